From an optimization exercise on the open Yosys and OpenROAD flow, aimed at small area, a short achievable clock period and few clock cycles; shortcuts taken in it are not production practice. At most, simulation tests tie the RTL to the original design; equivalence was not proved. Runs are listed by start time; runs that overlapped did not see each other's results, and the first one shown may already differ from the original design. The series may have gaps, and a smaller design here may also do less where the tests do not look. Only the layout flow was run in runs 3 and 4; the RTL was not checked for function there.

<file path="config.mk">
export PLATFORM = sky130hd
export DESIGN_NAME = beep_and_melody_sequencer
export DESIGN_NICKNAME = beep_and_melody_sequencer
export VERILOG_FILES = /design/flow/design.v
export SDC_FILE = /design/flow/constraint.sdc
export NUM_CORES = 4
export LEC_CHECK = 0
export CAP_MARGIN = 20
export CORE_MARGIN = 2
export CORE_UTILIZATION = 35
export PLACE_DENSITY = 0.5
export SLEW_MARGIN = 20
export SYNTH_MEMORY_MAX_BITS = 8192
</file>
<file path="constraint.sdc">
create_clock -name core_clock -period 8.0 [get_ports {clk}]
set_input_delay 1.6000 -clock core_clock [delete_from_list [all_inputs] [get_ports {clk}]]
set_output_delay 1.6000 -clock core_clock [all_outputs]
set_load 0.01 [all_outputs]
</file>
<file path="design.v">
package bms_pkg;
  localparam int NOTE_DEPTH = 256;
  localparam int NOTE_AW    = $clog2(NOTE_DEPTH);
  localparam int POS_W      = $clog2(NOTE_DEPTH + 1);
  localparam int FREQ_W     = 16;
  localparam int NDIV_W     = 7;
  localparam int ENTRY_W    = FREQ_W + NDIV_W;
  localparam int ELAPSED_W  = 24;
  localparam int REP_W      = 16;
  localparam int TEMPO_W    = 10;
  localparam int MLEN_W     = 9;
  localparam int CFG_W      = 24;
  localparam int WHOLE_W    = 18;
  localparam int LEN_W      = WHOLE_W + 1;
  localparam int SCALE_W    = 16;
  localparam int DIV_CNT_W  = $clog2(WHOLE_W);
  localparam int MUL_CNT_W  = $clog2(SCALE_W);
  localparam logic [WHOLE_W-1:0] WHOLE_NUM   = WHOLE_W'(240000);
  localparam logic [SCALE_W-1:0] TONE_SCALE  = SCALE_W'(58982);
  localparam logic [NDIV_W-1:0]  QUARTER_DIV = NDIV_W'(4);
  typedef enum logic [2:0] {
    OP_TICK   = 3'd0,
    OP_BEEP   = 3'd1,
    OP_MELODY = 3'd2,
    OP_STOP   = 3'd3,
    OP_WRITE  = 3'd4
  } op_t;
  typedef enum logic [1:0] {
    MODE_IDLE   = 2'd0,
    MODE_GAP    = 2'd1,
    MODE_BEEP   = 2'd2,
    MODE_MELODY = 2'd3
  } mode_t;
  typedef enum logic [2:0] {
    CFG_BEEP_FREQ = 3'd0,
    CFG_BEEP_ON   = 3'd1,
    CFG_BEEP_GAP  = 3'd2,
    CFG_REPEATS   = 3'd3,
    CFG_INIT_GAP  = 3'd4,
    CFG_TEMPO     = 3'd5,
    CFG_MEL_LEN   = 3'd6
  } cfg_idx_t;
  typedef enum logic [2:0] {
    ST_IDLE,
    ST_DIV_WHOLE,
    ST_NOTE_CHECK,
    ST_NOTE_READ,
    ST_DIV_NOTE,
    ST_MUL,
    ST_DONE
  } state_t;
  typedef struct packed {
    logic ready;
    logic div_start;
    logic mul_start;
    logic mem_re;
    logic out_load;
  } seq_ctl_t;
endpackage
import bms_pkg::*;
module bms_notes (
  input  logic               clk,
  input  logic               we,
  input  logic [NOTE_AW-1:0] waddr,
  input  logic [ENTRY_W-1:0] wdata,
  input  logic               re,
  input  logic [NOTE_AW-1:0] raddr,
  output logic [ENTRY_W-1:0] rdata
);
  logic [ENTRY_W-1:0] mem [NOTE_DEPTH];
  always_ff @(posedge clk) begin
    if (we) begin
      mem[waddr] <= wdata;
    end
    if (re) begin
      rdata <= mem[raddr];
    end
  end
endmodule
import bms_pkg::*;
module bms_div (
  input  logic               clk,
  input  logic               rst,
  input  logic               start,
  input  logic [WHOLE_W-1:0] dividend,
  input  logic [TEMPO_W-1:0] divisor,
  output logic               done,
  output logic [WHOLE_W-1:0] quotient
);
  logic                 busy;
  logic [DIV_CNT_W-1:0] cnt;
  logic [WHOLE_W-1:0]   q;
  logic [TEMPO_W-1:0]   r;
  logic [TEMPO_W-1:0]   d;
  logic [TEMPO_W:0]     trial;
  logic [TEMPO_W:0]     diff;
  logic                 ge;
  assign trial    = {r, q[WHOLE_W-1]};
  assign diff     = trial - {1'b0, d};
  assign ge       = trial >= {1'b0, d};
  assign quotient = q;
  always_ff @(posedge clk) begin
    if (rst) begin
      busy <= 1'b0;
      done <= 1'b0;
      cnt  <= '0;
    end else begin
      done <= 1'b0;
      if (start) begin
        busy <= 1'b1;
        cnt  <= '0;
      end else if (busy) begin
        cnt <= cnt + DIV_CNT_W'(1);
        if (cnt == DIV_CNT_W'(WHOLE_W - 1)) begin
          busy <= 1'b0;
          done <= 1'b1;
        end
      end
    end
  end
  always_ff @(posedge clk) begin
    if (start) begin
      q <= dividend;
      r <= '0;
      d <= divisor;
    end else if (busy) begin
      r <= ge ? diff[TEMPO_W-1:0] : trial[TEMPO_W-1:0];
      q <= {q[WHOLE_W-2:0], ge};
    end
  end
endmodule
import bms_pkg::*;
module bms_mul (
  input  logic             clk,
  input  logic             rst,
  input  logic             start,
  input  logic [LEN_W-1:0] len,
  output logic             done,
  output logic [LEN_W-1:0] product
);
  logic                 busy;
  logic [MUL_CNT_W-1:0] cnt;
  logic [LEN_W-1:0]     m;
  logic [LEN_W:0]       hi;
  logic [SCALE_W-1:0]   lo;
  logic [LEN_W+1:0]     sum;
  assign sum     = {1'b0, hi} + (lo[0] ? (LEN_W+2)'(m) : '0);
  assign product = hi[LEN_W-1:0];
  always_ff @(posedge clk) begin
    if (rst) begin
      busy <= 1'b0;
      done <= 1'b0;
      cnt  <= '0;
    end else begin
      done <= 1'b0;
      if (start) begin
        busy <= 1'b1;
        cnt  <= '0;
      end else if (busy) begin
        cnt <= cnt + MUL_CNT_W'(1);
        if (cnt == MUL_CNT_W'(SCALE_W - 1)) begin
          busy <= 1'b0;
          done <= 1'b1;
        end
      end
    end
  end
  always_ff @(posedge clk) begin
    if (start) begin
      m  <= len;
      hi <= '0;
      lo <= TONE_SCALE;
    end else if (busy) begin
      hi <= sum[LEN_W+1:1];
      lo <= {sum[0], lo[SCALE_W-1:1]};
    end
  end
endmodule
import bms_pkg::*;
module beep_and_melody_sequencer (
  input  logic             clk,
  input  logic             rst,
  input  logic             s_tvalid,
  output logic             s_tready,
  input  logic [31:0]      s_tdata,    
  input  logic [2:0]       s_tuser,    
  output logic             m_tvalid,
  input  logic             m_tready,
  output logic [47:0]      m_tdata,    
  input  logic             cfg_we,
  input  logic [2:0]       cfg_index,
  input  logic [CFG_W-1:0] cfg_data
);
  bms_pkg::state_t   state, state_next;
  bms_pkg::seq_ctl_t ctl;
  logic [FREQ_W-1:0]    beep_frequency;
  logic [ELAPSED_W-1:0] beep_on_ms;
  logic [ELAPSED_W-1:0] beep_gap_ms;
  logic [REP_W-1:0]     beep_repeats;
  logic                 beep_initial_gap;
  logic [TEMPO_W-1:0]   tempo_bpm;
  logic [MLEN_W-1:0]    melody_length;
  bms_pkg::mode_t                mode_reg;
  logic [ELAPSED_W-1:0] elapsed_ms;
  logic [REP_W-1:0]     repeats_left;
  logic [WHOLE_W-1:0]   whole_note_ms;
  logic [POS_W-1:0]     note_pos;
  logic [LEN_W-1:0]     note_wait_ms;
  logic                 tone_active;
  logic [FREQ_W-1:0]    tone_freq_reg;
  logic [LEN_W-1:0]     tone_limit_reg;
  logic [FREQ_W-1:0]    note_freq;
  logic                 note_dotted;
  logic [2:0]           op;
  logic                 s_accept;
  logic [ELAPSED_W-1:0] elapsed_inc;
  logic                 gap_hit, on_hit, note_hit;
  logic [REP_W-1:0]     rep_dec;
  logic [POS_W-1:0]     eff_len;
  logic                 melody_end;
  logic [TEMPO_W-1:0]   tempo_eff;
  logic [ENTRY_W-1:0]   rd_entry;
  logic [NDIV_W-1:0]    ndiv, ndiv_mag, ndiv_eff;
  logic [WHOLE_W-1:0]   div_dividend;
  logic [TEMPO_W-1:0]   div_divisor;
  logic                 div_done;
  logic [WHOLE_W-1:0]   div_q;
  logic [LEN_W-1:0]     note_len;
  logic                 mul_done;
  logic [LEN_W-1:0]     mul_p;
  assign op          = s_tuser;
  assign s_tready    = ctl.ready;
  assign s_accept    = s_tvalid && ctl.ready;
  assign elapsed_inc = (elapsed_ms == '1) ? elapsed_ms : elapsed_ms + ELAPSED_W'(1);
  assign gap_hit     = elapsed_inc >= beep_gap_ms;
  assign on_hit      = elapsed_inc >= beep_on_ms;
  assign note_hit    = elapsed_inc >= ELAPSED_W'(note_wait_ms);
  assign rep_dec     = repeats_left - REP_W'(1);
  assign eff_len     = (32'(melody_length) > NOTE_DEPTH) ? POS_W'(NOTE_DEPTH)
                                                         : POS_W'(melody_length);
  assign melody_end  = note_pos >= eff_len;
  assign tempo_eff   = (tempo_bpm == '0) ? TEMPO_W'(1) : tempo_bpm;
  assign ndiv     = rd_entry[ENTRY_W-1:FREQ_W];
  assign ndiv_mag = ndiv[NDIV_W-1] ? NDIV_W'(-ndiv) : ndiv;
  assign ndiv_eff = (ndiv == '0) ? QUARTER_DIV : ndiv_mag;
  assign div_dividend = (state == ST_IDLE) ? WHOLE_NUM : whole_note_ms;
  assign div_divisor  = (state == ST_IDLE) ? tempo_eff : TEMPO_W'(ndiv_eff);
  assign note_len     = LEN_W'(div_q) + (note_dotted ? LEN_W'(div_q[WHOLE_W-1:1]) : '0);
  bms_notes u_notes (
    .clk   (clk),
    .we    (s_accept && op == OP_WRITE),
    .waddr (NOTE_AW'(s_tdata[7:0])),
    .wdata ({s_tdata[30:24], s_tdata[23:8]}),
    .re    (ctl.mem_re),
    .raddr (note_pos[NOTE_AW-1:0]),
    .rdata (rd_entry)
  );
  bms_div u_div (
    .clk      (clk),
    .rst      (rst),
    .start    (ctl.div_start),
    .dividend (div_dividend),
    .divisor  (div_divisor),
    .done     (div_done),
    .quotient (div_q)
  );
  bms_mul u_mul (
    .clk     (clk),
    .rst     (rst),
    .start   (ctl.mul_start),
    .len     (note_len),
    .done    (mul_done),
    .product (mul_p)
  );
  always_comb begin
    state_next = state;
    unique case (state)
      ST_IDLE: begin
        if (s_tvalid) begin
          if (op == OP_MELODY) begin
            state_next = ST_DIV_WHOLE;
          end else if (op == OP_TICK && mode_reg == MODE_MELODY && note_hit) begin
            state_next = ST_NOTE_CHECK;
          end else begin
            state_next = ST_DONE;
          end
        end
      end
      ST_DIV_WHOLE:  if (div_done) state_next = ST_NOTE_CHECK;
      ST_NOTE_CHECK: state_next = melody_end ? ST_DONE : ST_NOTE_READ;
      ST_NOTE_READ:  state_next = ST_DIV_NOTE;
      ST_DIV_NOTE:   if (div_done) state_next = ST_MUL;
      ST_MUL:        if (mul_done) state_next = ST_DONE;
      ST_DONE:       if (!m_tvalid || m_tready) state_next = ST_IDLE;
      default:       state_next = ST_IDLE;
    endcase
  end
  always_comb begin
    ctl = '0;
    unique case (state)
      ST_IDLE: begin
        ctl.ready     = 1'b1;
        ctl.div_start = s_tvalid && op == OP_MELODY;
      end
      ST_NOTE_CHECK: ctl.mem_re    = !melody_end;
      ST_NOTE_READ:  ctl.div_start = 1'b1;
      ST_DIV_NOTE:   ctl.mul_start = div_done;
      ST_DONE:       ctl.out_load  = !m_tvalid || m_tready;
      default:       ctl = '0;
    endcase
  end
  always_ff @(posedge clk) begin
    if (rst) begin
      state            <= ST_IDLE;
      beep_frequency   <= '0;
      beep_on_ms       <= '0;
      beep_gap_ms      <= '0;
      beep_repeats     <= REP_W'(1);
      beep_initial_gap <= 1'b0;
      tempo_bpm        <= TEMPO_W'(120);
      melody_length    <= '0;
      mode_reg         <= MODE_IDLE;
      elapsed_ms       <= '0;
      repeats_left     <= '0;
      whole_note_ms    <= '0;
      note_pos         <= '0;
      note_wait_ms     <= '0;
      tone_active      <= 1'b0;
      tone_freq_reg    <= '0;
      tone_limit_reg   <= '0;
      m_tvalid         <= 1'b0;
    end else begin
      state <= state_next;
      if (cfg_we) begin
        unique case (cfg_index)
          CFG_BEEP_FREQ: beep_frequency   <= cfg_data[FREQ_W-1:0];
          CFG_BEEP_ON:   beep_on_ms       <= cfg_data[ELAPSED_W-1:0];
          CFG_BEEP_GAP:  beep_gap_ms      <= cfg_data[ELAPSED_W-1:0];
          CFG_REPEATS:   beep_repeats     <= cfg_data[REP_W-1:0];
          CFG_INIT_GAP:  beep_initial_gap <= cfg_data[0];
          CFG_TEMPO:     tempo_bpm        <= cfg_data[TEMPO_W-1:0];
          CFG_MEL_LEN:   melody_length    <= cfg_data[MLEN_W-1:0];
          default: ;
        endcase
      end
      if (s_accept) begin
        unique case (op)
          OP_TICK: begin
            unique case (mode_reg)
              MODE_IDLE: ;
              MODE_GAP: begin
                if (gap_hit) begin
                  mode_reg       <= MODE_BEEP;
                  elapsed_ms     <= '0;
                  tone_active    <= 1'b1;
                  tone_freq_reg  <= beep_frequency;
                  tone_limit_reg <= '0;
                end else begin
                  elapsed_ms <= elapsed_inc;
                end
              end
              MODE_BEEP: begin
                if (on_hit) begin
                  tone_active    <= 1'b0;
                  tone_freq_reg  <= '0;
                  tone_limit_reg <= '0;
                  repeats_left   <= rep_dec;
                  if (rep_dec != '0) begin
                    mode_reg   <= MODE_GAP;
                    elapsed_ms <= '0;
                  end else begin
                    mode_reg   <= MODE_IDLE;
                    elapsed_ms <= elapsed_inc;
                  end
                end else begin
                  elapsed_ms <= elapsed_inc;
                end
              end
              MODE_MELODY: begin
                elapsed_ms <= elapsed_inc;
                if (note_hit) begin
                  tone_active    <= 1'b0;
                  tone_freq_reg  <= '0;
                  tone_limit_reg <= '0;
                  note_pos       <= note_pos + POS_W'(1);
                end
              end
              default: ;
            endcase
          end
          OP_BEEP: begin
            repeats_left   <= (beep_repeats == '0) ? REP_W'(1) : beep_repeats;
            elapsed_ms     <= '0;
            tone_limit_reg <= '0;
            if (beep_initial_gap) begin
              mode_reg      <= MODE_GAP;
              tone_active   <= 1'b0;
              tone_freq_reg <= '0;
            end else begin
              mode_reg      <= MODE_BEEP;
              tone_active   <= 1'b1;
              tone_freq_reg <= beep_frequency;
            end
          end
          OP_MELODY: begin
            tone_active    <= 1'b0;
            tone_freq_reg  <= '0;
            tone_limit_reg <= '0;
            note_pos       <= '0;
            note_wait_ms   <= '0;
            elapsed_ms     <= '0;
            mode_reg       <= MODE_MELODY;
          end
          OP_STOP: begin
            tone_active    <= 1'b0;
            tone_freq_reg  <= '0;
            tone_limit_reg <= '0;
            mode_reg       <= MODE_IDLE;
          end
          default: ;
        endcase
      end
      if (state == ST_DIV_WHOLE && div_done) begin
        whole_note_ms <= div_q;
      end
      if (state == ST_NOTE_CHECK && melody_end) begin
        tone_active    <= 1'b0;
        tone_freq_reg  <= '0;
        tone_limit_reg <= '0;
        mode_reg       <= MODE_IDLE;
      end
      if (state == ST_DIV_NOTE && div_done) begin
        note_wait_ms <= note_len;
      end
      if (state == ST_MUL && mul_done) begin
        tone_active    <= 1'b1;
        tone_freq_reg  <= note_freq;
        tone_limit_reg <= mul_p;
        elapsed_ms     <= '0;
      end
      if (ctl.out_load) begin
        m_tvalid <= 1'b1;
      end else if (m_tready) begin
        m_tvalid <= 1'b0;
      end
    end
  end
  always_ff @(posedge clk) begin
    if (state == ST_NOTE_READ) begin
      note_freq   <= rd_entry[FREQ_W-1:0];
      note_dotted <= ndiv[NDIV_W-1];
    end
    if (ctl.out_load) begin
      m_tdata <= {1'b0,
                  (mode_reg == MODE_MELODY) ? 9'(note_pos) : 9'd0,
                  mode_reg,
                  tone_limit_reg,
                  tone_freq_reg,
                  tone_active};
    end
  end
endmodule
</file>
<file path="run.sh">
#!/bin/bash
# synth_recipe.tcl (not shown) runs the flow's synth.tcl, then flattens the netlist and writes it again
# the make line also repeats each setting of config.mk as NAME=value (left out here)
make -C /OpenROAD-flow-scripts/flow DESIGN_CONFIG=/design/flow/config.mk WORK_HOME=/design/flow/orfs CLKGATE_MAP_FILE= SYNTH_SCRIPT=/design/flow/synth_recipe.tcl finish
</file>
==> results of run 1 <==
[per-layer routing]
layer,track usage,part of all wire
met1,0.260,0.42
met2,0.317,0.49
met3,0.0282,0.061
met4,0.0442,0.025
met5,0,0.000066
[cell families after synthesis]
logic type | synth area share
compound gates | 0.0141
flops | 0.763
mux | 0.182
fa+ha+maj | 0.00705
simple gates | 0.0200
xor+xnor | 0.00222
other cells | 0.0000153
buf+inv | 0.0113
[worst max-delay path: stages, from the launching register on]
cell,delay [ns]
dfxtp_1,0.41
inv_1,0.21
nand2_1,0.44
inv_1,0.51
buf_4,0.31
nand4_1,0.80
nor3_1,1.04
nand2_1,0.86
nor2_4,1.15
[cell usage in the layout, fill, tap and decap left out, types with 52 or more instances in the layout]
cell / Yosys / layout
edfxtp_1: 6022 / 6022
mux4_2: 1953 / 1953
clkbuf_16: 0 / 676
nand2_1: 408 / 395
dfxtp_1: 287 / 278
buf_4: 2 / 230
a21oi_1: 201 / 201
nor2_4: 0 / 174
clkinv_1: 1 / 156
clkbuf_1: 388 / 155
nor2_1: 409 / 149
ha_1: 133 / 133
inv_1: 126 / 126
clkinv_2: 0 / 111
o21ai_0: 106 / 106
clkdlybuf4s50_1: 0 / 90
nor2_2: 0 / 86
nand3_1: 71 / 61
buf_12: 0 / 52
[cell type report]
type,instances,share of cell area
Antenna cell,48,0.000427
Inverter,129,0.00173
Multi-Input combinational cell,3866,0.202
Tap cell,9240,0.0411
Clock buffer,837,0.0625
Sequential cell,6309,0.663
Clock inverter,383,0.0133
Timing Repair Buffer,410,0.0157
[worst max-delay path by stage]
stage,startpoint,to,slack [ns],depth (start not counted)
after floorplan,elapsed_ms[0],elapsed_ms[12],3.33,19
after global placement,s_tuser[0],u_notes.mem[254][15],1.21,8
after detailed placement,s_tuser[0],u_notes.mem[23][1],1.18,6
after CTS,state[2],u_notes.mem[23][4],1.63,8
after global routing,state[2],u_notes.mem[20][4],1.48,8
final,state[2],u_notes.mem[20][4],1.75,8
[through the flow]
stage | util | std cells
5_1_grt | 0.404 | 21177
2_1_floorplan | - | 10875
3_3_place_gp | 0.373 | 19934
4_1_cts | 0.404 | 21157
3_5_place_dp | 0.373 | 19937
6_report | 0.405 | 21222
==> impl_metrics.json, run 1 <==
{
  "regMostFlops": "u_notes.mem",
  "drt_iter0_drc": 13602,
  "clkTransAtPathRegs_ns": 0.07,
  "synth_cell_type_count": 79,
  "holdPathEnd": "note_freq[7]",
  "coreArea_um2": 695000,
  "grt_usage": 0.188,
  "gp_congestion": 0.808,
  "maxSlewHeadroom": 0.153,
  "yosysMostFrequentCell": "edfxtp_1",
  "grt_setup_unrepaired": "false",
  "r2r_cells": 8,
  "rr_startpoint": "state[2]",
  "cts_htree_levels": 6,
  "r2r_slack_ns": 1.75,
  "clockBufferDepth": 4,
  "slew_viol_final": 0,
  "root_buffer": "clkbuf_16",
  "dpl_worst_slack_ns": 1.18,
  "maxClockFrequency_mhz": 160,
  "vias_per_cell": 5.45,
  "fin_skew_ns": 0.0730,
  "synth.top_cell.area_share": 0.740,
  "clk_latency_ns": 1.14,
  "boundaryPins": 117,
  "min-delay-start": "u_notes.rdata[7]",
  "clkSinkCount": 6309,
  "dp_hpwl_um": 392000,
  "largest_register_ffs": 5888,
  "drt-total-wl_um": 679000,
  "multi_input_area_um2": 56800,
  "place_area_um2": 259000,
  "worst-path-max-fanout": 23,
  "critPathRequiredTime_ns": 8.69,
  "grt_max_degree": 177,
  "hold_path_class": "flip-flop to flip-flop",
  "synth_top_area_cell": "edfxtp_1",
  "final_nets": 11587,
  "area_growth_pct": 15.1,
  "setup-violations-final": 0,
  "syn_area_um2": 244000,
  "arrival_ns": 6.94,
  "syn_inst": 10875,
  "cts.repair.resized": 0,
  "r2r-end": "u_notes.mem[20][4]",
  "synth_edf_count": 6022,
  "route.vias.total": 115667,
  "syn_avg_cell_area_um2": 22.5,
  "hold_ws_ns": 0.420,
  "chipWidth_um": 840,
  "max_cap_violations": 0,
  "setup_slack_ns": 1.75,
  "rows": 306,
  "design_area_um2": 281000,
  "synth-warning-count": 4,
  "antenna_found_initial": 63,
  "fill_cells": 60516,
  "wl_per_cell_um": 32.0,
  "dr.pass1.iters": 7,
  "numPortBuffers": 114,
  "period_needed_ns": 6.25,
  "end_kind": "flip-flop",
  "synthTopCellsByCount": "6022 x edfxtp_1, 1953 x mux4_2, 409 x nor2_1",
  "postCtsSetupRepairBufs": 0,
  "grt_overflow": 0,
  "worst_slew_pin_slew_ns": 1.27,
  "hold_viol": 0,
  "cts_buffers": 668,
  "cts_tree": "done",
  "period_share": 0.781,
  "ctsHoldBuffers": 0,
  "async_flop_share": 0,
  "status": "complete, no violations",
  "finalSetupTns_ns": 0,
  "register_area_um2": 187000,
  "drc": 0,
  "syn_nets": 11078,
  "drive_above_1_share": 0.294,
  "grt_pass1_wl_um": 939000,
  "cp-start-kind": "flip-flop",
  "top_regs": "u_notes.mem x5888, m_tdata x47",
  "synth-seq-cells": 6309,
  "ys_seq_area_frac": 0.763,
  "die_h_um": 840,
  "synth_ff_type": "edfxtp_1",
  "ant_nets": 0,
  "critical_path_class": "flip-flop to flip-flop",
  "netlist_top_cells_area": "edfxtp_1 74%, mux4_2 18%, dfxtp_1 2.4%",
  "start_util": 0.352,
  "min_path_cells": 0,
  "grt_pass1_vias": 118667,
  "dieArea_um2": 705000
}
Testbench counts, summed over its fixed seeds: cycles 39,434.
Power of run 1 is not shown: the default activity estimate is doubtful for this run.
==> run 2: changes to the inputs <==
==> design.v (replaced) <==
package bms_pkg;
  localparam int NOTE_DEPTH = 256;
  localparam int NOTE_AW    = 8;
  localparam int POS_W      = 9;
  localparam int FREQ_W     = 16;
  localparam int NDIV_W     = 7;
  localparam int DM1_W      = 6;
  localparam int ENTRY_W    = FREQ_W + 1 + DM1_W;
  localparam int ELAPSED_W  = 24;
  localparam int REP_W      = 16;
  localparam int TEMPO_W    = 10;
  localparam int MLEN_W     = 9;
  localparam int CFG_W      = 24;
  localparam int WHOLE_W    = 18;
  localparam int LEN_W      = WHOLE_W + 1;
  localparam int DIV_K      = 3;
  localparam int NCH        = (WHOLE_W + DIV_K - 1) / DIV_K;
  localparam int DQ_W       = NCH * DIV_K;
  localparam logic [31:0] WHOLE_NUM  = 32'd240000;
  localparam logic [15:0] TONE_SCALE = 16'd58982;
  localparam logic [1:0] MODE_IDLE   = 2'd0;
  localparam logic [1:0] MODE_GAP    = 2'd1;
  localparam logic [1:0] MODE_BEEP   = 2'd2;
  localparam logic [1:0] MODE_MELODY = 2'd3;
endpackage
import bms_pkg::*;
module bms_notes (
  input  logic               clk,
  input  logic               we,
  input  logic [NOTE_AW-1:0] waddr,
  input  logic [ENTRY_W-1:0] wdata,
  input  logic [NOTE_AW-1:0] raddr,
  output logic [ENTRY_W-1:0] rdata
);
  logic [ENTRY_W-1:0] mem [NOTE_DEPTH];
  always_ff @(posedge clk) begin
    if (we) begin
      mem[waddr] <= wdata;
    end
  end
  assign rdata = mem[raddr];
endmodule
import bms_pkg::*;
module bms_div (
  input  logic [TEMPO_W-1:0] dvm1,
  input  logic [TEMPO_W-1:0] r_in,
  input  logic [DQ_W-1:0]    q_in,
  output logic [TEMPO_W-1:0] r_out,
  output logic [DQ_W-1:0]    q_out
);
  always_comb begin
    logic [TEMPO_W-1:0] r;
    logic [DQ_W-1:0]    q;
    logic [TEMPO_W:0]   trial;
    logic [TEMPO_W+1:0] diff;
    r = r_in;
    q = q_in;
    for (int i = 0; i < DIV_K; i++) begin
      trial = {r, q[DQ_W-1]};
      diff  = {1'b0, trial} + {1'b0, ~{1'b0, dvm1}};
      q     = {q[DQ_W-2:0], diff[TEMPO_W+1]};
      r     = diff[TEMPO_W+1] ? diff[TEMPO_W-1:0] : trial[TEMPO_W-1:0];
    end
    r_out = r;
    q_out = q;
  end
endmodule
import bms_pkg::*;
module bms_mul (
  input  logic [WHOLE_W-1:0] q,
  input  logic               dotted,
  output logic [LEN_W-1:0]   len,
  output logic [LEN_W-1:0]   limit
);
  logic [LEN_W+15:0] prod;
  assign len   = LEN_W'(q) + (dotted ? LEN_W'(q[WHOLE_W-1:1]) : '0);
  assign prod  = (LEN_W+16)'(len) * (LEN_W+16)'(TONE_SCALE);
  assign limit = prod[LEN_W+15:16];
endmodule
import bms_pkg::*;
module beep_and_melody_sequencer (
  input  logic             clk,
  input  logic             rst,
  input  logic             s_tvalid,
  output logic             s_tready,
  input  logic [31:0]      s_tdata,    
  input  logic [2:0]       s_tuser,    
  output logic             m_tvalid,
  input  logic             m_tready,
  output logic [47:0]      m_tdata,    
  input  logic             cfg_we,
  input  logic [2:0]       cfg_index,
  input  logic [CFG_W-1:0] cfg_data
);
  localparam logic [2:0] E_IDLE  = 3'd0;
  localparam logic [2:0] E_WDIV  = 3'd1;
  localparam logic [2:0] E_RD    = 3'd2;
  localparam logic [2:0] E_DIV   = 3'd3;
  localparam logic [2:0] E_LS    = 3'd4;
  localparam logic [2:0] E_VALID = 3'd5;
  localparam int SK_W  = $clog2(NCH);
  localparam int CNT_W = $clog2(NCH + 1);
  function automatic logic [SK_W-1:0] whole_skip(input logic [TEMPO_W-1:0] tm1);
    logic [31:0] t;
    whole_skip = '0;
    t = 32'(tm1) + 32'd1;
    for (int m = 1; m < NCH; m++) begin
      if ((64'(t) << (DQ_W - DIV_K * m)) > 64'(WHOLE_NUM)) whole_skip = SK_W'(m);
    end
  endfunction
  logic [FREQ_W-1:0]    beep_frequency;
  logic [ELAPSED_W-1:0] beep_on_ms;
  logic [ELAPSED_W-1:0] beep_gap_ms;
  logic [REP_W-1:0]     beep_repeats;
  logic                 beep_initial_gap;
  logic [TEMPO_W-1:0]   tempo_m1;         
  logic [SK_W-1:0]      tempo_sk;
  logic [MLEN_W-1:0]    melody_length;
  logic [1:0]           mode;
  logic [ELAPSED_W-1:0] cnt;
  logic [REP_W-1:0]     rl;
  logic [POS_W-1:0]     pos;
  logic                 tone;
  logic [FREQ_W-1:0]    tfreq;
  logic [LEN_W-1:0]     tlimit;
  logic [WHOLE_W-1:0]   whole_mel;
  logic [SK_W-1:0]      sk_mel;
  logic [2:0]           est;
  logic [NOTE_AW-1:0]   ea;
  logic [ENTRY_W-1:0]   ent;
  logic [TEMPO_W-1:0]   dvm1;
  logic [TEMPO_W-1:0]   dr;
  logic [DQ_W-1:0]      dq;
  logic [CNT_W-1:0]     dcnt;
  logic [LEN_W-1:0]     nn_wait;
  logic [LEN_W-1:0]     nn_limit;
  logic                 s_rdy;
  logic                 ns_pend;
  logic                 pend_s;
  logic                 accept, complete, emit, o_free;
  logic [ELAPSED_W-1:0] inc;
  logic                 gap_hit, on_hit, mel_hit;
  logic [POS_W-1:0]     pos_inc;
  logic                 mel_end;
  logic [MLEN_W-1:0]    eff_len;
  logic [1:0]           nx_mode;
  logic [ELAPSED_W-1:0] nx_cnt;
  logic [REP_W-1:0]     nx_rl;
  logic [POS_W-1:0]     nx_pos;
  logic                 nx_tone;
  logic [FREQ_W-1:0]    nx_tfreq;
  logic [LEN_W-1:0]     nx_tlimit;
  logic                 pend_set, consume, mel_start;
  logic [ENTRY_W-1:0]   wdata, rdata;
  logic [NDIV_W-1:0]    wdiv, wmag, weff;
  logic                 we, wr_hit;
  logic [TEMPO_W-1:0]   st_r;
  logic [DQ_W-1:0]      st_q;
  logic [LEN_W-1:0]     ls_len, ls_limit;
  assign s_tready = s_rdy;
  assign accept   = s_tvalid && s_rdy;
  assign complete = ns_pend && est == E_VALID;
  assign o_free   = !m_tvalid || m_tready;
  assign inc      = (cnt == '1) ? cnt : cnt + ELAPSED_W'(1);
  assign gap_hit  = inc >= beep_gap_ms;
  assign on_hit   = inc >= beep_on_ms;
  assign mel_hit  = cnt == ELAPSED_W'(1);
  assign pos_inc  = pos + POS_W'(1);
  assign eff_len  = (melody_length > MLEN_W'(NOTE_DEPTH)) ? MLEN_W'(NOTE_DEPTH) : melody_length;
  assign mel_end  = pos_inc >= eff_len;
  assign wdiv  = s_tdata[30:24];
  assign wmag  = wdiv[NDIV_W-1] ? NDIV_W'(-wdiv) : wdiv;
  assign weff  = (wdiv == '0) ? NDIV_W'(4) : wmag;
  assign wdata = {s_tdata[23:8], wdiv[NDIV_W-1], DM1_W'(weff - NDIV_W'(1))};
  assign we    = accept && s_tuser == 3'd4;
  assign wr_hit = we && s_tdata[7:0] == ea && est != E_IDLE && est != E_WDIV;
  bms_notes u_notes (
    .clk   (clk),
    .we    (we),
    .waddr (s_tdata[7:0]),
    .wdata (wdata),
    .raddr (ea),
    .rdata (rdata)
  );
  bms_div u_div (
    .dvm1  (dvm1),
    .r_in  (dr),
    .q_in  (dq),
    .r_out (st_r),
    .q_out (st_q)
  );
  bms_mul u_mul (
    .q      (WHOLE_W'(dq)),
    .dotted (ent[DM1_W]),
    .len    (ls_len),
    .limit  (ls_limit)
  );
  always_comb begin
    nx_mode   = mode;
    nx_cnt    = cnt;
    nx_rl     = rl;
    nx_pos    = pos;
    nx_tone   = tone;
    nx_tfreq  = tfreq;
    nx_tlimit = tlimit;
    pend_set  = 1'b0;
    consume   = 1'b0;
    mel_start = 1'b0;
    if (complete) begin
      nx_tone   = 1'b1;
      nx_tfreq  = ent[ENTRY_W-1:DM1_W+1];
      nx_tlimit = nn_limit;
      nx_cnt    = ELAPSED_W'(nn_wait);
      consume   = 1'b1;
    end else if (accept) begin
      case (s_tuser)
        3'd0: begin
          case (mode)
            MODE_GAP: begin
              if (gap_hit) begin
                nx_mode   = MODE_BEEP;
                nx_cnt    = '0;
                nx_tone   = 1'b1;
                nx_tfreq  = beep_frequency;
                nx_tlimit = '0;
              end else begin
                nx_cnt = inc;
              end
            end
            MODE_BEEP: begin
              if (on_hit) begin
                nx_tone   = 1'b0;
                nx_tfreq  = '0;
                nx_tlimit = '0;
                nx_rl     = rl - REP_W'(1);
                if (rl != REP_W'(1)) begin
                  nx_mode = MODE_GAP;
                  nx_cnt  = '0;
                end else begin
                  nx_mode = MODE_IDLE;
                end
              end else begin
                nx_cnt = inc;
              end
            end
            MODE_MELODY: begin
              if (mel_hit) begin
                nx_tone   = 1'b0;
                nx_tfreq  = '0;
                nx_tlimit = '0;
                nx_pos    = pos_inc;
                if (mel_end) begin
                  nx_mode = MODE_IDLE;
                  nx_pos  = '0;
                end else if (est == E_VALID) begin
                  nx_tone   = 1'b1;
                  nx_tfreq  = ent[ENTRY_W-1:DM1_W+1];
                  nx_tlimit = nn_limit;
                  nx_cnt    = ELAPSED_W'(nn_wait);
                  consume   = 1'b1;
                end else begin
                  pend_set = 1'b1;
                end
              end else begin
                nx_cnt = cnt - ELAPSED_W'(1);
              end
            end
            default: ;
          endcase
        end
        3'd1: begin
          nx_rl     = (beep_repeats == '0) ? REP_W'(1) : beep_repeats;
          nx_cnt    = '0;
          nx_tlimit = '0;
          nx_pos    = '0;
          if (beep_initial_gap) begin
            nx_mode  = MODE_GAP;
            nx_tone  = 1'b0;
            nx_tfreq = '0;
          end else begin
            nx_mode  = MODE_BEEP;
            nx_tone  = 1'b1;
            nx_tfreq = beep_frequency;
          end
        end
        3'd2: begin
          nx_tone   = 1'b0;
          nx_tfreq  = '0;
          nx_tlimit = '0;
          nx_pos    = '0;
          if (melody_length == '0) begin
            nx_mode = MODE_IDLE;
          end else begin
            nx_mode   = MODE_MELODY;
            pend_set  = 1'b1;
            mel_start = 1'b1;
          end
        end
        3'd3: begin
          nx_tone   = 1'b0;
          nx_tfreq  = '0;
          nx_tlimit = '0;
          nx_mode   = MODE_IDLE;
          nx_pos    = '0;
        end
        default: ;
      endcase
    end
  end
  assign emit = complete || (accept && !pend_set);
  always_ff @(posedge clk) begin
    if (rst) begin
      beep_frequency   <= '0;
      beep_on_ms       <= '0;
      beep_gap_ms      <= '0;
      beep_repeats     <= REP_W'(1);
      beep_initial_gap <= 1'b0;
      tempo_m1         <= TEMPO_W'(119);
      tempo_sk         <= whole_skip(TEMPO_W'(119));
      melody_length    <= '0;
    end else if (cfg_we) begin
      case (cfg_index)
        3'd0: beep_frequency   <= cfg_data[FREQ_W-1:0];
        3'd1: beep_on_ms       <= cfg_data[ELAPSED_W-1:0];
        3'd2: beep_gap_ms      <= cfg_data[ELAPSED_W-1:0];
        3'd3: beep_repeats     <= cfg_data[REP_W-1:0];
        3'd4: beep_initial_gap <= cfg_data[0];
        3'd5: begin
          tempo_m1 <= (cfg_data[TEMPO_W-1:0] == '0) ? '0 : cfg_data[TEMPO_W-1:0] - TEMPO_W'(1);
          tempo_sk <= whole_skip((cfg_data[TEMPO_W-1:0] == '0) ? '0
                                 : cfg_data[TEMPO_W-1:0] - TEMPO_W'(1));
        end
        3'd6: melody_length    <= cfg_data[MLEN_W-1:0];
        default: ;
      endcase
    end
  end
  always_ff @(posedge clk) begin
    if (rst) begin
      mode   <= MODE_IDLE;
      pos    <= '0;
      tone   <= 1'b0;
      tfreq  <= '0;
      tlimit <= '0;
    end else begin
      mode   <= nx_mode;
      pos    <= nx_pos;
      tone   <= nx_tone;
      tfreq  <= nx_tfreq;
      tlimit <= nx_tlimit;
    end
    cnt <= nx_cnt;
    rl  <= nx_rl;
  end
  always_ff @(posedge clk) begin
    if (rst) begin
      est <= E_IDLE;
    end else if (mel_start) begin
      est    <= E_WDIV;
      ea     <= '0;
      sk_mel <= tempo_sk;
      dvm1   <= tempo_m1;
      dr     <= TEMPO_W'(WHOLE_NUM >> (DQ_W - DIV_K * int'(tempo_sk)));
      dq     <= DQ_W'(WHOLE_NUM << (DIV_K * int'(tempo_sk)));
      dcnt   <= CNT_W'(NCH - int'(tempo_sk));
    end else if (consume) begin
      est <= E_RD;
      ea  <= ea + NOTE_AW'(1);
    end else if (wr_hit) begin
      est <= E_RD;
    end else begin
      case (est)
        E_WDIV: begin
          dr   <= st_r;
          dq   <= st_q;
          dcnt <= dcnt - CNT_W'(1);
          if (dcnt == CNT_W'(1)) begin
            whole_mel <= WHOLE_W'(st_q);
            est       <= E_RD;
          end
        end
        E_RD: begin
          ent  <= rdata;
          dvm1 <= TEMPO_W'(rdata[DM1_W-1:0]);
          dr   <= '0;
          dq   <= DQ_W'(whole_mel) << (DIV_K * int'(sk_mel));
          dcnt <= CNT_W'(NCH - int'(sk_mel));
          est  <= E_DIV;
        end
        E_DIV: begin
          dr   <= st_r;
          dq   <= st_q;
          dcnt <= dcnt - CNT_W'(1);
          if (dcnt == CNT_W'(1)) est <= E_LS;
        end
        E_LS: begin
          nn_wait  <= ls_len;
          nn_limit <= ls_limit;
          est      <= E_VALID;
        end
        default: ;
      endcase
    end
  end
  always_ff @(posedge clk) begin
    if (rst) begin
      ns_pend  <= 1'b0;
      pend_s   <= 1'b0;
      m_tvalid <= 1'b0;
      s_rdy    <= 1'b1;
    end else begin
      if (pend_set) ns_pend <= 1'b1;
      else if (complete) ns_pend <= 1'b0;
      if (emit) begin
        if (o_free) m_tvalid <= 1'b1;
        else pend_s <= 1'b1;
      end else if (pend_s && o_free) begin
        m_tvalid <= 1'b1;
        pend_s   <= 1'b0;
      end else if (o_free) begin
        m_tvalid <= 1'b0;
      end
      s_rdy <= !(pend_set || (ns_pend && !complete)) && !((emit && !o_free) || (pend_s && !o_free));
    end
  end
  always_ff @(posedge clk) begin
    if (emit && o_free) begin
      m_tdata <= {1'b0, nx_pos, nx_mode, nx_tlimit, nx_tfreq, nx_tone};
    end else if (!emit && pend_s && o_free) begin
      m_tdata <= {1'b0, pos, mode, tlimit, tfreq, tone};
    end
  end
endmodule
==> run 2 against run 1 <==
Compared with the run above: die area rose by 3.0%; synthesized cell count rose by 6.8%; global-route usage rose by 0.25 points; sequential share of layout area fell by 2.3 points; flip-flop and latch count fell by 46; first-iteration DRC count rose by 2.3%; wire length rose by 4.5%; critical endpoint is now nn_limit[18]; still clean on timing, DRC and antenna; critical path type unchanged; via count rose by 6.4%; hold slack improved by 0.037 ns.
==> impl_metrics.json, run 2 <==
{
  "holdPathEnd": "beep_gap_ms[19]",
  "syn_nets": 12041,
  "synth_top_area_cell": "edfxtp_1",
  "drt-total-wl_um": 710000,
  "synth_cell_type_count": 88,
  "synth-seq-cells": 6263,
  "cts_tree": "done",
  "vias_per_cell": 5.45,
  "arrival_ns": 8.57,
  "cpMaxStageDelayCell": "fa_1",
  "max_stage_delay_ns": 0.51,
  "clockBufferDepth": 4,
  "min-delay-start": "beep_gap_ms[19]",
  "max_cap_violations": 0,
  "synth_edf_count": 6094,
  "drc": 0,
  "end_kind": "flip-flop",
  "slew_viol_final": 0,
  "chipWidth_um": 852,
  "antenna_found_initial": 55,
  "drive_above_1_share": 0.304,
  "r2r_slack_ns": 0.23,
  "ys_seq_area_frac": 0.740,
  "grt_setup_unrepaired": "true",
  "syn_inst": 11619,
  "die_h_um": 852,
  "critical_path_class": "flip-flop to flip-flop",
  "synth-warning-count": 3,
  "synthTopCellsByCount": "6094 x edfxtp_1, 1961 x mux4_2, 478 x nor2_1",
  "yosysMostFrequentCell": "edfxtp_1",
  "cp-start-kind": "flip-flop",
  "netlist_top_cells_area": "edfxtp_1 73%, mux4_2 18%, dfxtp_1 1.3%",
  "largest_register_ffs": 5888,
  "cts_htree_levels": 6,
  "period_share": 0.972,
  "clk_latency_ns": 1.13,
  "regMostFlops": "u_notes.mem",
  "root_buffer": "clkbuf_16",
  "boundaryPins": 117,
  "grt_pass1_wl_um": 990000,
  "status": "complete, no violations",
  "hold_viol": 0,
  "maxClockFrequency_mhz": 129,
  "grt_pass1_vias": 127798,
  "r2r-end": "nn_limit[18]",
  "final_common_cell": "edfxtp_1",
  "layout_common_cells": "6094 x edfxtp_1, 1961 x mux4_2, 684 x clkbuf_16",
  "route.vias.total": 123090,
  "setup_slack_ns": 0.226,
  "coreArea_um2": 717000,
  "maxSlewHeadroom": 0.0759,
  "final_nets": 12871,
  "ant_nets": 0,
  "cts_buffers": 672,
  "r2r_cells": 32,
  "gp_congestion": 0.806,
  "dieArea_um2": 726000,
  "wl_per_cell_um": 31.4,
  "clkSinkCount": 6263,
  "dpl_worst_slack_ns": -0.349,
  "synth_ff_type": "edfxtp_1",
  "grt_usage": 0.191,
  "drt_iter0_drc": 13914,
  "dp_hpwl_um": 415000,
  "min_path_cells": 2,
  "grt_overflow": 0,
  "syn_avg_cell_area_um2": 21.7,
  "fin_skew_ns": 0.0743,
  "hold_path_class": "flip-flop to flip-flop",
  "top_regs": "u_notes.mem x5888, m_tdata x47",
  "synth.top_cell.area_share": 0.727,
  "worst_slew_pin_slew_ns": 1.39,
  "crit_top_cell": "fa_1",
  "final_core_util": 0.406,
  "clkTransAtPathRegs_ns": 0.06,
  "crit_buf_inv": 5,
  "start_util": 0.351,
  "fill_cells": 62533,
  "grt_max_degree": 192,
  "rows": 311,
  "critPathRequiredTime_ns": 8.80,
  "cp_top_family": "adder cells",
  "numPortBuffers": 114,
  "ctsHoldBuffers": 0,
  "cp.depth": 32,
  "rr_startpoint": "ent[6]",
  "setup-violations-final": 0,
  "async_flop_share": 0,
  "dr.pass1.iters": 8,
  "period_needed_ns": 7.77,
  "worst-path-max-fanout": 13,
  "area_growth_pct": 15.7,
  "syn_area_um2": 252000
}
-- run 2: cell count changes after synthesis, sizes merged, moves of 23 or more --
cell,delta
nand2,-30
a221o,+23
mux2,+30
buf,+46
edfxtp,+72
nor2,+70
xnor2,+72
fa,+83
ha,+136
inv,+101
dfxtp,-118
xor2,+58
a21o,+28
-- run 2: repair_timing --
item,in CTS,in global routing
pin swaps,3,36
setup buffers,1,11
setup endpoints to repair,9,11
resized for setup,12,49
-- run 2: cell families (layout without fill, tap and decap cells) --
family,Yosys count,in the layout,share of synthesized area
simple gates,1231,1231,0.0222
compound gates,697,697,0.0189
buf+inv,854,2224,0.0137
flops,6263,6263,0.740
other cells,1,34,0.0000149
xor+xnor,192,192,0.00668
mux,2022,2022,0.178
fa+ha+maj,359,359,0.0204
-- run 2: how the worst max path moves through the flow --
stage / startpoint / end / slack (ns)
floorplan: s_tdata[24] / u_notes.mem[0][3] / -2.71
global placement: ent[6] / nn_limit[18] / -0.51
detailed placement: ent[6] / nn_limit[18] / -0.35
CTS: ent[6] / nn_limit[18] / 0.02
global route: ent[6] / nn_limit[18] / -0.07
finish: ent[6] / nn_limit[18] / 0.23
-- run 2: metrics by stage --
stage / TNS, ns / hold slack, ns / cell area (um2) / cells
after CTS: 0 / 0.457 / 291000 / 22513
final: 0 / 0.457 / 291000 / 22568
after floorplan: -1886.25 / 0.427 / 252000 / 11619
after global routing: -0.164 / 0.483 / 291000 / 22537
after detailed placement: -1.30 / 0.448 / 269000 / 21298
after global placement: -2.49 / 0.442 / 269000 / 21291
-- run 2: cell type report --
class	count	area, um2	share of cell area
Inverter	232	878	0.00302
Timing Repair Buffer	778	7620	0.0262
Clock buffer	845	17800	0.0610
Tap cell	9546	11900	0.0410
Antenna cell	33	82.6	0.000283
Clock inverter	369	3350	0.0115
Multi-Input combinational cell	4502	63300	0.217
Sequential cell	6263	186000	0.640
-- run 2: tightest hold or removal path: stages (launching register included) --
cell     delay [ns]
dfxtp_1        0.31
nand2_1        0.05
a21oi_1        0.05
-- run 2: metal layers --
metal / wire length, um / up-vias / global-route usage
met4: 16800 / 16 / 0.0435
li1: - / 50455 / -
met3: 46200 / 920 / 0.0322
met1: 293000 / 67442 / 0.258
met5: 117 / - / 0
met2: 353000 / 4257 / 0.325
Testbench counts for the RTL of run 2, summed over its fixed seeds: cycles 12,526.
Power of run 2 is not shown: the default activity estimate is doubtful for this run.
==> run 3: changes to the inputs <==
==> design.v (replaced) <==
package bms_pkg;
  localparam int NOTE_DEPTH = 256;
  localparam int NOTE_AW    = 8;
  localparam int POS_W      = 9;
  localparam int FREQ_W     = 16;
  localparam int NDIV_W     = 7;
  localparam int DM1_W      = 6;
  localparam int ENTRY_W    = FREQ_W + 1 + DM1_W;
  localparam int ELAPSED_W  = 24;
  localparam int REP_W      = 16;
  localparam int TEMPO_W    = 10;
  localparam int MLEN_W     = 9;
  localparam int CFG_W      = 24;
  localparam int WHOLE_W    = 18;
  localparam int LEN_W      = WHOLE_W + 1;
  localparam int ACC_W      = LEN_W + 16;
  localparam int NK         = 3;
  localparam int NNCH       = (WHOLE_W + NK - 1) / NK;
  localparam int NQ_W       = NNCH * NK;
  localparam int WK         = 2;
  localparam int WNCH       = (WHOLE_W + WK - 1) / WK;
  localparam int WQ_W       = WNCH * WK;
  localparam logic [31:0] WHOLE_NUM = 32'd240000;
  localparam logic [1:0] MODE_IDLE   = 2'd0;
  localparam logic [1:0] MODE_GAP    = 2'd1;
  localparam logic [1:0] MODE_BEEP   = 2'd2;
  localparam logic [1:0] MODE_MELODY = 2'd3;
endpackage
import bms_pkg::*;
module bms_notes (
  input  logic               clk,
  input  logic               we,
  input  logic [NOTE_AW-1:0] waddr,
  input  logic [ENTRY_W-1:0] wdata,
  input  logic [15:0]        rsel_hi,
  input  logic [15:0]        rsel_lo,
  output logic [ENTRY_W-1:0] rdata_lo,
  output logic [ENTRY_W-1:0] rdata_hi
);
  logic [ENTRY_W-1:0] mem [NOTE_DEPTH];
  logic [ENTRY_W-1:0] rd_lo, rd_hi;
  always_ff @(posedge clk) begin
    if (we) begin
      mem[waddr] <= wdata;
    end
  end
  always_comb begin
    logic [ENTRY_W-1:0] grp;
    rd_lo = '0;
    rd_hi = '0;
    for (int h = 0; h < 16; h++) begin
      grp = '0;
      for (int l = 0; l < 16; l++) begin
        grp = grp | (mem[16 * h + l] & {ENTRY_W{rsel_lo[l]}});
      end
      if (h < 8) rd_lo = rd_lo | (grp & {ENTRY_W{rsel_hi[h]}});
      else       rd_hi = rd_hi | (grp & {ENTRY_W{rsel_hi[h]}});
    end
  end
  always_ff @(posedge clk) begin
    rdata_lo <= rd_lo;
    rdata_hi <= rd_hi;
  end
endmodule
import bms_pkg::*;
module bms_div #(
  parameter int RW = 6,    
  parameter int QW = 18,   
  parameter int K  = 3
) (
  input  logic [(2**K)*(RW+K)-1:0] mult,   
  input  logic [RW-1:0]            r_in,
  input  logic [QW-1:0]            q_in,
  output logic [RW-1:0]            r_out,
  output logic [QW-1:0]            q_out,
  output logic [K-1:0]             digit
);
  logic [RW+K-1:0] trial;
  logic [RW+K:0]   diff [2**K];
  logic [2**K-1:0] ge;
  assign trial = {r_in, q_in[QW-1:QW-K]};
  always_comb begin
    for (int k = 0; k < 2**K; k++) begin
      diff[k] = {1'b0, trial} - {1'b0, mult[k*(RW+K) +: RW+K]};
      ge[k]   = !diff[k][RW+K];
    end
    digit = '0;
    r_out = trial[RW-1:0];
    for (int k = 1; k < 2**K; k++) begin
      if (ge[k]) begin
        digit = K'(k);
        r_out = diff[k][RW-1:0];
      end
    end
    q_out = {q_in[QW-K-1:0], digit};
  end
endmodule
import bms_pkg::*;
module bms_mul (
  input  logic [ACC_W-1:0] acc,
  input  logic [NK-1:0]    digit,
  input  logic             dotted,
  input  logic             last,
  output logic [ACC_W-1:0] acc_next
);
  function automatic logic [ACC_W-1:0] term(input logic [NK-1:0] c, input logic d,
                                            input logic l);
    term = ACC_W'(c) * ACC_W'(d ? 32'd88473 : 32'd58982);
    if (d && l && c[0]) term = term - ACC_W'(29491);
  endfunction
  logic [ACC_W-1:0] t;
  always_comb begin
    t = '0;
    for (int i = 0; i < 2**(NK+2); i++) begin
      if ({digit, dotted, last} == (NK+2)'(i)) t = term(NK'(i >> 2), i[1], i[0]);
    end
  end
  assign acc_next = (acc << NK) + t;
endmodule
import bms_pkg::*;
module beep_and_melody_sequencer (
  input  logic             clk,
  input  logic             rst,
  input  logic             s_tvalid,
  output logic             s_tready,
  input  logic [31:0]      s_tdata,    
  input  logic [2:0]       s_tuser,    
  output logic             m_tvalid,
  input  logic             m_tready,
  output logic [47:0]      m_tdata,    
  input  logic             cfg_we,
  input  logic [2:0]       cfg_index,
  input  logic [CFG_W-1:0] cfg_data
);
  localparam logic [2:0] E_IDLE  = 3'd0;
  localparam logic [2:0] E_WAITW = 3'd1;
  localparam logic [2:0] E_RD1   = 3'd2;
  localparam logic [2:0] E_RD2   = 3'd3;
  localparam logic [2:0] E_DIV   = 3'd4;
  localparam logic [2:0] E_ACC   = 3'd5;
  localparam logic [2:0] E_VALID = 3'd6;
  localparam int NSK_W  = $clog2(NNCH);
  localparam int NCNT_W = $clog2(NNCH + 1);
  localparam int WSK_W  = $clog2(WNCH);
  localparam int WCNT_W = $clog2(WNCH + 1);
  function automatic int whole_skip(input logic [TEMPO_W-1:0] tm1, input int k, input int qw,
                                    input int nch);
    logic [63:0] t;
    whole_skip = 0;
    t = 64'(tm1) + 64'd1;
    for (int m = 1; m < nch; m++) begin
      if ((t << (qw - k * m)) > 64'(WHOLE_NUM)) whole_skip = m;
    end
  endfunction
  function automatic logic [TEMPO_W-1:0] tempo_m1(input logic [TEMPO_W-1:0] t);
    if (t == '0) tempo_m1 = '0;
    else tempo_m1 = t - TEMPO_W'(1);
  endfunction
  localparam int WMW = TEMPO_W + WK;    
  localparam int NMW = DM1_W + NK;      
  logic [FREQ_W-1:0]    beep_frequency;
  logic [ELAPSED_W-1:0] beep_on_ms;
  logic [ELAPSED_W-1:0] beep_gap_ms;
  logic [REP_W-1:0]     beep_repeats;
  logic                 beep_initial_gap;
  logic [MLEN_W-1:0]    melody_length;
  logic [WHOLE_W-1:0]   whole_new;
  logic [NSK_W-1:0]     nsk_new;
  logic                 whole_ok;
  logic [TEMPO_W-1:0]   wt;        
  logic [WMW-1:0]       wt3;
  logic [(2**WK)*WMW-1:0] wmult;
  logic [TEMPO_W-1:0]   wr;
  logic [WQ_W-1:0]      wq;
  logic [WCNT_W-1:0]    wcnt;
  logic [TEMPO_W-1:0]   wst_r;
  logic [WQ_W-1:0]      wst_q;
  logic [WK-1:0]        wst_d;
  logic [TEMPO_W-1:0]   cfg_t;
  logic [WSK_W-1:0]     cfg_wsk;
  logic [1:0]           mode;
  logic [ELAPSED_W-1:0] cnt;
  logic [REP_W-1:0]     rl;
  logic [POS_W-1:0]     pos;
  logic                 tone;
  logic [FREQ_W-1:0]    tfreq;
  logic [LEN_W-1:0]     tlimit;
  logic [WHOLE_W-1:0]   whole_mel;
  logic [NSK_W-1:0]     nsk_mel;
  logic                 hit;
  logic                 rl_is1;
  logic                 m_end;
  logic [2:0]           est;
  logic                 nn_valid;
  logic [NOTE_AW-1:0]   ea;
  logic [15:0]          rsel_hi, rsel_lo;
  logic [ENTRY_W-1:0]   ent;
  logic [ENTRY_W-1:0]   rd_lo, rd_hi, rd_ent;
  logic [DM1_W:0]       rd_d;
  logic [NMW-1:0]       nd1, nd3, nd5, nd7;
  logic [(2**NK)*NMW-1:0] nmult;
  logic [DM1_W-1:0]     dr;
  logic [NQ_W-1:0]      dq;
  logic [NCNT_W-1:0]    dcnt;
  logic [DM1_W-1:0]     st_r;
  logic [NQ_W-1:0]      st_q;
  logic [NK-1:0]        st_d;
  logic [NK-1:0]        chunk;
  logic                 chunk_last;
  logic [ACC_W-1:0]     acc, acc_next;
  logic [LEN_W-1:0]     nn_wait;
  logic [LEN_W-1:0]     nn_limit;
  logic [FREQ_W-1:0]    nn_freq;
  logic                 s_rdy;
  logic                 ns_pend;
  logic                 pend_s;
  logic                 accept, complete, emit, o_free;
  logic [ELAPSED_W-1:0] inc, inc2, dec;
  logic [ELAPSED_W-1:0] thr;
  logic                 ge2;
  logic [MLEN_W-1:0]    eff_len, cfg_eff_len;
  logic [POS_W-1:0]     pos_inc;
  logic [1:0]           nx_mode;
  logic [ELAPSED_W-1:0] nx_cnt;
  logic [REP_W-1:0]     nx_rl;
  logic [POS_W-1:0]     nx_pos;
  logic                 nx_tone;
  logic [FREQ_W-1:0]    nx_tfreq;
  logic [LEN_W-1:0]     nx_tlimit;
  logic                 nx_hit, nx_rl_is1, nx_m_end;
  logic                 pend_set, consume, mel_start;
  logic [ENTRY_W-1:0]   wdata;
  logic [NDIV_W-1:0]    wdiv, wmag, weff;
  logic                 we, wr_hit;
  logic                 wq_v;
  logic [NOTE_AW-1:0]   wq_a;
  logic [ENTRY_W-1:0]   wq_d;
  assign s_tready = s_rdy;
  assign accept   = s_tvalid && s_rdy;
  assign complete = ns_pend && nn_valid;
  assign o_free   = !m_tvalid || m_tready;
  assign inc      = (cnt == '1) ? cnt : cnt + ELAPSED_W'(1);
  assign inc2     = (cnt >= ELAPSED_W'(24'hFFFFFE)) ? '1 : cnt + ELAPSED_W'(2);
  assign dec      = cnt - ELAPSED_W'(1);
  assign thr      = (mode == MODE_GAP) ? beep_gap_ms : beep_on_ms;
  assign ge2      = inc2 >= thr;
  assign pos_inc  = pos + POS_W'(1);
  assign eff_len  = (melody_length > MLEN_W'(NOTE_DEPTH)) ? MLEN_W'(NOTE_DEPTH) : melody_length;
  assign cfg_eff_len = (cfg_data[MLEN_W-1:0] > MLEN_W'(NOTE_DEPTH)) ? MLEN_W'(NOTE_DEPTH)
                                                                    : cfg_data[MLEN_W-1:0];
  assign nn_freq  = ent[ENTRY_W-1:DM1_W+1];
  assign nn_limit = acc[ACC_W-1:16];
  assign wdiv   = s_tdata[30:24];
  assign wmag   = wdiv[NDIV_W-1] ? NDIV_W'(-wdiv) : wdiv;
  assign weff   = (wdiv == '0) ? NDIV_W'(4) : wmag;
  assign wdata  = {s_tdata[23:8], wdiv[NDIV_W-1], DM1_W'(weff - NDIV_W'(1))};
  assign we     = accept && s_tuser == 3'd4;
  assign wr_hit = ((we && s_tdata[7:0] == ea) || (wq_v && wq_a == ea))
                  && est != E_IDLE && est != E_WAITW;
  always_ff @(posedge clk) begin
    if (rst) wq_v <= 1'b0;
    else     wq_v <= we;
    wq_a <= s_tdata[7:0];
    wq_d <= wdata;
  end
  bms_notes u_notes (
    .clk      (clk),
    .we       (wq_v),
    .waddr    (wq_a),
    .wdata    (wq_d),
    .rsel_hi  (rsel_hi),
    .rsel_lo  (rsel_lo),
    .rdata_lo (rd_lo),
    .rdata_hi (rd_hi)
  );
  assign rd_ent = rd_lo | rd_hi;
  assign rd_d   = (DM1_W+1)'(rd_ent[DM1_W-1:0]) + (DM1_W+1)'(1);
  assign nmult = {nd7, NMW'({nd3, 1'b0}), nd5, NMW'({nd1, 2'b0}), nd3, NMW'({nd1, 1'b0}),
                  nd1, NMW'(0)};
  assign wmult = {wt3, WMW'({wt, 1'b0}), WMW'(wt), WMW'(0)};
  bms_div #(.RW(DM1_W), .QW(NQ_W), .K(NK)) u_ndiv (
    .mult  (nmult),
    .r_in  (dr),
    .q_in  (dq),
    .r_out (st_r),
    .q_out (st_q),
    .digit (st_d)
  );
  bms_div #(.RW(TEMPO_W), .QW(WQ_W), .K(WK)) u_wdiv (
    .mult  (wmult),
    .r_in  (wr),
    .q_in  (wq),
    .r_out (wst_r),
    .q_out (wst_q),
    .digit (wst_d)
  );
  bms_mul u_mul (
    .acc      (acc),
    .digit    (chunk),
    .dotted   (ent[DM1_W]),
    .last     (chunk_last),
    .acc_next (acc_next)
  );
  always_comb begin
    nx_mode   = mode;
    nx_cnt    = cnt;
    nx_rl     = rl;
    nx_pos    = pos;
    nx_tone   = tone;
    nx_tfreq  = tfreq;
    nx_tlimit = tlimit;
    nx_hit    = hit;
    nx_rl_is1 = rl_is1;
    nx_m_end  = m_end;
    pend_set  = 1'b0;
    consume   = 1'b0;
    mel_start = 1'b0;
    if (complete) begin
      nx_tone   = 1'b1;
      nx_tfreq  = nn_freq;
      nx_tlimit = nn_limit;
      nx_cnt    = ELAPSED_W'(nn_wait);
      nx_hit    = 1'b0;
      consume   = 1'b1;
    end else if (accept) begin
      case (s_tuser)
        3'd0: begin
          case (mode)
            MODE_GAP: begin
              if (hit) begin
                nx_mode   = MODE_BEEP;
                nx_cnt    = '0;
                nx_tone   = 1'b1;
                nx_tfreq  = beep_frequency;
                nx_tlimit = '0;
                nx_hit    = beep_on_ms <= ELAPSED_W'(1);
              end else begin
                nx_cnt = inc;
                nx_hit = ge2;
              end
            end
            MODE_BEEP: begin
              if (hit) begin
                nx_tone   = 1'b0;
                nx_tfreq  = '0;
                nx_tlimit = '0;
                nx_rl     = rl - REP_W'(1);
                nx_rl_is1 = rl == REP_W'(2);
                if (!rl_is1) begin
                  nx_mode = MODE_GAP;
                  nx_cnt  = '0;
                  nx_hit  = beep_gap_ms <= ELAPSED_W'(1);
                end else begin
                  nx_mode = MODE_IDLE;
                  nx_hit  = 1'b0;
                end
              end else begin
                nx_cnt = inc;
                nx_hit = ge2;
              end
            end
            MODE_MELODY: begin
              if (hit) begin
                nx_tone   = 1'b0;
                nx_tfreq  = '0;
                nx_tlimit = '0;
                nx_pos    = pos_inc;
                nx_hit    = 1'b0;
                nx_m_end  = POS_W'(pos_inc + POS_W'(1)) >= eff_len;
                if (m_end) begin
                  nx_mode = MODE_IDLE;
                  nx_pos  = '0;
                end else if (nn_valid) begin
                  nx_tone   = 1'b1;
                  nx_tfreq  = nn_freq;
                  nx_tlimit = nn_limit;
                  nx_cnt    = ELAPSED_W'(nn_wait);
                  consume   = 1'b1;
                end else begin
                  pend_set = 1'b1;
                end
              end else begin
                nx_cnt = dec;
                nx_hit = cnt == ELAPSED_W'(2);
              end
            end
            default: ;
          endcase
        end
        3'd1: begin
          nx_rl     = (beep_repeats == '0) ? REP_W'(1) : beep_repeats;
          nx_rl_is1 = beep_repeats <= REP_W'(1);
          nx_cnt    = '0;
          nx_tlimit = '0;
          nx_pos    = '0;
          if (beep_initial_gap) begin
            nx_mode  = MODE_GAP;
            nx_tone  = 1'b0;
            nx_tfreq = '0;
            nx_hit   = beep_gap_ms <= ELAPSED_W'(1);
          end else begin
            nx_mode  = MODE_BEEP;
            nx_tone  = 1'b1;
            nx_tfreq = beep_frequency;
            nx_hit   = beep_on_ms <= ELAPSED_W'(1);
          end
        end
        3'd2: begin
          nx_tone   = 1'b0;
          nx_tfreq  = '0;
          nx_tlimit = '0;
          nx_pos    = '0;
          nx_hit    = 1'b0;
          nx_m_end  = melody_length <= MLEN_W'(1);
          if (melody_length == '0) begin
            nx_mode = MODE_IDLE;
          end else begin
            nx_mode   = MODE_MELODY;
            pend_set  = 1'b1;
            mel_start = 1'b1;
          end
        end
        3'd3: begin
          nx_tone   = 1'b0;
          nx_tfreq  = '0;
          nx_tlimit = '0;
          nx_mode   = MODE_IDLE;
          nx_pos    = '0;
          nx_hit    = 1'b0;
        end
        default: ;
      endcase
    end else if (cfg_we) begin
      if (cfg_index == 3'd1 && mode == MODE_BEEP) nx_hit = inc >= cfg_data;
      if (cfg_index == 3'd2 && mode == MODE_GAP)  nx_hit = inc >= cfg_data;
      if (cfg_index == 3'd6) nx_m_end = pos_inc >= cfg_eff_len;
    end
  end
  assign emit = complete || (accept && !pend_set);
  always_ff @(posedge clk) begin
    if (rst) begin
      beep_frequency   <= '0;
      beep_on_ms       <= '0;
      beep_gap_ms      <= '0;
      beep_repeats     <= REP_W'(1);
      beep_initial_gap <= 1'b0;
      melody_length    <= '0;
    end else if (cfg_we) begin
      case (cfg_index)
        3'd0: beep_frequency   <= cfg_data[FREQ_W-1:0];
        3'd1: beep_on_ms       <= cfg_data[ELAPSED_W-1:0];
        3'd2: beep_gap_ms      <= cfg_data[ELAPSED_W-1:0];
        3'd3: beep_repeats     <= cfg_data[REP_W-1:0];
        3'd4: beep_initial_gap <= cfg_data[0];
        3'd6: melody_length    <= cfg_data[MLEN_W-1:0];
        default: ;
      endcase
    end
  end
  always_ff @(posedge clk) begin
    if (rst) begin
      mode   <= MODE_IDLE;
      pos    <= '0;
      tone   <= 1'b0;
      tfreq  <= '0;
      tlimit <= '0;
      hit    <= 1'b0;
    end else begin
      mode   <= nx_mode;
      pos    <= nx_pos;
      tone   <= nx_tone;
      tfreq  <= nx_tfreq;
      tlimit <= nx_tlimit;
      hit    <= nx_hit;
    end
    cnt    <= nx_cnt;
    rl     <= nx_rl;
    rl_is1 <= nx_rl_is1;
    m_end  <= nx_m_end;
  end
  assign cfg_t   = (cfg_data[TEMPO_W-1:0] == '0) ? TEMPO_W'(1) : cfg_data[TEMPO_W-1:0];
  assign cfg_wsk = WSK_W'(whole_skip(tempo_m1(cfg_data[TEMPO_W-1:0]), WK, WQ_W, WNCH));
  always_ff @(posedge clk) begin
    if (rst) begin
      whole_ok  <= 1'b1;
      whole_new <= WHOLE_W'(WHOLE_NUM / 120);
      nsk_new   <= NSK_W'(whole_skip(TEMPO_W'(119), NK, NQ_W, NNCH));
      wcnt      <= '0;
    end else if (cfg_we && cfg_index == 3'd5) begin
      whole_ok <= 1'b0;
      nsk_new  <= NSK_W'(whole_skip(tempo_m1(cfg_data[TEMPO_W-1:0]), NK, NQ_W, NNCH));
      wt       <= cfg_t;
      wt3      <= WMW'(cfg_t) + WMW'({cfg_t, 1'b0});
      for (int m = 0; m < WNCH; m++) begin
        if (cfg_wsk == WSK_W'(m)) begin
          wr   <= TEMPO_W'(WHOLE_NUM >> (WQ_W - WK * m));
          wq   <= WQ_W'(WHOLE_NUM << (WK * m));
          wcnt <= WCNT_W'(WNCH - m);
        end
      end
    end else if (wcnt != '0) begin
      wr   <= wst_r;
      wq   <= wst_q;
      wcnt <= wcnt - WCNT_W'(1);
      if (wcnt == WCNT_W'(1)) begin
        whole_new <= WHOLE_W'(wst_q);
        whole_ok  <= 1'b1;
      end
    end
  end
  always_ff @(posedge clk) begin
    if (rst) begin
      est      <= E_IDLE;
      nn_valid <= 1'b0;
    end else if (mel_start) begin
      est      <= E_WAITW;
      nn_valid <= 1'b0;
      ea       <= '0;
      rsel_lo  <= 16'd1;
      rsel_hi  <= 16'd1;
    end else if (consume) begin
      est      <= E_RD1;
      nn_valid <= 1'b0;
      ea       <= ea + NOTE_AW'(1);
      rsel_lo  <= {rsel_lo[14:0], rsel_lo[15]};
      if (rsel_lo[15]) rsel_hi <= {rsel_hi[14:0], rsel_hi[15]};
    end else if (wr_hit) begin
      est      <= E_RD1;
      nn_valid <= 1'b0;
    end else begin
      case (est)
        E_WAITW: begin
          if (whole_ok) begin
            whole_mel <= whole_new;
            nsk_mel   <= nsk_new;
            est       <= E_RD2;
          end
        end
        E_RD1: est <= E_RD2;
        E_RD2: begin
          ent   <= rd_ent;
          nd1   <= NMW'(rd_d);
          nd3   <= NMW'(rd_d) * NMW'(3);
          nd5   <= NMW'(rd_d) * NMW'(5);
          nd7   <= NMW'(rd_d) * NMW'(7);
          dr    <= '0;
          dq    <= NQ_W'(whole_mel) << (NK * int'(nsk_mel));
          dcnt  <= NCNT_W'(NNCH - int'(nsk_mel));
          chunk <= '0;
          acc   <= '0;
          est   <= E_DIV;
        end
        E_DIV: begin
          dr         <= st_r;
          dq         <= st_q;
          chunk      <= st_d;
          chunk_last <= dcnt == NCNT_W'(1);
          acc        <= acc_next;
          dcnt       <= dcnt - NCNT_W'(1);
          if (dcnt == NCNT_W'(1)) est <= E_ACC;
        end
        E_ACC: begin
          acc      <= acc_next;
          nn_wait  <= LEN_W'(dq[WHOLE_W-1:0]) + (ent[DM1_W] ? LEN_W'(dq[WHOLE_W-1:1]) : '0);
          est      <= E_VALID;
          nn_valid <= 1'b1;
        end
        default: ;
      endcase
    end
  end
  always_ff @(posedge clk) begin
    if (rst) begin
      ns_pend  <= 1'b0;
      pend_s   <= 1'b0;
      m_tvalid <= 1'b0;
      s_rdy    <= 1'b1;
    end else begin
      if (pend_set) ns_pend <= 1'b1;
      else if (complete) ns_pend <= 1'b0;
      if (emit) begin
        if (o_free) m_tvalid <= 1'b1;
        else pend_s <= 1'b1;
      end else if (pend_s && o_free) begin
        m_tvalid <= 1'b1;
        pend_s   <= 1'b0;
      end else if (o_free) begin
        m_tvalid <= 1'b0;
      end
      s_rdy <= !(pend_set || (ns_pend && !complete)) && !((emit && !o_free) || (pend_s && !o_free));
    end
  end
  always_ff @(posedge clk) begin
    if (emit && o_free) begin
      m_tdata <= {1'b0, nx_pos, nx_mode, nx_tlimit, nx_tfreq, nx_tone};
    end else if (!emit && pend_s && o_free) begin
      m_tdata <= {1'b0, pos, mode, tlimit, tfreq, tone};
    end
  end
endmodule
--- a/config.mk
+++ b/config.mk
@@ -10,4 +10,6 @@
 export CORE_UTILIZATION = 35
 export PLACE_DENSITY = 0.5
+export SETUP_SLACK_MARGIN = 4.3
 export SLEW_MARGIN = 20
 export SYNTH_MEMORY_MAX_BITS = 8192
+export TNS_END_PERCENT = 100
==> run 3 against run 2 <==
Compared with the run above: clock-buffer cell count grew 113; clock skew down 0.023 ns; flip-flop and latch count is 203 higher; via count is 21% higher; first-iteration DRC count up 39%; fmax rose by 99%; core utilization up 0.71 points; wire length up 22%; hold slack worse by 0.029 ns; critical path type unchanged.
==> impl_metrics.json, run 3 <==
{
  "status": "complete, no violations",
  "grt_pass1_wl_um": 1180000,
  "regMostFlops": "u_notes.mem",
  "syn_avg_cell_area_um2": 17.1,
  "hold_viol": 0,
  "clkSinkCount": 6466,
  "critical_path_class": "flip-flop to flip-flop",
  "syn_inst": 14270,
  "grt_max_degree": 185,
  "synth-seq-cells": 6466,
  "drt_iter0_drc": 19317,
  "cts_htree_levels": 6,
  "wl_per_cell_um": 34.8,
  "setup-violations-final": 0,
  "arrival_ns": 4.62,
  "netlist_top_cells_area": "edfxtp_1 76%, a22o_1 4.7%, a221oi_1 4.6%",
  "clkTransAtPathRegs_ns": 0.06,
  "final_common_cell": "edfxtp_1",
  "max_cap_violations": 0,
  "drc": 0,
  "period_share": 0.487,
  "clk_latency_ns": 1.14,
  "root_buffer": "clkbuf_16",
  "ctsHoldBuffers": 0,
  "grt_usage": 0.236,
  "critPathCapture": "u_notes.mem[24][9]",
  "yosysMostFrequentCell": "edfxtp_1",
  "end_kind": "flip-flop",
  "synth_ff_type": "edfxtp_1",
  "synth_edf_count": 6212,
  "cp-start-kind": "flip-flop",
  "drive_above_1_share": 0.149,
  "final_nets": 15325,
  "ys_seq_area_frac": 0.783,
  "vias_per_cell": 5.97,
  "worst-path-max-fanout": 19,
  "rows": 307,
  "clockBufferDepth": 4,
  "slew_viol_final": 0,
  "synth.top_cell.area_share": 0.762,
  "synth-warning-count": 7,
  "area_growth_pct": 17.8,
  "dr.pass1.iters": 7,
  "hold_path_class": "flip-flop to flip-flop",
  "grt_setup_unrepaired": "true",
  "die_h_um": 840,
  "finalSetupTns_ns": 0,
  "period_needed_ns": 3.90,
  "hold_ws_ns": 0.428,
  "maxSlewHeadroom": 0.0853,
  "syn_nets": 14602,
  "r2r-end": "u_notes.mem[24][9]",
  "numPortBuffers": 114,
  "top_regs": "u_notes.mem x5888, m_tdata x47, acc x35",
  "fin_skew_ns": 0.0514,
  "synth_cell_type_count": 99,
  "critPathRequiredTime_ns": 8.72,
  "r2r_cells": 4,
  "crit_start": "wq_a[3]",
  "synthTopCellsByCount": "6212 x edfxtp_1, 1312 x a22o_1, 1285 x a221oi_1",
  "syn_area_um2": 245000,
  "chipWidth_um": 840,
  "maxClockFrequency_mhz": 257,
  "drt-total-wl_um": 867000,
  "worst_slew_pin_slew_ns": 1.36,
  "async_flop_share": 0,
  "grt_pass1_vias": 141674,
  "ant_nets": 0,
  "antenna_found_initial": 60,
  "dieArea_um2": 706000,
  "largest_register_ffs": 5888,
  "gp_congestion": 0.814,
  "boundaryPins": 117,
  "synth_top_area_cell": "edfxtp_1",
  "dp_hpwl_um": 469000,
  "start_util": 0.351,
  "cts_buffers": 684,
  "route.vias.total": 148448,
  "r2r_slack_ns": 4.10,
  "coreArea_um2": 698000,
  "layout_common_cells": "6212 x edfxtp_1, 1305 x a22o_1, 1260 x a221oi_1",
  "rr_startpoint": "wq_a[3]",
  "grt_overflow": 0,
  "cts_tree": "done"
}
==> run 3: changes by cell type after synthesis, sizes merged, moves of 85 or more <==
cell,before,now
a22oi,35,581
o21ai,109,254
a221oi,1,1285
nand4,33,442
a22o,31,1312
clkbuf,393,702
edfxtp,6094,6212
nand2,378,505
a21oi,214,312
mux4,1961,7
dfxtp,169,254
nand3,65,165
==> run 3: routing by layer <==
metal  share of wire  track usage
met1            0.42        0.331
met2            0.47        0.381
met3           0.083       0.0404
met4           0.030       0.0603
met5         0.00011            0
==> run 3: how the worst min path moves through the flow <==
stage / from / to / slack [ns] / depth (start not counted)
2_1_floorplan: whole_new[10] / whole_mel[10] / 0.41 / 0
3_3_place_gp: whole_new[8] / whole_mel[8] / 0.42 / 0
5_1_grt: whole_new[3] / whole_mel[3] / 0.44 / 0
4_1_cts: whole_new[11] / whole_mel[11] / 0.43 / 0
6_report: whole_new[15] / whole_mel[15] / 0.43 / 0
3_5_place_dp: whole_new[8] / whole_mel[8] / 0.41 / 0
==> run 3: critical path: stages, from the launching register on <==
cell	delay, ns
dfxtp_1	0.32
buf_4	0.34
nor2b_1	0.68
nand2_4	0.89
nor2_2	1.11
==> run 3: repair_timing <==
item / CTS / global route
gates cloned: 68 / 15
gates resized for setup: 279 / 163
setup endpoints to repair: 4388 / 696
setup buffers: 150 / 58
pin swaps: 119 / 84
==> run 3: through the flow <==
stage	area, um2	instances	utilization	setup WS (ns)
3_3_place_gp	261000	23226	0.374	1.90
6_report	288000	24886	0.413	4.10
5_1_grt	288000	24854	0.413	4.11
2_1_floorplan	245000	14270	-	3.32
3_5_place_dp	262000	23272	0.376	1.90
4_1_cts	286000	24759	0.411	4.16
==> run 3: logic make-up (layout without fill, tap and decap cells) <==
kind of cell	after synthesis	in the layout	synth area share
AO/OA/AOI/OAI	4065	4068	0.133
XOR/XNOR	212	212	0.00759
adder cells (fa/ha/maj)	265	265	0.0141
buffers and inverters	1097	2325	0.0169
flip-flops	6466	6466	0.783
multiplexers	63	63	0.00304
other	1	41	0.0000153
AND/OR/NAND/NOR	2101	2176	0.0421
==> run 3: layout make-up <==
| type | instances | area (um2) |
|---|---|---|
| antenna | 40 | 100 |
| inverter | 186 | 738 |
| tap | 9270 | 11600 |
| fill | 62783 | 409000 |
| clock buffer | 958 | 18700 |
| multi-input combinational | 6785 | 53100 |
| timing repair buffer | 870 | 9410 |
| clock inverter | 311 | 2950 |
| sequential | 6466 | 192000 |
Power of run 3 is not shown: the default activity estimate is doubtful for this run.
==> run 4: changes to the inputs <==
--- a/config.mk
+++ b/config.mk
@@ -8,6 +8,6 @@
 export CAP_MARGIN = 20
 export CORE_MARGIN = 2
-export CORE_UTILIZATION = 35
-export PLACE_DENSITY = 0.5
+export CORE_UTILIZATION = 55
+export PLACE_DENSITY = 0.65
 export SETUP_SLACK_MARGIN = 4.3
 export SLEW_MARGIN = 20
==> run 4 against run 3 <==
Compared with the run above: synthesized cell count did not move; final area is 2.9% lower; clock skew rose by 0.0049 ns; worst setup slack worse by 0.23 ns; cell count down 15%; hold slack better by 0.013 ns; clock-buffer cell count fell by 139; wire length decreased by 9.2%; fmax shrank 5.6%; non-clock buffer count shrank 61; register-to-register slack got worse by 0.23 ns; critical path depth decreased by 1; critical endpoint is now u_notes.mem[46][22].
==> impl_metrics.json, run 4 <==
{
  "r2r_slack_ns": 3.87,
  "r2r-end": "u_notes.mem[46][22]",
  "r2r_cells": 3,
  "grt_max_degree": 209,
  "rows": 244,
  "async_flop_share": 0,
  "area_growth_pct": 14.4,
  "syn_inst": 14270,
  "synth-seq-cells": 6466,
  "end_kind": "flip-flop",
  "fill_cells": 30383,
  "drt-total-wl_um": 788000,
  "gp_congestion": 0.889,
  "root_buffer": "clkbuf_16",
  "syn_avg_cell_area_um2": 17.1,
  "ys_seq_area_frac": 0.783,
  "hold_path_class": "flip-flop to flip-flop",
  "cts_buffers": 640,
  "cts_tree": "done",
  "hold_viol": 0,
  "synth_edf_count": 6212,
  "ctsHoldBuffers": 0,
  "coreArea_um2": 442000,
  "boundaryPins": 117,
  "fin_skew_ns": 0.0562,
  "critPathRequiredTime_ns": 8.67,
  "antenna_found_initial": 45,
  "grt_setup_unrepaired": "true",
  "crit_start": "wq_a[5]",
  "yosysMostFrequentCell": "edfxtp_1",
  "syn_area_um2": 245000,
  "cp-start-kind": "flip-flop",
  "maxSlewHeadroom": 0.130,
  "grt_overflow": 0,
  "critical_path_class": "flip-flop to flip-flop",
  "layout_common_cells": "6212 x edfxtp_1, 1307 x a22o_1, 1265 x a221oi_1",
  "synth_cell_type_count": 99,
  "regMostFlops": "u_notes.mem",
  "grt_pass1_vias": 144902,
  "chipWidth_um": 671,
  "slew_viol_final": 0,
  "wl_per_cell_um": 37.0,
  "worst-path-max-fanout": 23,
  "clkTransAtPathRegs_ns": 0.06,
  "clk_latency_ns": 1.09,
  "status": "complete, no violations",
  "drive_above_1_share": 0.141,
  "dr.pass1.iters": 8,
  "final_common_cell": "edfxtp_1",
  "critPathCapture": "u_notes.mem[46][22]",
  "syn_nets": 14602,
  "numPortBuffers": 114,
  "grt_pass1_wl_um": 1090000,
  "finalSetupTns_ns": 0,
  "max_cap_violations": 0,
  "largest_register_ffs": 5888,
  "synth_top_area_cell": "edfxtp_1",
  "clockBufferDepth": 4,
  "period_needed_ns": 4.13,
  "rr_startpoint": "wq_a[5]",
  "cts_htree_levels": 6,
  "final_nets": 15156,
  "drc": 0,
  "vias_per_cell": 7.09,
  "synthTopCellsByCount": "6212 x edfxtp_1, 1312 x a22o_1, 1285 x a221oi_1",
  "grt_usage": 0.340,
  "start_util": 0.553,
  "die_h_um": 671,
  "arrival_ns": 4.80,
  "drt_iter0_drc": 24774,
  "dp_hpwl_um": 425000,
  "period_share": 0.516,
  "route.vias.total": 150874,
  "ant_nets": 0,
  "clkSinkCount": 6466,
  "top_regs": "u_notes.mem x5888, m_tdata x47, acc x35",
  "setup-violations-final": 0,
  "netlist_top_cells_area": "edfxtp_1 76%, a22o_1 4.7%, a221oi_1 4.6%",
  "synth-warning-count": 7,
  "synth_ff_type": "edfxtp_1",
  "dieArea_um2": 450000,
  "maxClockFrequency_mhz": 242,
  "worst_slew_pin_slew_ns": 1.29,
  "synth.top_cell.area_share": 0.762
}
-- run 4: changes by cell type in the layout (fill, tap and decap cells not counted), moves of 12 or more --
cell	previous run	this run
buf_12	133	76
buf_16	35	18
buf_4	538	556
buf_6	41	29
bufinv_16	23	54
clkbuf_1	231	146
clkbuf_16	697	658
clkbuf_8	34	17
clkinv_16	24	6
diode_2	40	23
nand2_2	3	16
nor2_2	35	173
nor2_4	318	118
-- run 4: cell type report --
class | count | area [um2] | share of cell area
inverters | 186 | 728 | 0.00260
multi-input cells | 6721 | 51400 | 0.184
flip-flops and latches | 6466 | 192000 | 0.685
diodes | 23 | 57.6 | 0.000206
clock buffers | 819 | 17200 | 0.0614
repair buffers | 809 | 7950 | 0.0284
clock inverters | 341 | 3460 | 0.0124
well taps | 5904 | 7390 | 0.0264
-- run 4: logic make-up after synthesis --
kind of cell | Yosys count | share of synthesized area
compound gates | 4065 | 0.133
buf+inv | 1097 | 0.0169
simple gates | 2101 | 0.0421
xor+xnor | 212 | 0.00759
flops | 6466 | 0.783
mux | 63 | 0.00304
fa+ha+maj | 265 | 0.0141
other cells | 1 | 0.0000153
-- run 4: what timing repair did --
item,4_1_cts,5_1_grt
pin swaps,55,88
hold endpoints to repair,0,0
gates resized for setup,212,147
setup endpoints to repair,984,885
setup buffers,82,69
gates cloned,10,11
-- run 4: critical path, cell delays in order (launching register included) --
cell	delay [ns]
dfxtp_1	0.89
nor2b_1	0.78
nand2_2	0.84
nor2_4	1.15
-- run 4: how the worst min path moves through the flow --
stage | start | to | slack (ns) | depth (start not counted)
global placement | whole_new[15] | whole_mel[15] | 0.43 | 0
finish | whole_new[11] | whole_mel[11] | 0.44 | 0
global route | whole_new[11] | whole_mel[11] | 0.46 | 0
detailed placement | whole_new[15] | whole_mel[15] | 0.42 | 0
floorplan | whole_new[10] | whole_mel[10] | 0.41 | 0
CTS | whole_new[8] | whole_mel[8] | 0.44 | 0
-- run 4: per-stage QoR --
stage / utilization / setup slack, ns / hold WS, ns / instances / instance area, um2
after floorplan: - / 3.32 / 0.408 / 14270 / 245000
after global placement: 0.578 / 1.95 / 0.432 / 19889 / 256000
after detailed placement: 0.579 / 1.95 / 0.417 / 19898 / 256000
after CTS: 0.629 / 4.20 / 0.442 / 21150 / 278000
after global routing: 0.633 / 3.98 / 0.457 / 21255 / 280000
final: 0.633 / 3.87 / 0.442 / 21269 / 280000
-- run 4: per-layer routing --
| layer | track usage | wire (um) | vias to the layer above |
|---|---|---|---|
| met5 | 0 | 60 | - |
| met2 | 0.529 | 361000 | 11439 |
| met3 | 0.0855 | 106000 | 1587 |
| met1 | 0.466 | 286000 | 77357 |
| li1 | - | - | 60479 |
| met4 | 0.129 | 33900 | 12 |
Power of run 4 is not shown: the default activity estimate is doubtful for this run.
==> run 5: changes to the inputs <==
--- a/design.v
+++ b/design.v
@@ -30,6 +30,6 @@
 module bms_notes (
   input  logic               clk,
-  input  logic               we,
-  input  logic [NOTE_AW-1:0] waddr,
+  input  logic [15:0]        wsel_hi,
+  input  logic [15:0]        wsel_lo,
   input  logic [ENTRY_W-1:0] wdata,
   input  logic [15:0]        rsel_hi,
@@ -41,6 +41,8 @@
   logic [ENTRY_W-1:0] rd_lo, rd_hi;
   always_ff @(posedge clk) begin
-    if (we) begin
-      mem[waddr] <= wdata;
+    for (int h = 0; h < 16; h++) begin
+      for (int l = 0; l < 16; l++) begin
+        if (wsel_hi[h] && wsel_lo[l]) mem[16 * h + l] <= wdata;
+      end
     end
   end
@@ -133,11 +135,12 @@
   input  logic [CFG_W-1:0] cfg_data
 );
-  localparam logic [2:0] E_IDLE  = 3'd0;
-  localparam logic [2:0] E_WAITW = 3'd1;
-  localparam logic [2:0] E_RD1   = 3'd2;
-  localparam logic [2:0] E_RD2   = 3'd3;
-  localparam logic [2:0] E_DIV   = 3'd4;
-  localparam logic [2:0] E_ACC   = 3'd5;
-  localparam logic [2:0] E_VALID = 3'd6;
+  localparam logic [2:0] E_IDLE   = 3'd0;
+  localparam logic [2:0] E_WAITW1 = 3'd1;
+  localparam logic [2:0] E_WAITW  = 3'd2;
+  localparam logic [2:0] E_RD1    = 3'd3;
+  localparam logic [2:0] E_RD2    = 3'd4;
+  localparam logic [2:0] E_DIV    = 3'd5;
+  localparam logic [2:0] E_ACC    = 3'd6;
+  localparam logic [2:0] E_VALID  = 3'd7;
   localparam int NSK_W  = $clog2(NNCH);
   localparam int NCNT_W = $clog2(NNCH + 1);
@@ -233,6 +236,5 @@
   logic [NDIV_W-1:0]    wdiv, wmag, weff;
   logic                 we, wr_hit;
-  logic                 wq_v;
-  logic [NOTE_AW-1:0]   wq_a;
+  logic [15:0]          wq_hi, wq_lo;    
   logic [ENTRY_W-1:0]   wq_d;
   assign s_tready = s_rdy;
@@ -256,16 +258,17 @@
   assign wdata  = {s_tdata[23:8], wdiv[NDIV_W-1], DM1_W'(weff - NDIV_W'(1))};
   assign we     = accept && s_tuser == 3'd4;
-  assign wr_hit = ((we && s_tdata[7:0] == ea) || (wq_v && wq_a == ea))
-                  && est != E_IDLE && est != E_WAITW;
+  assign wr_hit = ((we && s_tdata[7:0] == ea) || ((wq_hi & rsel_hi) != '0 && (wq_lo & rsel_lo) != '0))
+                  && est != E_IDLE && est != E_WAITW1 && est != E_WAITW;
   always_ff @(posedge clk) begin
-    if (rst) wq_v <= 1'b0;
-    else     wq_v <= we;
-    wq_a <= s_tdata[7:0];
+    for (int i = 0; i < 16; i++) begin
+      wq_hi[i] <= s_tdata[7:4] == 4'(i);
+      wq_lo[i] <= we && !rst && s_tdata[3:0] == 4'(i);
+    end
     wq_d <= wdata;
   end
   bms_notes u_notes (
     .clk      (clk),
-    .we       (wq_v),
-    .waddr    (wq_a),
+    .wsel_hi  (wq_hi),
+    .wsel_lo  (wq_lo),
     .wdata    (wq_d),
     .rsel_hi  (rsel_hi),
@@ -514,5 +517,5 @@
       nn_valid <= 1'b0;
     end else if (mel_start) begin
-      est      <= E_WAITW;
+      est      <= E_WAITW1;
       nn_valid <= 1'b0;
       ea       <= '0;
@@ -530,9 +533,20 @@
     end else begin
       case (est)
+        E_WAITW1: est <= E_WAITW;
         E_WAITW: begin
           if (whole_ok) begin
             whole_mel <= whole_new;
             nsk_mel   <= nsk_new;
-            est       <= E_RD2;
+            ent       <= rd_ent;
+            nd1       <= NMW'(rd_d);
+            nd3       <= NMW'(rd_d) * NMW'(3);
+            nd5       <= NMW'(rd_d) * NMW'(5);
+            nd7       <= NMW'(rd_d) * NMW'(7);
+            dr        <= '0;
+            dq        <= NQ_W'(whole_new) << (NK * int'(nsk_new));
+            dcnt      <= NCNT_W'(NNCH - int'(nsk_new));
+            chunk     <= '0;
+            acc       <= '0;
+            est       <= E_DIV;
           end
         end
--- a/config.mk
+++ b/config.mk
@@ -8,6 +8,6 @@
 export CAP_MARGIN = 20
 export CORE_MARGIN = 2
-export CORE_UTILIZATION = 55
-export PLACE_DENSITY = 0.65
+export CORE_UTILIZATION = 35
+export PLACE_DENSITY = 0.5
 export SETUP_SLACK_MARGIN = 4.3
 export SLEW_MARGIN = 20
==> run 5 against run 4 <==
Compared with the run above: the layout now fails its checks (antenna violations); area after synthesis increased by 0.84%; cell count increased by 18%; critical path depth increased by 4; worst setup slack improved by 0.31 ns; synthesized cell count increased by 1.0%; wire length increased by 11%; die area increased by 58%; sequential share of layout area decreased by 1.4 points; clock skew increased by 0.015 ns; register-to-register slack improved by 0.31 ns; final area increased by 2.3%.
==> impl_metrics.json, run 5 <==
{
  "chipWidth_um": 844,
  "numPortBuffers": 114,
  "maxClockFrequency_mhz": 262,
  "vias_per_cell": 5.98,
  "synth-warning-count": 8,
  "synth-seq-cells": 6489,
  "synthTopCellsByCount": "6212 x edfxtp_1, 1321 x a22o_1, 1300 x a221oi_1",
  "drt-total-wl_um": 874000,
  "regMostFlops": "u_notes.mem",
  "syn_nets": 14750,
  "grt.met2_usage": 0.381,
  "grt_usage": 0.234,
  "grt_max_degree": 207,
  "dp_cells": 23454,
  "drc": 0,
  "drt_iter0_drc": 19644,
  "max_cap_violations": 0,
  "syn_area_um2": 247000,
  "worst-path-max-fanout": 60,
  "drive_above_1_share": 0.133,
  "largest_register_ffs": 5888,
  "met1_usage": 0.323,
  "hold_path_class": "flip-flop to flip-flop",
  "syn_avg_cell_area_um2": 17.1,
  "rr_startpoint": "rsel_lo[10]",
  "critical_path_class": "flip-flop to flip-flop",
  "coreArea_um2": 703000,
  "die_h_um": 844,
  "gp_congestion": 0.833,
  "boundaryPins": 117,
  "async_flop_share": 0,
  "crit_start": "rsel_lo[10]",
  "wl_per_cell_um": 34.9,
  "final-instance-count-excl-fill": 25027,
  "netlist_top_cells_area": "edfxtp_1 76%, a22o_1 4.7%, a221oi_1 4.6%",
  "cts_tree": "done",
  "critPathRequiredTime_ns": 8.75,
  "final_common_cell": "edfxtp_1",
  "so_faults": "antenna violations",
  "clk_latency_ns": 1.15,
  "synth_cell_type_count": 94,
  "antenna_found_initial": 68,
  "fill_cells": 63555,
  "yosysMostFrequentCell": "edfxtp_1",
  "synth_edf_count": 6212,
  "arrival_ns": 4.57,
  "busiest_layer": "met2",
  "status": "complete, but fails checks",
  "period_share": 0.478,
  "synth_top_area_cell": "edfxtp_1",
  "grt_pass1_wl_um": 1180000,
  "ctsHoldBuffers": 0,
  "fin_skew_ns": 0.0711,
  "ys_seq_area_frac": 0.779,
  "min-delay-start": "beep_on_ms[0]",
  "maxSlewHeadroom": 0.199,
  "setup-violations-final": 0,
  "cts_buffers": 685,
  "area_growth_pct": 16.1,
  "hold_viol": 0,
  "synth_ff_type": "edfxtp_1",
  "slew_viol_final": 0,
  "rows": 308,
  "layout_common_cells": "6212 x edfxtp_1, 1317 x a22o_1, 1279 x a221oi_1",
  "period_needed_ns": 3.82,
  "worst_slew_pin_slew_ns": 1.20,
  "cts_htree_levels": 6,
  "grt.met3_usage": 0.0369,
  "cp-start-kind": "flip-flop",
  "root_buffer": "clkbuf_16",
  "grt_setup_unrepaired": "true",
  "clkSinkCount": 6489,
  "final_nets": 15355,
  "start_util": 0.351,
  "dp_hpwl_um": 479000,
  "route.vias.total": 149539,
  "top_regs": "u_notes.mem x5888, m_tdata x47, acc x35",
  "grt_pass1_vias": 143392,
  "synth.top_cell.area_share": 0.756,
  "dr.pass1.iters": 6,
  "finalSetupTns_ns": 0,
  "ant_nets": 2,
  "clockBufferDepth": 4,
  "syn_inst": 14414,
  "end_kind": "flip-flop",
  "grt_overflow": 0,
  "dieArea_um2": 712000,
  "clkTransAtPathRegs_ns": 0.06
}
==> run 5: cell type report <==
class | count | area (um2) | share of cell area
Inverter | 172 | 696 | 0.00243
Tap cell | 9300 | 11600 | 0.0406
Timing Repair Buffer | 843 | 8060 | 0.0281
Clock buffer | 908 | 18700 | 0.0654
Clock inverter | 341 | 3170 | 0.0111
Multi-Input combinational cell | 6828 | 51600 | 0.180
Antenna cell | 146 | 365 | 0.00128
Sequential cell | 6489 | 192000 | 0.671
==> run 5: cells by family after synthesis <==
logic type,after synthesis,synth area share
AO/OA/AOI/OAI,4101,0.133
XOR/XNOR,204,0.00724
adder cells (fa/ha/maj),270,0.0143
buffers and inverters,1098,0.0173
flip-flops,6489,0.779
multiplexers,98,0.00437
other,1,0.0000152
AND/OR/NAND/NOR,2153,0.0452
==> run 5: critical path: stages, from the launching register on <==
cell      delay [ns]
edfxtp_1        0.44
buf_12          0.21
buf_4           0.39
buf_4           0.35
a221oi_1        0.39
nand4_1         0.17
a22oi_2         0.60
nand4_1         0.66
==> run 5: worst paths after layout <==
kind                              end  depth (start not counted)  slack, ns
setup / recovery  u_notes.rdata_hi[0]                          7       4.18
hold / removal          beep_on_ms[0]                          2       0.46
setup reg to reg  u_notes.rdata_hi[0]                          7       4.18
hold reg to reg         beep_on_ms[0]                          2       0.46
==> run 5: repair_timing <==
| action | in CTS | in global routing |
|---|---|---|
| pin swaps | 45 | 52 |
| hold endpoints to repair | 0 | 0 |
| setup endpoints to repair | 309 | 257 |
| gates resized for setup | 167 | 162 |
| setup buffers | 78 | 85 |
| cloned | 1 | 11 |
==> run 5: per-stage QoR <==
stage	hold slack (ns)	setup slack [ns]	utilization	area (um2)
floorplan	0.425	3.34	-	247000
global placement	0.444	2.01	0.372	261000
detailed placement	0.449	2.05	0.372	261000
CTS	0.457	4.09	0.405	284000
global route	0.481	4.20	0.407	286000
finish	0.456	4.18	0.407	286000
==> run 5: metal layers <==
metal  wire, um  up-vias
met5         96        -
met4      27500       16
met3      71600     1180
met2     412000     7130
met1     362000    79797
li1           -    61416
Testbench counts for the RTL of run 5, summed over its fixed seeds: cycles 12,582.
Power of run 5 is not shown: the default activity estimate is doubtful for this run.
==> run 6: changes to the inputs <==
==> flow/run.sh (new file) <==
#!/bin/bash
# The standard layout, except that the port buffers are sky130_fd_sc_hd__buf_4 cells
# rather than the delay-cell buffers buffer_ports picks by default.
set -euo pipefail
export BUFFER_PORTS_ARGS="-buffer_cell sky130_fd_sc_hd__buf_4"
bash standard.sh > standard.log 2>&1
==> standard.sh (new file) <==
#!/bin/bash
# synth_recipe.tcl (not shown) runs the flow's synth.tcl, then flattens the netlist and writes it again
# the make line also repeats each setting of config.mk as NAME=value (left out here)
make -C /OpenROAD-flow-scripts/flow DESIGN_CONFIG=/design/flow/config.mk WORK_HOME=/design/flow/orfs CLKGATE_MAP_FILE= SYNTH_SCRIPT=/design/flow/synth_recipe.tcl "${@:-finish}"
--- a/config.mk
+++ b/config.mk
@@ -10,5 +10,5 @@
 export CORE_UTILIZATION = 35
 export PLACE_DENSITY = 0.5
-export SETUP_SLACK_MARGIN = 4.3
+export SETUP_SLACK_MARGIN = 4.7
 export SLEW_MARGIN = 20
 export SYNTH_MEMORY_MAX_BITS = 8192
removed: run.sh
==> run 6 against run 5 <==
Compared with the run above: still fails the layout checks on antenna violations; die area unchanged; via count increased by 3.4%; clock-buffer cell count grew 5; worst setup slack worse by 0.013 ns; critical path type unchanged.
==> impl_metrics.json, run 6 <==
{
  "status": "complete, but fails checks",
  "so_faults": "antenna violations",
  "crit_buf_inv": 2,
  "yosysMostFrequentCell": "edfxtp_1",
  "period_share": 0.479,
  "hold_viol": 0,
  "top_regs": "u_notes.mem x5888, m_tdata x47, acc x35",
  "rows": 308,
  "synth_ff_type": "edfxtp_1",
  "dp_hpwl_um": 474000,
  "grt_pass1_vias": 143920,
  "ant_nets": 1,
  "layout_common_cells": "6212 x edfxtp_1, 1300 x a22o_1, 1172 x a221oi_1",
  "critical_path_class": "flip-flop to flip-flop",
  "numPortBuffers": 114,
  "chipWidth_um": 844,
  "final_common_cell": "edfxtp_1",
  "synth_edf_count": 6212,
  "fin_skew_ns": 0.0860,
  "period_needed_ns": 3.83,
  "syn_avg_cell_area_um2": 17.1,
  "synthTopCellsByCount": "6212 x edfxtp_1, 1321 x a22o_1, 1300 x a221oi_1",
  "cts_tree": "done",
  "cp-start-kind": "flip-flop",
  "start_util": 0.351,
  "min-delay-start": "beep_frequency[1]",
  "dieArea_um2": 712000,
  "netlist_top_cells_area": "edfxtp_1 76%, a22o_1 4.7%, a221oi_1 4.6%",
  "holdPathEnd": "beep_frequency[1]",
  "dr.pass1.iters": 6,
  "wl_per_cell_um": 36.2,
  "worst_slew_pin_slew_ns": 1.23,
  "async_flop_share": 0,
  "finalSetupTns_ns": 0,
  "critPathRequiredTime_ns": 8.61,
  "maxSlewHeadroom": 0.182,
  "crit_chain": "buf_6 > buf_16 > a22o_4 > a221oi_4 > nand4_1 > a22o_1 > a221oi_4 > nand4_1",
  "rr_startpoint": "rsel_lo[15]",
  "grt_max_degree": 148,
  "synth-warning-count": 8,
  "drt_iter0_drc": 23138,
  "syn_area_um2": 247000,
  "grt_usage": 0.241,
  "clkTransAtPathRegs_ns": 0.06,
  "cp_top_family": "simple AND/OR/NAND/NOR gates",
  "synth_cell_type_count": 94,
  "clk_latency_ns": 1.14,
  "regMostFlops": "u_notes.mem",
  "syn_inst": 14414,
  "cts_htree_levels": 6,
  "grt_overflow": 0,
  "grt_pass1_wl_um": 1210000,
  "syn_nets": 14750,
  "boundaryPins": 117,
  "hold_path_class": "flip-flop to flip-flop",
  "r2r-end": "u_notes.rdata_lo[19]",
  "synth_top_area_cell": "edfxtp_1",
  "end_kind": "flip-flop",
  "gp_congestion": 0.826,
  "maxClockFrequency_mhz": 261,
  "worst-path-max-fanout": 16,
  "grt_setup_unrepaired": "true",
  "drc": 0,
  "min_path_cells": 2,
  "r2r_cells": 8,
  "max_cap_violations": 0,
  "cpMaxStageDelayCell": "nand4_1",
  "route.vias.total": 154694,
  "synth.top_cell.area_share": 0.756,
  "die_h_um": 844,
  "setup-violations-final": 0,
  "drive_above_1_share": 0.172,
  "r2r_slack_ns": 4.17,
  "synth-seq-cells": 6489,
  "largest_register_ffs": 5888,
  "clkSinkCount": 6489,
  "ys_seq_area_frac": 0.779,
  "clockBufferDepth": 4,
  "coreArea_um2": 703000,
  "cts_buffers": 676,
  "slew_viol_final": 0,
  "drt-total-wl_um": 922000,
  "antenna_found_initial": 93,
  "arrival_ns": 4.44,
  "vias_per_cell": 6.08,
  "root_buffer": "clkbuf_16",
  "area_growth_pct": 19.2,
  "max_stage_delay_ns": 0.82,
  "final_nets": 15744
}
-- run 6: repair_timing --
action | CTS | global route
cloned | 48 | 57
setup buffers | 255 | 189
endpoints found under the setup margin | 398 | 296
hold buffers | 0 | 0
pin swaps | 165 | 217
resized for setup | 543 | 396
-- run 6: worst max-delay path by stage --
stage | start | endpoint | slack [ns] | depth (start not counted)
floorplan | cfg_data[0] | wr[0] | 3.34 | 17
global placement | cfg_data[8] | wq[14] | 2.55 | 15
detailed placement | cfg_data[8] | wq[16] | 2.57 | 15
CTS | rsel_lo[11] | u_notes.rdata_lo[19] | 4.48 | 7
global route | chunk[1] | acc[29] | 4.29 | 15
finish | rsel_lo[15] | u_notes.rdata_lo[19] | 4.17 | 8
-- run 6: worst register-to-register path, delay by kind of cell, from the launching register on --
family / cells / cell delay, ns
AND/OR/NAND/NOR: 2 / 1.30
flip-flops: 1 / 0.42
buffers and inverters: 2 / 0.35
AO/OA/AOI/OAI: 4 / 1.30
-- run 6: cell type report --
| class | instances | area (um2) |
|---|---|---|
| diodes | 192 | 480 |
| clock buffers | 913 | 18300 |
| clock inverters | 319 | 3160 |
| fillers | 62856 | 409000 |
| inverters | 172 | 723 |
| multi-input cells | 6832 | 53400 |
| flip-flops and latches | 6489 | 192000 |
| well taps | 9300 | 11600 |
| repair buffers | 1237 | 14300 |
-- run 6: logic make-up after synthesis --
family | after synthesis | synth area share
AO/OA/AOI/OAI | 4101 | 0.133
flip-flops | 6489 | 0.779
other | 1 | 0.0000152
XOR/XNOR | 204 | 0.00724
multiplexers | 98 | 0.00437
AND/OR/NAND/NOR | 2153 | 0.0452
buffers and inverters | 1098 | 0.0173
adder cells (fa/ha/maj) | 270 | 0.0143
-- run 6: stage by stage --
stage                     hold WS [ns]  std cells  area (um2)   util  worst slack (ns)
after detailed placement         0.449      23476      261000  0.372              2.57
after floorplan                  0.425      14414      247000      -              3.34
after global routing             0.475      25294      294000  0.418              4.29
final                            0.456      25454      294000  0.419              4.17
after CTS                        0.458      25011      289000  0.411              4.48
after global placement           0.444      23469      261000  0.372              2.55
-- run 6: layer usage --
layer / track usage / vias up / part of all wire
met5: 0 / - / 0.00015
met4: 0.0661 / 14 / 0.033
met3: 0.0399 / 1375 / 0.098
met2: 0.381 / 9009 / 0.46
met1: 0.344 / 81970 / 0.41
li1: - / 62326 / -
Power of run 6 is not shown: the default activity estimate is doubtful for this run.
==> run 7: changes to the inputs <==
--- a/design.v
+++ b/design.v
@@ -35,9 +35,8 @@
   input  logic [15:0]        rsel_hi,
   input  logic [15:0]        rsel_lo,
-  output logic [ENTRY_W-1:0] rdata_lo,
-  output logic [ENTRY_W-1:0] rdata_hi
+  output logic [3:0][ENTRY_W-1:0] rdata
 );
   logic [ENTRY_W-1:0] mem [NOTE_DEPTH];
-  logic [ENTRY_W-1:0] rd_lo, rd_hi;
+  logic [3:0][ENTRY_W-1:0] rd;
   always_ff @(posedge clk) begin
     for (int h = 0; h < 16; h++) begin
@@ -48,19 +47,13 @@
   end
   always_comb begin
-    logic [ENTRY_W-1:0] grp;
-    rd_lo = '0;
-    rd_hi = '0;
-    for (int h = 0; h < 16; h++) begin
-      grp = '0;
-      for (int l = 0; l < 16; l++) begin
-        grp = grp | (mem[16 * h + l] & {ENTRY_W{rsel_lo[l]}});
-      end
-      if (h < 8) rd_lo = rd_lo | (grp & {ENTRY_W{rsel_hi[h]}});
-      else       rd_hi = rd_hi | (grp & {ENTRY_W{rsel_hi[h]}});
+    logic sel;
+    for (int k = 0; k < 4; k++) rd[k] = '0;
+    for (int i = 0; i < NOTE_DEPTH; i++) begin
+      sel = rsel_hi[i / 16] && rsel_lo[i % 16];
+      rd[i / 64] = rd[i / 64] | (mem[i] & {ENTRY_W{sel}});
     end
   end
   always_ff @(posedge clk) begin
-    rdata_lo <= rd_lo;
-    rdata_hi <= rd_hi;
+    for (int k = 0; k < 4; k++) rdata[k] <= rd[k];
   end
 endmodule
@@ -168,5 +161,5 @@
   logic                 beep_initial_gap;
   logic [MLEN_W-1:0]    melody_length;
-  logic [WHOLE_W-1:0]   whole_new;
+  logic [WHOLE_W-1:0]   whole_new;     
   logic [NSK_W-1:0]     nsk_new;
   logic                 whole_ok;
@@ -197,7 +190,11 @@
   logic                 nn_valid;
   logic [NOTE_AW-1:0]   ea;
-  logic [15:0]          rsel_hi, rsel_lo;
+  logic [15:0]          rsel_hi, rsel_lo;    
+  logic                 ra_ahead;
+  logic [NOTE_AW-1:0]   ea_p1;
+  logic                 land_ea, land_ea1;
   logic [ENTRY_W-1:0]   ent;
-  logic [ENTRY_W-1:0]   rd_lo, rd_hi, rd_ent;
+  logic [3:0][ENTRY_W-1:0] rd_q;
+  logic [ENTRY_W-1:0]   rd_ent;
   logic [DM1_W:0]       rd_d;
   logic [NMW-1:0]       nd1, nd3, nd5, nd7;
@@ -237,4 +234,6 @@
   logic                 we, wr_hit;
   logic [15:0]          wq_hi, wq_lo;    
+  logic                 wq_v;
+  logic [NOTE_AW-1:0]   wq_a;
   logic [ENTRY_W-1:0]   wq_d;
   assign s_tready = s_rdy;
@@ -258,6 +257,9 @@
   assign wdata  = {s_tdata[23:8], wdiv[NDIV_W-1], DM1_W'(weff - NDIV_W'(1))};
   assign we     = accept && s_tuser == 3'd4;
-  assign wr_hit = ((we && s_tdata[7:0] == ea) || ((wq_hi & rsel_hi) != '0 && (wq_lo & rsel_lo) != '0))
-                  && est != E_IDLE && est != E_WAITW1 && est != E_WAITW;
+  assign ea_p1    = ea + NOTE_AW'(1);
+  assign land_ea  = wq_v && wq_a == ea;
+  assign land_ea1 = wq_v && wq_a == ea_p1;
+  assign wr_hit   = ((we && s_tdata[7:0] == ea) || land_ea)
+                    && est != E_IDLE && est != E_WAITW1 && est != E_WAITW;
   always_ff @(posedge clk) begin
     for (int i = 0; i < 16; i++) begin
@@ -265,4 +267,6 @@
       wq_lo[i] <= we && !rst && s_tdata[3:0] == 4'(i);
     end
+    wq_v <= we && !rst;
+    wq_a <= s_tdata[7:0];
     wq_d <= wdata;
   end
@@ -274,8 +278,7 @@
     .rsel_hi  (rsel_hi),
     .rsel_lo  (rsel_lo),
-    .rdata_lo (rd_lo),
-    .rdata_hi (rd_hi)
+    .rdata    (rd_q)
   );
-  assign rd_ent = rd_lo | rd_hi;
+  assign rd_ent = rd_q[0] | rd_q[1] | rd_q[2] | rd_q[3];
   assign rd_d   = (DM1_W+1)'(rd_ent[DM1_W-1:0]) + (DM1_W+1)'(1);
   assign nmult = {nd7, NMW'({nd3, 1'b0}), nd5, NMW'({nd1, 2'b0}), nd3, NMW'({nd1, 1'b0}),
@@ -483,9 +486,11 @@
   end
   assign cfg_t   = (cfg_data[TEMPO_W-1:0] == '0) ? TEMPO_W'(1) : cfg_data[TEMPO_W-1:0];
-  assign cfg_wsk = WSK_W'(whole_skip(tempo_m1(cfg_data[TEMPO_W-1:0]), WK, WQ_W, WNCH));
+  assign whole_new = WHOLE_W'(wq);
+  assign cfg_wsk = (cfg_data[TEMPO_W-1:0] >= TEMPO_W'(938)) ? WSK_W'(5)
+                 : (cfg_data[TEMPO_W-1:0] >= TEMPO_W'(235)) ? WSK_W'(4) : WSK_W'(0);
   always_ff @(posedge clk) begin
     if (rst) begin
       whole_ok  <= 1'b1;
-      whole_new <= WHOLE_W'(WHOLE_NUM / 120);
+      wq        <= WQ_W'(WHOLE_NUM / 120);
       nsk_new   <= NSK_W'(whole_skip(TEMPO_W'(119), NK, NQ_W, NNCH));
       wcnt      <= '0;
@@ -496,8 +501,10 @@
       wt3      <= WMW'(cfg_t) + WMW'({cfg_t, 1'b0});
       for (int m = 0; m < WNCH; m++) begin
-        if (cfg_wsk == WSK_W'(m)) begin
-          wr   <= TEMPO_W'(WHOLE_NUM >> (WQ_W - WK * m));
-          wq   <= WQ_W'(WHOLE_NUM << (WK * m));
-          wcnt <= WCNT_W'(WNCH - m);
+        if (m == 0 || m == 4 || m == 5) begin
+          if (cfg_wsk == WSK_W'(m)) begin
+            wr   <= TEMPO_W'(WHOLE_NUM >> (WQ_W - WK * m));
+            wq   <= WQ_W'(WHOLE_NUM << (WK * m));
+            wcnt <= WCNT_W'(WNCH - m);
+          end
         end
       end
@@ -506,8 +513,5 @@
       wq   <= wst_q;
       wcnt <= wcnt - WCNT_W'(1);
-      if (wcnt == WCNT_W'(1)) begin
-        whole_new <= WHOLE_W'(wst_q);
-        whole_ok  <= 1'b1;
-      end
+      if (wcnt == WCNT_W'(1)) whole_ok <= 1'b1;
     end
   end
@@ -522,13 +526,22 @@
       rsel_lo  <= 16'd1;
       rsel_hi  <= 16'd1;
+      ra_ahead <= 1'b0;
     end else if (consume) begin
-      est      <= E_RD1;
+      est      <= (ra_ahead && !land_ea1) ? E_RD2 : E_RD1;
       nn_valid <= 1'b0;
-      ea       <= ea + NOTE_AW'(1);
-      rsel_lo  <= {rsel_lo[14:0], rsel_lo[15]};
-      if (rsel_lo[15]) rsel_hi <= {rsel_hi[14:0], rsel_hi[15]};
+      ea       <= ea_p1;
+      ra_ahead <= 1'b0;
+      if (!ra_ahead) begin
+        rsel_lo <= {rsel_lo[14:0], rsel_lo[15]};
+        if (rsel_lo[15]) rsel_hi <= {rsel_hi[14:0], rsel_hi[15]};
+      end
     end else if (wr_hit) begin
       est      <= E_RD1;
       nn_valid <= 1'b0;
+      ra_ahead <= 1'b0;
+      if (ra_ahead) begin
+        rsel_lo <= {rsel_lo[0], rsel_lo[15:1]};
+        if (rsel_lo[0]) rsel_hi <= {rsel_hi[0], rsel_hi[15:1]};
+      end
     end else begin
       case (est)
@@ -549,4 +562,7 @@
             acc       <= '0;
             est       <= E_DIV;
+            ra_ahead  <= 1'b1;
+            rsel_lo   <= {rsel_lo[14:0], rsel_lo[15]};
+            if (rsel_lo[15]) rsel_hi <= {rsel_hi[14:0], rsel_hi[15]};
           end
         end
@@ -564,4 +580,7 @@
           acc   <= '0;
           est   <= E_DIV;
+          ra_ahead <= 1'b1;
+          rsel_lo  <= {rsel_lo[14:0], rsel_lo[15]};
+          if (rsel_lo[15]) rsel_hi <= {rsel_hi[14:0], rsel_hi[15]};
         end
         E_DIV: begin
==> flow/run.sh (replaced) <==
#!/bin/bash
# The standard layout, except that the port buffers are sky130_fd_sc_hd__buf_4 cells
# rather than the delay-cell buffers buffer_ports picks by default, and antenna repair
# gets more iterations after global and detailed routing.
set -euo pipefail
export BUFFER_PORTS_ARGS="-buffer_cell sky130_fd_sc_hd__buf_4"
export MAX_REPAIR_ANTENNAS_ITER_GRT=10
export MAX_REPAIR_ANTENNAS_ITER_DRT=10
bash standard.sh > standard.log 2>&1
==> run 7 against run 6 <==
Compared with the run above: now clean on timing, DRC and antenna; sequential share of layout area up 0.66 points; die area up 0.52%; clock skew increased by 0.039 ns; global-route usage up 5.7 points; via count rose by 6.0%; synthesized cell count rose by 0.87%; fmax is 6.9% higher.
==> impl_metrics.json, run 7 <==
{
  "status": "complete, no violations",
  "synth_cell_type_count": 85,
  "grt_pass1_vias": 148710,
  "end_kind": "flip-flop",
  "cts_tree": "done",
  "grt_pass1_wl_um": 1430000,
  "slew_viol_final": 0,
  "critPathRequiredTime_ns": 8.95,
  "setup_slack_ns": 4.41,
  "drt-total-wl_um": 1110000,
  "crit_start": "cnt[18]",
  "coreArea_um2": 707000,
  "grt_usage": 0.297,
  "antenna_found_initial": 122,
  "register_area_um2": 193000,
  "root_buffer": "clkbuf_16",
  "clk_latency_ns": 1.14,
  "die_h_um": 846,
  "regMostFlops": "u_notes.mem",
  "crit_chain": "nand4_1 > nor4b_4 > nand4_1 > buf_4 > xnor2_1 > ha_1 > nand2b_4 > a31oi_4 > o21ai_4 > a2111oi_4 > nor4_4 > o31ai_2 > a211o_1 > a311oi_2",
  "cts_buffers": 671,
  "synth-warning-count": 8,
  "hold_ws_ns": 0.458,
  "route.vias.total": 164031,
  "clkTransAtPathRegs_ns": 0.06,
  "netlist_top_cells_area": "edfxtp_1 75%, a22o_1 5.3%, a221oi_1 5.2%",
  "dpl_worst_slack_ns": 3.22,
  "final_core_util": 0.413,
  "cp_top_family": "compound AO/OA/AOI/OAI gates",
  "arrival_ns": 4.54,
  "ys_seq_area_frac": 0.777,
  "wl_per_cell_um": 43.9,
  "synth-seq-cells": 6527,
  "drt_iter0_drc": 29703,
  "syn_avg_cell_area_um2": 17.1,
  "syn_nets": 14881,
  "period_needed_ns": 3.59,
  "multi_input_area_um2": 54300,
  "syn_inst": 14540,
  "cpMaxStageDelayCell": "edfxtp_1",
  "rr_startpoint": "cnt[18]",
  "layout_common_cells": "6195 x edfxtp_1, 1490 x a22o_1, 1374 x a221oi_1",
  "worst-path-max-fanout": 4,
  "setup-violations-final": 0,
  "synth.top_cell.area_share": 0.750,
  "largest_register_ffs": 5888,
  "numPortBuffers": 114,
  "cp.depth": 14,
  "period_share": 0.448,
  "syn_area_um2": 248000,
  "drc": 0,
  "boundaryPins": 117,
  "rows": 309,
  "yosysMostFrequentCell": "edfxtp_1",
  "async_flop_share": 0,
  "maxSlewHeadroom": 0.142,
  "clkSinkCount": 6527,
  "chipWidth_um": 846,
  "vias_per_cell": 6.47,
  "fill_cells": 63299,
  "clockBufferDepth": 4,
  "hold_viol": 0,
  "cp-start-kind": "flip-flop",
  "synth_ff_type": "edfxtp_1",
  "final_nets": 15695,
  "start_util": 0.351,
  "dp_hpwl_um": 591000,
  "crit_top_cell": "nand4_1",
  "grt_max_degree": 197,
  "ctsHoldBuffers": 0,
  "worst_slew_pin_slew_ns": 1.29,
  "r2r-end": "hit",
  "r2r_cells": 14,
  "synthTopCellsByCount": "6195 x edfxtp_1, 1493 x a22o_1, 1467 x a221oi_1",
  "dieArea_um2": 715000,
  "dr.pass1.iters": 28,
  "synth_edf_count": 6195,
  "max_cap_violations": 0,
  "area_growth_pct": 17.8,
  "drive_above_1_share": 0.187,
  "critical_path_class": "flip-flop to flip-flop",
  "ant_nets": 0,
  "fin_skew_ns": 0.125,
  "critPathCapture": "hit",
  "r2r_slack_ns": 4.41,
  "top_regs": "u_notes.mem x5888, u_notes.rdata x92, m_tdata x47",
  "max_stage_delay_ns": 0.43,
  "final_common_cell": "edfxtp_1",
  "crit_buf_inv": 1,
  "grt_overflow": 0,
  "grt_setup_unrepaired": "true",
  "gp_congestion": 0.864,
  "hold_path_class": "flip-flop to flip-flop",
  "cts_htree_levels": 6,
  "synth_top_area_cell": "edfxtp_1",
  "maxClockFrequency_mhz": 279,
  "finalSetupTns_ns": 0
}
run 7: changes by cell type after synthesis, moves of 103 or more:
cell / delta
buf_1: -221
and2_1: +215
a22o_1: +172
a22oi_1: -507
or4_1: +103
a221oi_1: +167
clkbuf_1: +341
run 7: per-stage QoR:
step / area [um2] / instances
after floorplan: 249000 / 14540
after global placement: 263000 / 23609
after detailed placement: 263000 / 23619
after CTS: 288000 / 25066
after global routing: 292000 / 25287
final: 292000 / 25338
run 7: timing repair:
item	4_1_cts	5_1_grt
setup endpoints to repair	388	262
gates cloned	9	15
pin swaps	179	190
gates resized for setup	606	416
setup buffers	215	152
run 7: layout make-up:
class / instances / share of cell area
multi-input combinational: 6841 / 0.186
tap: 9330 / 0.0400
sequential: 6527 / 0.660
clock inverter: 328 / 0.00941
timing repair buffer: 1160 / 0.0389
inverter: 153 / 0.00231
clock buffer: 895 / 0.0627
antenna: 104 / 0.000891
run 7: worst reg2reg max path, cell delays in order, from the launching register on:
cell       delay [ns]
edfxtp_1         0.43
nand4_1          0.24
nor4b_4          0.41
nand4_1          0.21
buf_4            0.21
xnor2_1          0.13
ha_1             0.28
nand2b_4         0.15
a31oi_4          0.15
o21ai_4          0.09
a2111oi_4        0.42
nor4_4           0.10
o31ai_2          0.31
a211o_1          0.19
a311oi_2         0.10
run 7: per-layer routing:
| layer | GRT usage | part of all wire |
|---|---|---|
| met1 | 0.395 | 0.37 |
| met2 | 0.451 | 0.44 |
| met3 | 0.0782 | 0.13 |
| met5 | 0 | 0.00027 |
| met4 | 0.150 | 0.065 |
run 7: how the worst min path moves through the flow:
stage                     slack [ns]           endpoint              start  depth (start not counted)
after floorplan                 0.43     beep_gap_ms[0]     beep_gap_ms[0]                          2
after global placement          0.45     beep_gap_ms[0]     beep_gap_ms[0]                          2
after detailed placement        0.45     beep_gap_ms[0]     beep_gap_ms[0]                          2
after CTS                       0.45     beep_gap_ms[0]     beep_gap_ms[0]                          2
after global routing            0.48  beep_frequency[9]  beep_frequency[9]                          2
final                           0.46  beep_frequency[8]  beep_frequency[8]                          2
run 7: logic make-up after synthesis:
| logic type | synth area share |
|---|---|
| other | 0.0000151 |
| muxes | 0.00373 |
| xor gates and xnor gates | 0.00809 |
| AOI/OAI and AO/OA | 0.129 |
| and+or+nand+nor | 0.0503 |
| adders and majority gates | 0.0144 |
| buffers and inverters | 0.0178 |
| DFF | 0.777 |
Testbench counts for the RTL of run 7, summed over its fixed seeds: cycles 12,519.
Power of run 7 is not shown: the default activity estimate is doubtful for this run.
==> run 8: changes to the inputs <==
--- a/config.mk
+++ b/config.mk
@@ -9,6 +9,8 @@
 export CORE_MARGIN = 2
 export CORE_UTILIZATION = 35
+export CTS_CLUSTER_DIAMETER = 60
+export CTS_CLUSTER_SIZE = 20
 export PLACE_DENSITY = 0.5
-export SETUP_SLACK_MARGIN = 4.7
+export SETUP_SLACK_MARGIN = 5
 export SLEW_MARGIN = 20
 export SYNTH_MEMORY_MAX_BITS = 8192
==> run 8 against run 7 <==
Compared with the run above: non-clock buffer count up 744; clock-buffer cell count down 380; via count up 3.4%; still clean on timing, DRC and antenna; core utilization up 1.3 points; die area unchanged; global-route usage up 1.4 points; sequential share of layout area down 2.1 points; clock skew up 0.022 ns.
==> impl_metrics.json, run 8 <==
{
  "wl_per_cell_um": 45.5,
  "synth-seq-cells": 6527,
  "slew_viol_final": 0,
  "antenna_found_initial": 130,
  "drive_above_1_share": 0.253,
  "hold_ws_ns": 0.461,
  "synth_ff_type": "edfxtp_1",
  "root_buffer": "clkbuf_16",
  "synth-warning-count": 8,
  "maxClockFrequency_mhz": 277,
  "setup-violations-final": 0,
  "grt_overflow": 0,
  "final_nets": 16226,
  "status": "complete, no violations",
  "worst_slew_pin_slew_ns": 1.31,
  "critPathRequiredTime_ns": 8.97,
  "synth_edf_count": 6195,
  "gp_congestion": 0.867,
  "dp_hpwl_um": 597000,
  "syn_inst": 14540,
  "synth.top_cell.area_share": 0.750,
  "period_share": 0.452,
  "grt_pass1_vias": 149774,
  "max_cap_violations": 0,
  "largest_register_ffs": 5888,
  "yosysMostFrequentCell": "edfxtp_1",
  "cts_htree_levels": 5,
  "route.vias.total": 169688,
  "worst-path-max-fanout": 23,
  "fin_skew_ns": 0.147,
  "drc": 0,
  "grt_usage": 0.311,
  "grt_max_degree": 145,
  "period_needed_ns": 3.62,
  "critical_path_class": "flip-flop to flip-flop",
  "coreArea_um2": 707000,
  "syn_avg_cell_area_um2": 17.1,
  "drt-total-wl_um": 1170000,
  "cp-start-kind": "flip-flop",
  "boundaryPins": 117,
  "design_area_um2": 301000,
  "clkTransAtPathRegs_ns": 0.08,
  "dpl_worst_slack_ns": 3.23,
  "setup_slack_ns": 4.38,
  "end_kind": "flip-flop",
  "syn_area_um2": 248000,
  "synth_top_area_cell": "edfxtp_1",
  "synth_cell_type_count": 85,
  "dieArea_um2": 715000,
  "layout_common_cells": "6195 x edfxtp_1, 1477 x a22o_1, 1114 x buf_4",
  "synthTopCellsByCount": "6195 x edfxtp_1, 1493 x a22o_1, 1467 x a221oi_1",
  "cts_tree": "done",
  "clk_latency_ns": 1.13,
  "netlist_top_cells_area": "edfxtp_1 75%, a22o_1 5.3%, a221oi_1 5.2%",
  "grt_setup_unrepaired": "true",
  "arrival_ns": 4.59,
  "die_h_um": 846,
  "dr.pass1.iters": 26,
  "drt_iter0_drc": 33232,
  "clockBufferDepth": 4,
  "rows": 309,
  "finalSetupTns_ns": 0,
  "hold_viol": 0,
  "clkSinkCount": 6527,
  "chipWidth_um": 846,
  "numPortBuffers": 114,
  "async_flop_share": 0,
  "place_area_um2": 263000,
  "start_util": 0.351,
  "hold_path_class": "flip-flop to flip-flop",
  "vias_per_cell": 6.60,
  "ctsHoldBuffers": 0,
  "area_growth_pct": 21.6,
  "maxSlewHeadroom": 0.125,
  "ant_nets": 0,
  "top_regs": "u_notes.mem x5888, u_notes.rdata x92, m_tdata x47",
  "grt_pass1_wl_um": 1490000,
  "ys_seq_area_frac": 0.777,
  "final_common_cell": "edfxtp_1",
  "cts_buffers": 459,
  "regMostFlops": "u_notes.mem",
  "syn_nets": 14881
}
==> run 8: cell counts after synthesis <==
No cell type changed its count.
==> run 8: timing repair <==
action | 4_1_cts | 5_1_grt
setup endpoints to repair | 518 | 454
resized for setup | 1699 | 687
setup buffers | 717 | 327
pin swaps | 407 | 413
gates cloned | 61 | 21
==> run 8: final cells by class <==
class / instances / area [um2]
fillers: 62330 / 406000
well taps: 9330 / 11700
diodes: 138 / 345
clock inverters: 302 / 3680
multi-input cells: 6840 / 57900
repair buffers: 1904 / 22500
clock buffers: 515 / 11900
inverters: 153 / 669
flip-flops and latches: 6527 / 193000
==> run 8: worst max-delay path, cell delays in order, from the launching register on <==
cell and delay (ns):
edfxtp_1 0.46, buf_12 0.20, buf_4 0.15, and2_1 0.16, buf_8 0.23, a22o_1 0.27
a221oi_2 0.21, nand4_1 0.86, or4_4 0.84
==> run 8: logic make-up (layout without fill, tap and decap cells) <==
group / count (synthesis) / after routing / share of synthesized area
compound gates: 3922 / 3923 / 0.129
mux: 83 / 83 / 0.00373
other cells: 1 / 139 / 0.0000151
simple gates: 2327 / 2329 / 0.0503
flops: 6527 / 6527 / 0.777
buf+inv: 1176 / 2874 / 0.0178
fa+ha+maj: 275 / 275 / 0.0144
xor+xnor: 229 / 229 / 0.00809
==> run 8: per-layer routing <==
metal | routed length, um | global-route usage | vias up
met2 | 498000 | 0.459 | 14527
met4 | 82400 | 0.172 | 76
li1 | - | - | 62879
met3 | 169000 | 0.0953 | 3163
met1 | 421000 | 0.410 | 89043
met5 | 557 | 0 | -
==> run 8: per-stage QoR <==
stage                     std cells   util
final                         25709  0.426
after global routing          25614  0.426
after CTS                     25221  0.417
after detailed placement      23626  0.373
after global placement        23615  0.372
after floorplan               14540      -
==> run 8: final timing paths <==
path	depth (start not counted)	to	slack (ns)	startpoint
max	8	u_notes.rdata[81]	4.38	rsel_lo[14]
min reg2reg	2	beep_on_ms[0]	0.46	beep_on_ms[0]
max reg2reg	8	u_notes.rdata[81]	4.38	rsel_lo[14]
min	2	beep_on_ms[0]	0.46	beep_on_ms[0]
Power of run 8 is not shown: the default activity estimate is doubtful for this run.
==> run 9: changes to the inputs <==
--- a/config.mk
+++ b/config.mk
@@ -8,9 +8,9 @@
 export CAP_MARGIN = 20
 export CORE_MARGIN = 2
-export CORE_UTILIZATION = 35
+export CORE_UTILIZATION = 48
 export CTS_CLUSTER_DIAMETER = 60
 export CTS_CLUSTER_SIZE = 20
-export PLACE_DENSITY = 0.5
-export SETUP_SLACK_MARGIN = 5
+export PLACE_DENSITY = 0.58
+export SETUP_SLACK_MARGIN = 4.7
 export SLEW_MARGIN = 20
 export SYNTH_MEMORY_MAX_BITS = 8192
==> run 9 against run 8 <==
Compared with the run above: area after synthesis unchanged; worst setup slack got worse by 0.021 ns; flip-flop and latch count unchanged; final area decreased by 6.2%; still clean on timing, DRC and antenna; fmax decreased by 0.58%; clock-buffer cell count increased by 16.
==> impl_metrics.json, run 9 <==
{
  "largest_register_ffs": 5888,
  "root_buffer": "clkbuf_16",
  "clk_latency_ns": 1.11,
  "critPathRequiredTime_ns": 8.93,
  "synth_ff_type": "edfxtp_1",
  "antenna_found_initial": 120,
  "dp_hpwl_um": 556000,
  "r2r-end": "hit",
  "cpMaxStageDelayCell": "edfxtp_1",
  "synth.top_cell.area_share": 0.750,
  "syn_inst": 14540,
  "synth-seq-cells": 6527,
  "rr_startpoint": "cnt[2]",
  "r2r_cells": 15,
  "syn_nets": 14881,
  "wl_per_cell_um": 47.2,
  "vias_per_cell": 7.39,
  "period_needed_ns": 3.64,
  "grt_pass1_vias": 150382,
  "drc": 0,
  "arrival_ns": 4.57,
  "area_growth_pct": 14.0,
  "yosysMostFrequentCell": "edfxtp_1",
  "cts_tree": "done",
  "boundaryPins": 117,
  "numPortBuffers": 114,
  "critical_path_class": "flip-flop to flip-flop",
  "status": "complete, no violations",
  "coreArea_um2": 514000,
  "synth_top_area_cell": "edfxtp_1",
  "ys_seq_area_frac": 0.777,
  "layout_common_cells": "6195 x edfxtp_1, 1491 x a22o_1, 1408 x a221oi_1",
  "r2r_slack_ns": 4.36,
  "rows": 263,
  "worst_slew_pin_slew_ns": 1.34,
  "dr.pass1.iters": 7,
  "grt_pass1_wl_um": 1360000,
  "start_util": 0.483,
  "cts_htree_levels": 5,
  "top_regs": "u_notes.mem x5888, u_notes.rdata x92, m_tdata x47",
  "crit_chain": "ha_4 > nand4_1 > nor3_2 > nand3_2 > nor2_4 > xnor2_1 > nand2_1 > ha_1 > nand4_1 > a2111o_1 > a31oi_4 > o31ai_2 > a221o_1 > a21o_1 > a311oi_1",
  "maxClockFrequency_mhz": 275,
  "cts_buffers": 467,
  "drt-total-wl_um": 1060000,
  "grt_overflow": 0,
  "period_share": 0.455,
  "finalSetupTns_ns": 0,
  "fill_cells": 39459,
  "clkTransAtPathRegs_ns": 0.06,
  "drive_above_1_share": 0.170,
  "slew_viol_final": 0,
  "grt_max_degree": 193,
  "ctsHoldBuffers": 0,
  "route.vias.total": 166247,
  "synth_cell_type_count": 85,
  "netlist_top_cells_area": "edfxtp_1 75%, a22o_1 5.3%, a221oi_1 5.2%",
  "end_kind": "flip-flop",
  "chipWidth_um": 723,
  "hold_viol": 0,
  "gp_congestion": 0.897,
  "ant_nets": 0,
  "setup-violations-final": 0,
  "clockBufferDepth": 4,
  "regMostFlops": "u_notes.mem",
  "fin_skew_ns": 0.0985,
  "worst-path-max-fanout": 4,
  "cp_top_family": "compound AO/OA/AOI/OAI gates",
  "clkSinkCount": 6527,
  "max_cap_violations": 0,
  "die_h_um": 723,
  "maxSlewHeadroom": 0.103,
  "hold_path_class": "flip-flop to flip-flop",
  "grt_usage": 0.390,
  "critPathCapture": "hit",
  "async_flop_share": 0,
  "max_stage_delay_ns": 0.47,
  "dieArea_um2": 522000,
  "synth_edf_count": 6195,
  "crit_top_cell": "nand4_1",
  "grt_setup_unrepaired": "true",
  "drt_iter0_drc": 33863,
  "final_common_cell": "edfxtp_1",
  "syn_avg_cell_area_um2": 17.1,
  "synth-warning-count": 8,
  "crit_start": "cnt[2]",
  "cp.depth": 15,
  "synthTopCellsByCount": "6195 x edfxtp_1, 1493 x a22o_1, 1467 x a221oi_1",
  "crit_buf_inv": 0,
  "final_nets": 15437,
  "syn_area_um2": 248000,
  "cp-start-kind": "flip-flop"
}
-- run 9: changes by cell type in the layout (fill, tap and decap cells not counted), sizes merged, moves of 2 or more --
| cell | delta |
|---|---|
| buf | -757 |
| bufbuf | -38 |
| diode | -23 |
| clkinv | +16 |
| clkbuf | +14 |
| clkinvlp | +7 |
| bufinv | +5 |
| inv | -2 |
-- run 9: what timing repair did --
action / CTS / global route
resized for setup: 336 / 481
cloned: 5 / 19
setup buffers: 184 / 118
pin swaps: 114 / 162
endpoints found under the setup margin: 392 / 319
-- run 9: area by class of cell --
class / count / area (um2) / share of cell area
Inverter: 153 / 658 / 0.00233
Sequential cell: 6527 / 193000 / 0.682
Multi-Input combinational cell: 6840 / 53700 / 0.190
Clock inverter: 328 / 3990 / 0.0141
Tap cell: 6890 / 8620 / 0.0305
Clock buffer: 531 / 12200 / 0.0433
Antenna cell: 115 / 288 / 0.00102
Timing Repair Buffer: 1107 / 10400 / 0.0368
-- run 9: how the worst min path moves through the flow --
stage	from	to	slack, ns	cells after the start
detailed placement	beep_frequency[15]	beep_frequency[15]	0.46	2
finish	beep_frequency[15]	beep_frequency[15]	0.47	2
global placement	beep_on_ms[0]	beep_on_ms[0]	0.44	2
floorplan	beep_gap_ms[0]	beep_gap_ms[0]	0.43	2
global route	beep_frequency[15]	beep_frequency[15]	0.49	2
CTS	beep_frequency[15]	beep_frequency[15]	0.47	2
-- run 9: routing by layer --
layer | up-vias | GRT usage | share of wire
li1 | 61229 | - | -
met1 | 84453 | 0.498 | 0.33
met2 | 16605 | 0.577 | 0.43
met3 | 3874 | 0.131 | 0.16
met4 | 86 | 0.241 | 0.080
met5 | - | 0.00333 | 0.00098
-- run 9: cell families (layout without fill, tap and decap cells) --
kind of cell	count (synthesis)	after routing	synth area share
flops	6527	6527	0.777
xor+xnor	229	229	0.00809
fa+ha+maj	275	275	0.0144
mux	83	83	0.00373
simple gates	2327	2329	0.0503
buf+inv	1176	2119	0.0178
compound gates	3922	3923	0.129
other cells	1	116	0.0000151
-- run 9: tightest hold or removal path, cell delays in order, from the launching register on --
cell,delay (ns)
dfxtp_1,0.31
nand2_1,0.05
a21oi_1,0.05
-- run 9: through the flow --
step,utilization,hold slack (ns),std cells,worst slack (ns),instance area (um2)
after floorplan,-,0.433,14540,3.55,249000
after global placement,0.505,0.444,21183,3.14,260000
after detailed placement,0.506,0.458,21186,3.21,260000
after CTS,0.543,0.467,22234,4.40,279000
after global routing,0.550,0.488,22409,4.22,283000
final,0.550,0.467,22491,4.36,283000
Power of run 9 is not shown: the default activity estimate is doubtful for this run.
==> run 10: changes to the inputs <==
--- a/config.mk
+++ b/config.mk
@@ -8,8 +8,8 @@
 export CAP_MARGIN = 20
 export CORE_MARGIN = 2
-export CORE_UTILIZATION = 48
+export CORE_UTILIZATION = 35
 export CTS_CLUSTER_DIAMETER = 60
 export CTS_CLUSTER_SIZE = 20
-export PLACE_DENSITY = 0.58
+export PLACE_DENSITY = 0.5
 export SETUP_SLACK_MARGIN = 4.7
 export SLEW_MARGIN = 20
==> run 10 against run 9 <==
Compared with the run above: still clean; critical path depth fell by 1; clock skew rose by 0.055 ns; clock-buffer cell count fell by 3; flip-flop and latch count did not move; critical endpoint unchanged; largest cell class unchanged.
==> impl_metrics.json, run 10 <==
{
  "netlist_top_cells_area": "edfxtp_1 75%, a22o_1 5.3%, a221oi_1 5.2%",
  "antenna_found_initial": 119,
  "met2WireLength_um": 487000,
  "worst-path-max-fanout": 6,
  "cts_tree": "done",
  "drc": 0,
  "wl_met3_um": 140000,
  "crit_top_cell": "nand4_1",
  "synthTopCellsByCount": "6195 x edfxtp_1, 1493 x a22o_1, 1467 x a221oi_1",
  "finalSetupTns_ns": 0,
  "critPathRequiredTime_ns": 8.95,
  "status": "complete, no violations",
  "syn_inst": 14540,
  "drt-total-wl_um": 1110000,
  "slew_viol_final": 0,
  "top_layer_used": "met5",
  "clkTransAtPathRegs_ns": 0.06,
  "vias_per_cell": 6.53,
  "dr.pass1.iters": 28,
  "grt_pass1_vias": 146660,
  "hold_path_class": "flip-flop to flip-flop",
  "wl_per_cell_um": 44.5,
  "chipWidth_um": 846,
  "syn_nets": 14881,
  "final_nets": 15526,
  "largest_register_ffs": 5888,
  "boundaryPins": 117,
  "crit_chain": "nand4_1 > nor4b_4 > nand4_1 > buf_4 > nand2_2 > nor2_1 > xor2_1 > ha_1 > nand4_1 > buf_4 > a21oi_1 > o31ai_2 > a211o_1 > a311oi_1",
  "critPathCapture": "hit",
  "synth-seq-cells": 6527,
  "period_needed_ns": 3.58,
  "grt_max_degree": 197,
  "numPortBuffers": 114,
  "cp-start-kind": "flip-flop",
  "maxSlewHeadroom": 0.140,
  "end_kind": "flip-flop",
  "rr_startpoint": "cnt[16]",
  "met1_length_um": 413000,
  "grt_overflow": 0,
  "regMostFlops": "u_notes.mem",
  "ys_seq_area_frac": 0.777,
  "syn_avg_cell_area_um2": 17.1,
  "gp_congestion": 0.864,
  "clkSinkCount": 6527,
  "cts_buffers": 463,
  "die_h_um": 846,
  "critical_path_class": "flip-flop to flip-flop",
  "synth.top_cell.area_share": 0.750,
  "dp_hpwl_um": 591000,
  "syn_area_um2": 248000,
  "synth_ff_type": "edfxtp_1",
  "crit_start": "cnt[16]",
  "async_flop_share": 0,
  "clockBufferDepth": 4,
  "dieArea_um2": 715000,
  "start_util": 0.351,
  "r2r-end": "hit",
  "synth_top_area_cell": "edfxtp_1",
  "area_growth_pct": 15.7,
  "rows": 309,
  "drive_above_1_share": 0.184,
  "cts_htree_levels": 5,
  "ant_nets": 0,
  "grt_pass1_wl_um": 1430000,
  "maxClockFrequency_mhz": 279,
  "ctsHoldBuffers": 0,
  "synth_edf_count": 6195,
  "clk_latency_ns": 1.13,
  "grt_setup_unrepaired": "true",
  "route.vias.total": 163257,
  "final_common_cell": "edfxtp_1",
  "yosysMostFrequentCell": "edfxtp_1",
  "r2r_slack_ns": 4.42,
  "worst_slew_pin_slew_ns": 1.29,
  "arrival_ns": 4.53,
  "drt_iter0_drc": 29677,
  "grt_usage": 0.297,
  "final_core_util": 0.406,
  "max_stage_delay_ns": 0.43,
  "cpMaxStageDelayCell": "edfxtp_1",
  "max_cap_violations": 0,
  "fin_skew_ns": 0.154,
  "top_regs": "u_notes.mem x5888, u_notes.rdata x92, m_tdata x47",
  "synth_cell_type_count": 85,
  "r2r_cells": 14,
  "layout_common_cells": "6195 x edfxtp_1, 1486 x a22o_1, 1377 x a221oi_1",
  "setup-violations-final": 0,
  "hold_ws_ns": 0.456,
  "root_buffer": "clkbuf_16",
  "hold_viol": 0,
  "period_share": 0.448,
  "coreArea_um2": 707000,
  "synth-warning-count": 8
}
-- run 10: cell counts after synthesis --
Identical to the previous run, type by type.
-- run 10: worst min-delay path by stage --
stage                 startpoint                end  slack (ns)  cells past startpoint
2_1_floorplan     beep_gap_ms[0]     beep_gap_ms[0]        0.43                      2
3_3_place_gp      beep_gap_ms[0]     beep_gap_ms[0]        0.45                      2
3_5_place_dp      beep_gap_ms[0]     beep_gap_ms[0]        0.45                      2
4_1_cts           beep_gap_ms[0]     beep_gap_ms[0]        0.46                      2
5_1_grt        beep_frequency[9]  beep_frequency[9]        0.48                      2
6_report          beep_gap_ms[0]     beep_gap_ms[0]        0.46                      2
-- run 10: kinds of logic (layout without fill, tap and decap cells) --
logic type,count (synthesis),count (layout),share of synthesized area
other,1,100,0.0000151
flip-flops,6527,6527,0.777
AO/OA/AOI/OAI,3922,3924,0.129
multiplexers,83,83,0.00373
AND/OR/NAND/NOR,2327,2328,0.0503
XOR/XNOR,229,229,0.00809
buffers and inverters,1176,2190,0.0178
adder cells (fa/ha/maj),275,275,0.0144
-- run 10: repair_timing --
action | 4_1_cts | 5_1_grt
gates resized for setup | 618 | 386
gates cloned | 12 | 13
pin swaps | 169 | 187
setup buffers | 238 | 168
endpoints found under the setup margin | 364 | 250
-- run 10: cell type report --
cell class | count | area (um2)
fill | 63613 | 420000
sequential | 6527 | 193000
multi-input combinational | 6840 | 54200
clock buffer | 528 | 12100
timing repair buffer | 1200 | 11900
tap | 9330 | 11700
clock inverter | 309 | 3520
inverter | 153 | 651
antenna | 99 | 248
-- run 10: metrics by stage --
stage	instances	worst slack [ns]	cell area [um2]
floorplan	14540	3.55	249000
global placement	23609	3.21	263000
detailed placement	23619	3.22	263000
CTS	24706	4.42	283000
global route	24948	4.26	287000
finish	24986	4.42	287000
-- run 10: worst max-delay path, delay by kind of cell (launching register included) --
kind / cells / cell delay (ns)
AND/OR/NAND/NOR: 6 / 1.20
adder cells (fa/ha/maj): 1 / 0.32
flip-flops: 1 / 0.43
buffers and inverters: 2 / 0.36
XOR/XNOR: 1 / 0.17
AO/OA/AOI/OAI: 4 / 1.01
-- run 10: routing by layer --
| metal | global-route usage | vias to the layer above |
|---|---|---|
| li1 | - | 61355 |
| met1 | 0.396 | 86600 |
| met2 | 0.449 | 12569 |
| met3 | 0.0768 | 2697 |
| met4 | 0.154 | 36 |
| met5 | 0 | - |
Power of run 10 is not shown: the default activity estimate is doubtful for this run.
==> run 11: changes to the inputs <==
==> flow/run.sh (replaced) <==
#!/bin/bash
# The standard layout, except that the port buffers are sky130_fd_sc_hd__buf_4 cells
# rather than the delay-cell buffers buffer_ports picks by default, clock tree synthesis
# builds no dummy loads, and antenna repair gets more iterations after global and
# detailed routing.
set -euo pipefail
export BUFFER_PORTS_ARGS="-buffer_cell sky130_fd_sc_hd__buf_4"
export CTS_ARGS="-sink_clustering_enable -repair_clock_nets -sink_clustering_size 20 -sink_clustering_max_diameter 60 -dont_use_dummy_load"
export MAX_REPAIR_ANTENNAS_ITER_GRT=10
export MAX_REPAIR_ANTENNAS_ITER_DRT=10
bash standard.sh > standard.log 2>&1
--- a/config.mk
+++ b/config.mk
@@ -6,12 +6,10 @@
 export NUM_CORES = 4
 export LEC_CHECK = 0
-export CAP_MARGIN = 20
+export CAP_MARGIN = 10
 export CORE_MARGIN = 2
 export CORE_UTILIZATION = 35
-export CTS_CLUSTER_DIAMETER = 60
-export CTS_CLUSTER_SIZE = 20
 export PLACE_DENSITY = 0.5
 export SETUP_SLACK_MARGIN = 4.7
-export SLEW_MARGIN = 20
+export SLEW_MARGIN = 10
 export SYNTH_MEMORY_MAX_BITS = 8192
 export TNS_END_PERCENT = 100
==> run 11 against run 10 <==
Compared with the run above: worst setup slack worse by 0.074 ns; via count is 0.32% lower; clock-buffer cell count shrank 68; highest routed layer unchanged; die area unchanged; final area down 1.2%; critical endpoint is now u_notes.rdata[81]; flip-flop and latch count unchanged; area after synthesis stayed put.
==> impl_metrics.json, run 11 <==
{
  "max_cap_violations": 0,
  "slew_viol_final": 0,
  "min_path_cells": 2,
  "hold_viol": 0,
  "syn_inst": 14540,
  "grt_usage": 0.296,
  "chipWidth_um": 846,
  "crit_start": "rsel_lo[3]",
  "grt_max_degree": 197,
  "period_needed_ns": 3.66,
  "async_flop_share": 0,
  "register_area_um2": 193000,
  "grt_setup_unrepaired": "true",
  "ctsHoldBuffers": 0,
  "period_share": 0.457,
  "route.vias.total": 162738,
  "final-instance-count-excl-fill": 24664,
  "drt-total-wl_um": 1110000,
  "syn_nets": 14881,
  "final_common_cell": "edfxtp_1",
  "gp_congestion": 0.864,
  "synth.top_cell.area_share": 0.750,
  "rows": 309,
  "synth_ff_type": "edfxtp_1",
  "worst_slew_pin_slew_ns": 1.39,
  "wl_per_cell_um": 45.1,
  "grt_pass1_vias": 146015,
  "worst-path-max-fanout": 8,
  "synth-seq-cells": 6527,
  "cts_buffers": 460,
  "dieArea_um2": 715000,
  "antenna_found_initial": 112,
  "maxClockFrequency_mhz": 273,
  "start_util": 0.351,
  "die_h_um": 846,
  "r2r-end": "u_notes.rdata[81]",
  "cts_htree_levels": 5,
  "drive_above_1_share": 0.173,
  "grt_pass1_wl_um": 1420000,
  "synth_edf_count": 6195,
  "dr.pass1.iters": 28,
  "root_buffer": "clkbuf_16",
  "status": "complete, no violations",
  "r2r_cells": 9,
  "cts_tree": "done",
  "layout_common_cells": "6195 x edfxtp_1, 1489 x a22o_1, 1379 x a221oi_1",
  "netlist_top_cells_area": "edfxtp_1 75%, a22o_1 5.3%, a221oi_1 5.2%",
  "coreArea_um2": 707000,
  "top_regs": "u_notes.mem x5888, u_notes.rdata x92, m_tdata x47",
  "synthTopCellsByCount": "6195 x edfxtp_1, 1493 x a22o_1, 1467 x a221oi_1",
  "critPathCapture": "u_notes.rdata[81]",
  "vias_per_cell": 6.60,
  "yosysMostFrequentCell": "edfxtp_1",
  "ys_seq_area_frac": 0.777,
  "clkSinkCount": 6527,
  "rr_startpoint": "rsel_lo[3]",
  "synth_top_area_cell": "edfxtp_1",
  "fill_cells": 63844,
  "regMostFlops": "u_notes.mem",
  "boundaryPins": 117,
  "dpl_worst_slack_ns": 3.19,
  "cp-start-kind": "flip-flop",
  "clkTransAtPathRegs_ns": 0.07,
  "end_kind": "flip-flop",
  "multi_input_area_um2": 54300,
  "final_core_util": 0.401,
  "ant_nets": 0,
  "synth-warning-count": 8,
  "clk_latency_ns": 1.12,
  "final_nets": 15577,
  "numPortBuffers": 114,
  "area_growth_pct": 14.3,
  "grt_overflow": 0,
  "dp_cells": 23610,
  "fin_skew_ns": 0.188,
  "syn_avg_cell_area_um2": 17.1,
  "largest_register_ffs": 5888,
  "setup-violations-final": 0,
  "drc": 0,
  "critPathRequiredTime_ns": 8.76,
  "setup_slack_ns": 4.34,
  "synth_cell_type_count": 85,
  "clockBufferDepth": 4,
  "arrival_ns": 4.42,
  "r2r_slack_ns": 4.34,
  "drt_iter0_drc": 28585,
  "critical_path_class": "flip-flop to flip-flop",
  "hold_path_class": "flip-flop to flip-flop",
  "finalSetupTns_ns": 0,
  "maxSlewHeadroom": 0.0718,
  "dp_hpwl_um": 591000,
  "syn_area_um2": 248000
}
run 11: cell count changes in the layout (fill, tap and decap cells not counted), sizes merged:
cell / delta
clkinvlp: -30
clkbuf: -62
buf: +49
inv: -95
bufinv: -38
o311a: +1
clkinv: -146
diode: +1
a31oi: +1
bufbuf: -3
run 11: how the worst min path moves through the flow:
stage | from | end | slack, ns
floorplan | beep_gap_ms[0] | beep_gap_ms[0] | 0.43
global placement | beep_gap_ms[0] | beep_gap_ms[0] | 0.45
detailed placement | beep_gap_ms[0] | beep_gap_ms[0] | 0.45
CTS | beep_gap_ms[0] | beep_gap_ms[0] | 0.46
global route | beep_frequency[12] | beep_frequency[12] | 0.48
finish | beep_frequency[8] | beep_frequency[8] | 0.46
run 11: critical path, stage by stage (launching register included):
cell,delay (ns)
edfxtp_1,0.47
buf_12,0.17
buf_12,0.14
and2_4,0.15
buf_12,0.14
buf_16,0.15
a22o_1,0.25
a221oi_4,0.20
nand4_1,0.65
or4_4,0.93
run 11: kinds of logic (layout without fill, tap and decap cells):
family / count (synthesis) / count (layout) / synth area share
other: 1 / 101 / 0.0000151
multiplexers: 83 / 83 / 0.00373
AND/OR/NAND/NOR: 2327 / 2328 / 0.0503
XOR/XNOR: 229 / 229 / 0.00809
adder cells (fa/ha/maj): 275 / 275 / 0.0144
buffers and inverters: 1176 / 1865 / 0.0178
flip-flops: 6527 / 6527 / 0.777
AO/OA/AOI/OAI: 3922 / 3926 / 0.129
run 11: layer usage:
layer  wire length [um]  global-route usage  vias to the layer above
met3             142000              0.0769                     2777
li1                   -                   -                    61036
met1             411000               0.393                    86106
met2             486000               0.451                    12781
met4              72000               0.150                       38
met5                242                   0                        -
run 11: through the flow:
| stage | hold slack, ns | cell area [um2] |
|---|---|---|
| finish | 0.458 | 283000 |
| global route | 0.484 | 283000 |
| floorplan | 0.433 | 249000 |
| detailed placement | 0.449 | 263000 |
| CTS | 0.455 | 279000 |
| global placement | 0.450 | 263000 |
run 11: area by class of cell:
cell class                 instances  area share
multi-input combinational       6842       0.192
tap                             9330      0.0412
timing repair buffer            1252      0.0432
clock buffer                     460      0.0406
inverter                         153     0.00247
antenna                          100    0.000883
sequential                      6527       0.680
run 11: repair_timing:
item                                    in CTS  in global routing
setup buffers                              259                204
pin swaps                                  226                205
endpoints found under the setup margin     377                293
hold endpoints to repair                     0                  0
resized for setup                          640                420
gates cloned                                 7                 24
Power of run 11 is not shown: the default activity estimate is doubtful for this run.
==> run 12: changes to the inputs <==
--- a/design.v
+++ b/design.v
@@ -177,4 +177,5 @@
   logic [1:0]           mode;
   logic [ELAPSED_W-1:0] cnt;
+  logic [ELAPSED_W:0]   brem;
   logic [REP_W-1:0]     rl;
   logic [POS_W-1:0]     pos;
@@ -216,11 +217,11 @@
   logic                 pend_s;
   logic                 accept, complete, emit, o_free;
-  logic [ELAPSED_W-1:0] inc, inc2, dec;
-  logic [ELAPSED_W-1:0] thr;
-  logic                 ge2;
+  logic [ELAPSED_W-1:0] inc, dec;
+  logic [ELAPSED_W:0]   brem_dec;
   logic [MLEN_W-1:0]    eff_len, cfg_eff_len;
   logic [POS_W-1:0]     pos_inc;
   logic [1:0]           nx_mode;
   logic [ELAPSED_W-1:0] nx_cnt;
+  logic [ELAPSED_W:0]   nx_brem;
   logic [REP_W-1:0]     nx_rl;
   logic [POS_W-1:0]     nx_pos;
@@ -242,8 +243,6 @@
   assign o_free   = !m_tvalid || m_tready;
   assign inc      = (cnt == '1) ? cnt : cnt + ELAPSED_W'(1);
-  assign inc2     = (cnt >= ELAPSED_W'(24'hFFFFFE)) ? '1 : cnt + ELAPSED_W'(2);
   assign dec      = cnt - ELAPSED_W'(1);
-  assign thr      = (mode == MODE_GAP) ? beep_gap_ms : beep_on_ms;
-  assign ge2      = inc2 >= thr;
+  assign brem_dec = brem - (ELAPSED_W+1)'(1);
   assign pos_inc  = pos + POS_W'(1);
   assign eff_len  = (melody_length > MLEN_W'(NOTE_DEPTH)) ? MLEN_W'(NOTE_DEPTH) : melody_length;
@@ -311,4 +310,5 @@
     nx_mode   = mode;
     nx_cnt    = cnt;
+    nx_brem   = brem;
     nx_rl     = rl;
     nx_pos    = pos;
@@ -337,4 +337,5 @@
                 nx_mode   = MODE_BEEP;
                 nx_cnt    = '0;
+                nx_brem   = {1'b0, beep_on_ms};
                 nx_tone   = 1'b1;
                 nx_tfreq  = beep_frequency;
@@ -342,6 +343,7 @@
                 nx_hit    = beep_on_ms <= ELAPSED_W'(1);
               end else begin
-                nx_cnt = inc;
-                nx_hit = ge2;
+                nx_cnt  = inc;
+                nx_brem = brem_dec;
+                nx_hit  = brem == (ELAPSED_W+1)'(2);
               end
             end
@@ -356,4 +358,5 @@
                   nx_mode = MODE_GAP;
                   nx_cnt  = '0;
+                  nx_brem = {1'b0, beep_gap_ms};
                   nx_hit  = beep_gap_ms <= ELAPSED_W'(1);
                 end else begin
@@ -362,6 +365,7 @@
                 end
               end else begin
-                nx_cnt = inc;
-                nx_hit = ge2;
+                nx_cnt  = inc;
+                nx_brem = brem_dec;
+                nx_hit  = brem == (ELAPSED_W+1)'(2);
               end
             end
@@ -404,4 +408,5 @@
             nx_tone  = 1'b0;
             nx_tfreq = '0;
+            nx_brem  = {1'b0, beep_gap_ms};
             nx_hit   = beep_gap_ms <= ELAPSED_W'(1);
           end else begin
@@ -409,4 +414,5 @@
             nx_tone  = 1'b1;
             nx_tfreq = beep_frequency;
+            nx_brem  = {1'b0, beep_on_ms};
             nx_hit   = beep_on_ms <= ELAPSED_W'(1);
           end
@@ -438,6 +444,8 @@
       endcase
     end else if (cfg_we) begin
-      if (cfg_index == 3'd1 && mode == MODE_BEEP) nx_hit = inc >= cfg_data;
-      if (cfg_index == 3'd2 && mode == MODE_GAP)  nx_hit = inc >= cfg_data;
+      if ((cfg_index == 3'd1 && mode == MODE_BEEP) || (cfg_index == 3'd2 && mode == MODE_GAP)) begin
+        nx_hit  = inc >= cfg_data;
+        nx_brem = {1'b0, cfg_data} - {1'b0, cnt};
+      end
       if (cfg_index == 3'd6) nx_m_end = pos_inc >= cfg_eff_len;
     end
@@ -481,4 +489,5 @@
     end
     cnt    <= nx_cnt;
+    brem   <= nx_brem;
     rl     <= nx_rl;
     rl_is1 <= nx_rl_is1;
==> flow/run.sh (replaced) <==
#!/bin/bash
# The standard layout, except that the port buffers are sky130_fd_sc_hd__buf_4 cells
# rather than the delay-cell buffers buffer_ports picks by default, and antenna repair
# gets more iterations after global and detailed routing.
set -euo pipefail
export BUFFER_PORTS_ARGS="-buffer_cell sky130_fd_sc_hd__buf_4"
export MAX_REPAIR_ANTENNAS_ITER_GRT=10
export MAX_REPAIR_ANTENNAS_ITER_DRT=10
bash standard.sh > standard.log 2>&1
--- a/config.mk
+++ b/config.mk
@@ -6,10 +6,12 @@
 export NUM_CORES = 4
 export LEC_CHECK = 0
-export CAP_MARGIN = 10
+export CAP_MARGIN = 20
 export CORE_MARGIN = 2
 export CORE_UTILIZATION = 35
+export CTS_CLUSTER_DIAMETER = 60
+export CTS_CLUSTER_SIZE = 20
 export PLACE_DENSITY = 0.5
 export SETUP_SLACK_MARGIN = 4.7
-export SLEW_MARGIN = 10
+export SLEW_MARGIN = 20
 export SYNTH_MEMORY_MAX_BITS = 8192
 export TNS_END_PERCENT = 100
==> run 12 against run 11 <==
Compared with the run above: still clean on timing, DRC and antenna; synthesized cell count grew 1.6%; core utilization grew 0.70 points; global-route usage shrank 0.061 points; via count grew 1.7%; non-clock buffer count grew 16; critical path type unchanged; largest cell class unchanged.
==> impl_metrics.json, run 12 <==
{
  "status": "complete, no violations",
  "coreArea_um2": 712000,
  "period_needed_ns": 3.58,
  "setup_slack_ns": 4.42,
  "synth_top_area_cell": "edfxtp_1",
  "antenna_found_initial": 117,
  "crit_top_cell": "buf_6",
  "clk_latency_ns": 1.14,
  "grt_overflow": 0,
  "cp_top_family": "simple AND/OR/NAND/NOR gates",
  "critical_path_class": "flip-flop to flip-flop",
  "vias_per_cell": 6.51,
  "gp_congestion": 0.861,
  "area_growth_pct": 16.2,
  "rows": 310,
  "cp-start-kind": "flip-flop",
  "crit_chain": "buf_4 > buf_6 > and2_4 > buf_6 > a22o_1 > a221oi_2 > nand4_1 > or4_4",
  "synth-seq-cells": 6552,
  "root_buffer": "clkbuf_16",
  "regMostFlops": "u_notes.mem",
  "design_area_um2": 291000,
  "synth-warning-count": 8,
  "arrival_ns": 4.55,
  "drt-total-wl_um": 1120000,
  "synth_ff_type": "edfxtp_1",
  "clockBufferDepth": 4,
  "chipWidth_um": 849,
  "maxClockFrequency_mhz": 279,
  "drive_above_1_share": 0.186,
  "layout_common_cells": "6220 x edfxtp_1, 1497 x a22o_1, 1366 x a221oi_1",
  "dr.pass1.iters": 8,
  "async_flop_share": 0,
  "numPortBuffers": 114,
  "max_stage_delay_ns": 0.94,
  "period_share": 0.448,
  "slew_viol_final": 0,
  "drt_iter0_drc": 32113,
  "clkSinkCount": 6552,
  "cts_tree": "done",
  "grt_max_degree": 220,
  "wl_per_cell_um": 44.1,
  "synth_edf_count": 6220,
  "dieArea_um2": 721000,
  "grt_pass1_wl_um": 1440000,
  "syn_area_um2": 250000,
  "grt_usage": 0.295,
  "ys_seq_area_frac": 0.774,
  "busiest_layer": "met2",
  "hold_viol": 0,
  "synthTopCellsByCount": "6220 x edfxtp_1, 1504 x a22o_1, 1484 x a221oi_1",
  "dp_hpwl_um": 598000,
  "ant_nets": 0,
  "fin_skew_ns": 0.157,
  "hold_ws_ns": 0.461,
  "maxSlewHeadroom": 0.131,
  "cts_htree_levels": 5,
  "cpMaxStageDelayCell": "or4_4",
  "syn_avg_cell_area_um2": 16.9,
  "top_regs": "u_notes.mem x5888, u_notes.rdata x92, m_tdata x47",
  "grt_setup_unrepaired": "true",
  "cts_buffers": 455,
  "grt.met3_usage": 0.0744,
  "die_h_um": 849,
  "netlist_top_cells_area": "edfxtp_1 75%, a22o_1 5.3%, a221oi_1 5.2%",
  "worst_slew_pin_slew_ns": 1.30,
  "place_area_um2": 266000,
  "route.vias.total": 165487,
  "worst-path-max-fanout": 11,
  "syn_inst": 14767,
  "dpl_worst_slack_ns": 2.68,
  "synth.top_cell.area_share": 0.747,
  "yosysMostFrequentCell": "edfxtp_1",
  "finalSetupTns_ns": 0,
  "boundaryPins": 117,
  "grt.met2_usage": 0.443,
  "start_util": 0.351,
  "setup-violations-final": 0,
  "end_kind": "flip-flop",
  "syn_nets": 15107,
  "drc": 0,
  "met1_usage": 0.399,
  "final_nets": 15818,
  "fill_cells": 64319,
  "grt_pass1_vias": 147804,
  "crit_buf_inv": 3,
  "clkTransAtPathRegs_ns": 0.08,
  "critPathRequiredTime_ns": 8.96,
  "synth_cell_type_count": 89,
  "final_common_cell": "edfxtp_1",
  "max_cap_violations": 0,
  "hold_path_class": "flip-flop to flip-flop",
  "largest_register_ffs": 5888
}
run 12: cell types whose count changed after synthesis, moves of 24 or more:
cell      before   now
nor2_1       354   384
xnor2_1      138   164
edfxtp_1    6195  6220
xor2_1        91    63
or3_1         24    48
inv_1        150   195
run 12: per-layer routing:
layer  part of all wire  vias up
met2               0.43    12785
met4              0.065       32
li1                   -    62400
met5            0.00033        -
met3               0.13     2560
met1               0.37    87710
run 12: repair_timing:
action | CTS | global route
setup buffers | 257 | 210
hold buffers | 0 | 0
endpoints found under the setup margin | 455 | 291
gates cloned | 9 | 16
pin swaps | 181 | 204
resized for setup | 711 | 451
run 12: worst min-delay path: stages, from the launching register on:
cell and delay [ns]:
dfxtp_1 0.32, nand2_1 0.05, a21oi_1 0.05
run 12: worst paths after layout:
kind         cells past startpoint                from            endpoint  slack (ns)
max                              8          rsel_lo[3]   u_notes.rdata[79]        4.42
min reg2reg                      2  beep_frequency[13]  beep_frequency[13]        0.46
min                              2  beep_frequency[13]  beep_frequency[13]        0.46
max reg2reg                      8          rsel_lo[3]   u_notes.rdata[79]        4.42
run 12: cells by family (layout without fill, tap and decap cells):
group,after synthesis,count (layout),synth area share
AO/OA/AOI/OAI,4015,4016,0.131
XOR/XNOR,227,227,0.00795
adder cells (fa/ha/maj),274,274,0.0143
flip-flops,6552,6552,0.774
multiplexers,89,89,0.00389
buffers and inverters,1215,2256,0.0183
other,1,109,0.0000150
AND/OR/NAND/NOR,2394,2396,0.0514
run 12: final cells by class:
class | count | area, um2 | area share
Antenna cell | 108 | 270 | 0.000930
Clock buffer | 508 | 11700 | 0.0404
Multi-Input combinational cell | 7003 | 55700 | 0.192
Sequential cell | 6552 | 194000 | 0.666
Tap cell | 9516 | 11900 | 0.0410
Inverter | 198 | 832 | 0.00286
Clock inverter | 282 | 3480 | 0.0120
Timing Repair Buffer | 1268 | 13000 | 0.0448
run 12: per-stage QoR:
stage | cells | utilization
final | 25435 | 0.408
after CTS | 25096 | 0.402
after global placement | 24033 | 0.373
after detailed placement | 24040 | 0.373
after global routing | 25376 | 0.408
after floorplan | 14767 | -
Testbench counts for the RTL of run 12, summed over its fixed seeds: cycles 12,519.
Power of run 12 is not shown: the default activity estimate is doubtful for this run.
==> run 13: changes to the inputs <==
==> flow/run.sh (replaced) <==
#!/bin/bash
# The standard layout, except that the port buffers are sky130_fd_sc_hd__buf_4 cells
# rather than the delay-cell buffers buffer_ports picks by default, clock tree synthesis
# builds no dummy loads, and antenna repair gets more iterations after global and
# detailed routing.
set -euo pipefail
export BUFFER_PORTS_ARGS="-buffer_cell sky130_fd_sc_hd__buf_4"
export CTS_ARGS="-sink_clustering_enable -repair_clock_nets -sink_clustering_size 20 -sink_clustering_max_diameter 60 -dont_use_dummy_load"
export MAX_REPAIR_ANTENNAS_ITER_GRT=10
export MAX_REPAIR_ANTENNAS_ITER_DRT=10
bash standard.sh > standard.log 2>&1
--- a/config.mk
+++ b/config.mk
@@ -6,12 +6,10 @@
 export NUM_CORES = 4
 export LEC_CHECK = 0
-export CAP_MARGIN = 20
+export CAP_MARGIN = 10
 export CORE_MARGIN = 2
 export CORE_UTILIZATION = 35
-export CTS_CLUSTER_DIAMETER = 60
-export CTS_CLUSTER_SIZE = 20
 export PLACE_DENSITY = 0.5
 export SETUP_SLACK_MARGIN = 4.7
-export SLEW_MARGIN = 20
+export SLEW_MARGIN = 10
 export SYNTH_MEMORY_MAX_BITS = 8192
 export TNS_END_PERCENT = 100
==> run 13 against run 12 <==
Compared with the run above: still clean; fmax decreased by 1.2%; first-iteration DRC count decreased by 4.1%; synthesized cell count unchanged; core utilization decreased by 0.66 points; clock-buffer cell count decreased by 52; final area decreased by 1.6%; hold slack got worse by 0.0040 ns; flip-flop and latch count unchanged.
==> impl_metrics.json, run 13 <==
{
  "status": "complete, no violations",
  "fin_skew_ns": 0.207,
  "grt_setup_unrepaired": "true",
  "regMostFlops": "u_notes.mem",
  "critPathRequiredTime_ns": 8.93,
  "maxSlewHeadroom": 0.0383,
  "slew_viol_final": 0,
  "ant_nets": 0,
  "grt_usage": 0.295,
  "arrival_ns": 4.56,
  "clkSinkCount": 6552,
  "cts_tree": "done",
  "dp_cells": 24038,
  "area_growth_pct": 14.3,
  "synth-seq-cells": 6552,
  "cp-start-kind": "flip-flop",
  "boundaryPins": 117,
  "grt_pass1_wl_um": 1440000,
  "grt_overflow": 0,
  "clockBufferDepth": 4,
  "start_util": 0.351,
  "finalSetupTns_ns": 0,
  "period_share": 0.453,
  "final-instance-count-excl-fill": 25078,
  "min-delay-start": "beep_frequency[10]",
  "top_regs": "u_notes.mem x5888, u_notes.rdata x92, m_tdata x47",
  "syn_inst": 14767,
  "final_core_util": 0.401,
  "final_nets": 15781,
  "ys_seq_area_frac": 0.774,
  "synth_top_area_cell": "edfxtp_1",
  "vias_per_cell": 6.57,
  "die_h_um": 849,
  "chipWidth_um": 849,
  "synth_ff_type": "edfxtp_1",
  "grt_pass1_vias": 147578,
  "drc": 0,
  "largest_register_ffs": 5888,
  "worst-path-max-fanout": 16,
  "hold_viol": 0,
  "hold_path_class": "flip-flop to flip-flop",
  "drt-total-wl_um": 1120000,
  "period_needed_ns": 3.63,
  "drt_iter0_drc": 30791,
  "worst_slew_pin_slew_ns": 1.44,
  "antenna_found_initial": 115,
  "rows": 310,
  "crit_start": "rsel_lo[3]",
  "rr_startpoint": "rsel_lo[3]",
  "dieArea_um2": 721000,
  "layout_common_cells": "6220 x edfxtp_1, 1503 x a22o_1, 1369 x a221oi_1",
  "route.vias.total": 164852,
  "coreArea_um2": 712000,
  "maxClockFrequency_mhz": 276,
  "clkTransAtPathRegs_ns": 0.08,
  "critical_path_class": "flip-flop to flip-flop",
  "root_buffer": "clkbuf_16",
  "gp_congestion": 0.861,
  "wl_per_cell_um": 44.5,
  "max_cap_violations": 0,
  "cts_buffers": 456,
  "grt_max_degree": 220,
  "cts_htree_levels": 5,
  "setup-violations-final": 0,
  "yosysMostFrequentCell": "edfxtp_1",
  "synth_edf_count": 6220,
  "syn_area_um2": 250000,
  "clk_latency_ns": 1.12,
  "synth_cell_type_count": 89,
  "dr.pass1.iters": 8,
  "syn_avg_cell_area_um2": 16.9,
  "drive_above_1_share": 0.169,
  "syn_nets": 15107,
  "synth-warning-count": 8,
  "dp_hpwl_um": 598000,
  "synthTopCellsByCount": "6220 x edfxtp_1, 1504 x a22o_1, 1484 x a221oi_1",
  "async_flop_share": 0,
  "netlist_top_cells_area": "edfxtp_1 75%, a22o_1 5.3%, a221oi_1 5.2%",
  "end_kind": "flip-flop",
  "synth.top_cell.area_share": 0.747,
  "numPortBuffers": 114,
  "final_common_cell": "edfxtp_1"
}
## run 13: cell counts after synthesis
No cell type changed its count.
## run 13: worst paths after layout
path	to	slack (ns)	cells past startpoint
min	beep_frequency[10]	0.46	2
max	u_notes.rdata[1]	4.37	9
max reg2reg	u_notes.rdata[1]	4.37	9
min reg2reg	beep_frequency[10]	0.46	2
## run 13: through the flow
stage / cell area [um2] / worst slack (ns) / hold slack (ns)
after floorplan: 251000 / 3.78 / 0.436
after global placement: 265000 / 2.65 / 0.449
after detailed placement: 265000 / 2.65 / 0.449
after CTS: 283000 / 4.46 / 0.458
after global routing: 286000 / 4.46 / 0.484
final: 286000 / 4.37 / 0.457
## run 13: worst max-delay path: stages (launching register included)
cell and delay (ns):
edfxtp_1 0.40, buf_4 0.15, buf_6 0.12, buf_6 0.12, and2_4 0.18, buf_12 0.19, a22o_1 0.21, a221oi_2 0.22
nand4_1 0.85, or4_4 0.98
## run 13: layout make-up
cell class / count / area [um2]
Sequential cell: 6552 / 194000
Antenna cell: 123 / 308
Tap cell: 9516 / 11900
Fill cell: 64622 / 426000
Inverter: 198 / 823
Timing Repair Buffer: 1230 / 12300
Multi-Input combinational cell: 7003 / 55500
Clock buffer: 456 / 11400
## run 13: cell families (layout without fill, tap and decap cells)
| logic type | Yosys count | in the layout | synth area share |
|---|---|---|---|
| flops | 6552 | 6552 | 0.774 |
| compound gates | 4015 | 4016 | 0.131 |
| simple gates | 2394 | 2396 | 0.0514 |
| buf+inv | 1215 | 1884 | 0.0183 |
| fa+ha+maj | 274 | 274 | 0.0143 |
| xor+xnor | 227 | 227 | 0.00795 |
| mux | 89 | 89 | 0.00389 |
| other cells | 1 | 124 | 0.0000150 |
## run 13: what timing repair did
action / 4_1_cts / 5_1_grt
pin swaps: 196 / 201
setup endpoints to repair: 470 / 288
setup buffers: 299 / 146
hold buffers: 0 / 0
hold endpoints to repair: 0 / 0
cloned: 8 / 8
resized for setup: 766 / 292
## run 13: layer usage
metal  vias up  global-route usage  part of all wire
met4        52               0.149             0.062
met3      2559              0.0752              0.13
met5         -                   0           0.00037
met2     13011               0.443              0.43
li1      61920                   -                 -
met1     87310               0.399              0.37
Power of run 13 is not shown: the default activity estimate is doubtful for this run.

[separate check: timing with driven ports]
How much do the figures lean on ideal ports? The routed layouts below were timed once more, with nothing changed but the port constraints. Step 1: set_driving_cell puts a clkbuf_16 on clk and a buf_2 on each other input, an assumption about the parent block. Step 2 moves the port delays by t, midway between the first and last clock arrival at a register: inputs arrive t later, outputs are due t later. That takes back most of the time a late clock gives input paths. Slacks: ideal ports / drivers / drivers and shift; pairs: ideal ports / drivers.
run | t, ns | slack for setup (ns) | latest minus earliest clock arrival (ns) | slew at the worst register clock pin (ns) | pins driven straight from the clock port
run 1 | 1.236 | 1.751 / 1.751 / 1.179 | 0.077 / 0.077 | 0.07 / 0.07 | 1
run 2 | 1.210 | 0.226 / 0.226 / 0.226 | 0.093 / 0.093 | 0.07 / 0.07 | 1
run 3 | 1.245 | 4.101 / 4.101 / 3.107 | 0.059 / 0.059 | 0.08 / 0.08 | 1
run 4 | 1.181 | 3.871 / 3.871 / 3.154 | 0.064 / 0.064 | 0.07 / 0.07 | 1
run 5 | 1.237 | 4.178 / 4.178 / 3.173 | 0.084 / 0.084 | 0.07 / 0.07 | 1
run 6 | 1.244 | 4.165 / 4.165 / 3.341 | 0.089 / 0.089 | 0.08 / 0.08 | 1
run 7 | 1.228 | 4.414 / 4.414 / 3.538 | 0.146 / 0.147 | 0.07 / 0.07 | 1
run 8 | 1.201 | 4.385 / 4.385 / 3.577 | 0.168 / 0.168 | 0.09 / 0.09 | 1
run 9 | 1.179 | 4.364 / 4.364 / 3.517 | 0.111 / 0.111 | 0.09 / 0.09 | 1
run 10 | 1.198 | 4.416 / 4.416 / 3.544 | 0.183 / 0.184 | 0.09 / 0.09 | 1
run 11 | 1.173 | 4.342 / 4.342 / 3.547 | 0.211 / 0.210 | 0.09 / 0.09 | 1
run 12 | 1.213 | 4.418 / 4.418 / 3.460 | 0.170 / 0.170 | 0.09 / 0.09 | 1
run 13 | 1.170 | 4.375 / 4.375 / 3.570 | 0.238 / 0.238 | 0.09 / 0.09 | 1
For run 5, which loses most, drivers alone change the setup slack by 0.000 ns; drivers and shift together by -1.005 ns.
